What follows belongs to an exercise in optimizing a design on an open flow for small area, a short achievable clock period and few clock cycles; a production flow would make more cautious choices. Where RTL was checked, it was by simulation tests only, not by an equivalence proof against the original. Order is by start time. A run may have started before the one above it ended, and the first run may already hold edits. Some runs may be left out. An edit can pass the tests and still lose a function that they never use. Function not checked in run 1: the RTL went through the layout flow alone.

$ cat flow/constraint.sdc
create_clock -name core_clock -period 16.0 [get_ports {clk}]
set_input_delay 3.2000 -clock core_clock [delete_from_list [all_inputs] [get_ports {clk}]]
set_output_delay 3.2000 -clock core_clock [all_outputs]
set_load 0.01 [all_outputs]
$ cat flow/run.sh
#!/bin/bash
# synth_recipe.tcl (not shown) runs the flow's synth.tcl, then flattens the netlist and writes it again
# the make line also repeats each setting of config.mk as NAME=value (left out here)
make -C /OpenROAD-flow-scripts/flow DESIGN_CONFIG=/design/flow/config.mk WORK_HOME=/design/flow/orfs CLKGATE_MAP_FILE= SYNTH_SCRIPT=/design/flow/synth_recipe.tcl finish
$ cat flow/config.mk
export PLATFORM = sky130hd
export DESIGN_NAME = symmetric_jacobi_poly_eval
export DESIGN_NICKNAME = symmetric_jacobi_poly_eval
export VERILOG_FILES = /design/flow/design.v
export SDC_FILE = /design/flow/constraint.sdc
export NUM_CORES = 4
export LEC_CHECK = 0
export ABC_CLOCK_PERIOD_IN_PS = 15000
export CAP_MARGIN = 20
export CORE_MARGIN = 2
export CORE_UTILIZATION = 40
export SLEW_MARGIN = 20
$ cat flow/design.v
package sjpe_pkg;
    localparam int MAX_DEGREE_DEF = 63;
    localparam int MAX_ORDER_DEF  = 15;
    localparam int K_W    = 5;     
    localparam int N_W    = 7;     
    localparam int X_W    = 32;
    localparam int V_W    = 64;
    localparam int M_W    = 128;
    localparam int MULT_W = 16;
    localparam logic [2:0] OP_VALUE   = 3'd0;
    localparam logic [2:0] OP_DERIV   = 3'd1;
    localparam logic [2:0] OP_WEIGHT  = 3'd2;
    localparam logic [2:0] OP_WDERIV  = 3'd3;
    localparam logic [2:0] OP_WDERIV2 = 3'd4;
    localparam logic [1:0] FIN_NONE   = 2'd0;
    localparam logic [1:0] FIN_SCALE  = 2'd1;
    localparam logic [1:0] FIN_WEIGHT = 2'd2;
    localparam logic [1:0] FIN_ZERO   = 2'd3;
    localparam logic [2:0] MS_C1X = 3'd0;
    localparam logic [2:0] MS_MA  = 3'd1;
    localparam logic [2:0] MS_MB  = 3'd2;
    localparam logic [2:0] MS_XX  = 3'd3;
    localparam logic [2:0] MS_FIN = 3'd4;
    typedef struct packed {
        logic signed [X_W-1:0] x;
        logic [K_W-1:0]        k;
        logic [N_W-1:0]        n;
        logic [1:0]            fin;
        logic                  negate;
        logic                  halve;
        logic [MULT_W-1:0]     mult;
        logic                  ns;
    } job_t;
    typedef struct packed {
        logic       init;
        logic       mul_start;
        logic [2:0] msel;
        logic       keep_t;
        logic       keep_ma;
        logic       combine;
        logic       div_start;
        logic       fin_rnd;
        logic       step;
        logic       load_w;
        logic       fin_res;
        logic       out_load;
    } cmd_t;
    typedef struct packed {
        logic mul_done;
        logic div_done;
        logic more;
        logic out_free;
    } stat_t;
endpackage
import sjpe_pkg::*;
module sjpe_mul
(
    input  logic           clk,
    input  logic           rst_n,
    input  logic           start,
    input  logic [V_W-1:0] a,
    input  logic [V_W-1:0] b,
    output logic [M_W-1:0] prod,
    output logic           done
);
    logic [V_W-1:0] a_reg, a_next;
    logic [V_W-1:0] b_reg, b_next;
    logic [M_W-1:0] acc_reg, acc_next;
    logic [1:0]     cnt_reg, cnt_next;
    logic           busy_reg, busy_next;
    logic           done_reg, done_next;
    logic [31:0]    ah, bh;
    logic [63:0]    pp;
    logic [M_W-1:0] pp_sh;
    always_comb
    begin
        ah = cnt_reg[1] ? a_reg[63:32] : a_reg[31:0];
        bh = cnt_reg[0] ? b_reg[63:32] : b_reg[31:0];
        pp = {32'b0, ah} * {32'b0, bh};
        case (cnt_reg)
            2'd0:    pp_sh = {64'b0, pp};
            2'd3:    pp_sh = {pp, 64'b0};
            default: pp_sh = {32'b0, pp, 32'b0};
        endcase
    end
    always_comb
    begin
        a_next    = a_reg;
        b_next    = b_reg;
        acc_next  = acc_reg;
        cnt_next  = cnt_reg;
        busy_next = busy_reg;
        done_next = 1'b0;
        if (start)
        begin
            a_next    = a;
            b_next    = b;
            acc_next  = '0;
            cnt_next  = 2'd0;
            busy_next = 1'b1;
        end
        else if (busy_reg)
        begin
            acc_next = acc_reg + pp_sh;
            cnt_next = cnt_reg + 2'd1;
            if (cnt_reg == 2'd3)
            begin
                busy_next = 1'b0;
                done_next = 1'b1;
            end
        end
    end
    always_ff @(posedge clk or negedge rst_n)
    begin
        if (!rst_n)
        begin
            busy_reg <= 1'b0;
            done_reg <= 1'b0;
            cnt_reg  <= 2'd0;
        end
        else
        begin
            busy_reg <= busy_next;
            done_reg <= done_next;
            cnt_reg  <= cnt_next;
        end
    end
    always_ff @(posedge clk)
    begin
        a_reg   <= a_next;
        b_reg   <= b_next;
        acc_reg <= acc_next;
    end
    assign prod = acc_reg;
    assign done = done_reg;
endmodule
import sjpe_pkg::*;
module sjpe_div
(
    input  logic           clk,
    input  logic           rst_n,
    input  logic           start,
    input  logic [M_W-1:0] dividend,
    input  logic [V_W-1:0] divisor,
    input  logic           neg,
    output logic [V_W-1:0] quot,
    output logic           sat,
    output logic           done
);
    logic [M_W-1:0] dvd_reg, dvd_next;
    logic [M_W-1:0] q_reg, q_next;
    logic [V_W-1:0] rem_reg, rem_next;
    logic [V_W-1:0] dsr_reg, dsr_next;
    logic           neg_reg, neg_next;
    logic [6:0]     cnt_reg, cnt_next;
    logic           busy_reg, busy_next;
    logic           done_reg, done_next;
    logic [V_W:0]   r2;
    logic [V_W:0]   r2_sub;
    logic           ge;
    logic [V_W-1:0] lim;
    logic [V_W-1:0] qmag;
    logic           over;
    always_comb
    begin
        r2     = {rem_reg, dvd_reg[M_W-1]};
        r2_sub = r2 - {1'b0, dsr_reg};
        ge     = (r2 >= {1'b0, dsr_reg});
    end
    always_comb
    begin
        dvd_next  = dvd_reg;
        q_next    = q_reg;
        rem_next  = rem_reg;
        dsr_next  = dsr_reg;
        neg_next  = neg_reg;
        cnt_next  = cnt_reg;
        busy_next = busy_reg;
        done_next = 1'b0;
        if (start)
        begin
            dvd_next  = dividend + {65'b0, divisor[V_W-1:1]};
            q_next    = '0;
            rem_next  = '0;
            dsr_next  = divisor;
            neg_next  = neg;
            cnt_next  = 7'd0;
            busy_next = 1'b1;
        end
        else if (busy_reg)
        begin
            rem_next = ge ? r2_sub[V_W-1:0] : r2[V_W-1:0];
            dvd_next = {dvd_reg[M_W-2:0], 1'b0};
            q_next   = {q_reg[M_W-2:0], ge};
            cnt_next = cnt_reg + 7'd1;
            if (cnt_reg == 7'd127)
            begin
                busy_next = 1'b0;
                done_next = 1'b1;
            end
        end
    end
    always_comb
    begin
        lim  = neg_reg ? 64'h8000_0000_0000_0000 : 64'h7fff_ffff_ffff_ffff;
        over = (|q_reg[M_W-1:V_W]) || (q_reg[V_W-1:0] > lim);
        qmag = over ? lim : q_reg[V_W-1:0];
        quot = neg_reg ? (~qmag + 64'd1) : qmag;
        sat  = over;
    end
    always_ff @(posedge clk or negedge rst_n)
    begin
        if (!rst_n)
        begin
            busy_reg <= 1'b0;
            done_reg <= 1'b0;
            cnt_reg  <= 7'd0;
        end
        else
        begin
            busy_reg <= busy_next;
            done_reg <= done_next;
            cnt_reg  <= cnt_next;
        end
    end
    always_ff @(posedge clk)
    begin
        dvd_reg <= dvd_next;
        q_reg   <= q_next;
        rem_reg <= rem_next;
        dsr_reg <= dsr_next;
        neg_reg <= neg_next;
    end
    assign done = done_reg;
endmodule
import sjpe_pkg::*;
module sjpe_datapath
(
    input  logic                  clk,
    input  logic                  rst_n,
    input  sjpe_pkg::cmd_t                  cmd,
    input  sjpe_pkg::job_t                  job_in,
    output sjpe_pkg::stat_t                 stat,
    output logic                  out_valid,
    input  logic                  out_stall,
    output logic signed [V_W-1:0] result_value,
    output logic                  saturated,
    output logic                  not_supported
);
    sjpe_pkg::job_t           job_reg;
    logic [N_W-1:0] i_reg;
    logic [V_W-1:0] p0_reg, p1_reg, t_reg, w_reg;
    logic [M_W-1:0] ma_reg, m_reg;
    logic           neg_reg, sat_reg;
    logic [M_W-1:0] rnd_reg;
    logic [V_W-1:0] res_out_reg;
    logic           sat_out_reg, ns_out_reg, out_valid_reg;
    logic [V_W-1:0] x_ext, x_mag, p0_mag, p1_mag, w_mag;
    logic [7:0]     ik, i2k;
    logic [8:0]     ik2m1;
    logic [16:0]    c1;
    logic [15:0]    c2, dd;
    logic [V_W-1:0] mul_a, mul_b;
    logic [M_W-1:0] prod;
    logic           mul_done;
    logic [M_W-1:0] div_dvd;
    logic [V_W-1:0] div_dsr;
    logic           div_neg;
    logic [V_W-1:0] quot;
    logic           div_sat, div_done;
    logic [M_W-1:0] sum;
    logic [M_W:0]   diff;
    logic           na, nb;
    logic [5:0]     kp1;
    logic signed [38:0] kx;
    logic [M_W-1:0] fin_half, fin_sum, fin_q;
    logic           fin_neg, fin_over;
    logic [V_W-1:0] fin_lim, fin_mag, fin_val;
    always_comb
    begin
        x_ext  = {{32{job_reg.x[X_W-1]}}, job_reg.x};
        x_mag = x_ext[V_W-1] ? (~x_ext + 64'd1) : x_ext;
        p0_mag = p0_reg[V_W-1] ? (~p0_reg + 64'd1) : p0_reg;
        p1_mag = p1_reg[V_W-1] ? (~p1_reg + 64'd1) : p1_reg;
        w_mag = w_reg[V_W-1] ? (~w_reg + 64'd1) : w_reg;
        ik     = 8'(i_reg) + 8'(job_reg.k);
        ik2m1  = {ik, 1'b0} - 9'd1;
        c1     = 17'(ik) * 17'(ik2m1);
        c2     = 16'(ik) * 16'(ik - 8'd1);
        i2k    = 8'(i_reg) + 8'({job_reg.k, 1'b0});
        dd     = 16'(i2k) * 16'(i_reg);
    end
    always_comb
    begin
        case (cmd.msel)
            MS_C1X:
            begin
                mul_a = 64'(c1);
                mul_b = x_mag;
            end
            MS_MA:
            begin
                mul_a = t_reg;
                mul_b = p1_mag;
            end
            MS_MB:
            begin
                mul_a = 64'({c2, 30'b0});
                mul_b = p0_mag;
            end
            MS_XX:
            begin
                mul_a = x_mag;
                mul_b = x_mag;
            end
            MS_FIN:
            begin
                mul_a = p1_mag;
                mul_b = (job_reg.fin == FIN_WEIGHT) ? w_mag : 64'(job_reg.mult);
            end
            default:
            begin
                mul_a = '0;
                mul_b = '0;
            end
        endcase
    end
    always_comb
    begin
        div_dvd = m_reg;
        div_dsr = 64'({dd, 30'b0});
        div_neg = neg_reg;
    end
    always_comb
    begin
        if (job_reg.fin == FIN_WEIGHT)
            fin_half = 128'd1 << 59;
        else if (job_reg.halve)
            fin_half = 128'd1;
        else
            fin_half = 128'd0;
        fin_sum = prod + fin_half;
        if (job_reg.fin == FIN_WEIGHT)
            fin_q = {60'b0, fin_sum[M_W-1:60]};
        else if (job_reg.halve)
            fin_q = {1'b0, fin_sum[M_W-1:1]};
        else
            fin_q = fin_sum;
    end
    always_comb
    begin
        fin_neg  = (job_reg.fin == FIN_WEIGHT) ? (p1_reg[V_W-1] ^ w_reg[V_W-1])
                                               : (p1_reg[V_W-1] ^ job_reg.negate);
        fin_lim  = fin_neg ? 64'h8000_0000_0000_0000 : 64'h7fff_ffff_ffff_ffff;
        fin_over = (|rnd_reg[M_W-1:V_W]) || (rnd_reg[V_W-1:0] > fin_lim);
        fin_mag  = fin_over ? fin_lim : rnd_reg[V_W-1:0];
        fin_val  = fin_neg ? (~fin_mag + 64'd1) : fin_mag;
    end
    always_comb
    begin
        na   = job_reg.x[X_W-1] ^ p1_reg[V_W-1];
        nb   = ~p0_reg[V_W-1];
        sum  = ma_reg + prod;
        diff = {1'b0, ma_reg} - {1'b0, prod};
    end
    always_comb
    begin
        kp1 = 6'(job_in.k) + 6'd1;
        kx  = $signed({1'b0, kp1}) * job_in.x;
    end
    sjpe_mul u_mul (
        .clk   (clk),
        .rst_n (rst_n),
        .start (cmd.mul_start),
        .a     (mul_a),
        .b     (mul_b),
        .prod  (prod),
        .done  (mul_done)
    );
    sjpe_div u_div (
        .clk      (clk),
        .rst_n    (rst_n),
        .start    (cmd.div_start),
        .dividend (div_dvd),
        .divisor  (div_dsr),
        .neg      (div_neg),
        .quot     (quot),
        .sat      (div_sat),
        .done     (div_done)
    );
    always_ff @(posedge clk)
    begin
        if (cmd.init)
        begin
            job_reg <= job_in;
            i_reg   <= 7'd2;
            p0_reg  <= 64'h0000_0000_4000_0000;
            p1_reg  <= (job_in.n == '0) ? 64'h0000_0000_4000_0000
                                        : {{25{kx[38]}}, kx};
            sat_reg <= 1'b0;
        end
        if (cmd.keep_t)
            t_reg <= prod[V_W-1:0];
        if (cmd.keep_ma)
            ma_reg <= prod;
        if (cmd.combine)
        begin
            if (na == nb)
            begin
                m_reg   <= sum;
                neg_reg <= na;
            end
            else if (!diff[M_W])
            begin
                m_reg   <= diff[M_W-1:0];
                neg_reg <= na;
            end
            else
            begin
                m_reg   <= ~diff[M_W-1:0] + 128'd1;
                neg_reg <= nb;
            end
        end
        if (cmd.step)
        begin
            p0_reg  <= p1_reg;
            p1_reg  <= quot;
            i_reg   <= i_reg + 7'd1;
            sat_reg <= sat_reg | div_sat;
        end
        if (cmd.fin_rnd)
            rnd_reg <= fin_q;
        if (cmd.fin_res)
        begin
            p1_reg  <= fin_val;
            sat_reg <= sat_reg | fin_over;
        end
        if (cmd.load_w)
            w_reg <= 64'h1000_0000_0000_0000 - prod[V_W-1:0];
        if (cmd.out_load)
        begin
            res_out_reg <= (job_reg.fin == FIN_ZERO) ? '0 : p1_reg;
            sat_out_reg <= sat_reg;
            ns_out_reg  <= job_reg.ns;
        end
    end
    always_ff @(posedge clk or negedge rst_n)
    begin
        if (!rst_n)
            out_valid_reg <= 1'b0;
        else if (cmd.out_load)
            out_valid_reg <= 1'b1;
        else if (!out_stall)
            out_valid_reg <= 1'b0;
    end
    assign stat.mul_done = mul_done;
    assign stat.div_done = div_done;
    assign stat.more     = (i_reg <= job_reg.n);
    assign stat.out_free = !out_valid_reg || !out_stall;
    assign out_valid     = out_valid_reg;
    assign result_value  = res_out_reg;
    assign saturated     = sat_out_reg;
    assign not_supported = ns_out_reg;
endmodule
import sjpe_pkg::*;
module sjpe_ctrl
#(
    parameter int MAX_DEGREE = MAX_DEGREE_DEF
)
(
    input  logic                  clk,
    input  logic                  rst_n,
    input  logic                  in_valid,
    output logic                  in_stall,
    input  logic [2:0]            operation,
    input  logic [5:0]            degree,
    input  logic signed [X_W-1:0] x_value,
    input  logic [3:0]            order_k,
    input  sjpe_pkg::stat_t                 stat,
    output sjpe_pkg::cmd_t                  cmd,
    output sjpe_pkg::job_t                  job
);
    localparam logic [4:0] S_IDLE  = 5'd0;
    localparam logic [4:0] S_CHECK = 5'd1;
    localparam logic [4:0] S_C1S   = 5'd2;
    localparam logic [4:0] S_C1W   = 5'd3;
    localparam logic [4:0] S_MAS   = 5'd4;
    localparam logic [4:0] S_MAW   = 5'd5;
    localparam logic [4:0] S_MBS   = 5'd6;
    localparam logic [4:0] S_MBW   = 5'd7;
    localparam logic [4:0] S_COMB  = 5'd8;
    localparam logic [4:0] S_DVS   = 5'd9;
    localparam logic [4:0] S_DVW   = 5'd10;
    localparam logic [4:0] S_FXS   = 5'd11;
    localparam logic [4:0] S_FXW   = 5'd12;
    localparam logic [4:0] S_FPS   = 5'd13;
    localparam logic [4:0] S_FPW   = 5'd14;
    localparam logic [4:0] S_FDS   = 5'd15;
    localparam logic [4:0] S_FDW   = 5'd16;
    localparam logic [4:0] S_DONE  = 5'd17;
    logic [4:0] state_reg, state_next;
    logic [1:0] fin_reg, fin_next;
    logic       accept;
    logic [5:0] deg_c;
    logic [N_W-1:0] n_c;
    logic [K_W-1:0] k_c;
    sjpe_pkg::job_t       deriv;
    assign accept   = in_valid && (state_reg == S_IDLE);
    assign in_stall = (state_reg != S_IDLE);
    always_comb
    begin
        deg_c = (32'(degree) > MAX_DEGREE) ? 6'(MAX_DEGREE) : degree;
        n_c   = 7'(deg_c);
        k_c   = 5'(order_k);
        deriv        = '0;
        deriv.x      = x_value;
        deriv.k      = k_c + 5'd1;
        deriv.n      = n_c - 7'd1;
        deriv.fin    = (n_c == '0) ? FIN_ZERO : FIN_SCALE;
        deriv.halve  = 1'b1;
        deriv.mult   = 16'(n_c) + 16'({k_c, 1'b0}) + 16'd1;
        job   = '0;
        job.x = x_value;
        job.k = k_c;
        job.n = n_c;
        unique case (operation)
            OP_VALUE:
                job.fin = FIN_NONE;
            OP_DERIV:
                job = deriv;
            OP_WEIGHT:
                job.fin = FIN_WEIGHT;
            OP_WDERIV:
            begin
                if (k_c == '0)
                    job = deriv;
                else
                begin
                    job.k      = k_c - 5'd1;
                    job.n      = n_c + 7'd1;
                    job.fin    = FIN_SCALE;
                    job.negate = 1'b1;
                    job.mult   = 16'({n_c + 7'd1, 1'b0});
                end
            end
            OP_WDERIV2:
            begin
                if (k_c == '0)
                begin
                    job.fin = FIN_ZERO;
                    job.ns  = 1'b1;
                end
                else
                begin
                    job.fin    = FIN_SCALE;
                    job.negate = 1'b1;
                    job.mult   = (16'(n_c) + 16'd1) * (16'(n_c) + 16'({k_c, 1'b0}));
                end
            end
            default:
                job.fin = FIN_ZERO;
        endcase
    end
    always_comb
    begin
        state_next = state_reg;
        fin_next   = fin_reg;
        cmd        = '0;
        unique case (state_reg)
            S_IDLE:
            begin
                if (accept)
                begin
                    cmd.init   = 1'b1;
                    fin_next   = job.fin;
                    state_next = S_CHECK;
                end
            end
            S_CHECK:
            begin
                if (fin_reg == FIN_ZERO)
                    state_next = S_DONE;
                else if (stat.more)
                    state_next = S_C1S;
                else if (fin_reg == FIN_SCALE)
                    state_next = S_FPS;
                else if (fin_reg == FIN_WEIGHT)
                    state_next = S_FXS;
                else
                    state_next = S_DONE;
            end
            S_C1S:
            begin
                cmd.mul_start = 1'b1;
                cmd.msel      = MS_C1X;
                state_next    = S_C1W;
            end
            S_C1W:
            begin
                if (stat.mul_done)
                begin
                    cmd.keep_t = 1'b1;
                    state_next = S_MAS;
                end
            end
            S_MAS:
            begin
                cmd.mul_start = 1'b1;
                cmd.msel      = MS_MA;
                state_next    = S_MAW;
            end
            S_MAW:
            begin
                if (stat.mul_done)
                begin
                    cmd.keep_ma = 1'b1;
                    state_next  = S_MBS;
                end
            end
            S_MBS:
            begin
                cmd.mul_start = 1'b1;
                cmd.msel      = MS_MB;
                state_next    = S_MBW;
            end
            S_MBW:
            begin
                if (stat.mul_done)
                    state_next = S_COMB;
            end
            S_COMB:
            begin
                cmd.combine = 1'b1;
                state_next  = S_DVS;
            end
            S_DVS:
            begin
                cmd.div_start = 1'b1;
                state_next    = S_DVW;
            end
            S_DVW:
            begin
                if (stat.div_done)
                begin
                    cmd.step   = 1'b1;
                    state_next = S_CHECK;
                end
            end
            S_FXS:
            begin
                cmd.mul_start = 1'b1;
                cmd.msel      = MS_XX;
                state_next    = S_FXW;
            end
            S_FXW:
            begin
                if (stat.mul_done)
                begin
                    cmd.load_w = 1'b1;
                    state_next = S_FPS;
                end
            end
            S_FPS:
            begin
                cmd.mul_start = 1'b1;
                cmd.msel      = MS_FIN;
                state_next    = S_FPW;
            end
            S_FPW:
            begin
                if (stat.mul_done)
                    state_next = S_FDS;
            end
            S_FDS:
            begin
                cmd.fin_rnd = 1'b1;
                state_next  = S_FDW;
            end
            S_FDW:
            begin
                cmd.fin_res = 1'b1;
                state_next  = S_DONE;
            end
            S_DONE:
            begin
                if (stat.out_free)
                begin
                    cmd.out_load = 1'b1;
                    state_next   = S_IDLE;
                end
            end
            default:
                state_next = S_IDLE;
        endcase
    end
    always_ff @(posedge clk or negedge rst_n)
    begin
        if (!rst_n)
        begin
            state_reg <= S_IDLE;
            fin_reg   <= FIN_NONE;
        end
        else
        begin
            state_reg <= state_next;
            fin_reg   <= fin_next;
        end
    end
endmodule
import sjpe_pkg::*;
module symmetric_jacobi_poly_eval
#(
    parameter int MAX_DEGREE = MAX_DEGREE_DEF,
    parameter int MAX_ORDER  = MAX_ORDER_DEF
)
(
    input  logic                  clk,
    input  logic                  rst_n,
    input  logic                  in_valid,
    output logic                  in_stall,
    input  logic [2:0]            operation,
    input  logic [5:0]            degree,
    input  logic signed [X_W-1:0] x_value,
    output logic                  out_valid,
    input  logic                  out_stall,
    output logic signed [V_W-1:0] result_value,
    output logic                  saturated,
    output logic                  not_supported,
    input  logic                  psel,
    input  logic                  penable,
    input  logic                  pwrite,
    input  logic [2:0]            paddr,
    input  logic [31:0]           pwdata,
    output logic [31:0]           prdata,
    output logic                  pready
);
    logic [3:0] order_reg;
    logic [3:0] order_next;
    sjpe_pkg::cmd_t       cmd;
    sjpe_pkg::stat_t      stat;
    sjpe_pkg::job_t       job;
    assign pready     = 1'b1;
    assign order_next = (32'(pwdata[3:0]) > MAX_ORDER) ? 4'(MAX_ORDER) : pwdata[3:0];
    always_ff @(posedge clk or negedge rst_n)
    begin
        if (!rst_n)
            order_reg <= 4'd0;
        else if (psel && penable && pwrite && (paddr[2] == 1'b0))
            order_reg <= order_next;
    end
    assign prdata = (paddr[2] == 1'b0) ? {28'b0, order_reg} : 32'b0;
    sjpe_ctrl #(
        .MAX_DEGREE (MAX_DEGREE)
    ) u_ctrl (
        .clk       (clk),
        .rst_n     (rst_n),
        .in_valid  (in_valid),
        .in_stall  (in_stall),
        .operation (operation),
        .degree    (degree),
        .x_value   (x_value),
        .order_k   (order_reg),
        .stat      (stat),
        .cmd       (cmd),
        .job       (job)
    );
    sjpe_datapath u_dp (
        .clk           (clk),
        .rst_n         (rst_n),
        .cmd           (cmd),
        .job_in        (job),
        .stat          (stat),
        .out_valid     (out_valid),
        .out_stall     (out_stall),
        .result_value  (result_value),
        .saturated     (saturated),
        .not_supported (not_supported)
    );
endmodule
==> summary.md, run 1 <==
| Metric | Value |
|---|---|
| Cell area after synthesis | `~0.15 mm²` |
| Sinks on Clock Net | `approximately 1.4k` |
| Final critical-path share of the clock period | `a little over nine tenths` |
| Total congestion overflow after global routing | `0` |
| Max-cap violations | `0` |
| Synthesis-stage register bit count | `1397` |
| Number of distinct library cells after synthesis | `110` |
| Sequential share of the synthesized area | `26.4%` |
| Final hold violation count | `0` |
| Area fraction of the dominant cell type after synthesis | `between 20% and 30%` |
| Worst-Margin Slew | `between 1 and 1.5 ns` |
| Count of nets left with antenna violations after detail routing | `0` |
| Nature of the critical path startpoint | `register` |
| Number of top-level pins | `about 180` |
| Area contributors post-synth | `sky130_fd_sc_hd__edfxtp_1 22%, sky130_fd_sc_hd__fa_1 16%, sky130_fd_sc_hd__ha_1 9.1%` |
| Family with the most delay on the worst path | `adder cells` |
| RSZ-0062 raised after global routing | `false` |
| CP Data Arrival Time | `roughly 16 ns` |
| Leading register cell type out of synthesis | `sky130_fd_sc_hd__edfxtp_1` |
| Drc violations | `0` |
| Synth warnings | `5` |
| Via count of the first global-routing pass | `120k` |
| Fin nets | `around 19k` |
| Die outline height | `~610 µm` |
| PortBufs | `124` |
| CTS tree | `done` |
| Longest individual stage delay on the worst path | `0.77 ns` |
| CP endpoint kind | `register` |
| Slowest cell on the critical path | `sky130_fd_sc_hd__mux2_1` |
| Setup TNS Final | `0 ns` |
| Starting density of the core | `around two fifths` |
| Vias post-DR | `roughly 120k` |
| Area growth, synth to finish | `9.29%` |
| Number of max-slew violations in the final report | `0` |
| CTS Root Buffer Type | `sky130_fd_sc_hd__clkbuf_16` |
| Bufs and invs on worst path | `9` |
| Total setup violations reported at the end of the flow | `0` |
| Clock transition at the registers of the reported paths | `0.07 ns` |
| Area of combinational cells with multiple inputs | `0.0990 mm²` |
| Clock period minus worst slack | `approximately 15 ns` |
| Global Route Usage Sum | `29.2%` |
| Via/cell ratio | `roughly 5.8` |
| Total die area | `0.371 mm²` |
| Crit path required time | `around 17 ns` |
| Mean post-synth cell area | `~8.8 µm²` |
| Routed Wire Length | `roughly 560000 µm` |
| Run status | `timing/DRC/antenna clean` |
| Maximum net fanout on the critical path | `21` |
| Violation count after the first detailed-route iteration | `around 14k` |
| Post-Route Skew | `between 0.1 and 0.15 ns` |
| Die outline width | `~610 µm` |
| Average wire length per cell after detail routing | `approximately 26 µm` |
| Max-Slew Margin vs Limit | `roughly 13%` |
| Area taken by flip-flops and latches | `about 0.039 mm²` |
| Number of buffers created by CTS | `about 170` |
| Number of enable-type register cells in the synthesized netlist | `approximately 1.1k` |
| Number of placement rows | `about 220` |
| Placer's final routability congestion estimate | `0.999` |
| Cell type with the highest occurrence count on the critical path | `sky130_fd_sc_hd__fa_1` |
| Clock H-tree levels | `4` |
| First-pass GRT wire length | `807000 µm` |
| Number of hold buffers added after cts | `0` |
| Detailed Routing Iterations Pass 1 | `8` |
| Number of antenna violations at the first check in global routing | `36` |
| Ratio of cells with drive above 1 in the final layout | `under 10%` |
| Maximum buffer depth of the clock tree | `4` |
| Clock latency at the later pin of the worst-skew pair | `between 0.9 and 1 ns` |
| Pin count of the biggest net entering global routing | `115` |
| Biggest area consumer among synthesized cells | `sky130_fd_sc_hd__edfxtp_1` |
| Highest attainable clock frequency | `65.9 MHz` |
| Worst Setup Path Type | `register to register` |
| Core region area | `0.365 mm²` |
| Type of the worst min-delay path | `register to register` |
| Placed wire-length estimate | `about 440000 µm` |
| Share of async-settable or async-resettable flops after synthesis | `under 10%` |
| Layout fillers | `approximately 36k` |
| Post-synthesis cell count | `between 15k and 20k` |
area by class of cell:
class | instances | area share, %
diodes | 19 | 0.0297
clock buffers | 216 | 2.89
clock inverters | 80 | 0.507
inverters | 1726 | 4.06
multi-input cells | 12700 | 61.9
flip-flops and latches | 1397 | 24.1
well taps | 4816 | 3.76
repair buffers | 533 | 2.76
logic make-up (layout without fill, tap and decap cells):
| kind of cell | count (synthesis) | count (layout) | synth area share (%) |
|---|---|---|---|
| AND/OR/NAND/NOR | 5358 | 5358 | 16.8 |
| AO/OA/AOI/OAI | 3350 | 3350 | 14.4 |
| buffers and inverters | 2562 | 2555 | 6.67 |
| adder cells (fa/ha/maj) | 2241 | 2241 | 25.1 |
| flip-flops | 1397 | 1397 | 26.4 |
| XOR/XNOR | 1242 | 1242 | 7.43 |
| multiplexers | 457 | 457 | 3.18 |
| other | 2 | 90 | 0.00513 |
cells in the mapped netlist (all sizes together), types with 54 or more instances:
cell type	number
a211oi	127
a21o	292
a21oi	1018
a22o	63
a31oi	94
and2	312
and3	147
buf	110
clkbuf	726
dfxtp	320
edfxtp	1052
fa	1170
ha	1071
inv	1715
mux2	69
mux2i	388
nand2	1563
nand2b	126
nand3	251
nand4	214
nor2	1863
nor2b	116
nor3	245
nor4	187
o211ai	61
o21a	54
o21ai	851
o21bai	166
o221ai	69
o31ai	139
or2	67
or3	125
or4	72
xnor2	840
xor2	402
repair_timing:
action | CTS | global route
setup buffers | 0 | 3
endpoints found under the setup margin | 0 | 2
resized for setup | 0 | 8
path summary, 6_finish.rpt:
kind,cells after the start,startpoint,slack (ns),endpoint
max,59,u_dp.u_mul.cnt_reg[0],0.82,u_dp.u_mul.acc_reg[127]
min in group asynchronous,2,rst_n,2.47,u_ctrl.fin_reg[1]
min reg2reg,0,u_dp.job_reg[0],0.44,u_dp.ns_out_reg
max in group asynchronous,2,rst_n,12.95,u_dp.u_div.busy_reg
max reg2reg,59,u_dp.u_mul.cnt_reg[0],0.82,u_dp.u_mul.acc_reg[127]
min,0,u_dp.job_reg[0],0.44,u_dp.ns_out_reg
per-layer routing:
layer  wire, µm  vias up  track usage [%]  share of wire, %
met5         43        -                0            0.0077
met4      31100        8             13.8               5.6
met3      50000      983             5.89               9.0
met2     244000     5213             45.0                44
met1     231000    61400             39.1                42
li1           -    56600                -                 -
cell usage in the layout (no fill, tap or decap), types with 127 or more instances in the layout:
master,Yosys,layout
sky130_fd_sc_hd__a211oi_1,127,127
sky130_fd_sc_hd__a21o_1,292,292
sky130_fd_sc_hd__a21oi_1,1017,1015
sky130_fd_sc_hd__and2_1,310,310
sky130_fd_sc_hd__and3_1,147,147
sky130_fd_sc_hd__buf_4,33,399
sky130_fd_sc_hd__clkbuf_16,0,173
sky130_fd_sc_hd__dfxtp_1,320,320
sky130_fd_sc_hd__edfxtp_1,1052,1052
sky130_fd_sc_hd__fa_1,1170,1170
sky130_fd_sc_hd__ha_1,1071,1070
sky130_fd_sc_hd__inv_1,1712,1709
sky130_fd_sc_hd__mux2i_1,388,342
sky130_fd_sc_hd__nand2_1,1562,1560
sky130_fd_sc_hd__nand3_1,249,249
sky130_fd_sc_hd__nand4_1,214,214
sky130_fd_sc_hd__nor2_1,1861,1854
sky130_fd_sc_hd__nor3_1,241,239
sky130_fd_sc_hd__nor4_1,187,181
sky130_fd_sc_hd__o21ai_0,845,839
sky130_fd_sc_hd__o21bai_1,166,166
sky130_fd_sc_hd__o31ai_1,139,138
sky130_fd_sc_hd__xnor2_1,840,824
sky130_fd_sc_hd__xor2_1,401,397
stage by stage:
stage	instance area, µm²	cells	hold WS [ns]	util [%]	setup WS (ns)
final	160000	21500	0.435	43.9	0.820
after global routing	160000	21500	0.454	43.9	0.00544
after detailed placement	154000	21200	0.409	42.3	0.973
after global placement	154000	21200	0.438	42.3	0.733
after CTS	160000	21500	0.437	43.8	0.883
after floorplan	147000	16700	0.400	-	2.35
worst reg2reg max path: cells and delay by family (launching register included):
family | cells | cell delay, ns
simple gates | 15 | 1.93
compound gates | 21 | 4.50
mux | 1 | 0.78
flops | 1 | 0.66
xor+xnor | 3 | 0.79
fa+ha+maj | 10 | 5.16
buf+inv | 9 | 1.23
Power of run 1 is left out: the tool's default activity adds up to more than one toggle a clock period on the data nets, which glitch-free logic cannot reach.
==> inputs of run 2 (changes only) <==
==> flow/design.v (replaced) <==
package sjpe_pkg;
    localparam int MAX_DEGREE_DEF = 63;
    localparam int MAX_ORDER_DEF  = 15;
    localparam int K_W    = 5;     
    localparam int N_W    = 7;     
    localparam int X_W    = 32;
    localparam int V_W    = 64;
    localparam int M_W    = 128;
    localparam int MULT_W = 16;
    localparam logic [2:0] OP_VALUE   = 3'd0;
    localparam logic [2:0] OP_DERIV   = 3'd1;
    localparam logic [2:0] OP_WEIGHT  = 3'd2;
    localparam logic [2:0] OP_WDERIV  = 3'd3;
    localparam logic [2:0] OP_WDERIV2 = 3'd4;
    localparam logic [1:0] FIN_NONE   = 2'd0;
    localparam logic [1:0] FIN_SCALE  = 2'd1;
    localparam logic [1:0] FIN_WEIGHT = 2'd2;
    localparam logic [1:0] FIN_ZERO   = 2'd3;
    localparam logic [2:0] MS_C1X = 3'd0;
    localparam logic [2:0] MS_MA  = 3'd1;
    localparam logic [2:0] MS_MB  = 3'd2;
    localparam logic [2:0] MS_XX  = 3'd3;
    localparam logic [2:0] MS_FIN = 3'd4;
    typedef struct packed {
        logic signed [X_W-1:0] x;
        logic [K_W-1:0]        k;
        logic [N_W-1:0]        n;
        logic [1:0]            fin;
        logic                  negate;
        logic                  halve;
        logic [MULT_W-1:0]     mult;
        logic                  ns;
    } job_t;
    typedef struct packed {
        logic       init;
        logic       mul_start;
        logic [2:0] msel;
        logic       keep_t;
        logic       keep_ma;
        logic       combine;
        logic       div_start;
        logic       fin_rnd;
        logic       step;
        logic       load_w;
        logic       fin_res;
        logic       out_load;
    } cmd_t;
    typedef struct packed {
        logic mul_done;
        logic div_done;
        logic more;
        logic out_free;
    } stat_t;
endpackage
module symmetric_jacobi_poly_eval
(
    input  logic               clk,
    input  logic               rst_n,
    input  logic               in_valid,
    output logic               in_stall,
    input  logic [2:0]         operation,
    input  logic [5:0]         degree,
    input  logic signed [31:0] x_value,
    output logic               out_valid,
    input  logic               out_stall,
    output logic signed [63:0] result_value,
    output logic               saturated,
    output logic               not_supported,
    input  logic               psel,
    input  logic               penable,
    input  logic               pwrite,
    input  logic [2:0]         paddr,
    input  logic [31:0]        pwdata,
    output logic [31:0]        prdata,
    output logic               pready
);
    localparam int R  = 8;           
    localparam int ND = 64 / R;      
    localparam int NX = 32 / R;      
    localparam logic [3:0] S_IDLE = 4'd0;
    localparam logic [3:0] S_DEC  = 4'd1;
    localparam logic [3:0] S_WARM = 4'd2;
    localparam logic [3:0] S_PASS = 4'd3;
    localparam logic [3:0] S_MLST = 4'd4;
    localparam logic [3:0] S_COMB = 4'd5;
    localparam logic [3:0] S_FIN1 = 4'd6;
    localparam logic [3:0] S_FIN2 = 4'd7;
    localparam logic [1:0] M_REC = 2'd0;    
    localparam logic [1:0] M_FIN = 2'd1;    
    localparam logic [1:0] M_X2  = 2'd2;    
    logic [3:0] order_reg;
    logic [3:0] prd_reg;
    assign pready = 1'b1;
    always_ff @(posedge clk or negedge rst_n)
    begin
        if (!rst_n)
            order_reg <= 4'd0;
        else if (psel && penable && pwrite && (paddr[2] == 1'b0))
            order_reg <= pwdata[3:0];
    end
    always_ff @(posedge clk)
    begin
        if (psel && !penable)
            prd_reg <= paddr[2] ? 4'd0 : order_reg;
    end
    assign prdata = {28'b0, prd_reg};
    logic [3:0]   state;
    logic [3:0]   cnt;          
    logic         x2act;        
    logic [1:0]   xcnt;
    logic         wload;        
    logic         dv;           
    logic         dfirst;
    logic [1:0]   dmode;
    logic         dsub;
    logic [R-1:0] dig_a, dig_b;
    logic [2:0]   op_r;
    logic [5:0]   deg_r;
    logic [31:0]  x_r;
    logic [3:0]   k_r;
    logic         xsign;
    logic [31:0]  xabs;
    logic [4:0]   kq;           
    logic [6:0]   nq;           
    logic         f_zero, f_weight, f_halve, f_neg, f_ns;
    logic [12:0]  mult;
    logic [45:0]  c1x;          
    logic [37:0]  xj;           
    logic [12:0]  c2;           
    logic [6:0]   jj;
    logic [12:0]  dnext;        
    logic [6:0]   ii;
    logic [12:0]  ddiv;         
    logic [12:0]  rem;
    logic [63:0]  dvd;
    logic         ovf;          
    logic         dneg;         
    logic [63:0]  pmag;         
    logic         psign;
    logic         cur_na;       
    logic         psub;
    logic [1:0]   pmode;
    logic         psrc_div;
    logic         pconst;       
    logic         sat_r;
    logic [61:0]  wabs;
    logic         wsign;
    logic [127:0] acc;
    logic [79:0]  q_r;
    logic         fneg;
    logic         ov_r;
    logic [63:0]  res_r;
    logic         sat_o, ns_o;
    assign in_stall      = (state != S_IDLE);
    assign out_valid     = ov_r;
    assign result_value  = res_r;
    assign saturated     = sat_o;
    assign not_supported = ns_o;
    wire accept   = in_valid && (state == S_IDLE);
    wire x2busy   = x2act || wload || (dv && dmode == M_X2);
    wire out_free = !ov_r || !out_stall;
    logic [4:0]  kq_c;
    logic [6:0]  nq_c;
    logic        zero_c, weight_c, halve_c, neg_c, ns_c;
    logic [12:0] mult_c;
    always_comb
    begin
        kq_c     = {1'b0, k_r};
        nq_c     = {1'b0, deg_r};
        zero_c   = 1'b0;
        weight_c = 1'b0;
        halve_c  = 1'b0;
        neg_c    = 1'b0;
        ns_c     = 1'b0;
        mult_c   = 13'd1;
        case (op_r)
            3'd0: ;
            3'd1, 3'd3:
            begin
                if (op_r == 3'd1 || k_r == 4'd0)
                begin
                    kq_c    = {1'b0, k_r} + 5'd1;
                    nq_c    = {1'b0, deg_r} - 7'd1;
                    zero_c  = (deg_r == 6'd0);
                    halve_c = 1'b1;
                    mult_c  = 13'(deg_r) + 13'({k_r, 1'b0}) + 13'd1;
                end
                else
                begin
                    kq_c   = {1'b0, k_r} - 5'd1;
                    nq_c   = {1'b0, deg_r} + 7'd1;
                    neg_c  = 1'b1;
                    mult_c = 13'({deg_r + 7'd1, 1'b0});
                end
            end
            3'd2:
                weight_c = 1'b1;
            3'd4:
            begin
                if (k_r == 4'd0)
                begin
                    zero_c = 1'b1;
                    ns_c   = 1'b1;
                end
                else
                begin
                    neg_c  = 1'b1;
                    mult_c = (13'(deg_r) + 13'd1) * (13'(deg_r) + 13'({k_r, 1'b0}));
                end
            end
            default:
                zero_c = 1'b1;
        endcase
    end
    logic [12:0]  dv_rem;
    logic [R-1:0] dv_q;
    logic [13:0]  dv_r2;
    logic [14:0]  dv_sub;
    always_comb
    begin
        dv_rem = rem;
        for (int b = 0; b < R; b++)
        begin
            dv_r2  = {dv_rem, dvd[63 - b]};
            dv_sub = {1'b0, dv_r2} - {2'b0, ddiv};
            dv_q[R - 1 - b] = !dv_sub[14];
            dv_rem = dv_sub[14] ? dv_r2[12:0] : dv_sub[12:0];
        end
    end
    logic [R-1:0] ovf_dig;
    always_comb
    begin
        if (cnt == 4'd0)
            ovf_dig = dneg ? {1'b1, {(R-1){1'b0}}} : {1'b0, {(R-1){1'b1}}};
        else
            ovf_dig = dneg ? {R{1'b0}} : {R{1'b1}};
    end
    logic [63:0]  p0_sh;
    logic [R-1:0] p0_dig;
    always_comb
    begin
        p0_sh  = 64'h0000_0000_4000_0000 << (R * cnt);
        p0_dig = p0_sh[63:64-R];
    end
    logic [R-1:0] div_dig;
    assign div_dig = ovf ? ovf_dig : dv_q;
    logic [61:0]  coef_a;
    logic [69:0]  prod_a;
    logic [20:0]  prod_b;
    logic [127:0] term_b;
    logic [127:0] acc_nx;
    always_comb
    begin
        case (dmode)
            M_REC:   coef_a = 62'(c1x);
            M_X2:    coef_a = 62'(xabs);
            default: coef_a = f_weight ? wabs : 62'(mult);
        endcase
        prod_a = coef_a * dig_a;
        prod_b = (dmode == M_REC) ? (c2 * dig_b) : 21'd0;
        term_b = {77'b0, prod_b, 30'b0};
        acc_nx = (dfirst ? 128'd0 : {acc[127-R:0], {R{1'b0}}}) + {58'b0, prod_a}
               + (dsub ? (~term_b + 128'd1) : term_b);
    end
    logic         cb_s;
    logic [127:0] cb_t;
    logic [97:0]  cb_T;
    logic [34:0]  cb_th;
    logic         cb_ovf, cb_sat, cb_neg;
    always_comb
    begin
        cb_s   = acc[127];
        cb_t   = (acc ^ {128{cb_s}}) + {127'b0, cb_s} + {86'b0, dnext, 29'b0};
        cb_T   = cb_t[127:30];
        cb_th  = cb_T[97:63];
        cb_neg = cur_na ^ cb_s;
        cb_ovf = (cb_th >= 35'(dnext));
        if (cb_neg)
            cb_sat = (cb_th > 35'(dnext)) || ((cb_th == 35'(dnext)) && (cb_T[62:0] >= 63'(dnext)));
        else
            cb_sat = cb_ovf;
    end
    logic [127:0] fn_sum;
    logic [79:0]  fn_q;
    logic [63:0]  fn_lim, fn_mag, fn_val;
    logic         fn_over;
    always_comb
    begin
        if (f_weight)
            fn_sum = acc + {68'b0, 1'b1, 59'b0};
        else
            fn_sum = acc + {127'b0, f_halve};
        if (f_weight)
            fn_q = {12'b0, fn_sum[127:60]};
        else if (f_halve)
            fn_q = fn_sum[80:1];
        else
            fn_q = fn_sum[79:0];
        fn_lim  = fneg ? 64'h8000_0000_0000_0000 : 64'h7fff_ffff_ffff_ffff;
        fn_over = (|q_r[79:64]) || (q_r[63:0] > fn_lim);
        fn_mag  = fn_over ? fn_lim : q_r[63:0];
        fn_val  = fneg ? (~fn_mag + 64'd1) : fn_mag;
    end
    always_ff @(posedge clk or negedge rst_n)
    begin
        if (!rst_n)
        begin
            state <= S_IDLE;
            x2act <= 1'b0;
            wload <= 1'b0;
            dv    <= 1'b0;
            ov_r  <= 1'b0;
        end
        else
        begin
            dv    <= 1'b0;
            wload <= dv && (dmode == M_X2) && !x2act;
            if (out_free)
                ov_r <= 1'b0;
            if (x2act)
            begin
                dv <= 1'b1;
                if (xcnt == 2'(NX - 1))
                    x2act <= 1'b0;
            end
            case (state)
                S_IDLE:
                    if (accept)
                        state <= S_DEC;
                S_DEC:
                begin
                    if (zero_c)
                        state <= S_FIN2;
                    else
                        state <= S_WARM;
                    x2act <= weight_c;
                end
                S_WARM:
                    if (jj == 7'(kq) + 7'd1)
                        state <= S_PASS;
                S_PASS:
                begin
                    if (x2busy)
                        ;
                    else
                    begin
                        dv <= 1'b1;
                        if (cnt == 4'(ND - 1))
                            state <= S_MLST;
                    end
                end
                S_MLST:
                    state <= (pmode == M_REC) ? S_COMB : S_FIN1;
                S_COMB:
                    state <= S_PASS;
                S_FIN1:
                    state <= S_FIN2;
                S_FIN2:
                    if (out_free)
                    begin
                        state <= S_IDLE;
                        ov_r  <= 1'b1;
                    end
                default:
                    state <= S_IDLE;
            endcase
        end
    end
    always_ff @(posedge clk)
    begin
        if (accept)
        begin
            op_r  <= operation;
            deg_r <= degree;
            x_r   <= x_value;
            k_r   <= order_reg;
        end
        if (x2act)
        begin
            xcnt   <= xcnt + 2'd1;
            dig_a  <= xabs[31 - R * xcnt -: R];
            dfirst <= (xcnt == 2'd0);
            dmode  <= M_X2;
            dsub   <= 1'b0;
        end
        if (dv)
            acc <= acc_nx;
        if (wload)
        begin
            wsign <= (acc[63:0] > 64'h1000_0000_0000_0000);
            if (acc[63:0] > 64'h1000_0000_0000_0000)
                wabs <= 62'(acc[63:0] - 64'h1000_0000_0000_0000);
            else
                wabs <= 62'(64'h1000_0000_0000_0000 - acc[63:0]);
        end
        case (state)
            S_DEC:
            begin
                kq       <= kq_c;
                nq       <= nq_c;
                f_zero   <= zero_c;
                f_weight <= weight_c;
                f_halve  <= halve_c;
                f_neg    <= neg_c;
                f_ns     <= ns_c;
                mult     <= mult_c;
                xsign    <= x_r[31];
                xabs     <= x_r[31] ? (~x_r + 32'd1) : x_r;
                c1x      <= '0;
                xj       <= '0;
                c2       <= '0;
                jj       <= '0;
                dnext    <= {6'b0, kq_c, 2'b0} + 13'd4;
                ii       <= 7'd2;
                pmag     <= 64'h0000_0000_4000_0000;
                psign    <= 1'b0;
                sat_r    <= 1'b0;
                xcnt     <= 2'd0;
                cnt      <= 4'd0;
            end
            S_WARM:
            begin
                c1x <= c1x + {6'b0, xj, 2'b0} + 46'(xabs);
                xj  <= xj + 38'(xabs);
                c2  <= c2 + {5'b0, jj, 1'b0};
                jj  <= jj + 7'd1;
                if (jj == 7'(kq) + 7'd1 && nq != 7'd0)
                begin
                    pmag  <= 64'(xj);
                    psign <= xsign;
                end
                cur_na   <= 1'b0;
                psub     <= 1'b1;
                pconst   <= 1'b1;
                psrc_div <= 1'b0;
                pmode    <= (nq >= 7'd2) ? M_REC : M_FIN;
            end
            S_PASS:
            begin
                if (!x2busy)
                begin
                    cnt    <= (cnt == 4'(ND - 1)) ? 4'd0 : cnt + 4'd1;
                    dfirst <= (cnt == 4'd0);
                    dmode  <= pmode;
                    dsub   <= psub;
                    dig_b  <= pconst ? p0_dig : pmag[63:64-R];
                    if (psrc_div)
                    begin
                        dig_a <= div_dig;
                        pmag  <= {pmag[63-R:0], div_dig};
                        rem   <= dv_rem;
                        dvd   <= {dvd[63-R:0], {R{1'b0}}};
                        if (cnt == 4'(ND - 1))
                            psign <= dneg;
                    end
                    else
                    begin
                        dig_a <= pmag[63:64-R];
                        pmag  <= {pmag[63-R:0], pmag[63:64-R]};
                    end
                end
            end
            S_COMB:
            begin
                rem      <= cb_T[76:64];
                dvd      <= cb_T[63:0];
                ddiv     <= dnext;
                ovf      <= cb_ovf;
                dneg     <= cb_neg;
                sat_r    <= sat_r | cb_sat;
                cur_na   <= xsign ^ cb_neg;
                psub     <= (xsign ^ cb_neg) != !psign;
                pconst   <= 1'b0;
                psrc_div <= 1'b1;
                pmode    <= (ii == nq) ? M_FIN : M_REC;
                dnext    <= dnext + {5'b0, ii, 1'b0} + {7'b0, kq, 1'b0} + 13'd1;
                ii       <= ii + 7'd1;
                c1x      <= c1x + {6'b0, xj, 2'b0} + 46'(xabs);
                xj       <= xj + 38'(xabs);
                c2       <= c2 + {5'b0, jj, 1'b0};
                jj       <= jj + 7'd1;
            end
            S_FIN1:
            begin
                q_r  <= fn_q;
                fneg <= f_weight ? (psign ^ wsign) : (psign ^ f_neg);
            end
            S_FIN2:
            begin
                if (out_free)
                begin
                    res_r <= f_zero ? 64'd0 : fn_val;
                    sat_o <= f_zero ? 1'b0 : (sat_r | fn_over);
                    ns_o  <= f_zero ? f_ns : 1'b0;
                end
            end
            default: ;
        endcase
    end
endmodule
==> run 2 against run 1 <==
Effect of this change: the layout now fails its checks (negative setup slack); synthesized cell count fell by 45%; clock skew shrank 0.078 ns; global-route usage down 3.0 points; sequential share of layout area grew 0.24 points; cell area is 41% lower; non-clock buffer count grew 98; worst setup slack worse by 1.7 ns; first-iteration DRC count is 50% lower; count of clock-buffer cells in the layout shrank 111.
==> summary.md, run 2 <==
| Metric | Value |
|---|---|
| Via/cell ratio | `5.78 (about the same)` |
| Max-cap violations | `0 (unchanged)` |
| Post-synthesis cell count | `9141 (was 16.6k)` |
| Cell count along the critical path | `98 (was 59)` |
| Total die area | `0.213 mm² (was 0.371 mm²)` |
| Family with the most delay on the worst path | `compound AO/OA/AOI/OAI gates (was adder cells)` |
| Worst Setup Path Type | `register to register (unchanged)` |
| CP Data Arrival Time | `17.38 ns (was 15.92 ns)` |
| Biggest area consumer among synthesized cells | `sky130_fd_sc_hd__edfxtp_1 (unchanged)` |
| Maximum buffer depth of the clock tree | `3 (was 4)` |
| Starting density of the core | `40.3% (was 40.1%)` |
| Clock latency at the later pin of the worst-skew pair | `0.78 ns (was 0.93 ns)` |
| Clock transition at the registers of the reported paths | `0.07 ns (about the same)` |
| Area contributors post-synth | `sky130_fd_sc_hd__edfxtp_1 27%, sky130_fd_sc_hd__fa_1 14%, sky130_fd_sc_hd__ha_1 9.6% (was sky130_fd_sc_hd__edfxtp_1 22%, sky130_fd_sc_hd__fa_1 16%, sky130_fd_sc_hd__ha_1 9.1%)` |
| Maximum net fanout on the critical path | `8 (was 21)` |
| Area growth, synth to finish | `13.0% (was 9.29%)` |
| Most frequent cells in the layout | `914 x sky130_fd_sc_hd__nand2_1, 748 x sky130_fd_sc_hd__edfxtp_1, 692 x sky130_fd_sc_hd__nor2_1 (was 1854 x sky130_fd_sc_hd__nor2_1, 1709 x sky130_fd_sc_hd__inv_1, 1560 x sky130_fd_sc_hd__nand2_1)` |
| RSZ-0062 raised after global routing | `true (was false)` |
| Most instantiated library cell after synthesis | `sky130_fd_sc_hd__nand2_1 (was sky130_fd_sc_hd__nor2_1)` |
| Slowest cell on the critical path | `sky130_fd_sc_hd__edfxtp_1 (was sky130_fd_sc_hd__mux2_1)` |
| Cell area after synthesis | `0.0837 mm² (was 0.146 mm²)` |
| Total congestion overflow after global routing | `0 (unchanged)` |
| Number of distinct library cells after synthesis | `101 (was 110)` |
| CP endpoint kind | `register (unchanged)` |
| Area fraction of the dominant cell type after synthesis | `26.8% (was 21.6%)` |
| Regs by FF count | `acc: 128 flops, q_r: 80 flops` |
| Vias post-DR | `70.7k (was 124k)` |
| Mean post-synth cell area | `9.15 µm² (was 8.82 µm²)` |
| Number of placement rows | `167 (was 222)` |
| Drc violations | `0 (unchanged)` |
| Depth of the worst register-to-register path | `98 (was 59)` |
| PortBufs | `124 (unchanged)` |
| Post-Route Skew | `0.0563 ns (was 0.134 ns)` |
| Total placed cells including tap cells | `12.0k (was 21.2k)` |
| Die outline width | `461 µm (was 609 µm)` |
| CTS tree | `done (unchanged)` |
| Placer's final routability congestion estimate | `0.985 (was 0.999)` |
| Count of nets left with antenna violations after detail routing | `0 (unchanged)` |
| Routed Wire Length | `281000 µm (was 555000 µm)` |
| Register-to-register setup slack | `-0.92 ns (was 0.82 ns)` |
| Global Route Usage Sum | `26.1% (was 29.2%)` |
| Reg-to-reg endpoint | `rem[11] (was u_dp.u_mul.acc_reg[127])` |
| Clock period minus worst slack | `16.92 ns (was 15.18 ns)` |
| WL met3 | `20300 µm (was 50000 µm)` |
| Longest individual stage delay on the worst path | `0.44 ns (was 0.77 ns)` |
| Ratio of cells with drive above 1 in the final layout | `9.93% (was 5.73%)` |
| Clock H-tree levels | `3 (was 4)` |
| Number of enable-type register cells in the synthesized netlist | `748 (was 1052)` |
| Violation count after the first detailed-route iteration | `6748 (was 13.5k)` |
| Number of max-slew violations in the final report | `0 (unchanged)` |
| Detailed Routing Iterations Pass 1 | `6 (was 8)` |
| Total setup violations reported at the end of the flow | `15 (was 0)` |
| Final critical-path share of the clock period | `106% (was 94.9%)` |
| Share of async-settable or async-resettable flops after synthesis | `1.42% (was 1.79%)` |
| Worst-case setup margin in the final layout | `-0.920 ns (was 0.820 ns)` |
| Synth warnings | `1 (was 5)` |
| End point of the critical path | `rem[11] (was u_dp.u_mul.acc_reg[127])` |
| Highest attainable clock frequency | `59.1 MHz (was 65.9 MHz)` |
| CP Launch Point | `ddiv[0] (was u_dp.u_mul.cnt_reg[0])` |
| Average wire length per cell after detail routing | `22.9 µm (was 25.8 µm)` |
| CTS Root Buffer Type | `sky130_fd_sc_hd__clkbuf_16 (unchanged)` |
| Max-Slew Margin vs Limit | `14.3% (was 12.9%)` |
| Leading register cell type out of synthesis | `sky130_fd_sc_hd__edfxtp_1 (unchanged)` |
| Sinks on Clock Net | `773 (was 1397)` |
| Max reg flops | `between 100 and 150` |
| Number of non-filler instances in the completed layout | `12.2k (was 21.5k)` |
| Highest Signal Layer | `met5 (unchanged)` |
| Register with the highest flop count | `acc` |
| Worst-Margin Slew | `1.29 ns (about the same)` |
| Layout check faults | `negative setup slack` |
| Bufs and invs on worst path | `18 (was 9)` |
| Number of buffers created by CTS | `95 (was 167)` |
| Crit path required time | `16.46 ns (was 16.74 ns)` |
| Most common cell after layout, fill and taps aside | `sky130_fd_sc_hd__nand2_1 (was sky130_fd_sc_hd__nor2_1)` |
| Final hold violation count | `0 (unchanged)` |
| Number of antenna violations at the first check in global routing | `3 (was 36)` |
| Via count of the first global-routing pass | `70.0k (was 120k)` |
| Met2 WL | `127000 µm (was 244000 µm)` |
| Launch instance of the worst register-to-register path | `ddiv[0] (was u_dp.u_mul.cnt_reg[0])` |
| Type of the worst min-delay path | `register to register (unchanged)` |
| Nature of the critical path startpoint | `register (unchanged)` |
| Die outline height | `461 µm (was 609 µm)` |
| Synthesis-stage register bit count | `773 (was 1397)` |
| Core region area | `0.207 mm² (was 0.365 mm²)` |
| Pin count of the biggest net entering global routing | `178 (was 115)` |
| Cell type with the highest occurrence count on the critical path | `sky130_fd_sc_hd__buf_4 (was sky130_fd_sc_hd__fa_1)` |
| Run status | `failed layout checks (was timing/DRC/antenna clean)` |
| First-pass GRT wire length | `428000 µm (was 807000 µm)` |
| Placed wire-length estimate | `217000 µm (was 444000 µm)` |
| Number of top-level pins | `184 (unchanged)` |
| Wire length on met1 | `119000 µm (was 231000 µm)` |
| Fin nets | `10.7k (was 18.9k)` |
| Sequential share of the synthesized area | `27.5% (was 26.4%)` |
| Synth cell count leaders | `920 x sky130_fd_sc_hd__nand2_1, 748 x sky130_fd_sc_hd__edfxtp_1, 703 x sky130_fd_sc_hd__nor2_1 (was 1861 x sky130_fd_sc_hd__nor2_1, 1712 x sky130_fd_sc_hd__inv_1, 1562 x sky130_fd_sc_hd__nand2_1)` |
run 2: cell count changes after synthesis, sizes merged, moves of 247 or more:
cell / delta
nor2: -1159
inv: -1081
nand2: -643
fa: -576
a21oi: -486
o21ai: -467
ha: -431
xnor2: -395
clkbuf: -323
dfxtp: -306
edfxtp: -304
mux2i: -247
run 2: worst register-to-register path: cells and delay by family, from the launching register on:
kind	cells	cell delay, ns
AOI/OAI and AO/OA	48	7.56
DFF	1	0.44
and+or+nand+nor	18	2.14
buffers and inverters	18	2.36
adders and majority gates	9	2.80
muxes	5	1.32
run 2: per-layer routing:
layer  up-vias  global-route usage [%]
met5         -                       0
met4         2                    11.4
met3       599                    3.77
met2      2675                    42.1
met1     34900                    34.8
li1      32500                       -
run 2: cell families (layout without fill, tap and decap cells):
kind of cell | Yosys count | in the layout | share of synthesized area (%)
multiplexers | 195 | 195 | 2.41
AO/OA/AOI/OAI | 1882 | 1882 | 14.7
buffers and inverters | 1165 | 1443 | 5.47
adder cells (fa/ha/maj) | 1234 | 1234 | 23.8
flip-flops | 773 | 773 | 27.5
AND/OR/NAND/NOR | 3181 | 3182 | 18.7
other | 2 | 31 | 0.00898
XOR/XNOR | 709 | 709 | 7.42
run 2: stage by stage:
| stage | setup slack [ns] | util [%] | hold WS, ns | TNS (ns) | instance area, µm² |
|---|---|---|---|---|---|
| finish | -0.920 | 45.6 | 0.461 | -12.45 | 94500 |
| floorplan | -1.04 | - | 0.408 | -13.77 | 84100 |
| detailed placement | -2.12 | 43.4 | 0.446 | -29.77 | 90100 |
| CTS | -0.827 | 45.4 | 0.459 | -11.46 | 94200 |
| global placement | -1.78 | 43.4 | 0.424 | -24.92 | 90100 |
| global route | -1.76 | 45.6 | 0.483 | -25.25 | 94500 |
run 2: final cells by class:
cell class / count / area [µm²]
well taps: 2788 / 3490
clock buffers: 105 / 2440
inverters: 636 / 2390
fillers: 19800 / 113000
multi-input cells: 7231 / 57000
repair buffers: 631 / 5150
flip-flops and latches: 773 / 23000
diodes: 2 / 5.00
clock inverters: 71 / 977
run 2: how the worst min path moves through the flow:
stage,startpoint,endpoint,slack [ns],depth (start not counted)
global route,psub,dsub,0.48,2
CTS,psub,dsub,0.46,2
finish,psub,dsub,0.46,2
detailed placement,psub,dsub,0.45,2
floorplan,psub,dsub,0.41,2
global placement,psub,dsub,0.42,2
run 2: timing repair:
action	CTS	global route
cloned	1	0
resized for setup	64	35
setup buffers	56	15
setup endpoints to repair	15	16
hold endpoints to repair	0	0
pin swaps	38	7
hold buffers	0	0
Testbench counts for the RTL of run 2, summed over its fixed seeds: cycles 101,678.
Power of run 2 is left out for the same reason.
==> inputs of run 3 (changes only) <==
--- a/flow/design.v
+++ b/flow/design.v
@@ -114,4 +114,4 @@
     logic [1:0]   dmode;
-    logic         dsub;
-    logic [R-1:0] dig_a, dig_b;
+    logic [R-1:0] dig_a;
+    logic [21:0]  tb_r;         
     logic [2:0]   op_r;
@@ -121,3 +121,3 @@
     logic         xsign;
-    logic [31:0]  xabs;
+    wire  [31:0]  xabs = x_r;   
     logic [4:0]   kq;           
@@ -133,2 +133,3 @@
     logic [12:0]  ddiv;         
+    logic [14:0]  ddiv3;        
     logic [12:0]  rem;
@@ -148,3 +149,3 @@
     logic [127:0] acc;
-    logic [79:0]  q_r;
+    logic         qhi;          
     logic         fneg;
@@ -216,4 +217,4 @@
     logic [R-1:0] dv_q;
-    logic [13:0]  dv_r2;
-    logic [14:0]  dv_sub;
+    logic [14:0]  dv_r4;
+    logic [15:0]  dv_s1, dv_s2, dv_s3;
     always_comb
@@ -221,8 +222,28 @@
         dv_rem = rem;
-        for (int b = 0; b < R; b++)
+        for (int b = 0; b < R / 2; b++)
         begin
-            dv_r2  = {dv_rem, dvd[63 - b]};
-            dv_sub = {1'b0, dv_r2} - {2'b0, ddiv};
-            dv_q[R - 1 - b] = !dv_sub[14];
-            dv_rem = dv_sub[14] ? dv_r2[12:0] : dv_sub[12:0];
+            dv_r4 = {dv_rem, dvd[63 - 2 * b -: 2]};
+            dv_s1 = {1'b0, dv_r4} - {3'b0, ddiv};
+            dv_s2 = {1'b0, dv_r4} - {2'b0, ddiv, 1'b0};
+            dv_s3 = {1'b0, dv_r4} - {1'b0, ddiv3};
+            if (!dv_s3[15])
+            begin
+                dv_q[R - 1 - 2 * b -: 2] = 2'd3;
+                dv_rem = dv_s3[12:0];
+            end
+            else if (!dv_s2[15])
+            begin
+                dv_q[R - 1 - 2 * b -: 2] = 2'd2;
+                dv_rem = dv_s2[12:0];
+            end
+            else if (!dv_s1[15])
+            begin
+                dv_q[R - 1 - 2 * b -: 2] = 2'd1;
+                dv_rem = dv_s1[12:0];
+            end
+            else
+            begin
+                dv_q[R - 1 - 2 * b -: 2] = 2'd0;
+                dv_rem = dv_r4[12:0];
+            end
         end
@@ -244,2 +265,13 @@
     end
+    always_comb
+    begin
+        b_dig  = pconst ? p0_dig : pmag[63:64-R];
+        b_prod = c2 * b_dig;
+        if (pmode != M_REC)
+            b_term = 22'd0;
+        else if (psub)
+            b_term = ~{1'b0, b_prod} + 22'd1;
+        else
+            b_term = {1'b0, b_prod};
+    end
     logic [R-1:0] div_dig;
@@ -248,3 +280,5 @@
     logic [69:0]  prod_a;
-    logic [20:0]  prod_b;
+    logic [R-1:0] b_dig;
+    logic [20:0]  b_prod;
+    logic [21:0]  b_term;
     logic [127:0] term_b;
@@ -259,6 +293,4 @@
         prod_a = coef_a * dig_a;
-        prod_b = (dmode == M_REC) ? (c2 * dig_b) : 21'd0;
-        term_b = {77'b0, prod_b, 30'b0};
-        acc_nx = (dfirst ? 128'd0 : {acc[127-R:0], {R{1'b0}}}) + {58'b0, prod_a}
-               + (dsub ? (~term_b + 128'd1) : term_b);
+        term_b = {{76{tb_r[21]}}, tb_r, 30'b0};
+        acc_nx = (dfirst ? 128'd0 : {acc[127-R:0], {R{1'b0}}}) + {58'b0, prod_a} + term_b;
     end
@@ -299,4 +331,4 @@
         fn_lim  = fneg ? 64'h8000_0000_0000_0000 : 64'h7fff_ffff_ffff_ffff;
-        fn_over = (|q_r[79:64]) || (q_r[63:0] > fn_lim);
-        fn_mag  = fn_over ? fn_lim : q_r[63:0];
+        fn_over = qhi || (dvd > fn_lim);
+        fn_mag  = fn_over ? fn_lim : dvd;
         fn_val  = fneg ? (~fn_mag + 64'd1) : fn_mag;
@@ -383,3 +415,3 @@
             dmode  <= M_X2;
-            dsub   <= 1'b0;
+            tb_r   <= 22'd0;
         end
@@ -407,3 +439,3 @@
                 xsign    <= x_r[31];
-                xabs     <= x_r[31] ? (~x_r + 32'd1) : x_r;
+                x_r      <= x_r[31] ? (~x_r + 32'd1) : x_r;
                 c1x      <= '0;
@@ -444,4 +476,3 @@
                     dmode  <= pmode;
-                    dsub   <= psub;
-                    dig_b  <= pconst ? p0_dig : pmag[63:64-R];
+                    tb_r   <= b_term;
                     if (psrc_div)
@@ -467,2 +498,3 @@
                 ddiv     <= dnext;
+                ddiv3    <= {2'b0, dnext} + {1'b0, dnext, 1'b0};
                 ovf      <= cb_ovf;
@@ -484,3 +516,4 @@
             begin
-                q_r  <= fn_q;
+                dvd  <= fn_q[63:0];
+                qhi  <= |fn_q[79:64];
                 fneg <= f_weight ? (psign ^ wsign) : (psign ^ f_neg);
--- a/flow/config.mk
+++ b/flow/config.mk
@@ -11,2 +11,3 @@
 export CORE_UTILIZATION = 40
+export SETUP_SLACK_MARGIN = 5
 export SLEW_MARGIN = 20
==> run 3 against run 2 <==
Effect of this change: critical endpoint is now acc[120]; register-to-register slack gained 6.3 ns; the run now finishes clean; cell area shrank 2.6%; critical path depth shrank 73; die area grew 1.1%; fmax grew 59%; area after synthesis grew 1.1%; worst hold slack gained 0.017 ns; flip-flop and latch count shrank 84; non-clock buffer count shrank 352; synthesized cell count grew 4.5%; highest routed layer is now met4.
==> summary.md, run 3 <==
| Metric | Value |
|---|---|
| Global Route met2 Usage | `41.4% (was 42.1%)` |
| Sequential share of the synthesized area | `24.0% (was 27.5%)` |
| Worst-Margin Slew | `1.17 ns (was 1.29 ns)` |
| Most frequent cells in the layout | `910 x sky130_fd_sc_hd__nand2_1, 706 x sky130_fd_sc_hd__ha_1, 675 x sky130_fd_sc_hd__inv_1 (was 914 x sky130_fd_sc_hd__nand2_1, 748 x sky130_fd_sc_hd__edfxtp_1, 692 x sky130_fd_sc_hd__nor2_1)` |
| RSZ-0062 raised after global routing | `false (was true)` |
| Crit path required time | `16.49 ns (was 16.46 ns)` |
| Number of antenna violations at the first check in global routing | `5 (was 3)` |
| Violation count after the first detailed-route iteration | `7347 (was 6748)` |
| Cell type with the highest occurrence count on the critical path | `sky130_fd_sc_hd__fa_1 (was sky130_fd_sc_hd__buf_4)` |
| CP Data Arrival Time | `11.14 ns (was 17.38 ns)` |
| Nature of the critical path startpoint | `register (unchanged)` |
| Top Usage Layer GRT | `met2 (unchanged)` |
| Routed Wire Length | `294000 µm (was 281000 µm)` |
| Leading register cell type out of synthesis | `sky130_fd_sc_hd__edfxtp_1 (unchanged)` |
| Number of top-level pins | `184 (unchanged)` |
| Starting density of the core | `40.3% (about the same)` |
| Hold-critical path depth | `0 (was 2)` |
| Drc violations | `0 (unchanged)` |
| First-pass GRT wire length | `444000 µm (was 428000 µm)` |
| Depth of the worst register-to-register path | `25 (was 98)` |
| Synth warnings | `1 (unchanged)` |
| Maximum net fanout on the critical path | `45 (was 8)` |
| Max-cap violations | `0 (unchanged)` |
| Number of max-slew violations in the final report | `0 (unchanged)` |
| Area contributors post-synth | `sky130_fd_sc_hd__edfxtp_1 23%, sky130_fd_sc_hd__fa_1 14%, sky130_fd_sc_hd__ha_1 10% (was sky130_fd_sc_hd__edfxtp_1 27%, sky130_fd_sc_hd__fa_1 14%, sky130_fd_sc_hd__ha_1 9.6%)` |
| Average wire length per cell after detail routing | `23.9 µm (was 22.9 µm)` |
| Pin count of the biggest net entering global routing | `138 (was 178)` |
| Core region area | `0.210 mm² (was 0.207 mm²)` |
| Share of async-settable or async-resettable flops after synthesis | `1.60% (was 1.42%)` |
| Area taken by flip-flops and latches | `0.0203 mm² (was 0.0230 mm²)` |
| Max-Slew Margin vs Limit | `21.2% (was 14.3%)` |
| Worst Setup Path Type | `register to register (unchanged)` |
| Synthesis-stage register bit count | `689 (was 773)` |
| Sinks on Clock Net | `689 (was 773)` |
| Area growth, synth to finish | `8.84% (was 13.0%)` |
| Highest attainable clock frequency | `93.9 MHz (was 59.1 MHz)` |
| CP endpoint kind | `register (unchanged)` |
| Total setup violations reported at the end of the flow | `0 (was 15)` |
| Synth cell count leaders | `915 x sky130_fd_sc_hd__nand2_1, 709 x sky130_fd_sc_hd__ha_1, 688 x sky130_fd_sc_hd__inv_1 (was 920 x sky130_fd_sc_hd__nand2_1, 748 x sky130_fd_sc_hd__edfxtp_1, 703 x sky130_fd_sc_hd__nor2_1)` |
| Placer's final routability congestion estimate | `1.01 (was 0.985)` |
| Total die area | `0.215 mm² (was 0.213 mm²)` |
| Via count of the first global-routing pass | `71.6k (was 70.0k)` |
| Area fraction of the dominant cell type after synthesis | `22.8% (was 26.8%)` |
| Area of combinational cells with multiple inputs | `0.0601 mm² (was 0.0570 mm²)` |
| Clock transition at the registers of the reported paths | `0.06 ns (was 0.07 ns)` |
| Placed wire-length estimate | `226000 µm (was 217000 µm)` |
| Layout fillers | `20.4k (was 19.8k)` |
| Number of distinct library cells after synthesis | `118 (was 101)` |
| Via/cell ratio | `5.95 (was 5.78)` |
| Fin nets | `10.8k (was 10.7k)` |
| Run status | `timing/DRC/antenna clean (was failed layout checks)` |
| Most instantiated library cell after synthesis | `sky130_fd_sc_hd__nand2_1 (unchanged)` |
| Die outline height | `464 µm (was 461 µm)` |
| Maximum buffer depth of the clock tree | `3 (unchanged)` |
| Global Route Usage Sum | `26.6% (was 26.1%)` |
| Post-Route Skew | `0.0714 ns (was 0.0563 ns)` |
| CTS tree | `done (unchanged)` |
| Clock period minus worst slack | `10.65 ns (was 16.92 ns)` |
| Detailed Routing Iterations Pass 1 | `6 (unchanged)` |
| PortBufs | `124 (unchanged)` |
| Type of the worst min-delay path | `register to register (unchanged)` |
| Most common cell after layout, fill and taps aside | `sky130_fd_sc_hd__nand2_1 (unchanged)` |
| CTS Root Buffer Type | `sky130_fd_sc_hd__clkbuf_16 (unchanged)` |
| Setup TNS Final | `0 ns (was -12.45 ns)` |
| Biggest area consumer among synthesized cells | `sky130_fd_sc_hd__edfxtp_1 (unchanged)` |
| Clock latency at the later pin of the worst-skew pair | `0.77 ns (was 0.78 ns)` |
| Total congestion overflow after global routing | `0 (unchanged)` |
| Final hold violation count | `0 (unchanged)` |
| Cell area after synthesis | `0.0846 mm² (was 0.0837 mm²)` |
| Slowest cell on the critical path | `sky130_fd_sc_hd__a2111oi_2 (was sky130_fd_sc_hd__edfxtp_1)` |
| Max reg flops | `128 (unchanged)` |
| Post-synthesis cell count | `9549 (was 9141)` |
| Number of placement rows | `168 (was 167)` |
| Register with the highest flop count | `acc (unchanged)` |
| Number of enable-type register cells in the synthesized netlist | `643 (was 748)` |
| Ratio of cells with drive above 1 in the final layout | `5.77% (was 9.93%)` |
| Hold Slack | `0.478 ns (was 0.461 ns)` |
| Clock H-tree levels | `3 (unchanged)` |
| M1 GR Usage | `36.4% (was 34.8%)` |
| Longest individual stage delay on the worst path | `0.85 ns (was 0.44 ns)` |
| Die outline width | `464 µm (was 461 µm)` |
| Vias post-DR | `73.2k (was 70.7k)` |
| Count of nets left with antenna violations after detail routing | `0 (unchanged)` |
| Mean post-synth cell area | `8.86 µm² (was 9.15 µm²)` |
| Final critical-path share of the clock period | `66.6% (was 106%)` |
| Number of buffers created by CTS | `89 (was 95)` |
| GR met3 Demand/Resource | `4.39% (was 3.77%)` |
## run 3: cell types whose count changed after synthesis, moves of 28 or more
cell                       previous run  this run
sky130_fd_sc_hd__o21ai_0            358       439
sky130_fd_sc_hd__nand3_1            211       254
sky130_fd_sc_hd__edfxtp_1           748       643
sky130_fd_sc_hd__nor2b_1            161       197
sky130_fd_sc_hd__ha_1               640       709
sky130_fd_sc_hd__a211oi_1            87       125
sky130_fd_sc_hd__inv_1              630       688
sky130_fd_sc_hd__nor2_1             703       675
sky130_fd_sc_hd__a21o_1             189       217
## run 3: worst paths after layout
path | slack (ns) | startpoint | endpoint
max reg2reg | 5.35 | dmode[1] | acc[120]
min | 0.48 | order_reg[0] | k_r[0]
min reg2reg | 0.48 | order_reg[0] | k_r[0]
min in group asynchronous | 2.92 | rst_n | dv
max in group asynchronous | 12.45 | rst_n | dv
max | 5.35 | dmode[1] | acc[120]
## run 3: per-stage QoR
stage | setup WS, ns | utilization (%) | instance area [µm²] | std cells
floorplan | 5.58 | - | 84700 | 9576
global placement | 2.44 | 42.0 | 88100 | 12100
detailed placement | 2.43 | 42.0 | 88100 | 12100
CTS | 4.99 | 43.6 | 91500 | 12300
global route | 4.94 | 43.8 | 92100 | 12300
finish | 5.35 | 43.8 | 92100 | 12300
## run 3: critical path: cells and delay by family, from the launching register on
| kind | cells | cell delay (ns) |
|---|---|---|
| AND/OR/NAND/NOR | 3 | 0.48 |
| buffers and inverters | 1 | 0.55 |
| adder cells (fa/ha/maj) | 6 | 2.73 |
| flip-flops | 1 | 0.37 |
| AO/OA/AOI/OAI | 14 | 6.00 |
| XOR/XNOR | 1 | 0.17 |
## run 3: layout make-up
type,count,share of cell area [%]
clock buffers,111,2.60
inverters,694,2.86
multi-input cells,7655,65.3
diodes,3,0.00815
repair buffers,279,2.65
clock inverters,52,0.705
flip-flops and latches,689,22.1
well taps,2805,3.81
## run 3: logic make-up after synthesis
family	Yosys count	synth area share, %
adders and majority gates	1308	24.7
xor gates and xnor gates	733	7.59
DFF	689	24.0
buffers and inverters	1234	5.78
other	2	0.00888
and+or+nand+nor	3253	19.1
AOI/OAI and AO/OA	2174	17.0
muxes	156	1.89
## run 3: what timing repair did
item                       in CTS  in global routing
cloned                          0                  2
pin swaps                       5                 13
resized for setup              53                 79
setup endpoints to repair      17                 25
setup buffers                  20                 30
hold buffers                    0                  0
## run 3: metal layers
metal  up-vias  wire [µm]
li1      33400          -
met1     36100     127000
met2      3083     130000
met3       546      22800
met4         0      14200
met5         -          0
Testbench counts for the RTL of run 3, summed over its fixed seeds: cycles 101,678.
Power of run 3 is left out for the same reason.
==> inputs of run 4 (changes only) <==
--- a/flow/design.v
+++ b/flow/design.v
@@ -132,6 +132,7 @@
     logic [6:0]   ii;
-    logic [12:0]  ddiv;         
-    logic [14:0]  ddiv3;        
-    logic [12:0]  rem;
-    logic [63:0]  dvd;
+    logic [6:0]   da, db;       
+    logic [8:0]   da3, db3;     
+    logic [6:0]   rem1, rem2;   
+    logic [71:0]  dvd;
+    logic [R-1:0] q1d;          
     logic         ovf;          
@@ -215,29 +216,83 @@
     end
-    logic [12:0]  dv_rem;
-    logic [R-1:0] dv_q;
-    logic [14:0]  dv_r4;
-    logic [15:0]  dv_s1, dv_s2, dv_s3;
+    function automatic logic [10:0] sub10(input logic [9:0] x, input logic [9:0] y);
+        logic [9:0] g, p, gg, pp, gn, pn;
+        g  = x & ~y;
+        p  = x ^ ~y;
+        gg = {g[9:1], g[0] | p[0]};
+        pp = {p[9:1], 1'b0};
+        for (int l = 0; l < 4; l++)
+        begin
+            gn = gg;
+            pn = pp;
+            for (int i = 0; i < 10; i++)
+            begin
+                if (i >= (1 << l))
+                begin
+                    gn[i] = gg[i] | (pp[i] & gg[i - (1 << l)]);
+                    pn[i] = pp[i] & pp[i - (1 << l)];
+                end
+            end
+            gg = gn;
+            pp = pn;
+        end
+        sub10 = {gg[9], p ^ {gg[8:0], 1'b1}};
+    endfunction
+    logic [6:0]   c1_rem, c2_rem;
+    logic [R-1:0] c1_q, dv_q;
+    logic [8:0]   c1_r4, c2_r4;
+    logic [10:0]  c1_s1, c1_s2, c1_s3, c2_s1, c2_s2, c2_s3;
+    always_comb
+    begin
+        c1_rem = rem1;
+        for (int b = 0; b < R / 2; b++)
+        begin
+            c1_r4 = {c1_rem, dvd[71 - 2 * b -: 2]};
+            c1_s1 = sub10({1'b0, c1_r4}, {3'b0, da});
+            c1_s2 = sub10({1'b0, c1_r4}, {2'b0, da, 1'b0});
+            c1_s3 = sub10({1'b0, c1_r4}, {1'b0, da3});
+            if (c1_s3[10])
+            begin
+                c1_q[R - 1 - 2 * b -: 2] = 2'd3;
+                c1_rem = c1_s3[6:0];
+            end
+            else if (c1_s2[10])
+            begin
+                c1_q[R - 1 - 2 * b -: 2] = 2'd2;
+                c1_rem = c1_s2[6:0];
+            end
+            else if (c1_s1[10])
+            begin
+                c1_q[R - 1 - 2 * b -: 2] = 2'd1;
+                c1_rem = c1_s1[6:0];
+            end
+            else
+            begin
+                c1_q[R - 1 - 2 * b -: 2] = 2'd0;
+                c1_rem = c1_r4[6:0];
+            end
+        end
+    end
     always_comb
     begin
-        dv_rem = rem;
+        c2_rem = rem2;
         for (int b = 0; b < R / 2; b++)
         begin
-            dv_r4 = {dv_rem, dvd[63 - 2 * b -: 2]};
-            dv_s1 = {1'b0, dv_r4} - {3'b0, ddiv};
-            dv_s2 = {1'b0, dv_r4} - {2'b0, ddiv, 1'b0};
-            dv_s3 = {1'b0, dv_r4} - {1'b0, ddiv3};
-            if (!dv_s3[15])
+            c2_r4 = {c2_rem, q1d[R - 1 - 2 * b -: 2]};
+            c2_s1 = sub10({1'b0, c2_r4}, {3'b0, db});
+            c2_s2 = sub10({1'b0, c2_r4}, {2'b0, db, 1'b0});
+            c2_s3 = sub10({1'b0, c2_r4}, {1'b0, db3});
+            if (c2_s3[10])
             begin
                 dv_q[R - 1 - 2 * b -: 2] = 2'd3;
-                dv_rem = dv_s3[12:0];
+                c2_rem = c2_s3[6:0];
             end
-            else if (!dv_s2[15])
+            else if (c2_s2[10])
             begin
                 dv_q[R - 1 - 2 * b -: 2] = 2'd2;
-                dv_rem = dv_s2[12:0];
+                c2_rem = c2_s2[6:0];
             end
-            else if (!dv_s1[15])
+            else if (c2_s1[10])
             begin
                 dv_q[R - 1 - 2 * b -: 2] = 2'd1;
-                dv_rem = dv_s1[12:0];
+                c2_rem = c2_s1[6:0];
             end
@@ -246,3 +301,3 @@
                 dv_q[R - 1 - 2 * b -: 2] = 2'd0;
-                dv_rem = dv_r4[12:0];
+                c2_rem = c2_r4[6:0];
             end
@@ -250,2 +305,6 @@
     end
+    logic [3:0] plast;
+    logic [3:0] didx;
+    assign plast = psrc_div ? 4'(ND + 1) : 4'(ND - 1);
+    assign didx  = psrc_div ? (cnt - 4'd2) : cnt;
     logic [R-1:0] ovf_dig;
@@ -253,3 +312,3 @@
     begin
-        if (cnt == 4'd0)
+        if (didx == 4'd0)
             ovf_dig = dneg ? {1'b1, {(R-1){1'b0}}} : {1'b0, {(R-1){1'b1}}};
@@ -262,3 +321,3 @@
     begin
-        p0_sh  = 64'h0000_0000_4000_0000 << (R * cnt);
+        p0_sh  = 64'h0000_0000_4000_0000 << (R * didx);
         p0_dig = p0_sh[63:64-R];
@@ -331,4 +390,4 @@
         fn_lim  = fneg ? 64'h8000_0000_0000_0000 : 64'h7fff_ffff_ffff_ffff;
-        fn_over = qhi || (dvd > fn_lim);
-        fn_mag  = fn_over ? fn_lim : dvd;
+        fn_over = qhi || (dvd[63:0] > fn_lim);
+        fn_mag  = fn_over ? fn_lim : dvd[63:0];
         fn_val  = fneg ? (~fn_mag + 64'd1) : fn_mag;
@@ -378,4 +437,5 @@
                     begin
-                        dv <= 1'b1;
-                        if (cnt == 4'(ND - 1))
+                        if (!psrc_div || cnt >= 4'd2)
+                            dv <= 1'b1;
+                        if (cnt == plast)
                             state <= S_MLST;
@@ -473,4 +533,4 @@
                 begin
-                    cnt    <= (cnt == 4'(ND - 1)) ? 4'd0 : cnt + 4'd1;
-                    dfirst <= (cnt == 4'd0);
+                    cnt    <= (cnt == plast) ? 4'd0 : cnt + 4'd1;
+                    dfirst <= (didx == 4'd0);
                     dmode  <= pmode;
@@ -479,7 +539,14 @@
                     begin
-                        dig_a <= div_dig;
-                        pmag  <= {pmag[63-R:0], div_dig};
-                        rem   <= dv_rem;
-                        dvd   <= {dvd[63-R:0], {R{1'b0}}};
-                        if (cnt == 4'(ND - 1))
+                        rem1 <= c1_rem;
+                        q1d  <= c1_q;
+                        dvd  <= {dvd[71-R:0], {R{1'b0}}};
+                        if (cnt == 4'd1)
+                            rem2 <= q1d[6:0];
+                        if (cnt >= 4'd2)
+                        begin
+                            rem2  <= c2_rem;
+                            dig_a <= div_dig;
+                            pmag  <= {pmag[63-R:0], div_dig};
+                        end
+                        if (cnt == plast)
                             psign <= dneg;
@@ -495,6 +562,8 @@
             begin
-                rem      <= cb_T[76:64];
-                dvd      <= cb_T[63:0];
-                ddiv     <= dnext;
-                ddiv3    <= {2'b0, dnext} + {1'b0, dnext, 1'b0};
+                rem1     <= cb_T[78:72];
+                dvd      <= cb_T[71:0];
+                da       <= ii;
+                da3      <= {2'b0, ii} + {1'b0, ii, 1'b0};
+                db       <= ii + {1'b0, kq, 1'b0};
+                db3      <= 9'(ii + {1'b0, kq, 1'b0}) * 9'd3;
                 ovf      <= cb_ovf;
@@ -516,3 +585,3 @@
             begin
-                dvd  <= fn_q[63:0];
+                dvd  <= {8'b0, fn_q[63:0]};
                 qhi  <= |fn_q[79:64];
==> run 4 against run 3 <==
Effect of this change: die area rose by 0.22%; via count fell by 1.7%; register-to-register slack improved by 0.15 ns; non-clock buffer count fell by 33; critical path depth rose by 1; first-iteration DRC count fell by 5.0%.
==> summary.md, run 4 <==
| Metric | Value |
|---|---|
| Area fraction of the dominant cell type after synthesis | `23.4% (was 22.8%)` |
| Setup TNS Final | `0 ns (unchanged)` |
| CTS tree | `done (unchanged)` |
| Global Route Usage Sum | `25.5% (was 26.6%)` |
| Synthesis-stage register bit count | `708 (was 689)` |
| Number of buffers created by CTS | `90 (was 89)` |
| Average wire length per cell after detail routing | `22.9 µm (was 23.9 µm)` |
| Fin nets | `10.8k (about the same)` |
| CP Launch Point | `dmode[0] (was dmode[1])` |
| Via/cell ratio | `5.89 (was 5.95)` |
| Starting density of the core | `40.1% (was 40.3%)` |
| Synth warnings | `1 (unchanged)` |
| Most instantiated library cell after synthesis | `sky130_fd_sc_hd__nand2_1 (unchanged)` |
| Synth cell count leaders | `936 x sky130_fd_sc_hd__nand2_1, 742 x sky130_fd_sc_hd__ha_1, 676 x sky130_fd_sc_hd__nor2_1 (was 915 x sky130_fd_sc_hd__nand2_1, 709 x sky130_fd_sc_hd__ha_1, 688 x sky130_fd_sc_hd__inv_1)` |
| Maximum buffer depth of the clock tree | `3 (unchanged)` |
| Number of max-slew violations in the final report | `0 (unchanged)` |
| Register with the highest flop count | `acc (unchanged)` |
| Final critical-path share of the clock period | `65.7% (was 66.6%)` |
| Area growth, synth to finish | `8.47% (was 8.84%)` |
| CP endpoint kind | `register (unchanged)` |
| Clock transition at the registers of the reported paths | `0.06 ns (about the same)` |
| Total congestion overflow after global routing | `0 (unchanged)` |
| Maximum net fanout on the critical path | `80 (was 45)` |
| Die outline width | `464 µm (about the same)` |
| Pin count of the biggest net entering global routing | `144 (was 138)` |
| Violation count after the first detailed-route iteration | `6983 (was 7347)` |
| First-pass GRT wire length | `429000 µm (was 444000 µm)` |
| Sinks on Clock Net | `708 (was 689)` |
| Nature of the critical path startpoint | `register (unchanged)` |
| Drc violations | `0 (unchanged)` |
| Clock latency at the later pin of the worst-skew pair | `0.80 ns (was 0.77 ns)` |
| Detailed Routing Iterations Pass 1 | `8 (was 6)` |
| Mean post-synth cell area | `8.92 µm² (was 8.86 µm²)` |
| Slowest cell on the critical path | `sky130_fd_sc_hd__o311ai_0 (was sky130_fd_sc_hd__a2111oi_2)` |
| Cell area after synthesis | `0.0848 mm² (was 0.0846 mm²)` |
| Most frequent cells in the layout | `933 x sky130_fd_sc_hd__nand2_1, 742 x sky130_fd_sc_hd__ha_1, 668 x sky130_fd_sc_hd__nor2_1 (was 910 x sky130_fd_sc_hd__nand2_1, 706 x sky130_fd_sc_hd__ha_1, 675 x sky130_fd_sc_hd__inv_1)` |
| Max reg flops | `128 (unchanged)` |
| Worst-Margin Slew | `1.15 ns (was 1.17 ns)` |
| Number of top-level pins | `184 (unchanged)` |
| Regs by FF count | `acc: 128 flops, dvd: 72 flops` |
| Clock period minus worst slack | `10.51 ns (was 10.65 ns)` |
| Number of distinct library cells after synthesis | `105 (was 118)` |
| Core region area | `0.211 mm² (was 0.210 mm²)` |
| PortBufs | `124 (unchanged)` |
| CTS Root Buffer Type | `sky130_fd_sc_hd__clkbuf_16 (unchanged)` |
| Post-synthesis cell count | `9501 (was 9549)` |
| Area contributors post-synth | `sky130_fd_sc_hd__edfxtp_1 23%, sky130_fd_sc_hd__fa_1 14%, sky130_fd_sc_hd__ha_1 11% (was sky130_fd_sc_hd__edfxtp_1 23%, sky130_fd_sc_hd__fa_1 14%, sky130_fd_sc_hd__ha_1 10%)` |
| Routed Wire Length | `280000 µm (was 294000 µm)` |
| Ratio of cells with drive above 1 in the final layout | `5.00% (was 5.77%)` |
| Total setup violations reported at the end of the flow | `0 (unchanged)` |
| Number of antenna violations at the first check in global routing | `5 (unchanged)` |
| Placer's final routability congestion estimate | `0.996 (was 1.01)` |
| Family with the most delay on the worst path | `compound AO/OA/AOI/OAI gates (unchanged)` |
| Longest individual stage delay on the worst path | `0.80 ns (was 0.85 ns)` |
| Number of placement rows | `169 (was 168)` |
| Cell type with the highest occurrence count on the critical path | `sky130_fd_sc_hd__fa_1 (unchanged)` |
| Number of enable-type register cells in the synthesized netlist | `662 (was 643)` |
| Crit path required time | `16.46 ns (was 16.49 ns)` |
| Number of hold buffers added after cts | `0 (unchanged)` |
| CP Data Arrival Time | `10.97 ns (was 11.14 ns)` |
| Most common cell after layout, fill and taps aside | `sky130_fd_sc_hd__nand2_1 (unchanged)` |
| Via count of the first global-routing pass | `70.5k (was 71.6k)` |
| Total die area | `0.216 mm² (was 0.215 mm²)` |
| Highest attainable clock frequency | `95.2 MHz (was 93.9 MHz)` |
| Layout fillers | `20.6k (was 20.4k)` |
| Worst Setup Path Type | `register to register (unchanged)` |
| Max-cap violations | `0 (unchanged)` |
| Launch instance of the worst register-to-register path | `dmode[0] (was dmode[1])` |
| Clock H-tree levels | `3 (unchanged)` |
| Type of the worst min-delay path | `register to register (unchanged)` |
| Final hold violation count | `0 (unchanged)` |
| Startpoint of the lowest-slack hold path | `dmode[0] (was order_reg[0])` |
| Run status | `timing/DRC/antenna clean (unchanged)` |
| Count of nets left with antenna violations after detail routing | `0 (unchanged)` |
| Vias post-DR | `72.0k (was 73.2k)` |
| Placed wire-length estimate | `214000 µm (was 226000 µm)` |
| Post-Route Skew | `0.114 ns (was 0.0714 ns)` |
| Die outline height | `464 µm (about the same)` |
| Bufs and invs on worst path | `3 (was 1)` |
| Sequential share of the synthesized area | `24.6% (was 24.0%)` |
| RSZ-0062 raised after global routing | `false (unchanged)` |
| Biggest area consumer among synthesized cells | `sky130_fd_sc_hd__edfxtp_1 (unchanged)` |
| Share of async-settable or async-resettable flops after synthesis | `1.55% (was 1.60%)` |
| Leading register cell type out of synthesis | `sky130_fd_sc_hd__edfxtp_1 (unchanged)` |
| Max-Slew Margin vs Limit | `22.0% (was 21.2%)` |
## run 4: changes by cell type in the layout (fill, tap and decap cells not counted), moves of 23 or more
| cell | before | now |
|---|---|---|
| sky130_fd_sc_hd__o21ai_0 | 423 | 397 |
| sky130_fd_sc_hd__a22o_1 | 80 | 104 |
| sky130_fd_sc_hd__ha_1 | 706 | 742 |
| sky130_fd_sc_hd__nand3_1 | 254 | 200 |
| sky130_fd_sc_hd__nand2_1 | 910 | 933 |
| sky130_fd_sc_hd__buf_4 | 150 | 119 |
| sky130_fd_sc_hd__a21oi_1 | 536 | 583 |
| sky130_fd_sc_hd__nand4_1 | 105 | 129 |
## run 4: path summary, 6_finish.rpt
kind                             to  slack, ns  depth (start not counted)
setup / recovery           acc[127]       5.49                         26
hold / removal                wload       0.43                          1
setup reg to reg           acc[127]       5.49                         26
hold reg to reg               wload       0.43                          1
max in group asynchronous        dv      12.43                          1
min in group asynchronous     wload       2.90                          1
## run 4: cell families (layout without fill, tap and decap cells)
family / after synthesis / count (layout) / share of synthesized area [%]
AND/OR/NAND/NOR: 3231 / 3231 / 18.9
adder cells (fa/ha/maj): 1347 / 1347 / 25.2
XOR/XNOR: 728 / 728 / 7.52
buffers and inverters: 1212 / 1081 / 5.54
AO/OA/AOI/OAI: 2129 / 2129 / 16.4
multiplexers: 144 / 144 / 1.76
other: 2 / 32 / 0.00886
flip-flops: 708 / 708 / 24.6
## run 4: layout make-up
type                    count  area [µm²]  share of cell area [%]
well taps                2821        3530                    3.84
diodes                      3        7.51                 0.00816
multi-input cells        7608       59600                    64.8
clock buffers             113        2420                    2.63
clock inverters            56         837                   0.910
inverters                 666        2520                    2.74
flip-flops and latches    708       20900                    22.7
repair buffers            246        2190                    2.38
## run 4: timing repair
action / in CTS / in global routing
endpoints found under the setup margin: 20 / 22
setup buffers: 4 / 14
gates resized for setup: 22 / 25
pin swaps: 2 / 5
## run 4: metal layers
metal | global-route usage, % | vias up | part of all wire [%]
met1 | 34.8 | 35500 | 43
li1 | - | 33100 | -
met4 | 10.1 | 2 | 4.2
met5 | 0 | - | 0.0046
met2 | 40.1 | 2821 | 45
met3 | 4.40 | 482 | 8.0
## run 4: per-stage QoR
step                hold slack, ns  std cells  utilization [%]  setup slack (ns)  area, µm²
floorplan                    0.425       9528                -              6.12      84900
global placement             0.414      12000             41.8              3.26      88400
detailed placement           0.426      12000             41.8              3.27      88400
CTS                          0.434      12200             43.4              5.05      91800
global route                 0.453      12200             43.5              4.99      92000
finish                       0.434      12200             43.5              5.49      92000
Testbench counts for the RTL of run 4, summed over its fixed seeds: cycles 120,606.
Power of run 4 is left out for the same reason.
==> inputs of run 5 (changes only) <==
==> flow/design.v: back to that of run 3 <==
--- a/flow/config.mk
+++ b/flow/config.mk
@@ -7,2 +7,3 @@
 export LEC_CHECK = 0
+export ABC_AREA = 1
 export ABC_CLOCK_PERIOD_IN_PS = 15000
@@ -10,3 +11,3 @@
 export CORE_MARGIN = 2
-export CORE_UTILIZATION = 40
+export CORE_UTILIZATION = 55
 export SETUP_SLACK_MARGIN = 5
==> run 5 against run 4 <==
Effect of this change: still clean; synthesized cell count rose by 24%; via count is 17% higher; non-clock buffer count up 13; fmax is 1.0% higher; flip-flop and latch count is 19 lower; cell area is 2.6% higher; sequential share of layout area fell by 1.2 points; die area shrank 25%; highest routed layer unchanged.
==> summary.md, run 5 <==
| Metric | Value |
|---|---|
| Clock latency at the later pin of the worst-skew pair | `0.75 ns (was 0.80 ns)` |
| Violation count after the first detailed-route iteration | `10.5k (was 6983)` |
| Global Route Usage Sum | `41.5% (was 25.5%)` |
| GR met3 Demand/Resource | `10.7% (was 4.40%)` |
| Final hold violation count | `0 (unchanged)` |
| Parity-gate share of the synthesized area counting xor and xnor cells | `6.92% (was 7.52%)` |
| Placer's final routability congestion estimate | `1.07 (was 0.996)` |
| Post-synthesis share of cell area spent on and, or, nand and nor gates | `23.2% (was 18.9%)` |
| Largest family of logic cells by synthesized area | `adder cells (unchanged)` |
| Max reg flops | `128 (unchanged)` |
| Nature of the critical path startpoint | `register (unchanged)` |
| Placed wire-length estimate | `278000 µm (was 214000 µm)` |
| Biggest area consumer among synthesized cells | `sky130_fd_sc_hd__edfxtp_1 (unchanged)` |
| Worst Setup Path Type | `register to register (unchanged)` |
| Total setup violations reported at the end of the flow | `0 (unchanged)` |
| Highest attainable clock frequency | `96.1 MHz (was 95.2 MHz)` |
| Top Usage Layer GRT | `met2 (unchanged)` |
| Area of combinational cells with multiple inputs | `0.0586 mm² (was 0.0596 mm²)` |
| Synth cell count leaders | `2169 x sky130_fd_sc_hd__nand2_1, 1965 x sky130_fd_sc_hd__inv_1, 1630 x sky130_fd_sc_hd__nor2_1 (was 936 x sky130_fd_sc_hd__nand2_1, 742 x sky130_fd_sc_hd__ha_1, 676 x sky130_fd_sc_hd__nor2_1)` |
| Synth warnings | `1 (unchanged)` |
| Most frequent cells in the layout | `2157 x sky130_fd_sc_hd__nand2_1, 1943 x sky130_fd_sc_hd__inv_1, 1624 x sky130_fd_sc_hd__nor2_1 (was 933 x sky130_fd_sc_hd__nand2_1, 742 x sky130_fd_sc_hd__ha_1, 668 x sky130_fd_sc_hd__nor2_1)` |
| PortBufs | `124 (unchanged)` |
| Number of max-slew violations in the final report | `0 (unchanged)` |
| Area taken by flip-flops and latches | `0.0203 mm² (was 0.0209 mm²)` |
| Register-to-register setup slack | `5.60 ns (was 5.49 ns)` |
| Launch instance of the worst register-to-register path | `dmode[0] (unchanged)` |
| Count of nets left with antenna violations after detail routing | `0 (unchanged)` |
| Depth of the worst register-to-register path | `32 (was 26)` |
| Clock transition at the registers of the reported paths | `0.07 ns (was 0.06 ns)` |
| Max-Slew Margin vs Limit | `22.0% (about the same)` |
| Drc violations | `0 (unchanged)` |
| CP endpoint kind | `register (unchanged)` |
| Area growth, synth to finish | `7.94% (was 8.47%)` |
| Vias post-DR | `84.3k (was 72.0k)` |
| Startpoint of the lowest-slack hold path | `order_reg[0] (was dmode[0])` |
| Die outline height | `403 µm (was 464 µm)` |
| Type of the worst min-delay path | `register to register (unchanged)` |
| Number of top-level pins | `184 (unchanged)` |
| Share of async-settable or async-resettable flops after synthesis | `1.60% (was 1.55%)` |
| Number of placement rows | `146 (was 169)` |
| Clock H-tree levels | `3 (unchanged)` |
| Post-Route Skew | `0.0702 ns (was 0.114 ns)` |
| RSZ-0062 raised after global routing | `false (unchanged)` |
| Setup TNS Final | `0 ns (unchanged)` |
| Sinks on Clock Net | `689 (was 708)` |
| Global Route met2 Usage | `61.7% (was 40.1%)` |
| Routed Wire Length | `341000 µm (was 280000 µm)` |
| Detailed Routing Iterations Pass 1 | `9 (was 8)` |
| Post-synthesis cell count | `11.8k (was 9501)` |
| Sequential share of the synthesized area | `23.2% (was 24.6%)` |
| Number of distinct library cells after synthesis | `83 (was 105)` |
| Total die area | `0.162 mm² (was 0.216 mm²)` |
| Complex-gate fraction of the synthesized area | `12.5% (was 16.4%)` |
| Area contributors post-synth | `sky130_fd_sc_hd__edfxtp_1 22%, sky130_fd_sc_hd__fa_1 14%, sky130_fd_sc_hd__ha_1 10% (was sky130_fd_sc_hd__edfxtp_1 23%, sky130_fd_sc_hd__fa_1 14%, sky130_fd_sc_hd__ha_1 11%)` |
| Final critical-path share of the clock period | `65.0% (was 65.7%)` |
| Synthesis-stage register bit count | `689 (was 708)` |
| End point of the most critical hold path | `k_r[0] (was wload)` |
| Via count of the first global-routing pass | `81.4k (was 70.5k)` |
| Starting density of the core | `55.3% (was 40.1%)` |
| Register with the highest flop count | `acc (unchanged)` |
| CP Data Arrival Time | `10.81 ns (was 10.97 ns)` |
| Slowest cell on the critical path | `sky130_fd_sc_hd__o21ai_0 (was sky130_fd_sc_hd__o311ai_0)` |
| Number of buffers created by CTS | `84 (was 90)` |
| Via/cell ratio | `6.04 (was 5.89)` |
| Most common cell after layout, fill and taps aside | `sky130_fd_sc_hd__nand2_1 (unchanged)` |
| Fin nets | `13.2k (was 10.8k)` |
| Worst-Margin Slew | `1.16 ns (was 1.15 ns)` |
| Area fraction of the dominant cell type after synthesis | `22.1% (was 23.4%)` |
| Die outline width | `403 µm (was 464 µm)` |
| Maximum buffer depth of the clock tree | `3 (unchanged)` |
| Cell area after synthesis | `0.0874 mm² (was 0.0848 mm²)` |
| Total congestion overflow after global routing | `0 (unchanged)` |
| Number of antenna violations at the first check in global routing | `12 (was 5)` |
| Longest individual stage delay on the worst path | `0.61 ns (was 0.80 ns)` |
| Clock period minus worst slack | `10.40 ns (was 10.51 ns)` |
| Crit path required time | `16.40 ns (was 16.46 ns)` |
| Number of hold buffers added after cts | `0 (unchanged)` |
| Pin count of the biggest net entering global routing | `134 (was 144)` |
| CTS Root Buffer Type | `sky130_fd_sc_hd__clkbuf_16 (unchanged)` |
| Ratio of cells with drive above 1 in the final layout | `4.32% (was 5.00%)` |
| Average wire length per cell after detail routing | `24.4 µm (was 22.9 µm)` |
| Max-cap violations | `0 (unchanged)` |
| Hold-critical path depth | `0 (was 1)` |
| M1 GR Usage | `56.5% (was 34.8%)` |
| Adder-cell area share of the yosys netlist | `23.9% (was 25.2%)` |
| Reg-to-reg endpoint | `acc[126] (was acc[127])` |
| Maximum net fanout on the critical path | `30 (was 80)` |
| First-pass GRT wire length | `506000 µm (was 429000 µm)` |
| CTS tree | `done (unchanged)` |
| Core region area | `0.158 mm² (was 0.211 mm²)` |
| Leading register cell type out of synthesis | `sky130_fd_sc_hd__edfxtp_1 (unchanged)` |
| Most instantiated library cell after synthesis | `sky130_fd_sc_hd__nand2_1 (unchanged)` |
| Cell type with the highest occurrence count on the critical path | `sky130_fd_sc_hd__nand2_1 (was sky130_fd_sc_hd__fa_1)` |
| Multiplexer fraction of the synthesized cell area | `0.0243% (was 1.76%)` |
| Mean post-synth cell area | `7.43 µm² (was 8.92 µm²)` |
| Layout fillers | `14.7k (was 20.6k)` |
| Run status | `timing/DRC/antenna clean (unchanged)` |
| Number of enable-type register cells in the synthesized netlist | `643 (was 662)` |
[run 5: changes by cell type after synthesis, moves of 226 or more]
cell,delta
sky130_fd_sc_hd__nor2_1,+954
sky130_fd_sc_hd__nand3_1,+243
sky130_fd_sc_hd__a21oi_1,+226
sky130_fd_sc_hd__nand2_1,+1233
sky130_fd_sc_hd__and2_1,-311
sky130_fd_sc_hd__inv_1,+1304
sky130_fd_sc_hd__xnor2_1,-226
[run 5: kinds of logic (layout without fill, tap and decap cells)]
| group | count (synthesis) | after routing |
|---|---|---|
| fa+ha+maj | 1308 | 1308 |
| buf+inv | 2322 | 2410 |
| xor+xnor | 688 | 688 |
| mux | 2 | 2 |
| simple gates | 4877 | 4880 |
| other cells | 2 | 33 |
| compound gates | 1881 | 1881 |
| flops | 689 | 689 |
[run 5: what timing repair did]
| action | in CTS | in global routing |
|---|---|---|
| resized for setup | 26 | 69 |
| pin swaps | 3 | 7 |
| gates cloned | 1 | 4 |
| setup buffers | 17 | 33 |
| endpoints found under the hold margin | 0 | 0 |
| endpoints found under the setup margin | 17 | 17 |
[run 5: how the worst max path moves through the flow]
stage / from / to / slack [ns] / cells after the start
finish: dmode[0] / acc[126] / 5.60 / 32
global route: ddiv[2] / rem[1] / 4.87 / 67
CTS: dvd[63] / pmag[1] / 5.01 / 69
detailed placement: ddiv3[1] / pmag[0] / 2.81 / 64
global placement: ddiv3[1] / pmag[0] / 2.94 / 64
floorplan: dv / psign / 5.22 / 7
[run 5: area by class of cell]
cell class | count | area share, %
diodes | 4 | 0.0106
repair buffers | 259 | 2.42
flip-flops and latches | 689 | 21.5
clock buffers | 97 | 2.35
repair inverters | 2 | 0.0106
clock inverters | 61 | 0.818
multi-input cells | 8788 | 62.1
inverters | 1991 | 8.00
well taps | 2072 | 2.75
[run 5: per-layer routing]
| layer | share of wire [%] | vias up |
|---|---|---|
| met3 | 12 | 857 |
| met4 | 5.7 | 18 |
| met5 | 0.058 | - |
| met2 | 42 | 4868 |
| li1 | - | 38400 |
| met1 | 40 | 40200 |
[run 5: through the flow]
step	cell area, µm²	instances	hold WS [ns]	worst slack, ns	util (%)
finish	94400	14000	0.488	5.60	59.7
global placement	90600	13700	0.465	2.94	57.3
CTS	93800	13900	0.485	5.01	59.3
global route	94400	14000	0.490	4.87	59.6
floorplan	87500	11800	0.425	5.22	-
detailed placement	90600	13700	0.458	2.81	57.3
[run 5: critical path: cells and delay by family, from the launching register on]
kind                     cells  cell delay, ns
AND/OR/NAND/NOR              7            1.49
XOR/XNOR                     1            0.20
AO/OA/AOI/OAI               12            3.51
buffers and inverters        6            1.75
flip-flops                   1            0.31
adder cells (fa/ha/maj)      6            2.77
Testbench counts for the RTL of run 5, summed over its fixed seeds: cycles 101,678.
Power of run 5 is left out for the same reason.
==> inputs of run 6 (changes only) <==
--- a/flow/design.v
+++ b/flow/design.v
@@ -162,2 +162,32 @@
     wire out_free = !ov_r || !out_stall;
+    function automatic logic [127:0] bk_add(input logic [127:0] a, input logic [127:0] b,
+                                            input logic cin);
+        logic [127:0] g, p, gg, pp;
+        g  = a & b;
+        p  = a ^ b;
+        gg = {g[127:1], g[0] | (p[0] & cin)};
+        pp = p;
+        for (int l = 0; l < 7; l++)
+            for (int i = 0; i < 128; i++)
+                if (((i + 1) % (2 << l)) == 0)
+                begin
+                    gg[i] = gg[i] | (pp[i] & gg[i - (1 << l)]);
+                    pp[i] = pp[i] & pp[i - (1 << l)];
+                end
+        for (int l = 5; l >= 0; l--)
+            for (int i = 0; i < 128; i++)
+                if ((((i + 1) % (2 << l)) == (1 << l)) && (i >= (2 << l)))
+                begin
+                    gg[i] = gg[i] | (pp[i] & gg[i - (1 << l)]);
+                    pp[i] = pp[i] & pp[i - (1 << l)];
+                end
+        bk_add = p ^ {gg[126:0], cin};
+    endfunction
+    function automatic logic [255:0] csa(input logic [127:0] a, input logic [127:0] b,
+                                         input logic [127:0] c);
+        logic [127:0] sm, cy;
+        sm  = a ^ b ^ c;
+        cy  = (a & b) | (a & c) | (b & c);
+        csa = {cy[126:0], 1'b0, sm};
+    endfunction
     logic [4:0]  kq_c;
@@ -279,3 +309,2 @@
     logic [61:0]  coef_a;
-    logic [69:0]  prod_a;
     logic [R-1:0] b_dig;
@@ -285,2 +314,8 @@
     logic [127:0] acc_nx;
+    logic [127:0] rows [0:R+1];
+    logic [127:0] l1s [0:2];
+    logic [127:0] l1c [0:2];
+    logic [127:0] l2s [0:1];
+    logic [127:0] l2c [0:1];
+    logic [127:0] l3s, l3c, l4s, l4c, l5s, l5c;
     always_comb
@@ -292,8 +327,19 @@
         endcase
-        prod_a = coef_a * dig_a;
         term_b = {{76{tb_r[21]}}, tb_r, 30'b0};
-        acc_nx = (dfirst ? 128'd0 : {acc[127-R:0], {R{1'b0}}}) + {58'b0, prod_a} + term_b;
+        for (int t = 0; t < R; t++)
+            rows[t] = dig_a[t] ? (128'(coef_a) << t) : 128'd0;
+        rows[R]     = dfirst ? 128'd0 : {acc[127-R:0], {R{1'b0}}};
+        rows[R + 1] = term_b;
+        {l1c[0], l1s[0]} = csa(rows[0], rows[1], rows[2]);
+        {l1c[1], l1s[1]} = csa(rows[3], rows[4], rows[5]);
+        {l1c[2], l1s[2]} = csa(rows[6], rows[7], rows[8]);
+        {l2c[0], l2s[0]} = csa(l1s[0], l1c[0], l1s[1]);
+        {l2c[1], l2s[1]} = csa(l1c[1], l1s[2], l1c[2]);
+        {l3c, l3s}       = csa(l2s[0], l2c[0], l2s[1]);
+        {l4c, l4s}       = csa(l3s, l3c, l2c[1]);
+        {l5c, l5s}       = csa(l4s, l4c, rows[9]);
+        acc_nx = bk_add(l5s, l5c, 1'b0);
     end
     logic         cb_s;
-    logic [127:0] cb_t;
+    logic [127:0] cb_t, cb_pc, cb_ps, cb_nc, cb_ns, cb_tp, cb_tn;
     logic [97:0]  cb_T;
@@ -303,4 +349,8 @@
     begin
-        cb_s   = acc[127];
-        cb_t   = (acc ^ {128{cb_s}}) + {127'b0, cb_s} + {86'b0, dnext, 29'b0};
+        cb_s   = acc_nx[127];
+        {cb_pc, cb_ps} = csa(l5s, l5c, {86'b0, dnext, 29'b0});
+        {cb_nc, cb_ns} = csa(~l5s, ~l5c, {86'b0, dnext, 29'b0});
+        cb_tp  = bk_add(cb_ps, cb_pc, 1'b0);
+        cb_tn  = bk_add(cb_ns, cb_nc | 128'd1, 1'b1);
+        cb_t   = cb_s ? cb_tn : cb_tp;
         cb_T   = cb_t[127:30];
@@ -308,5 +358,6 @@
         cb_neg = cur_na ^ cb_s;
-        cb_ovf = (cb_th >= 35'(dnext));
+        cb_ovf = (|cb_th[34:13]) || (cb_th[12:0] >= dnext);
         if (cb_neg)
-            cb_sat = (cb_th > 35'(dnext)) || ((cb_th == 35'(dnext)) && (cb_T[62:0] >= 63'(dnext)));
+            cb_sat = (|cb_th[34:13]) || (cb_th[12:0] > dnext)
+                  || ((cb_th[12:0] == dnext) && ((|cb_T[62:13]) || (cb_T[12:0] >= dnext)));
         else
@@ -317,2 +368,3 @@
     logic [63:0]  fn_lim, fn_mag, fn_val;
+    logic [127:0] fn_neg;
     logic         fn_over;
@@ -320,16 +372,26 @@
     begin
-        if (f_weight)
-            fn_sum = acc + {68'b0, 1'b1, 59'b0};
-        else
-            fn_sum = acc + {127'b0, f_halve};
-        if (f_weight)
-            fn_q = {12'b0, fn_sum[127:60]};
-        else if (f_halve)
-            fn_q = fn_sum[80:1];
-        else
-            fn_q = fn_sum[79:0];
+        fn_sum = bk_add(f_weight ? {59'b0, acc[127:59]} : {47'b0, acc[80:0]}, 128'd0, 1'b1);
+        fn_q   = (f_weight || f_halve) ? fn_sum[80:1] : acc[79:0];
         fn_lim  = fneg ? 64'h8000_0000_0000_0000 : 64'h7fff_ffff_ffff_ffff;
-        fn_over = qhi || (dvd > fn_lim);
+        fn_over = qhi || (dvd[63] && (!fneg || (|dvd[62:0])));
         fn_mag  = fn_over ? fn_lim : dvd;
-        fn_val  = fneg ? (~fn_mag + 64'd1) : fn_mag;
+        fn_neg  = bk_add({64'b0, ~fn_mag}, 128'd0, 1'b1);
+        fn_val  = fneg ? fn_neg[63:0] : fn_mag;
+    end
+    logic         w_gt;
+    logic [63:0]  w_dif;
+    logic [127:0] w_neg;
+    always_comb
+    begin
+        w_gt  = (|acc[63:61]) || (acc[60] && (|acc[59:0]));
+        w_dif = {acc[63:60] - 4'd1, acc[59:0]};
+        w_neg = bk_add({64'b0, ~w_dif}, 128'd0, 1'b1);
+    end
+    logic [127:0] x_neg, c1x_a, xj_a;
+    always_comb
+    begin
+        x_neg = bk_add({96'b0, ~x_r}, 128'd0, 1'b1);
+        c1x_a = bk_add(csa({82'b0, c1x}, {88'b0, xj, 2'b0}, {96'b0, xabs}) >> 128,
+                       128'(csa({82'b0, c1x}, {88'b0, xj, 2'b0}, {96'b0, xabs})), 1'b0);
+        xj_a  = bk_add({90'b0, xj}, {96'b0, xabs}, 1'b0);
     end
@@ -380,3 +442,3 @@
                         if (cnt == 4'(ND - 1))
-                            state <= S_MLST;
+                            state <= (pmode == M_REC) ? S_COMB : S_MLST;
                     end
@@ -384,3 +446,3 @@
                 S_MLST:
-                    state <= (pmode == M_REC) ? S_COMB : S_FIN1;
+                    state <= S_FIN1;
                 S_COMB:
@@ -417,11 +479,7 @@
         end
-        if (dv)
-            acc <= acc_nx;
+        acc <= acc_nx;
         if (wload)
         begin
-            wsign <= (acc[63:0] > 64'h1000_0000_0000_0000);
-            if (acc[63:0] > 64'h1000_0000_0000_0000)
-                wabs <= 62'(acc[63:0] - 64'h1000_0000_0000_0000);
-            else
-                wabs <= 62'(64'h1000_0000_0000_0000 - acc[63:0]);
+            wsign <= w_gt;
+            wabs  <= w_gt ? w_dif[61:0] : w_neg[61:0];
         end
@@ -439,3 +497,3 @@
                 xsign    <= x_r[31];
-                x_r      <= x_r[31] ? (~x_r + 32'd1) : x_r;
+                x_r      <= x_r[31] ? x_neg[31:0] : x_r;
                 c1x      <= '0;
@@ -454,4 +512,4 @@
             begin
-                c1x <= c1x + {6'b0, xj, 2'b0} + 46'(xabs);
-                xj  <= xj + 38'(xabs);
+                c1x <= c1x_a[45:0];
+                xj  <= xj_a[37:0];
                 c2  <= c2 + {5'b0, jj, 1'b0};
@@ -509,4 +567,4 @@
                 ii       <= ii + 7'd1;
-                c1x      <= c1x + {6'b0, xj, 2'b0} + 46'(xabs);
-                xj       <= xj + 38'(xabs);
+                c1x      <= c1x_a[45:0];
+                xj       <= xj_a[37:0];
                 c2       <= c2 + {5'b0, jj, 1'b0};
--- a/flow/config.mk
+++ b/flow/config.mk
@@ -7,3 +7,2 @@
 export LEC_CHECK = 0
-export ABC_AREA = 1
 export ABC_CLOCK_PERIOD_IN_PS = 15000
@@ -11,3 +10,3 @@
 export CORE_MARGIN = 2
-export CORE_UTILIZATION = 55
+export CORE_UTILIZATION = 40
 export SETUP_SLACK_MARGIN = 5
==> run 6 against run 5 <==
Effect of this change: final cell count decreased by 9.9%; area after synthesis is 0.35% lower; register-to-register slack worse by 0.76 ns; cell area increased by 6.0%; still clean; largest cell class unchanged; sequential share of layout area decreased by 2.5 points; global-route usage decreased by 15 points; fmax down 6.9%; flip-flop and latch count stayed put; die area grew 37%.
==> summary.md, run 6 <==
| Metric | Value |
|---|---|
| Drc violations | `0 (unchanged)` |
| Clock period minus worst slack | `11.17 ns (was 10.40 ns)` |
| Die outline width | `471 µm (was 403 µm)` |
| Clock H-tree levels | `3 (unchanged)` |
| Detailed Routing Iterations Pass 1 | `8 (was 9)` |
| CP endpoint kind | `register (unchanged)` |
| First-pass GRT wire length | `441000 µm (was 506000 µm)` |
| Starting density of the core | `40.2% (was 55.3%)` |
| Final critical-path share of the clock period | `69.8% (was 65.0%)` |
| Routed Wire Length | `294000 µm (was 341000 µm)` |
| Max reg flops | `128 (unchanged)` |
| Highest Signal Layer | `met5 (unchanged)` |
| Core region area | `0.217 mm² (was 0.158 mm²)` |
| Slowest cell on the critical path | `sky130_fd_sc_hd__or4_1 (was sky130_fd_sc_hd__o21ai_0)` |
| Biggest area consumer among synthesized cells | `sky130_fd_sc_hd__fa_1 (was sky130_fd_sc_hd__edfxtp_1)` |
| Number of buffers created by CTS | `86 (was 84)` |
| Share of async-settable or async-resettable flops after synthesis | `1.60% (unchanged)` |
| Fin nets | `11.7k (was 13.2k)` |
| Area taken by flip-flops and latches | `0.0190 mm² (was 0.0203 mm²)` |
| Sinks on Clock Net | `689 (unchanged)` |
| Setup TNS Final | `0 ns (unchanged)` |
| Count of nets left with antenna violations after detail routing | `0 (unchanged)` |
| Via count of the first global-routing pass | `71.0k (was 81.4k)` |
| RSZ-0062 raised after global routing | `true (was false)` |
| Layout fillers | `20.4k (was 14.7k)` |
| Placed wire-length estimate | `227000 µm (was 278000 µm)` |
| Final hold violation count | `0 (unchanged)` |
| WL met3 | `22800 µm (was 42200 µm)` |
| Sequential share of the synthesized area | `21.8% (was 23.2%)` |
| Number of placement rows | `171 (was 146)` |
| Synth cell count leaders | `1248 x sky130_fd_sc_hd__inv_1, 1087 x sky130_fd_sc_hd__ha_1, 866 x sky130_fd_sc_hd__fa_1 (was 2169 x sky130_fd_sc_hd__nand2_1, 1965 x sky130_fd_sc_hd__inv_1, 1630 x sky130_fd_sc_hd__nor2_1)` |
| Average wire length per cell after detail routing | `23.4 µm (was 24.4 µm)` |
| Area growth, synth to finish | `14.9% (was 7.94%)` |
| Cell area after synthesis | `0.0871 mm² (was 0.0874 mm²)` |
| Area fraction of the dominant cell type after synthesis | `19.9% (was 22.1%)` |
| Global Route Usage Sum | `26.1% (was 41.5%)` |
| Placer's final routability congestion estimate | `0.964 (was 1.07)` |
| PortBufs | `124 (unchanged)` |
| Clock latency at the later pin of the worst-skew pair | `0.78 ns (was 0.75 ns)` |
| Register with the highest flop count | `acc (unchanged)` |
| Highest attainable clock frequency | `89.6 MHz (was 96.1 MHz)` |
| Worst Setup Path Type | `register to register (unchanged)` |
| Maximum net fanout on the critical path | `41 (was 30)` |
| Via/cell ratio | `5.60 (was 6.04)` |
| Ratio of cells with drive above 1 in the final layout | `11.1% (was 4.32%)` |
| Post-synthesis cell count | `9400 (was 11.8k)` |
| Most common cell after layout, fill and taps aside | `sky130_fd_sc_hd__inv_1 (was sky130_fd_sc_hd__nand2_1)` |
| Maximum buffer depth of the clock tree | `3 (unchanged)` |
| Pin count of the biggest net entering global routing | `104 (was 134)` |
| Longest individual stage delay on the worst path | `0.61 ns (about the same)` |
| Post-Route Skew | `0.0563 ns (was 0.0702 ns)` |
| Number of hold buffers added after cts | `0 (unchanged)` |
| Total congestion overflow after global routing | `0 (unchanged)` |
| Total die area | `0.222 mm² (was 0.162 mm²)` |
| Worst-Margin Slew | `1.11 ns (was 1.16 ns)` |
| Die outline height | `471 µm (was 403 µm)` |
| Max-cap violations | `0 (unchanged)` |
| Number of enable-type register cells in the synthesized netlist | `515 (was 643)` |
| Violation count after the first detailed-route iteration | `6064 (was 10.5k)` |
| Area contributors post-synth | `sky130_fd_sc_hd__fa_1 20%, sky130_fd_sc_hd__edfxtp_1 18%, sky130_fd_sc_hd__ha_1 16% (was sky130_fd_sc_hd__edfxtp_1 22%, sky130_fd_sc_hd__fa_1 14%, sky130_fd_sc_hd__ha_1 10%)` |
| Wire length on met1 | `125000 µm (was 136000 µm)` |
| Number of antenna violations at the first check in global routing | `14 (was 12)` |
| CP Data Arrival Time | `11.67 ns (was 10.81 ns)` |
| Vias post-DR | `70.5k (was 84.3k)` |
| CTS tree | `done (unchanged)` |
| Run status | `timing/DRC/antenna clean (unchanged)` |
| Number of max-slew violations in the final report | `0 (unchanged)` |
| Leading register cell type out of synthesis | `sky130_fd_sc_hd__edfxtp_1 (unchanged)` |
| Synth warnings | `6 (was 1)` |
| Number of top-level pins | `184 (unchanged)` |
| Met2 WL | `131000 µm (was 143000 µm)` |
| Total setup violations reported at the end of the flow | `0 (unchanged)` |
| Clock transition at the registers of the reported paths | `0.07 ns (about the same)` |
| Number of distinct library cells after synthesis | `112 (was 83)` |
| Nature of the critical path startpoint | `register (unchanged)` |
| Area of combinational cells with multiple inputs | `0.0650 mm² (was 0.0586 mm²)` |
| Synthesis-stage register bit count | `689 (unchanged)` |
| Crit path required time | `16.51 ns (was 16.40 ns)` |
| CTS Root Buffer Type | `sky130_fd_sc_hd__clkbuf_16 (unchanged)` |
| Max-Slew Margin vs Limit | `23.8% (was 22.0%)` |
| Type of the worst min-delay path | `register to register (unchanged)` |
| Most frequent cells in the layout | `1224 x sky130_fd_sc_hd__inv_1, 1029 x sky130_fd_sc_hd__ha_1, 829 x sky130_fd_sc_hd__nand2_1 (was 2157 x sky130_fd_sc_hd__nand2_1, 1943 x sky130_fd_sc_hd__inv_1, 1624 x sky130_fd_sc_hd__nor2_1)` |
| Mean post-synth cell area | `9.27 µm² (was 7.43 µm²)` |
| Cell type with the highest occurrence count on the critical path | `sky130_fd_sc_hd__fa_1 (was sky130_fd_sc_hd__nand2_1)` |
| Most instantiated library cell after synthesis | `sky130_fd_sc_hd__inv_1 (was sky130_fd_sc_hd__nand2_1)` |
run 6: cell types whose count changed after synthesis, moves of 175 or more:
| cell | delta |
|---|---|
| sky130_fd_sc_hd__fa_1 | +267 |
| sky130_fd_sc_hd__nor2b_1 | +175 |
| sky130_fd_sc_hd__nand3_1 | -305 |
| sky130_fd_sc_hd__inv_1 | -717 |
| sky130_fd_sc_hd__nor2_1 | -1046 |
| sky130_fd_sc_hd__xor2_1 | -250 |
| sky130_fd_sc_hd__a21oi_1 | -286 |
| sky130_fd_sc_hd__ha_1 | +378 |
| sky130_fd_sc_hd__and2_1 | +323 |
| sky130_fd_sc_hd__nand2_1 | -1332 |
run 6: worst max-delay path: cells and delay by family (launching register included):
kind / cells / cell delay [ns]
AOI/OAI and AO/OA: 15 / 3.54
adders and majority gates: 7 / 3.03
and+or+nand+nor: 8 / 2.14
buffers and inverters: 10 / 1.38
DFF: 1 / 0.58
xor gates and xnor gates: 1 / 0.18
run 6: final timing paths:
path | startpoint | end | slack, ns | depth (start not counted)
min reg2reg | order_reg[2] | k_r[2] | 0.47 | 0
max reg2reg | x_r[9] | sat_r | 4.83 | 41
min | order_reg[2] | k_r[2] | 0.47 | 0
min in group asynchronous | rst_n | state[2] | 2.96 | 1
max in group asynchronous | rst_n | wload | 12.42 | 1
max | x_r[9] | sat_r | 4.83 | 41
run 6: final cells by class:
cell class	instances	area share, %
diodes	2	0.00500
clock buffers	109	2.40
clock inverters	52	0.656
inverters	1255	4.77
multi-input cells	7122	64.9
flip-flops and latches	689	19.0
well taps	2854	3.57
repair buffers	492	4.64
run 6: kinds of logic (layout without fill, tap and decap cells):
kind of cell	Yosys count	in the layout	share of synthesized area, %
adders and majority gates	1955	1955	35.5
xor gates and xnor gates	546	546	5.49
buffers and inverters	1618	1908	7.12
and+or+nand+nor	2658	2660	15.1
AOI/OAI and AO/OA	1761	1761	12.9
DFF	689	689	21.8
muxes	171	171	2.05
other	2	31	0.00862
run 6: repair_timing:
action	CTS	global route
gates resized for setup	380	216
gates cloned	12	3
pin swaps	90	107
endpoints found under the setup margin	89	19
setup buffers	148	84
run 6: routing by layer:
| layer | GRT usage, % | vias to the layer above |
|---|---|---|
| met1 | 35.4 | 35200 |
| met4 | 10.1 | 3 |
| met5 | 0 | - |
| met3 | 4.18 | 524 |
| li1 | - | 32200 |
| met2 | 41.5 | 2594 |
run 6: metrics by stage:
step | hold WS, ns | cell area [µm²] | instances | utilization [%] | setup slack (ns)
after global routing | 0.494 | 100000 | 12600 | 46.2 | 4.53
after CTS | 0.473 | 98400 | 12500 | 45.4 | 4.75
final | 0.470 | 100000 | 12600 | 46.2 | 4.83
after floorplan | 0.429 | 87700 | 9427 | - | 4.80
after detailed placement | 0.458 | 91900 | 12200 | 42.4 | 1.70
after global placement | 0.463 | 91900 | 12200 | 42.4 | 1.90
Testbench counts for the RTL of run 6, summed over its fixed seeds: cycles 92,214.
Power of run 6 is left out for the same reason.
==> inputs of run 7 (changes only) <==
--- a/flow/design.v
+++ b/flow/design.v
@@ -126,3 +126,3 @@
     logic [12:0]  mult;
-    logic [45:0]  c1x;          
+    logic [61:0]  c1x;          
     logic [37:0]  xj;           
@@ -146,3 +146,2 @@
     logic         sat_r;
-    logic [61:0]  wabs;
     logic         wsign;
@@ -322,7 +321,3 @@
     begin
-        case (dmode)
-            M_REC:   coef_a = 62'(c1x);
-            M_X2:    coef_a = 62'(xabs);
-            default: coef_a = f_weight ? wabs : 62'(mult);
-        endcase
+        coef_a = c1x;
         term_b = {{76{tb_r[21]}}, tb_r, 30'b0};
@@ -345,4 +340,16 @@
     logic [97:0]  cb_T;
-    logic [34:0]  cb_th;
-    logic         cb_ovf, cb_sat, cb_neg;
+    logic         cb_ovf, cb_sat, cb_neg, cb_ovf_p, cb_sat_p, cb_ovf_n, cb_sat_n;
+    function automatic logic [1:0] comb_chk(input logic [97:0] t, input logic neg,
+                                            input logic [12:0] d);
+        logic [34:0] th;
+        logic        ov, st;
+        th = t[97:63];
+        ov = (|th[34:13]) || (th[12:0] >= d);
+        if (neg)
+            st = (|th[34:13]) || (th[12:0] > d)
+              || ((th[12:0] == d) && ((|t[62:13]) || (t[12:0] >= d)));
+        else
+            st = ov;
+        comb_chk = {ov, st};
+    endfunction
     always_comb
@@ -356,10 +363,7 @@
         cb_T   = cb_t[127:30];
-        cb_th  = cb_T[97:63];
         cb_neg = cur_na ^ cb_s;
-        cb_ovf = (|cb_th[34:13]) || (cb_th[12:0] >= dnext);
-        if (cb_neg)
-            cb_sat = (|cb_th[34:13]) || (cb_th[12:0] > dnext)
-                  || ((cb_th[12:0] == dnext) && ((|cb_T[62:13]) || (cb_T[12:0] >= dnext)));
-        else
-            cb_sat = cb_ovf;
+        {cb_ovf_p, cb_sat_p} = comb_chk(cb_tp[127:30], cur_na, dnext);
+        {cb_ovf_n, cb_sat_n} = comb_chk(cb_tn[127:30], !cur_na, dnext);
+        cb_ovf = cb_s ? cb_ovf_n : cb_ovf_p;
+        cb_sat = cb_s ? cb_sat_n : cb_sat_p;
     end
@@ -393,4 +397,4 @@
         x_neg = bk_add({96'b0, ~x_r}, 128'd0, 1'b1);
-        c1x_a = bk_add(csa({82'b0, c1x}, {88'b0, xj, 2'b0}, {96'b0, xabs}) >> 128,
-                       128'(csa({82'b0, c1x}, {88'b0, xj, 2'b0}, {96'b0, xabs})), 1'b0);
+        c1x_a = bk_add(csa({82'b0, c1x[45:0]}, {88'b0, xj, 2'b0}, {96'b0, xabs}) >> 128,
+                       128'(csa({82'b0, c1x[45:0]}, {88'b0, xj, 2'b0}, {96'b0, xabs})), 1'b0);
         xj_a  = bk_add({90'b0, xj}, {96'b0, xabs}, 1'b0);
@@ -429,3 +433,2 @@
                         state <= S_WARM;
-                    x2act <= weight_c;
                 end
@@ -433,3 +436,7 @@
                     if (jj == 7'(kq) + 7'd1)
+                    begin
                         state <= S_PASS;
+                        if (nq < 7'd2 && f_weight)
+                            x2act <= 1'b1;
+                    end
                 S_PASS:
@@ -448,3 +455,7 @@
                 S_COMB:
+                begin
                     state <= S_PASS;
+                    if (ii == nq && f_weight)
+                        x2act <= 1'b1;
+                end
                 S_FIN1:
@@ -471,2 +482,4 @@
         end
+        if (!x2act)
+            xcnt <= 2'd0;
         if (x2act)
@@ -483,3 +496,3 @@
             wsign <= w_gt;
-            wabs  <= w_gt ? w_dif[61:0] : w_neg[61:0];
+            c1x   <= w_gt ? w_dif[61:0] : w_neg[61:0];
         end
@@ -512,3 +525,6 @@
             begin
-                c1x <= c1x_a[45:0];
+                if (jj == 7'(kq) + 7'd1 && nq < 7'd2)
+                    c1x <= f_weight ? 62'(xabs) : 62'(mult);
+                else
+                    c1x <= 62'(c1x_a[45:0]);
                 xj  <= xj_a[37:0];
@@ -567,3 +583,6 @@
                 ii       <= ii + 7'd1;
-                c1x      <= c1x_a[45:0];
+                if (ii == nq)
+                    c1x  <= f_weight ? 62'(xabs) : 62'(mult);
+                else
+                    c1x  <= 62'(c1x_a[45:0]);
                 xj       <= xj_a[37:0];
==> run 7 against run 6 <==
Effect of this change: area after synthesis decreased by 0.84%; synthesized cell count increased by 0.26%; flip-flop and latch count decreased by 46; critical path type unchanged.
==> summary.md, run 7 <==
| Metric | Value |
|---|---|
| Run status | `timing/DRC/antenna clean (unchanged)` |
| Detailed Routing Iterations Pass 1 | `8 (unchanged)` |
| Die outline height | `469 µm (was 471 µm)` |
| Clock H-tree levels | `3 (unchanged)` |
| Mean post-synth cell area | `9.17 µm² (was 9.27 µm²)` |
| Average wire length per cell after detail routing | `23.7 µm (was 23.4 µm)` |
| Pin count of the biggest net entering global routing | `180 (was 104)` |
| Number of placement rows | `170 (was 171)` |
| Total congestion overflow after global routing | `0 (unchanged)` |
| Register with the highest flop count | `acc (unchanged)` |
| Reg-to-reg endpoint | `dvd[29] (was sat_r)` |
| Number of enable-type register cells in the synthesized netlist | `469 (was 515)` |
| Number of antenna violations at the first check in global routing | `16 (was 14)` |
| Sinks on Clock Net | `643 (was 689)` |
| Number of top-level pins | `184 (unchanged)` |
| Routed Wire Length | `296000 µm (was 294000 µm)` |
| Drc violations | `0 (unchanged)` |
| Synth warnings | `6 (unchanged)` |
| Global Route Usage Sum | `26.4% (was 26.1%)` |
| Number of buffers created by CTS | `82 (was 86)` |
| Maximum net fanout on the critical path | `28 (was 41)` |
| Via count of the first global-routing pass | `70.1k (was 71.0k)` |
| Launch instance of the worst register-to-register path | `acc[27] (was x_r[9])` |
| CTS Root Buffer Type | `sky130_fd_sc_hd__clkbuf_16 (unchanged)` |
| Setup Slack @ Placement | `1.45 ns (was 1.70 ns)` |
| Max-cap violations | `0 (unchanged)` |
| CP Data Arrival Time | `11.20 ns (was 11.67 ns)` |
| Highest Signal Layer | `met5 (unchanged)` |
| Layout fillers | `20.5k (was 20.4k)` |
| Met2 WL | `132000 µm (was 131000 µm)` |
| Maximum buffer depth of the clock tree | `3 (unchanged)` |
| Max reg flops | `128 (unchanged)` |
| Ratio of cells with drive above 1 in the final layout | `6.83% (was 11.1%)` |
| Synthesis-stage register bit count | `643 (was 689)` |
| Clock period minus worst slack | `10.82 ns (was 11.17 ns)` |
| Biggest area consumer among synthesized cells | `sky130_fd_sc_hd__fa_1 (unchanged)` |
| First-pass GRT wire length | `438000 µm (was 441000 µm)` |
| Synth cell count leaders | `1338 x sky130_fd_sc_hd__inv_1, 1113 x sky130_fd_sc_hd__ha_1, 866 x sky130_fd_sc_hd__fa_1 (was 1248 x sky130_fd_sc_hd__inv_1, 1087 x sky130_fd_sc_hd__ha_1, 866 x sky130_fd_sc_hd__fa_1)` |
| Standard cell area after detailed placement | `0.0910 mm² (was 0.0919 mm²)` |
| Share of async-settable or async-resettable flops after synthesis | `1.71% (was 1.60%)` |
| Total setup violations reported at the end of the flow | `0 (unchanged)` |
| Sequential share of the synthesized area | `20.4% (was 21.8%)` |
| Most instantiated library cell after synthesis | `sky130_fd_sc_hd__inv_1 (unchanged)` |
| Most frequent cells in the layout | `1324 x sky130_fd_sc_hd__inv_1, 1101 x sky130_fd_sc_hd__ha_1, 862 x sky130_fd_sc_hd__fa_1 (was 1224 x sky130_fd_sc_hd__inv_1, 1029 x sky130_fd_sc_hd__ha_1, 829 x sky130_fd_sc_hd__nand2_1)` |
| Core region area | `0.215 mm² (was 0.217 mm²)` |
| Longest individual stage delay on the worst path | `0.79 ns (was 0.61 ns)` |
| Via/cell ratio | `5.58 (was 5.60)` |
| Total die area | `0.220 mm² (was 0.222 mm²)` |
| Final critical-path share of the clock period | `67.6% (was 69.8%)` |
| Placer's final routability congestion estimate | `0.997 (was 0.964)` |
| Leading register cell type out of synthesis | `sky130_fd_sc_hd__edfxtp_1 (unchanged)` |
| Number of hold buffers added after cts | `0 (unchanged)` |
| CP endpoint kind | `register (unchanged)` |
| Cell area after synthesis | `0.0864 mm² (was 0.0871 mm²)` |
| Worst-case setup margin in the final layout | `5.18 ns (was 4.83 ns)` |
| Number of distinct library cells after synthesis | `109 (was 112)` |
| Vias post-DR | `69.7k (was 70.5k)` |
| Final hold violation count | `0 (unchanged)` |
| CTS tree | `done (unchanged)` |
| Area growth, synth to finish | `11.4% (was 14.9%)` |
| Final Instance Area | `0.0962 mm² (was 0.100 mm²)` |
| Area contributors post-synth | `sky130_fd_sc_hd__fa_1 20%, sky130_fd_sc_hd__edfxtp_1 16%, sky130_fd_sc_hd__ha_1 16% (was sky130_fd_sc_hd__fa_1 20%, sky130_fd_sc_hd__edfxtp_1 18%, sky130_fd_sc_hd__ha_1 16%)` |
| PortBufs | `124 (unchanged)` |
| Hold-critical path depth | `1 (was 0)` |
| Violation count after the first detailed-route iteration | `5865 (was 6064)` |
| RSZ-0062 raised after global routing | `false (was true)` |
| Cell type with the highest occurrence count on the critical path | `sky130_fd_sc_hd__fa_1 (unchanged)` |
| Area fraction of the dominant cell type after synthesis | `20.1% (was 19.9%)` |
| Placed wire-length estimate | `230000 µm (was 227000 µm)` |
| Post-synthesis cell count | `9424 (was 9400)` |
| End point of the most critical hold path | `wload (was k_r[2])` |
| Max-Slew Margin vs Limit | `24.8% (was 23.8%)` |
| Number of max-slew violations in the final report | `0 (unchanged)` |
| Worst-Margin Slew | `1.12 ns (was 1.11 ns)` |
| WL met3 | `22800 µm (about the same)` |
| Slowest cell on the critical path | `sky130_fd_sc_hd__dfxtp_1 (was sky130_fd_sc_hd__or4_1)` |
| CP Launch Point | `acc[27] (was x_r[9])` |
| Register-to-register setup slack | `5.18 ns (was 4.83 ns)` |
| Count of nets left with antenna violations after detail routing | `0 (unchanged)` |
| Type of the worst min-delay path | `register to register (unchanged)` |
| Clock latency at the later pin of the worst-skew pair | `0.75 ns (was 0.78 ns)` |
| Die outline width | `469 µm (was 471 µm)` |
| Depth of the worst register-to-register path | `29 (was 41)` |
| Startpoint of the lowest-slack hold path | `dmode[0] (was order_reg[2])` |
| Worst Setup Path Type | `register to register (unchanged)` |
| Nature of the critical path startpoint | `register (unchanged)` |
| Starting density of the core | `40.3% (was 40.2%)` |
| Fin nets | `11.6k (was 11.7k)` |
| Most common cell after layout, fill and taps aside | `sky130_fd_sc_hd__inv_1 (unchanged)` |
| Crit path required time | `16.37 ns (was 16.51 ns)` |
| Highest attainable clock frequency | `92.4 MHz (was 89.6 MHz)` |
| Wire length on met1 | `125000 µm (about the same)` |
| Clock transition at the registers of the reported paths | `0.06 ns (was 0.07 ns)` |
| Post-Route Skew | `0.0430 ns (was 0.0563 ns)` |
| Setup TNS Final | `0 ns (unchanged)` |
-- run 7: cell types whose count changed after synthesis, sizes merged, moves of 42 or more --
cell | before | now
inv | 1252 | 1340
edfxtp | 515 | 469
and3 | 136 | 58
and2 | 333 | 449
a21oi | 532 | 465
o221ai | 16 | 58
-- run 7: final cells by class --
type	count	area, µm²	area share [%]
clock inverters	42	558	0.580
flip-flops and latches	643	17700	18.4
multi-input cells	7130	63600	66.0
diodes	8	20.0	0.0208
repair buffers	382	3560	3.70
clock buffers	109	2230	2.31
well taps	2838	3550	3.69
inverters	1344	5100	5.30
-- run 7: logic make-up after synthesis --
group                      after synthesis  synth area share (%)
muxes                                  170                  2.01
xor gates and xnor gates               535                  5.42
buffers and inverters                 1679                  7.47
AOI/OAI and AO/OA                     1728                  13.0
DFF                                    643                  20.4
other                                    2               0.00869
and+or+nand+nor                       2686                  15.5
adders and majority gates             1981                  36.2
-- run 7: timing repair --
item / in CTS / in global routing
pin swaps: 22 / 57
cloned: 1 / 3
setup buffers: 49 / 85
setup endpoints to repair: 89 / 61
resized for setup: 126 / 123
-- run 7: per-stage QoR --
| step | instances | hold slack, ns | util [%] |
|---|---|---|---|
| after detailed placement | 12200 | 0.430 | 42.4 |
| after global placement | 12200 | 0.424 | 42.4 |
| after floorplan | 9451 | 0.412 | - |
| after global routing | 12500 | 0.475 | 44.8 |
| final | 12500 | 0.434 | 44.8 |
| after CTS | 12400 | 0.438 | 44.2 |
-- run 7: critical path: cells and delay by family, from the launching register on --
family / cells / cell delay [ns]
simple gates: 6 / 2.42
compound gates: 10 / 2.85
buf+inv: 5 / 0.81
flops: 1 / 0.79
xor+xnor: 1 / 0.19
fa+ha+maj: 7 / 3.34
-- run 7: how the worst max path moves through the flow --
stage,end,slack (ns)
finish,dvd[29],5.18
global route,rem[2],4.91
CTS,pmag[1],4.98
detailed placement,pmag[1],1.45
global placement,pmag[1],1.77
floorplan,rem[2],5.00
-- run 7: layer usage --
layer / vias up / global-route usage, %
met5: - / 0
met4: 10 / 11.3
met3: 618 / 4.61
met2: 2513 / 42.2
met1: 34600 / 35.2
li1: 32000 / -
Testbench counts for the RTL of run 7, summed over its fixed seeds: cycles 92,575.
Power of run 7 is left out for the same reason.
==> inputs of run 8 (changes only) <==
--- a/flow/design.v
+++ b/flow/design.v
@@ -126,3 +126,3 @@
     logic [12:0]  mult;
-    logic [61:0]  c1x;          
+    logic [45:0]  c1x;          
     logic [37:0]  xj;           
@@ -146,2 +146,3 @@
     logic         sat_r;
+    logic [61:0]  wabs;
     logic         wsign;
@@ -321,3 +322,7 @@
     begin
-        coef_a = c1x;
+        case (dmode)
+            M_REC:   coef_a = 62'(c1x);
+            M_X2:    coef_a = 62'(xabs);
+            default: coef_a = f_weight ? wabs : 62'(mult);
+        endcase
         term_b = {{76{tb_r[21]}}, tb_r, 30'b0};
@@ -338,32 +343,19 @@
     logic         cb_s;
-    logic [127:0] cb_t, cb_pc, cb_ps, cb_nc, cb_ns, cb_tp, cb_tn;
+    logic [127:0] cb_t;
     logic [97:0]  cb_T;
-    logic         cb_ovf, cb_sat, cb_neg, cb_ovf_p, cb_sat_p, cb_ovf_n, cb_sat_n;
-    function automatic logic [1:0] comb_chk(input logic [97:0] t, input logic neg,
-                                            input logic [12:0] d);
-        logic [34:0] th;
-        logic        ov, st;
-        th = t[97:63];
-        ov = (|th[34:13]) || (th[12:0] >= d);
-        if (neg)
-            st = (|th[34:13]) || (th[12:0] > d)
-              || ((th[12:0] == d) && ((|t[62:13]) || (t[12:0] >= d)));
-        else
-            st = ov;
-        comb_chk = {ov, st};
-    endfunction
+    logic [34:0]  cb_th;
+    logic         cb_ovf, cb_sat, cb_neg;
     always_comb
     begin
-        cb_s   = acc_nx[127];
-        {cb_pc, cb_ps} = csa(l5s, l5c, {86'b0, dnext, 29'b0});
-        {cb_nc, cb_ns} = csa(~l5s, ~l5c, {86'b0, dnext, 29'b0});
-        cb_tp  = bk_add(cb_ps, cb_pc, 1'b0);
-        cb_tn  = bk_add(cb_ns, cb_nc | 128'd1, 1'b1);
-        cb_t   = cb_s ? cb_tn : cb_tp;
+        cb_s   = acc[127];
+        cb_t   = bk_add(acc ^ {128{cb_s}}, {86'b0, dnext, 29'b0}, cb_s);
         cb_T   = cb_t[127:30];
+        cb_th  = cb_T[97:63];
         cb_neg = cur_na ^ cb_s;
-        {cb_ovf_p, cb_sat_p} = comb_chk(cb_tp[127:30], cur_na, dnext);
-        {cb_ovf_n, cb_sat_n} = comb_chk(cb_tn[127:30], !cur_na, dnext);
-        cb_ovf = cb_s ? cb_ovf_n : cb_ovf_p;
-        cb_sat = cb_s ? cb_sat_n : cb_sat_p;
+        cb_ovf = (|cb_th[34:13]) || (cb_th[12:0] >= dnext);
+        if (cb_neg)
+            cb_sat = (|cb_th[34:13]) || (cb_th[12:0] > dnext)
+                  || ((cb_th[12:0] == dnext) && ((|cb_T[62:13]) || (cb_T[12:0] >= dnext)));
+        else
+            cb_sat = cb_ovf;
     end
@@ -397,4 +389,4 @@
         x_neg = bk_add({96'b0, ~x_r}, 128'd0, 1'b1);
-        c1x_a = bk_add(csa({82'b0, c1x[45:0]}, {88'b0, xj, 2'b0}, {96'b0, xabs}) >> 128,
-                       128'(csa({82'b0, c1x[45:0]}, {88'b0, xj, 2'b0}, {96'b0, xabs})), 1'b0);
+        c1x_a = bk_add(csa({82'b0, c1x}, {88'b0, xj, 2'b0}, {96'b0, xabs}) >> 128,
+                       128'(csa({82'b0, c1x}, {88'b0, xj, 2'b0}, {96'b0, xabs})), 1'b0);
         xj_a  = bk_add({90'b0, xj}, {96'b0, xabs}, 1'b0);
@@ -433,2 +425,3 @@
                         state <= S_WARM;
+                    x2act <= weight_c;
                 end
@@ -436,7 +429,3 @@
                     if (jj == 7'(kq) + 7'd1)
-                    begin
                         state <= S_PASS;
-                        if (nq < 7'd2 && f_weight)
-                            x2act <= 1'b1;
-                    end
                 S_PASS:
@@ -449,3 +438,3 @@
                         if (cnt == 4'(ND - 1))
-                            state <= (pmode == M_REC) ? S_COMB : S_MLST;
+                            state <= S_MLST;
                     end
@@ -453,9 +442,5 @@
                 S_MLST:
-                    state <= S_FIN1;
+                    state <= (pmode == M_REC) ? S_COMB : S_FIN1;
                 S_COMB:
-                begin
                     state <= S_PASS;
-                    if (ii == nq && f_weight)
-                        x2act <= 1'b1;
-                end
                 S_FIN1:
@@ -482,4 +467,2 @@
         end
-        if (!x2act)
-            xcnt <= 2'd0;
         if (x2act)
@@ -496,3 +479,3 @@
             wsign <= w_gt;
-            c1x   <= w_gt ? w_dif[61:0] : w_neg[61:0];
+            wabs  <= w_gt ? w_dif[61:0] : w_neg[61:0];
         end
@@ -525,6 +508,3 @@
             begin
-                if (jj == 7'(kq) + 7'd1 && nq < 7'd2)
-                    c1x <= f_weight ? 62'(xabs) : 62'(mult);
-                else
-                    c1x <= 62'(c1x_a[45:0]);
+                c1x <= c1x_a[45:0];
                 xj  <= xj_a[37:0];
@@ -583,6 +563,3 @@
                 ii       <= ii + 7'd1;
-                if (ii == nq)
-                    c1x  <= f_weight ? 62'(xabs) : 62'(mult);
-                else
-                    c1x  <= 62'(c1x_a[45:0]);
+                c1x      <= c1x_a[45:0];
                 xj       <= xj_a[37:0];
==> run 8 against run 7 <==
Effect of this change: area after synthesis down 9.8%; count of clock-buffer cells in the layout unchanged; sequential share of layout area up 3.6 points; register-to-register slack worse by 0.19 ns; clock skew up 0.00075 ns; flip-flop and latch count up 46; still clean; worst hold slack better by 0.039 ns.
==> summary.md, run 8 <==
| Metric | Value |
|---|---|
| Highest attainable clock frequency | `90.8 MHz (was 92.4 MHz)` |
| Via/cell ratio | `5.60 (was 5.58)` |
| Clock transition at the registers of the reported paths | `0.06 ns (about the same)` |
| Routed Wire Length | `248000 µm (was 296000 µm)` |
| Crit path required time | `16.49 ns (was 16.37 ns)` |
| Share of async-settable or async-resettable flops after synthesis | `1.60% (was 1.71%)` |
| Leading register cell type out of synthesis | `sky130_fd_sc_hd__edfxtp_1 (unchanged)` |
| Fin nets | `10.1k (was 11.6k)` |
| Slowest cell on the critical path | `sky130_fd_sc_hd__or4bb_1 (was sky130_fd_sc_hd__dfxtp_1)` |
| CTS Root Buffer Type | `sky130_fd_sc_hd__clkbuf_16 (unchanged)` |
| Type of the worst min-delay path | `register to register (unchanged)` |
| Core region area | `0.194 mm² (was 0.215 mm²)` |
| Number of max-slew violations in the final report | `0 (unchanged)` |
| Vias post-DR | `62.2k (was 69.7k)` |
| Post-synthesis cell count | `8431 (was 9424)` |
| Number of enable-type register cells in the synthesized netlist | `515 (was 469)` |
| Average wire length per cell after detail routing | `22.3 µm (was 23.7 µm)` |
| Area growth, synth to finish | `11.4% (about the same)` |
| First-pass GRT wire length | `377000 µm (was 438000 µm)` |
| Synthesis-stage register bit count | `689 (was 643)` |
| Post-Route Skew | `0.0438 ns (was 0.0430 ns)` |
| Setup TNS Final | `0 ns (unchanged)` |
| Max-cap violations | `0 (unchanged)` |
| Maximum net fanout on the critical path | `7 (was 28)` |
| Violation count after the first detailed-route iteration | `5116 (was 5865)` |
| Most frequent cells in the layout | `1058 x sky130_fd_sc_hd__inv_1, 764 x sky130_fd_sc_hd__ha_1, 697 x sky130_fd_sc_hd__fa_1 (was 1324 x sky130_fd_sc_hd__inv_1, 1101 x sky130_fd_sc_hd__ha_1, 862 x sky130_fd_sc_hd__fa_1)` |
| Cell type with the highest occurrence count on the critical path | `sky130_fd_sc_hd__a21oi_2 (was sky130_fd_sc_hd__fa_1)` |
| Total congestion overflow after global routing | `0 (unchanged)` |
| Pin count of the biggest net entering global routing | `129 (was 180)` |
| Number of distinct library cells after synthesis | `100 (was 109)` |
| Clock period minus worst slack | `11.01 ns (was 10.82 ns)` |
| Synth cell count leaders | `1075 x sky130_fd_sc_hd__inv_1, 788 x sky130_fd_sc_hd__ha_1, 701 x sky130_fd_sc_hd__fa_1 (was 1338 x sky130_fd_sc_hd__inv_1, 1113 x sky130_fd_sc_hd__ha_1, 866 x sky130_fd_sc_hd__fa_1)` |
| Worst Setup Path Type | `register to register (unchanged)` |
| Area contributors post-synth | `sky130_fd_sc_hd__edfxtp_1 20%, sky130_fd_sc_hd__fa_1 18%, sky130_fd_sc_hd__ha_1 13% (was sky130_fd_sc_hd__fa_1 20%, sky130_fd_sc_hd__edfxtp_1 16%, sky130_fd_sc_hd__ha_1 16%)` |
| Most instantiated library cell after synthesis | `sky130_fd_sc_hd__inv_1 (unchanged)` |
| Clock H-tree levels | `3 (unchanged)` |
| Area fraction of the dominant cell type after synthesis | `19.8% (was 20.1%)` |
| Detailed Routing Iterations Pass 1 | `7 (was 8)` |
| Total setup violations reported at the end of the flow | `0 (unchanged)` |
| Number of antenna violations at the first check in global routing | `6 (was 16)` |
| Startpoint of the lowest-slack hold path | `order_reg[3] (was dmode[0])` |
| RSZ-0062 raised after global routing | `true (was false)` |
| Longest individual stage delay on the worst path | `0.54 ns (was 0.79 ns)` |
| Antenna diode count | `0 (was 8)` |
| Worst-Margin Slew | `1.16 ns (was 1.12 ns)` |
| Biggest area consumer among synthesized cells | `sky130_fd_sc_hd__edfxtp_1 (was sky130_fd_sc_hd__fa_1)` |
| Synth warnings | `6 (unchanged)` |
| Register with the highest flop count | `acc (unchanged)` |
| Count of nets left with antenna violations after detail routing | `0 (unchanged)` |
| CTS tree | `done (unchanged)` |
| Number of placement rows | `162 (was 170)` |
| Global Route Usage Sum | `24.8% (was 26.4%)` |
| Most common cell after layout, fill and taps aside | `sky130_fd_sc_hd__inv_1 (unchanged)` |
| Sequential share of the synthesized area | `24.4% (was 20.4%)` |
| Starting density of the core | `40.1% (was 40.3%)` |
| Final hold violation count | `0 (unchanged)` |
| Drc violations | `0 (unchanged)` |
| Ratio of cells with drive above 1 in the final layout | `7.87% (was 6.83%)` |
| Placer's final routability congestion estimate | `0.966 (was 0.997)` |
| Die outline width | `445 µm (was 469 µm)` |
| Max-Slew Margin vs Limit | `21.9% (was 24.8%)` |
| Run status | `timing/DRC/antenna clean (unchanged)` |
| CP Launch Point | `dvd[63] (was acc[27])` |
| CP Data Arrival Time | `11.49 ns (was 11.20 ns)` |
| Number of hold buffers added after cts | `0 (unchanged)` |
| PortBufs | `124 (unchanged)` |
| Cell area after synthesis | `0.0779 mm² (was 0.0864 mm²)` |
| Launch instance of the worst register-to-register path | `dvd[63] (was acc[27])` |
| Placed wire-length estimate | `190000 µm (was 230000 µm)` |
| Sinks on Clock Net | `689 (was 643)` |
| Mean post-synth cell area | `9.25 µm² (was 9.17 µm²)` |
| Die outline height | `445 µm (was 469 µm)` |
| Number of buffers created by CTS | `88 (was 82)` |
| Max reg flops | `128 (unchanged)` |
| Clock latency at the later pin of the worst-skew pair | `0.74 ns (was 0.75 ns)` |
| Via count of the first global-routing pass | `62.4k (was 70.1k)` |
| Final critical-path share of the clock period | `68.8% (was 67.6%)` |
| Number of top-level pins | `184 (unchanged)` |
| Total die area | `0.198 mm² (was 0.220 mm²)` |
| CP endpoint kind | `register (unchanged)` |
| Nature of the critical path startpoint | `register (unchanged)` |
| Maximum buffer depth of the clock tree | `3 (unchanged)` |
## run 8: cell count changes after synthesis, sizes merged, moves of 70 or more
cell   before   now
ha       1113   788
and3       58   158
and2      449   375
inv      1340  1077
fa        866   701
a21oi     465   395
nand2     819   670
## run 8: final timing paths
kind                          end  slack, ns  depth (start not counted)
max                        rem[3]       4.99                         50
min                        k_r[3]       0.47                          0
max reg2reg                rem[3]       4.99                         50
min reg2reg                k_r[3]       0.47                          0
max in group asynchronous   wload      12.42                          1
min in group asynchronous      dv       2.98                          1
## run 8: area by class of cell
cell class	instances	area (µm²)
repair buffers	351	3050
flip-flops and latches	689	19000
inverters	1078	4100
multi-input cells	6285	54500
fillers	18700	107000
clock inverters	56	546
well taps	2542	3180
clock buffers	109	2400
## run 8: cells by family after synthesis
logic type	synth area share (%)
simple gates	16.5
compound gates	12.6
fa+ha+maj	30.7
buf+inv	7.34
flops	24.4
xor+xnor	6.33
mux	2.24
other cells	0.00963
## run 8: timing repair
action                     4_1_cts  5_1_grt
resized for setup              142       89
cloned                           3        0
setup endpoints to repair       20       18
pin swaps                       65       76
setup buffers                   95       36
## run 8: through the flow
stage          util, %  cells  instance area, µm²  setup slack [ns]  hold WS, ns
2_1_floorplan        -   8458               78200              5.03        0.433
3_3_place_gp      42.1  10800               81700              2.02        0.448
3_5_place_dp      42.1  10800               81700              2.01        0.454
4_1_cts           44.4  11100               86200              4.91        0.467
5_1_grt           44.7  11100               86800              4.56        0.479
6_report          44.7  11100               86800              4.99        0.473
## run 8: metal layers
metal	wire, µm	global-route usage (%)
met5	11	0
met4	12200	11.0
met1	106000	33.0
met3	16000	3.16
met2	114000	40.3
## run 8: worst max-delay path: cells and delay by family, from the launching register on
family	cells	cell delay (ns)
AO/OA/AOI/OAI	30	5.52
AND/OR/NAND/NOR	12	2.80
adder cells (fa/ha/maj)	4	1.20
flip-flops	1	0.50
buffers and inverters	3	0.49
multiplexers	1	0.21
Testbench counts for the RTL of run 8, summed over its fixed seeds: cycles 101,678.
Power of run 8 is left out for the same reason.
==> inputs of run 9 (changes only) <==
--- a/flow/design.v
+++ b/flow/design.v
@@ -79,10 +79,9 @@
     localparam int NX = 32 / R;      
-    localparam logic [3:0] S_IDLE = 4'd0;
-    localparam logic [3:0] S_DEC  = 4'd1;
-    localparam logic [3:0] S_WARM = 4'd2;
-    localparam logic [3:0] S_PASS = 4'd3;
-    localparam logic [3:0] S_MLST = 4'd4;
-    localparam logic [3:0] S_COMB = 4'd5;
-    localparam logic [3:0] S_FIN1 = 4'd6;
-    localparam logic [3:0] S_FIN2 = 4'd7;
+    localparam logic [2:0] S_IDLE = 3'd0;
+    localparam logic [2:0] S_WARM = 3'd1;
+    localparam logic [2:0] S_PASS = 3'd2;
+    localparam logic [2:0] S_MLST = 3'd3;    
+    localparam logic [2:0] S_COMB = 3'd4;    
+    localparam logic [2:0] S_FIN1 = 3'd5;    
+    localparam logic [2:0] S_FIN  = 3'd6;    
     localparam logic [1:0] M_REC = 2'd0;    
@@ -106,3 +105,3 @@
     assign prdata = {28'b0, prd_reg};
-    logic [3:0]   state;
+    logic [2:0]   state;
     logic [3:0]   cnt;          
@@ -116,6 +115,3 @@
     logic [21:0]  tb_r;         
-    logic [2:0]   op_r;
-    logic [5:0]   deg_r;
     logic [31:0]  x_r;
-    logic [3:0]   k_r;
     logic         xsign;
@@ -126,3 +122,3 @@
     logic [12:0]  mult;
-    logic [45:0]  c1x;          
+    logic [61:0]  c1x;          
     logic [37:0]  xj;           
@@ -146,3 +142,2 @@
     logic         sat_r;
-    logic [61:0]  wabs;
     logic         wsign;
@@ -154,3 +149,4 @@
     logic         sat_o, ns_o;
-    assign in_stall      = (state != S_IDLE);
+    wire take_ok = (state == S_IDLE) || ((state == S_FIN) && !ov_r);
+    assign in_stall      = !take_ok;
     assign out_valid     = ov_r;
@@ -159,3 +155,3 @@
     assign not_supported = ns_o;
-    wire accept   = in_valid && (state == S_IDLE);
+    wire accept   = in_valid && take_ok;
     wire x2busy   = x2act || wload || (dv && dmode == M_X2);
@@ -198,4 +194,4 @@
     begin
-        kq_c     = {1'b0, k_r};
-        nq_c     = {1'b0, deg_r};
+        kq_c     = {1'b0, order_reg};
+        nq_c     = {1'b0, degree};
         zero_c   = 1'b0;
@@ -206,3 +202,3 @@
         mult_c   = 13'd1;
-        case (op_r)
+        case (operation)
             3'd0: ;
@@ -210,9 +206,9 @@
             begin
-                if (op_r == 3'd1 || k_r == 4'd0)
+                if (operation == 3'd1 || order_reg == 4'd0)
                 begin
-                    kq_c    = {1'b0, k_r} + 5'd1;
-                    nq_c    = {1'b0, deg_r} - 7'd1;
-                    zero_c  = (deg_r == 6'd0);
+                    kq_c    = {1'b0, order_reg} + 5'd1;
+                    nq_c    = {1'b0, degree} - 7'd1;
+                    zero_c  = (degree == 6'd0);
                     halve_c = 1'b1;
-                    mult_c  = 13'(deg_r) + 13'({k_r, 1'b0}) + 13'd1;
+                    mult_c  = 13'(degree) + 13'({order_reg, 1'b0}) + 13'd1;
                 end
@@ -220,6 +216,6 @@
                 begin
-                    kq_c   = {1'b0, k_r} - 5'd1;
-                    nq_c   = {1'b0, deg_r} + 7'd1;
+                    kq_c   = {1'b0, order_reg} - 5'd1;
+                    nq_c   = {1'b0, degree} + 7'd1;
                     neg_c  = 1'b1;
-                    mult_c = 13'({deg_r + 7'd1, 1'b0});
+                    mult_c = 13'({degree + 7'd1, 1'b0});
                 end
@@ -230,3 +226,3 @@
             begin
-                if (k_r == 4'd0)
+                if (order_reg == 4'd0)
                 begin
@@ -238,3 +234,3 @@
                     neg_c  = 1'b1;
-                    mult_c = (13'(deg_r) + 13'd1) * (13'(deg_r) + 13'({k_r, 1'b0}));
+                    mult_c = (13'(degree) + 13'd1) * (13'(degree) + 13'({order_reg, 1'b0}));
                 end
@@ -322,7 +318,3 @@
     begin
-        case (dmode)
-            M_REC:   coef_a = 62'(c1x);
-            M_X2:    coef_a = 62'(xabs);
-            default: coef_a = f_weight ? wabs : 62'(mult);
-        endcase
+        coef_a = c1x;
         term_b = {{76{tb_r[21]}}, tb_r, 30'b0};
@@ -345,4 +337,16 @@
     logic [97:0]  cb_T;
-    logic [34:0]  cb_th;
     logic         cb_ovf, cb_sat, cb_neg;
+    function automatic logic [1:0] comb_chk(input logic [97:0] t, input logic neg,
+                                            input logic [12:0] d);
+        logic [34:0] th;
+        logic        ov, st;
+        th = t[97:63];
+        ov = (|th[34:13]) || (th[12:0] >= d);
+        if (neg)
+            st = (|th[34:13]) || (th[12:0] > d)
+              || ((th[12:0] == d) && ((|t[62:13]) || (t[12:0] >= d)));
+        else
+            st = ov;
+        comb_chk = {ov, st};
+    endfunction
     always_comb
@@ -352,10 +356,4 @@
         cb_T   = cb_t[127:30];
-        cb_th  = cb_T[97:63];
         cb_neg = cur_na ^ cb_s;
-        cb_ovf = (|cb_th[34:13]) || (cb_th[12:0] >= dnext);
-        if (cb_neg)
-            cb_sat = (|cb_th[34:13]) || (cb_th[12:0] > dnext)
-                  || ((cb_th[12:0] == dnext) && ((|cb_T[62:13]) || (cb_T[12:0] >= dnext)));
-        else
-            cb_sat = cb_ovf;
+        {cb_ovf, cb_sat} = comb_chk(cb_T, cb_neg, dnext);
     end
@@ -385,9 +383,18 @@
     end
-    logic [127:0] x_neg, c1x_a, xj_a;
+    logic [127:0] x_neg, c1x_a, xj_a, u1s, u1c, u2s, u2c;
+    logic [31:0]  xin_abs;
+    logic         warm_last, dbl, j0;
+    assign warm_last = (jj == 7'(kq) + 7'd1);
+    assign dbl       = (state == S_WARM) && !warm_last;
+    assign xin_abs   = x_value[31] ? x_neg[31:0] : x_value;
+    assign j0        = !kq_c[0];       
     always_comb
     begin
-        x_neg = bk_add({96'b0, ~x_r}, 128'd0, 1'b1);
-        c1x_a = bk_add(csa({82'b0, c1x}, {88'b0, xj, 2'b0}, {96'b0, xabs}) >> 128,
-                       128'(csa({82'b0, c1x}, {88'b0, xj, 2'b0}, {96'b0, xabs})), 1'b0);
-        xj_a  = bk_add({90'b0, xj}, {96'b0, xabs}, 1'b0);
+        {u1c, u1s} = csa({82'b0, c1x[45:0]},
+                         dbl ? {87'b0, xj, 3'b0} : {88'b0, xj, 2'b0},
+                         dbl ? {94'b0, xabs, 2'b0} : {96'b0, xabs});
+        {u2c, u2s} = csa(u1s, u1c, dbl ? {95'b0, xabs, 1'b0} : 128'd0);
+        c1x_a = bk_add(u2s, u2c, 1'b0);
+        xj_a  = bk_add({90'b0, xj}, dbl ? {95'b0, xabs, 1'b0} : {96'b0, xabs}, 1'b0);
+        x_neg = bk_add({96'b0, ~x_value}, 128'd0, 1'b1);
     end
@@ -418,14 +425,10 @@
                     if (accept)
-                        state <= S_DEC;
-                S_DEC:
-                begin
-                    if (zero_c)
-                        state <= S_FIN2;
-                    else
-                        state <= S_WARM;
-                    x2act <= weight_c;
-                end
+                        state <= zero_c ? S_FIN : S_WARM;
                 S_WARM:
-                    if (jj == 7'(kq) + 7'd1)
+                    if (warm_last)
+                    begin
                         state <= S_PASS;
+                        if (nq < 7'd2 && f_weight)
+                            x2act <= 1'b1;
+                    end
                 S_PASS:
@@ -443,11 +446,18 @@
                     state <= (pmode == M_REC) ? S_COMB : S_FIN1;
+                S_FIN1:
+                    state <= S_FIN;
                 S_COMB:
+                begin
                     state <= S_PASS;
-                S_FIN1:
-                    state <= S_FIN2;
-                S_FIN2:
+                    if (ii == nq && f_weight)
+                        x2act <= 1'b1;
+                end
+                S_FIN:
                     if (out_free)
                     begin
-                        state <= S_IDLE;
-                        ov_r  <= 1'b1;
+                        ov_r <= 1'b1;
+                        if (accept)
+                            state <= zero_c ? S_FIN : S_WARM;
+                        else
+                            state <= S_IDLE;
                     end
@@ -462,7 +472,25 @@
         begin
-            op_r  <= operation;
-            deg_r <= degree;
-            x_r   <= x_value;
-            k_r   <= order_reg;
+            kq       <= kq_c;
+            nq       <= nq_c;
+            f_zero   <= zero_c;
+            f_weight <= weight_c;
+            f_halve  <= halve_c;
+            f_neg    <= neg_c;
+            f_ns     <= ns_c;
+            mult     <= mult_c;
+            xsign    <= x_value[31];
+            x_r      <= xin_abs;
+            c1x      <= j0 ? 62'(xin_abs) : 62'd0;
+            xj       <= j0 ? 38'(xin_abs) : 38'd0;
+            c2       <= '0;
+            jj       <= {6'b0, j0};
+            dnext    <= {6'b0, kq_c, 2'b0} + 13'd4;
+            ii       <= 7'd2;
+            pmag     <= 64'h0000_0000_4000_0000;
+            psign    <= 1'b0;
+            sat_r    <= 1'b0;
+            cnt      <= 4'd0;
         end
+        if (!x2act)
+            xcnt <= 2'd0;
         if (x2act)
@@ -479,36 +507,15 @@
             wsign <= w_gt;
-            wabs  <= w_gt ? w_dif[61:0] : w_neg[61:0];
+            c1x   <= w_gt ? w_dif[61:0] : w_neg[61:0];
         end
         case (state)
-            S_DEC:
-            begin
-                kq       <= kq_c;
-                nq       <= nq_c;
-                f_zero   <= zero_c;
-                f_weight <= weight_c;
-                f_halve  <= halve_c;
-                f_neg    <= neg_c;
-                f_ns     <= ns_c;
-                mult     <= mult_c;
-                xsign    <= x_r[31];
-                x_r      <= x_r[31] ? x_neg[31:0] : x_r;
-                c1x      <= '0;
-                xj       <= '0;
-                c2       <= '0;
-                jj       <= '0;
-                dnext    <= {6'b0, kq_c, 2'b0} + 13'd4;
-                ii       <= 7'd2;
-                pmag     <= 64'h0000_0000_4000_0000;
-                psign    <= 1'b0;
-                sat_r    <= 1'b0;
-                xcnt     <= 2'd0;
-                cnt      <= 4'd0;
-            end
             S_WARM:
             begin
-                c1x <= c1x_a[45:0];
+                if (warm_last && nq < 7'd2)
+                    c1x <= f_weight ? 62'(xabs) : 62'(mult);
+                else
+                    c1x <= 62'(c1x_a[45:0]);
                 xj  <= xj_a[37:0];
-                c2  <= c2 + {5'b0, jj, 1'b0};
-                jj  <= jj + 7'd1;
-                if (jj == 7'(kq) + 7'd1 && nq != 7'd0)
+                c2  <= dbl ? (c2 + {4'b0, jj, 2'b0} + 13'd2) : (c2 + {5'b0, jj, 1'b0});
+                jj  <= dbl ? (jj + 7'd2) : (jj + 7'd1);
+                if (warm_last && nq != 7'd0)
                 begin
@@ -563,3 +570,6 @@
                 ii       <= ii + 7'd1;
-                c1x      <= c1x_a[45:0];
+                if (ii == nq)
+                    c1x  <= f_weight ? 62'(xabs) : 62'(mult);
+                else
+                    c1x  <= 62'(c1x_a[45:0]);
                 xj       <= xj_a[37:0];
@@ -574,3 +584,3 @@
             end
-            S_FIN2:
+            S_FIN:
             begin
==> run 9 against run 8 <==
Effect of this change: still clean; global-route usage is 0.86 points higher; final cell count increased by 4.0%; core utilization shrank 0.43 points; synthesized cell count increased by 5.9%; worst hold slack got worse by 0.019 ns; routed wire length up 3.2%; count of clock-buffer cells in the layout fell by 3; first-iteration DRC count is 15% higher; sequential share of layout area is 2.7 points lower; cell area decreased by 0.76%; critical path type unchanged; highest routed layer unchanged.
==> summary.md, run 9 <==
| Metric | Value |
|---|---|
| CP Data Arrival Time | `11.29 ns (was 11.49 ns)` |
| Drc violations | `0 (unchanged)` |
| Slowest cell on the critical path | `sky130_fd_sc_hd__edfxtp_1 (was sky130_fd_sc_hd__or4bb_1)` |
| Fin nets | `10.6k (was 10.1k)` |
| Most common cell after layout, fill and taps aside | `sky130_fd_sc_hd__inv_1 (unchanged)` |
| Via/cell ratio | `5.61 (was 5.60)` |
| Final hold violation count | `0 (unchanged)` |
| Post-synthesis cell count | `8927 (was 8431)` |
| Most instantiated library cell after synthesis | `sky130_fd_sc_hd__inv_1 (unchanged)` |
| Pin count of the biggest net entering global routing | `121 (was 129)` |
| Mean post-synth cell area | `8.76 µm² (was 9.25 µm²)` |
| Violation count after the first detailed-route iteration | `5861 (was 5116)` |
| Synth cell count leaders | `1200 x sky130_fd_sc_hd__inv_1, 927 x sky130_fd_sc_hd__nand2_1, 806 x sky130_fd_sc_hd__ha_1 (was 1075 x sky130_fd_sc_hd__inv_1, 788 x sky130_fd_sc_hd__ha_1, 701 x sky130_fd_sc_hd__fa_1)` |
| Placer's final routability congestion estimate | `0.967 (was 0.966)` |
| Number of antenna violations at the first check in global routing | `6 (unchanged)` |
| Vias post-DR | `64.8k (was 62.2k)` |
| Met2 WL | `118000 µm (was 114000 µm)` |
| CTS tree | `done (unchanged)` |
| WL met3 | `17700 µm (was 16000 µm)` |
| Number of distinct library cells after synthesis | `107 (was 100)` |
| Area contributors post-synth | `sky130_fd_sc_hd__fa_1 19%, sky130_fd_sc_hd__edfxtp_1 15%, sky130_fd_sc_hd__ha_1 13% (was sky130_fd_sc_hd__edfxtp_1 20%, sky130_fd_sc_hd__fa_1 18%, sky130_fd_sc_hd__ha_1 13%)` |
| Area growth, synth to finish | `10.2% (was 11.4%)` |
| Run status | `timing/DRC/antenna clean (unchanged)` |
| Layout fillers | `19.0k (was 18.7k)` |
| Synth warnings | `6 (unchanged)` |
| Count of nets left with antenna violations after detail routing | `0 (unchanged)` |
| Crit path required time | `16.59 ns (was 16.49 ns)` |
| Final critical-path share of the clock period | `66.9% (was 68.8%)` |
| Biggest area consumer among synthesized cells | `sky130_fd_sc_hd__fa_1 (was sky130_fd_sc_hd__edfxtp_1)` |
| Cell area after synthesis | `0.0782 mm² (was 0.0779 mm²)` |
| Average wire length per cell after detail routing | `22.2 µm (was 22.3 µm)` |
| Max-Slew Margin vs Limit | `23.1% (was 21.9%)` |
| Setup TNS Final | `0 ns (unchanged)` |
| Highest attainable clock frequency | `93.4 MHz (was 90.8 MHz)` |
| Clock transition at the registers of the reported paths | `0.07 ns (was 0.06 ns)` |
| First-pass GRT wire length | `392000 µm (was 377000 µm)` |
| Worst-Margin Slew | `1.14 ns (was 1.16 ns)` |
| Max reg flops | `128 (unchanged)` |
| Number of enable-type register cells in the synthesized netlist | `388 (was 515)` |
| Total die area | `0.199 mm² (was 0.198 mm²)` |
| Maximum net fanout on the critical path | `7 (unchanged)` |
| Max-cap violations | `0 (unchanged)` |
| Most frequent cells in the layout | `1186 x sky130_fd_sc_hd__inv_1, 920 x sky130_fd_sc_hd__nand2_1, 790 x sky130_fd_sc_hd__ha_1 (was 1058 x sky130_fd_sc_hd__inv_1, 764 x sky130_fd_sc_hd__ha_1, 697 x sky130_fd_sc_hd__fa_1)` |
| Ratio of cells with drive above 1 in the final layout | `6.48% (was 7.87%)` |
| Clock latency at the later pin of the worst-skew pair | `0.75 ns (was 0.74 ns)` |
| Worst Setup Path Type | `register to register (unchanged)` |
| Number of buffers created by CTS | `80 (was 88)` |
| Highest Signal Layer | `met5 (unchanged)` |
| Detailed Routing Iterations Pass 1 | `7 (unchanged)` |
| Longest individual stage delay on the worst path | `0.51 ns (was 0.54 ns)` |
| Cell type with the highest occurrence count on the critical path | `sky130_fd_sc_hd__o21a_1 (was sky130_fd_sc_hd__a21oi_2)` |
| Routed Wire Length | `256000 µm (was 248000 µm)` |
| RSZ-0062 raised after global routing | `true (unchanged)` |
| Post-Route Skew | `0.0446 ns (was 0.0438 ns)` |
| CTS Root Buffer Type | `sky130_fd_sc_hd__clkbuf_16 (unchanged)` |
| Global Route Usage Sum | `25.6% (was 24.8%)` |
| Core region area | `0.195 mm² (was 0.194 mm²)` |
| Number of top-level pins | `184 (unchanged)` |
| Nature of the critical path startpoint | `register (unchanged)` |
| Sequential share of the synthesized area | `21.2% (was 24.4%)` |
| Number of hold buffers added after cts | `0 (unchanged)` |
| Wire length on met1 | `110000 µm (was 106000 µm)` |
| CP endpoint kind | `register (unchanged)` |
| Type of the worst min-delay path | `register to register (unchanged)` |
| Share of async-settable or async-resettable flops after synthesis | `1.74% (was 1.60%)` |
| Number of max-slew violations in the final report | `0 (unchanged)` |
| Clock period minus worst slack | `10.71 ns (was 11.01 ns)` |
| Area fraction of the dominant cell type after synthesis | `19.0% (was 19.8%)` |
| Die outline height | `446 µm (was 445 µm)` |
| Clock H-tree levels | `3 (unchanged)` |
| Leading register cell type out of synthesis | `sky130_fd_sc_hd__edfxtp_1 (unchanged)` |
| Maximum buffer depth of the clock tree | `3 (unchanged)` |
| Die outline width | `446 µm (was 445 µm)` |
| Total setup violations reported at the end of the flow | `0 (unchanged)` |
| Number of placement rows | `162 (unchanged)` |
| Via count of the first global-routing pass | `64.7k (was 62.4k)` |
| PortBufs | `124 (unchanged)` |
| Synthesis-stage register bit count | `631 (was 689)` |
| Total congestion overflow after global routing | `0 (unchanged)` |
| Starting density of the core | `40.2% (was 40.1%)` |
| Sinks on Clock Net | `631 (was 689)` |
| Register with the highest flop count | `acc (unchanged)` |
| Placed wire-length estimate | `198000 µm (was 190000 µm)` |
[run 9: worst max-delay path: cells and delay by family, from the launching register on]
family,cells,cell delay [ns]
fa+ha+maj,4,1.12
buf+inv,6,0.95
simple gates,11,1.86
mux,3,0.67
compound gates,26,5.42
flops,1,0.51
[run 9: repair_timing]
action	CTS	global route
gates resized for setup	106	82
setup endpoints to repair	19	17
gates cloned	1	0
setup buffers	47	43
pin swaps	18	51
[run 9: through the flow]
| stage | hold slack [ns] | setup WS (ns) | utilization, % | instances | instance area, µm² |
|---|---|---|---|---|---|
| after global placement | 0.425 | 1.68 | 42.1 | 11300 | 82000 |
| after floorplan | 0.412 | 5.00 | - | 8954 | 78300 |
| after CTS | 0.453 | 5.00 | 43.9 | 11500 | 85500 |
| final | 0.454 | 5.29 | 44.3 | 11600 | 86200 |
| after global routing | 0.467 | 4.92 | 44.3 | 11600 | 86200 |
| after detailed placement | 0.445 | 1.44 | 42.1 | 11300 | 82000 |
[run 9: cell type report]
type                    instances  area (µm²)  share of cell area (%)
diodes                          2        5.00                 0.00581
clock buffers                 106        2290                    2.66
clock inverters                40         430                   0.499
inverters                    1204        4560                    5.29
multi-input cells            6711       56400                    65.4
flip-flops and latches        631       16600                    19.3
well taps                    2542        3180                    3.69
repair buffers                318        2730                    3.17
[run 9: cell families (layout without fill, tap and decap cells)]
family	count (synthesis)	in the layout	synth area share [%]
compound gates	1763	1763	14.2
buf+inv	1612	1668	7.92
fa+ha+maj	1550	1550	31.9
mux	132	132	1.76
xor+xnor	544	544	6.09
simple gates	2693	2693	16.9
other cells	2	31	0.00960
flops	631	631	21.2
[run 9: path summary, 6_finish.rpt]
| path | start | endpoint | slack [ns] | cells past startpoint |
|---|---|---|---|---|
| setup reg to reg | ddiv3[1] | pmag[1] | 5.29 | 50 |
| setup / recovery | ddiv3[1] | pmag[1] | 5.29 | 50 |
| hold reg to reg | dmode[0] | wload | 0.45 | 1 |
| max in group asynchronous | rst_n | state[0] | 12.25 | 1 |
| min in group asynchronous | rst_n | wload | 3.03 | 1 |
| hold / removal | dmode[0] | wload | 0.45 | 1 |
[run 9: routing by layer]
metal | track usage (%) | up-vias
met1 | 34.4 | 32300
li1 | - | 29900
met2 | 41.8 | 2144
met4 | 9.41 | 8
met5 | 0 | -
met3 | 3.70 | 427
Testbench counts for the RTL of run 9, summed over its fixed seeds: cycles 100,054.
Power of run 9 is left out for the same reason.
==> inputs of run 10 (changes only) <==
--- a/flow/design.v
+++ b/flow/design.v
@@ -130,2 +130,3 @@
     logic [14:0]  ddiv3;        
+    logic [15:0]  ddiv5, ddiv7;  
     logic [12:0]  rem;
@@ -241,2 +242,30 @@
     end
+    function automatic logic [15:0] r8step(input logic [12:0] rm, input logic [2:0] bits,
+                                           input logic [12:0] d, input logic [14:0] d3,
+                                           input logic [15:0] d5, input logic [15:0] d7);
+        logic [15:0] r8;
+        logic [16:0] sb [1:7];
+        logic [7:1]  ge;
+        logic [2:0]  q;
+        logic [12:0] r;
+        r8 = {rm, bits};
+        sb[1] = {1'b0, r8} - {4'b0, d};
+        sb[2] = {1'b0, r8} - {3'b0, d, 1'b0};
+        sb[3] = {1'b0, r8} - {2'b0, d3};
+        sb[4] = {1'b0, r8} - {2'b0, d, 2'b0};
+        sb[5] = {1'b0, r8} - {1'b0, d5};
+        sb[6] = {1'b0, r8} - {1'b0, d3, 1'b0};
+        sb[7] = {1'b0, r8} - {1'b0, d7};
+        for (int m = 1; m <= 7; m++)
+            ge[m] = !sb[m][16];
+        q = 3'd0;
+        r = r8[12:0];
+        for (int m = 1; m <= 7; m++)
+            if (ge[m])
+            begin
+                q = 3'(m);
+                r = sb[m][12:0];
+            end
+        r8step = {q, r};
+    endfunction
     logic [12:0]  dv_rem;
@@ -247,29 +276,27 @@
     begin
-        dv_rem = rem;
-        for (int b = 0; b < R / 2; b++)
+        {dv_q[7:5], dv_rem} = r8step(rem, dvd[63:61], ddiv, ddiv3, ddiv5, ddiv7);
+        {dv_q[4:2], dv_rem} = r8step(dv_rem, dvd[60:58], ddiv, ddiv3, ddiv5, ddiv7);
+        dv_r4 = {dv_rem, dvd[57:56]};
+        dv_s1 = {1'b0, dv_r4} - {3'b0, ddiv};
+        dv_s2 = {1'b0, dv_r4} - {2'b0, ddiv, 1'b0};
+        dv_s3 = {1'b0, dv_r4} - {1'b0, ddiv3};
+        if (!dv_s3[15])
         begin
-            dv_r4 = {dv_rem, dvd[63 - 2 * b -: 2]};
-            dv_s1 = {1'b0, dv_r4} - {3'b0, ddiv};
-            dv_s2 = {1'b0, dv_r4} - {2'b0, ddiv, 1'b0};
-            dv_s3 = {1'b0, dv_r4} - {1'b0, ddiv3};
-            if (!dv_s3[15])
-            begin
-                dv_q[R - 1 - 2 * b -: 2] = 2'd3;
-                dv_rem = dv_s3[12:0];
-            end
-            else if (!dv_s2[15])
-            begin
-                dv_q[R - 1 - 2 * b -: 2] = 2'd2;
-                dv_rem = dv_s2[12:0];
-            end
-            else if (!dv_s1[15])
-            begin
-                dv_q[R - 1 - 2 * b -: 2] = 2'd1;
-                dv_rem = dv_s1[12:0];
-            end
-            else
-            begin
-                dv_q[R - 1 - 2 * b -: 2] = 2'd0;
-                dv_rem = dv_r4[12:0];
-            end
+            dv_q[1:0] = 2'd3;
+            dv_rem = dv_s3[12:0];
+        end
+        else if (!dv_s2[15])
+        begin
+            dv_q[1:0] = 2'd2;
+            dv_rem = dv_s2[12:0];
+        end
+        else if (!dv_s1[15])
+        begin
+            dv_q[1:0] = 2'd1;
+            dv_rem = dv_s1[12:0];
+        end
+        else
+        begin
+            dv_q[1:0] = 2'd0;
+            dv_rem = dv_r4[12:0];
         end
@@ -560,2 +587,4 @@
                 ddiv3    <= {2'b0, dnext} + {1'b0, dnext, 1'b0};
+                ddiv5    <= {3'b0, dnext} + {1'b0, dnext, 2'b0};
+                ddiv7    <= {dnext, 3'b0} - {3'b0, dnext};
                 ovf      <= cb_ovf;
==> flow/flow/run.sh (new file) <==
#!/bin/bash
set -euo pipefail
MARGIN_NS=8
sed -e "s/ SETUP_SLACK_MARGIN=[0-9.]*//" \
    -e "s/CLKGATE_MAP_FILE= /CLKGATE_MAP_FILE= SETUP_SLACK_MARGIN=${MARGIN_NS} /" \
    standard.sh > standard_margin.sh
grep -q "SETUP_SLACK_MARGIN=${MARGIN_NS}" standard_margin.sh
bash standard_margin.sh > flow_make.log 2>&1
==> flow/standard.sh (new file) <==
#!/bin/bash
# synth_recipe.tcl (not shown) runs the flow's synth.tcl, then flattens the netlist and writes it again
# the make line also repeats each setting of config.mk as NAME=value (left out here)
make -C /OpenROAD-flow-scripts/flow DESIGN_CONFIG=/design/flow/config.mk WORK_HOME=/design/flow/orfs CLKGATE_MAP_FILE= SYNTH_SCRIPT=/design/flow/synth_recipe.tcl "${@:-finish}"
removed: flow/run.sh
==> run 10 against run 9 <==
Effect of this change: via count grew 12%; non-clock buffer count up 340; fmax increased by 23%; die area rose by 6.9%; count of clock-buffer cells in the layout is 4 higher; sequential share of layout area decreased by 1.4 points; core utilization grew 2.8 points; still clean on timing, DRC and antenna; cell area is 13% higher; final cell count is 11% higher; flip-flop and latch count grew 28; routed wire length is 17% higher.
==> summary.md, run 10 <==
| Metric | Value |
|---|---|
| Longest individual stage delay on the worst path | `0.52 ns (was 0.51 ns)` |
| Reg-to-reg endpoint | `pmag[1] (unchanged)` |
| Placer's final routability congestion estimate | `0.987 (was 0.967)` |
| PortBufs | `124 (unchanged)` |
| Worst Setup Path Type | `register to register (unchanged)` |
| CP Data Arrival Time | `9.30 ns (was 11.29 ns)` |
| Slowest cell on the critical path | `sky130_fd_sc_hd__edfxtp_1 (unchanged)` |
| Max-cap violations | `0 (unchanged)` |
| Most frequent cells in the layout | `1238 x sky130_fd_sc_hd__inv_1, 960 x sky130_fd_sc_hd__nand2_1, 843 x sky130_fd_sc_hd__ha_1 (was 1186 x sky130_fd_sc_hd__inv_1, 920 x sky130_fd_sc_hd__nand2_1, 790 x sky130_fd_sc_hd__ha_1)` |
| Maximum buffer depth of the clock tree | `3 (unchanged)` |
| Nature of the critical path startpoint | `register (unchanged)` |
| Ratio of cells with drive above 1 in the final layout | `12.3% (was 6.48%)` |
| Biggest area consumer among synthesized cells | `sky130_fd_sc_hd__fa_1 (unchanged)` |
| CTS Root Buffer Type | `sky130_fd_sc_hd__clkbuf_16 (unchanged)` |
| Area growth, synth to finish | `16.8% (was 10.2%)` |
| Cell type with the highest occurrence count on the critical path | `sky130_fd_sc_hd__buf_6 (was sky130_fd_sc_hd__o21a_1)` |
| Hold-critical path depth | `1 (unchanged)` |
| Area of combinational cells with multiple inputs | `0.0626 mm² (was 0.0564 mm²)` |
| Total placed cells including tap cells | `12.2k (was 11.3k)` |
| Area contributors post-synth | `sky130_fd_sc_hd__fa_1 18%, sky130_fd_sc_hd__edfxtp_1 15%, sky130_fd_sc_hd__ha_1 13% (was sky130_fd_sc_hd__fa_1 19%, sky130_fd_sc_hd__edfxtp_1 15%, sky130_fd_sc_hd__ha_1 13%)` |
| Mean post-synth cell area | `8.74 µm² (was 8.76 µm²)` |
| Clock transition at the registers of the reported paths | `0.06 ns (was 0.07 ns)` |
| Most common cell after layout, fill and taps aside | `sky130_fd_sc_hd__inv_1 (unchanged)` |
| Starting density of the core | `40.3% (was 40.2%)` |
| Number of buffers created by CTS | `82 (was 80)` |
| Setup TNS Final | `0 ns (unchanged)` |
| Most instantiated library cell after synthesis | `sky130_fd_sc_hd__inv_1 (unchanged)` |
| Count of nets left with antenna violations after detail routing | `0 (unchanged)` |
| Synth cell count leaders | `1262 x sky130_fd_sc_hd__inv_1, 978 x sky130_fd_sc_hd__nand2_1, 901 x sky130_fd_sc_hd__ha_1 (was 1200 x sky130_fd_sc_hd__inv_1, 927 x sky130_fd_sc_hd__nand2_1, 806 x sky130_fd_sc_hd__ha_1)` |
| Number of antenna violations at the first check in global routing | `17 (was 6)` |
| Average wire length per cell after detail routing | `23.3 µm (was 22.2 µm)` |
| Number of distinct library cells after synthesis | `112 (was 107)` |
| Max-Slew Margin vs Limit | `18.0% (was 23.1%)` |
| Number of hold buffers added after cts | `0 (unchanged)` |
| Area fraction of the dominant cell type after synthesis | `17.9% (was 19.0%)` |
| Family with the most delay on the worst path | `compound AO/OA/AOI/OAI gates (unchanged)` |
| Layout fillers | `19.7k (was 19.0k)` |
| Number of placement rows | `167 (was 162)` |
| Placed wire-length estimate | `221000 µm (was 198000 µm)` |
| Core region area | `0.207 mm² (was 0.195 mm²)` |
| First-pass GRT wire length | `442000 µm (was 392000 µm)` |
| Cell count along the critical path | `43 (was 50)` |
| Post-Route Skew | `0.0554 ns (was 0.0446 ns)` |
| Worst-Margin Slew | `1.22 ns (was 1.14 ns)` |
| Routed Wire Length | `299000 µm (was 256000 µm)` |
| Synth warnings | `8 (was 6)` |
| Depth of the worst register-to-register path | `43 (was 50)` |
| Register with the highest flop count | `acc (unchanged)` |
| Violation count after the first detailed-route iteration | `6971 (was 5861)` |
| RSZ-0062 raised after global routing | `true (unchanged)` |
| Pin count of the biggest net entering global routing | `112 (was 121)` |
| Drc violations | `0 (unchanged)` |
| Total die area | `0.213 mm² (was 0.199 mm²)` |
| Number of enable-type register cells in the synthesized netlist | `416 (was 388)` |
| Die outline height | `461 µm (was 446 µm)` |
| Total congestion overflow after global routing | `0 (unchanged)` |
| Startpoint of the lowest-slack hold path | `dmode[0] (unchanged)` |
| Cell area after synthesis | `0.0836 mm² (was 0.0782 mm²)` |
| Global Route Usage Sum | `27.3% (was 25.6%)` |
| Maximum net fanout on the critical path | `5 (was 7)` |
| Sinks on Clock Net | `659 (was 631)` |
| CTS tree | `done (unchanged)` |
| Final critical-path share of the clock period | `54.3% (was 66.9%)` |
| Clock H-tree levels | `3 (unchanged)` |
| Post-synthesis cell count | `9573 (was 8927)` |
| Synthesis-stage register bit count | `659 (was 631)` |
| Sequential share of the synthesized area | `20.8% (was 21.2%)` |
| Total setup violations reported at the end of the flow | `0 (unchanged)` |
| Standard cell area after detailed placement | `0.0882 mm² (was 0.0820 mm²)` |
| Run status | `timing/DRC/antenna clean (unchanged)` |
| Via/cell ratio | `5.65 (was 5.61)` |
| Highest attainable clock frequency | `115 MHz (was 93.4 MHz)` |
| Final hold violation count | `0 (unchanged)` |
| Final Instance Area | `0.0977 mm² (was 0.0862 mm²)` |
| Bufs and invs on worst path | `11 (was 6)` |
| Area taken by flip-flops and latches | `0.0175 mm² (was 0.0166 mm²)` |
| Number of non-filler instances in the completed layout | `12.8k (was 11.6k)` |
| Launch instance of the worst register-to-register path | `ddiv5[1] (was ddiv3[1])` |
| Leading register cell type out of synthesis | `sky130_fd_sc_hd__edfxtp_1 (unchanged)` |
| Crit path required time | `16.62 ns (was 16.59 ns)` |
| Vias post-DR | `72.3k (was 64.8k)` |
| Number of top-level pins | `184 (unchanged)` |
| Max reg flops | `128 (unchanged)` |
| CP endpoint kind | `register (unchanged)` |
| Number of max-slew violations in the final report | `0 (unchanged)` |
| Detailed Routing Iterations Pass 1 | `13 (was 7)` |
| Clock latency at the later pin of the worst-skew pair | `0.75 ns (about the same)` |
| Register-to-register setup slack | `7.31 ns (was 5.29 ns)` |
| Via count of the first global-routing pass | `72.2k (was 64.7k)` |
| Die outline width | `461 µm (was 446 µm)` |
| End point of the most critical hold path | `wload (unchanged)` |
| Share of async-settable or async-resettable flops after synthesis | `1.67% (was 1.74%)` |
| Fin nets | `11.7k (was 10.6k)` |
| Clock period minus worst slack | `8.69 ns (was 10.71 ns)` |
| Type of the worst min-delay path | `register to register (unchanged)` |
## run 10: through the flow
step                util [%]  hold slack, ns  setup slack (ns)
floorplan                  -           0.412              7.98
finish                  47.1           0.457              7.31
detailed placement      42.5           0.442              4.76
global route            47.1           0.469              7.17
global placement        42.5           0.432              4.78
CTS                     45.9           0.453              7.37
## run 10: final cells by class
| class | instances | share of cell area [%] |
|---|---|---|
| Tap cell | 2788 | 3.57 |
| Clock inverter | 43 | 0.465 |
| Clock buffer | 110 | 2.52 |
| Sequential cell | 659 | 17.9 |
| Inverter | 1268 | 4.95 |
| Antenna cell | 9 | 0.0230 |
| Multi-Input combinational cell | 7263 | 64.1 |
| Timing Repair Buffer | 658 | 6.51 |
## run 10: kinds of logic (layout without fill, tap and decap cells)
family	count (synthesis)	in the layout	share of synthesized area (%)
other	2	38	0.00898
muxes	119	119	1.50
buffers and inverters	1679	2079	7.72
xor gates and xnor gates	596	596	6.24
DFF	659	659	20.8
and+or+nand+nor	2862	2862	16.8
adders and majority gates	1647	1647	31.3
AOI/OAI and AO/OA	2009	2010	15.6
## run 10: per-layer routing
layer  vias up  wire (µm)  GRT usage, %
li1      33100          -             -
met2      2800     136000          44.1
met4         4      16900          13.1
met5         -         67             0
met3       610      22300          3.90
met1     35800     124000          35.9
## run 10: worst max path at each step
stage | to | startpoint | slack [ns]
detailed placement | rem[1] | ddiv5[1] | 4.76
global placement | rem[1] | ddiv5[1] | 4.78
floorplan | rem[9] | ddiv5[1] | 7.98
CTS | rem[2] | ddiv5[1] | 7.37
finish | pmag[1] | ddiv5[1] | 7.31
global route | rem[2] | ddiv7[0] | 7.17
## run 10: timing repair
action / in CTS / in global routing
endpoints found under the setup margin: 89 / 37
gates cloned: 8 / 11
pin swaps: 141 / 142
resized for setup: 391 / 214
setup buffers: 250 / 128
Testbench counts for the RTL of run 10, summed over its fixed seeds: cycles 100,054.
Power of run 10 is left out for the same reason.
==> inputs of run 11 (changes only) <==
--- a/flow/config.mk
+++ b/flow/config.mk
@@ -10,3 +10,3 @@
 export CORE_MARGIN = 2
-export CORE_UTILIZATION = 40
+export CORE_UTILIZATION = 55
 export SETUP_SLACK_MARGIN = 5
==> run 11 against run 10 <==
Effect of this change: still clean; first-iteration DRC count shrank 6.8%; worst setup slack lost 0.15 ns; routed wire length down 2.7%; fmax is 1.7% lower; final cell count is 6.6% lower; clock skew shrank 0.014 ns; via count down 0.65%; critical endpoint is now rem[10].
==> summary.md, run 11 <==
| Metric | Value |
|---|---|
| Layout fillers | `13.2k (was 19.7k)` |
| Register with the highest flop count | `acc (unchanged)` |
| Most frequent cells in the layout | `1243 x sky130_fd_sc_hd__inv_1, 964 x sky130_fd_sc_hd__nand2_1, 860 x sky130_fd_sc_hd__ha_1 (was 1238 x sky130_fd_sc_hd__inv_1, 960 x sky130_fd_sc_hd__nand2_1, 843 x sky130_fd_sc_hd__ha_1)` |
| Detailed Routing Iterations Pass 1 | `9 (was 13)` |
| Die outline width | `394 µm (was 461 µm)` |
| Final hold violation count | `0 (unchanged)` |
| Routed Wire Length | `291000 µm (was 299000 µm)` |
| Via count of the first global-routing pass | `71.9k (was 72.2k)` |
| Clock period minus worst slack | `8.84 ns (was 8.69 ns)` |
| Area fraction of the dominant cell type after synthesis | `17.9% (unchanged)` |
| Run status | `timing/DRC/antenna clean (unchanged)` |
| Most instantiated library cell after synthesis | `sky130_fd_sc_hd__inv_1 (unchanged)` |
| Top Usage Layer GRT | `met2 (unchanged)` |
| Crit path required time | `16.41 ns (was 16.62 ns)` |
| Violation count after the first detailed-route iteration | `6494 (was 6971)` |
| Maximum buffer depth of the clock tree | `3 (unchanged)` |
| PortBufs | `124 (unchanged)` |
| Highest attainable clock frequency | `113 MHz (was 115 MHz)` |
| CP endpoint kind | `register (unchanged)` |
| RSZ-0062 raised after global routing | `true (unchanged)` |
| Global Route Usage Sum | `36.9% (was 27.3%)` |
| Number of top-level pins | `184 (unchanged)` |
| CP Launch Point | `ddiv5[1] (unchanged)` |
| Clock transition at the registers of the reported paths | `0.07 ns (was 0.06 ns)` |
| Area contributors post-synth | `sky130_fd_sc_hd__fa_1 18%, sky130_fd_sc_hd__edfxtp_1 15%, sky130_fd_sc_hd__ha_1 13% (unchanged)` |
| Placed wire-length estimate | `224000 µm (was 221000 µm)` |
| End point of the most critical hold path | `wload (unchanged)` |
| Launch instance of the worst register-to-register path | `ddiv5[1] (unchanged)` |
| Sequential share of the synthesized area | `20.8% (unchanged)` |
| Core region area | `0.152 mm² (was 0.207 mm²)` |
| Post-synthesis share of cell area spent on and, or, nand and nor gates | `16.8% (unchanged)` |
| Most common cell after layout, fill and taps aside | `sky130_fd_sc_hd__inv_1 (unchanged)` |
| Area growth, synth to finish | `13.5% (was 16.8%)` |
| Slowest cell on the critical path | `sky130_fd_sc_hd__edfxtp_1 (unchanged)` |
| Post-synthesis cell count | `9573 (unchanged)` |
| Share of async-settable or async-resettable flops after synthesis | `1.67% (unchanged)` |
| Adder-cell area share of the yosys netlist | `31.3% (unchanged)` |
| Total die area | `0.155 mm² (was 0.213 mm²)` |
| Vias post-DR | `71.9k (was 72.3k)` |
| Startpoint of the lowest-slack hold path | `dmode[1] (was dmode[0])` |
| Parity-gate share of the synthesized area counting xor and xnor cells | `6.24% (unchanged)` |
| Pin count of the biggest net entering global routing | `142 (was 112)` |
| Number of distinct library cells after synthesis | `112 (unchanged)` |
| First-pass GRT wire length | `437000 µm (was 442000 µm)` |
| Leading register cell type out of synthesis | `sky130_fd_sc_hd__edfxtp_1 (unchanged)` |
| Multiplexer fraction of the synthesized cell area | `1.50% (unchanged)` |
| CTS Root Buffer Type | `sky130_fd_sc_hd__clkbuf_16 (unchanged)` |
| Final critical-path share of the clock period | `55.2% (was 54.3%)` |
| Die outline height | `394 µm (was 461 µm)` |
| Cell area after synthesis | `0.0836 mm² (unchanged)` |
| Biggest area consumer among synthesized cells | `sky130_fd_sc_hd__fa_1 (unchanged)` |
| Register-to-register setup slack | `7.16 ns (was 7.31 ns)` |
| Via/cell ratio | `6.01 (was 5.65)` |
| Number of hold buffers added after cts | `0 (unchanged)` |
| Max-Slew Margin vs Limit | `26.0% (was 18.0%)` |
| CP Data Arrival Time | `9.25 ns (was 9.30 ns)` |
| Total congestion overflow after global routing | `0 (unchanged)` |
| Starting density of the core | `55.2% (was 40.3%)` |
| Drc violations | `0 (unchanged)` |
| Clock latency at the later pin of the worst-skew pair | `0.71 ns (was 0.75 ns)` |
| Sinks on Clock Net | `659 (unchanged)` |
| Synth warnings | `8 (unchanged)` |
| Clock H-tree levels | `3 (unchanged)` |
| Complex-gate fraction of the synthesized area | `15.6% (unchanged)` |
| CTS tree | `done (unchanged)` |
| Number of max-slew violations in the final report | `0 (unchanged)` |
| Number of placement rows | `143 (was 167)` |
| Nature of the critical path startpoint | `register (unchanged)` |
| Longest individual stage delay on the worst path | `0.50 ns (was 0.52 ns)` |
| Count of nets left with antenna violations after detail routing | `0 (unchanged)` |
| GR met3 Demand/Resource | `6.73% (was 3.90%)` |
| Reg-to-reg endpoint | `rem[10] (was pmag[1])` |
| Max-cap violations | `0 (unchanged)` |
| M1 GR Usage | `47.5% (was 35.9%)` |
| Worst Setup Path Type | `register to register (unchanged)` |
| Synth cell count leaders | `1262 x sky130_fd_sc_hd__inv_1, 978 x sky130_fd_sc_hd__nand2_1, 901 x sky130_fd_sc_hd__ha_1 (unchanged)` |
| Maximum net fanout on the critical path | `5 (unchanged)` |
| Fin nets | `11.6k (was 11.7k)` |
| Average wire length per cell after detail routing | `24.3 µm (was 23.3 µm)` |
| Hold-critical path depth | `2 (was 1)` |
| Cell type with the highest occurrence count on the critical path | `sky130_fd_sc_hd__buf_6 (unchanged)` |
| Total setup violations reported at the end of the flow | `0 (unchanged)` |
| Number of enable-type register cells in the synthesized netlist | `416 (unchanged)` |
| Depth of the worst register-to-register path | `42 (was 43)` |
| Mean post-synth cell area | `8.74 µm² (unchanged)` |
| Worst-Margin Slew | `1.10 ns (was 1.22 ns)` |
| Setup TNS Final | `0 ns (unchanged)` |
| Max reg flops | `128 (unchanged)` |
| Type of the worst min-delay path | `register to register (unchanged)` |
| Global Route met2 Usage | `58.6% (was 44.1%)` |
| Number of antenna violations at the first check in global routing | `7 (was 17)` |
| Post-Route Skew | `0.0414 ns (was 0.0554 ns)` |
| Placer's final routability congestion estimate | `1.00 (was 0.987)` |
| Ratio of cells with drive above 1 in the final layout | `10.9% (was 12.3%)` |
| Synthesis-stage register bit count | `659 (unchanged)` |
| Number of buffers created by CTS | `85 (was 82)` |
| Largest family of logic cells by synthesized area | `adder cells (unchanged)` |
[run 11: cell count changes in the layout (fill, tap and decap cells not counted), moves of 15 or more]
cell and change:
sky130_fd_sc_hd__buf_12 -30, sky130_fd_sc_hd__dfxtp_1 +15, sky130_fd_sc_hd__ha_4 -19, sky130_fd_sc_hd__ha_1 +17
sky130_fd_sc_hd__buf_4 -38
[run 11: kinds of logic (layout without fill, tap and decap cells)]
family	after synthesis	after routing
other cells	2	32
compound gates	2009	2010
simple gates	2862	2862
mux	119	120
flops	659	659
xor+xnor	596	596
buf+inv	1679	2000
fa+ha+maj	1647	1647
[run 11: what timing repair did]
item	4_1_cts	5_1_grt
cloned	5	3
setup buffers	183	109
endpoints found under the setup margin	86	50
pin swaps	122	121
resized for setup	355	144
[run 11: worst max-delay path by stage]
stage | end | slack [ns] | cells after the start
after floorplan | rem[9] | 7.98 | 39
after global placement | rem[0] | 4.94 | 37
after detailed placement | rem[0] | 4.88 | 37
after CTS | rem[0] | 7.35 | 41
after global routing | dig_a[1] | 6.99 | 43
final | rem[10] | 7.16 | 42
[run 11: cell type report]
class | instances | area, µm² | share of cell area [%]
clock inverters | 50 | 460 | 0.485
clock buffers | 108 | 2420 | 2.55
repair buffers | 574 | 5100 | 5.37
inverters | 1268 | 4810 | 5.07
multi-input cells | 7264 | 62200 | 65.5
well taps | 2030 | 2540 | 2.67
flip-flops and latches | 659 | 17400 | 18.4
diodes | 3 | 7.51 | 0.00791
[run 11: metrics by stage]
stage	setup WS (ns)	hold slack, ns	utilization, %	area, µm²	std cells
finish	7.16	0.445	62.7	95000	12000
global route	6.99	0.488	62.7	94900	12000
CTS	7.35	0.443	61.6	93400	11800
detailed placement	4.88	0.449	57.6	87300	11500
global placement	4.94	0.423	57.6	87300	11500
floorplan	7.98	0.412	-	84000	9600
[run 11: worst max-delay path, delay by kind of cell, from the launching register on]
| kind | cells | cell delay [ns] |
|---|---|---|
| AND/OR/NAND/NOR | 7 | 0.76 |
| buffers and inverters | 10 | 1.63 |
| AO/OA/AOI/OAI | 22 | 4.99 |
| flip-flops | 1 | 0.50 |
| adder cells (fa/ha/maj) | 3 | 0.64 |
[run 11: routing by layer]
layer | vias up | wire, µm
met3 | 759 | 23000
met2 | 2877 | 131000
met4 | 2 | 19600
met5 | - | 13
li1 | 33000 | -
met1 | 35300 | 117000
Power of run 11 is left out for the same reason.
==> inputs of run 12 (changes only) <==
--- a/flow/config.mk
+++ b/flow/config.mk
@@ -11,2 +11,3 @@
 export CORE_UTILIZATION = 55
+export PLACE_DENSITY = 0.75
 export SETUP_SLACK_MARGIN = 5
==> run 12 against run 11 <==
Effect of this change: sequential share of layout area barely moved; via count up 3.3%; non-clock buffer count grew 12; flip-flop and latch count did not move; clock skew down 0.0023 ns; die area stayed put; first-iteration DRC count grew 10%; global-route usage shrank 0.25 points; synthesized cell count unchanged.
==> summary.md, run 12 <==
| Metric | Value |
|---|---|
| Run status | `timing/DRC/antenna clean (unchanged)` |
| Layout fillers | `12.4k (was 13.2k)` |
| Number of enable-type register cells in the synthesized netlist | `416 (unchanged)` |
| Cell area after synthesis | `0.0836 mm² (unchanged)` |
| Clock H-tree levels | `3 (unchanged)` |
| CP Data Arrival Time | `9.40 ns (was 9.25 ns)` |
| Biggest area consumer among synthesized cells | `sky130_fd_sc_hd__fa_1 (unchanged)` |
| Final hold violation count | `0 (unchanged)` |
| Placer's final routability congestion estimate | `1.05 (was 1.00)` |
| Nature of the critical path startpoint | `register (unchanged)` |
| Crit path required time | `16.55 ns (was 16.41 ns)` |
| Global Route met2 Usage | `57.9% (was 58.6%)` |
| Launch instance of the worst register-to-register path | `ddiv5[1] (unchanged)` |
| Sequential share of the synthesized area | `20.8% (unchanged)` |
| Maximum net fanout on the critical path | `8 (was 5)` |
| Max-cap violations | `0 (unchanged)` |
| Number of top-level pins | `184 (unchanged)` |
| Number of max-slew violations in the final report | `0 (unchanged)` |
| Post-synthesis cell count | `9573 (unchanged)` |
| Number of placement rows | `143 (unchanged)` |
| Drc violations | `0 (unchanged)` |
| Max reg flops | `128 (unchanged)` |
| Register-to-register setup slack | `7.15 ns (was 7.16 ns)` |
| CTS tree | `done (unchanged)` |
| Average wire length per cell after detail routing | `24.4 µm (was 24.3 µm)` |
| Number of buffers created by CTS | `79 (was 85)` |
| Longest individual stage delay on the worst path | `0.50 ns (about the same)` |
| Reg-to-reg endpoint | `rem[8] (was rem[10])` |
| Clock latency at the later pin of the worst-skew pair | `0.72 ns (was 0.71 ns)` |
| Startpoint of the lowest-slack hold path | `dmode[0] (was dmode[1])` |
| Highest attainable clock frequency | `113 MHz (about the same)` |
| Area fraction of the dominant cell type after synthesis | `17.9% (unchanged)` |
| M1 GR Usage | `45.4% (was 47.5%)` |
| Violation count after the first detailed-route iteration | `7156 (was 6494)` |
| Synth cell count leaders | `1262 x sky130_fd_sc_hd__inv_1, 978 x sky130_fd_sc_hd__nand2_1, 901 x sky130_fd_sc_hd__ha_1 (unchanged)` |
| CTS Root Buffer Type | `sky130_fd_sc_hd__clkbuf_16 (unchanged)` |
| Area growth, synth to finish | `13.7% (was 13.5%)` |
| Number of antenna violations at the first check in global routing | `10 (was 7)` |
| Max-Slew Margin vs Limit | `18.6% (was 26.0%)` |
| Die outline height | `394 µm (unchanged)` |
| Area contributors post-synth | `sky130_fd_sc_hd__fa_1 18%, sky130_fd_sc_hd__edfxtp_1 15%, sky130_fd_sc_hd__ha_1 13% (unchanged)` |
| Most frequent cells in the layout | `1242 x sky130_fd_sc_hd__inv_1, 960 x sky130_fd_sc_hd__nand2_1, 856 x sky130_fd_sc_hd__ha_1 (was 1243 x sky130_fd_sc_hd__inv_1, 964 x sky130_fd_sc_hd__nand2_1, 860 x sky130_fd_sc_hd__ha_1)` |
| Via count of the first global-routing pass | `74.1k (was 71.9k)` |
| Number of hold buffers added after cts | `0 (unchanged)` |
| Setup TNS Final | `0 ns (unchanged)` |
| Maximum buffer depth of the clock tree | `3 (unchanged)` |
| Ratio of cells with drive above 1 in the final layout | `10.9% (about the same)` |
| Area of combinational cells with multiple inputs | `0.0622 mm² (about the same)` |
| Placed wire-length estimate | `217000 µm (was 224000 µm)` |
| Leading register cell type out of synthesis | `sky130_fd_sc_hd__edfxtp_1 (unchanged)` |
| Core region area | `0.152 mm² (unchanged)` |
| Total congestion overflow after global routing | `0 (unchanged)` |
| RSZ-0062 raised after global routing | `true (unchanged)` |
| CP endpoint kind | `register (unchanged)` |
| Clock period minus worst slack | `8.85 ns (was 8.84 ns)` |
| Most instantiated library cell after synthesis | `sky130_fd_sc_hd__inv_1 (unchanged)` |
| Global Route Usage Sum | `36.7% (was 36.9%)` |
| Share of async-settable or async-resettable flops after synthesis | `1.67% (unchanged)` |
| Final critical-path share of the clock period | `55.3% (was 55.2%)` |
| Type of the worst min-delay path | `register to register (unchanged)` |
| Via/cell ratio | `6.21 (was 6.01)` |
| Routed Wire Length | `292000 µm (was 291000 µm)` |
| Slowest cell on the critical path | `sky130_fd_sc_hd__edfxtp_1 (unchanged)` |
| PortBufs | `124 (unchanged)` |
| Die outline width | `394 µm (unchanged)` |
| Starting density of the core | `55.2% (unchanged)` |
| Register with the highest flop count | `acc (unchanged)` |
| Clock transition at the registers of the reported paths | `0.06 ns (was 0.07 ns)` |
| Fin nets | `11.6k (about the same)` |
| Post-Route Skew | `0.0391 ns (was 0.0414 ns)` |
| Worst Setup Path Type | `register to register (unchanged)` |
| Worst-Margin Slew | `1.21 ns (was 1.10 ns)` |
| Pin count of the biggest net entering global routing | `126 (was 142)` |
| Total setup violations reported at the end of the flow | `0 (unchanged)` |
| Area taken by flip-flops and latches | `0.0175 mm² (was 0.0174 mm²)` |
| Number of distinct library cells after synthesis | `112 (unchanged)` |
| End point of the most critical hold path | `wload (unchanged)` |
| Sinks on Clock Net | `659 (unchanged)` |
| Synthesis-stage register bit count | `659 (unchanged)` |
| Mean post-synth cell area | `8.74 µm² (unchanged)` |
| Hold-critical path depth | `1 (was 2)` |
| Top Usage Layer GRT | `met2 (unchanged)` |
| Total die area | `0.155 mm² (unchanged)` |
| Depth of the worst register-to-register path | `45 (was 42)` |
| First-pass GRT wire length | `437000 µm (about the same)` |
| Most common cell after layout, fill and taps aside | `sky130_fd_sc_hd__inv_1 (unchanged)` |
| Synth warnings | `8 (unchanged)` |
| Count of nets left with antenna violations after detail routing | `0 (unchanged)` |
| Vias post-DR | `74.2k (was 71.9k)` |
| Detailed Routing Iterations Pass 1 | `10 (was 9)` |
| GR met3 Demand/Resource | `7.78% (was 6.73%)` |
[run 12: per-stage QoR]
step                      hold WS (ns)  utilization [%]  cell area, µm²  std cells  setup slack, ns
after global placement           0.423             57.5           87200      11500             5.07
after CTS                        0.442             61.8           93700      11900             7.61
after floorplan                  0.412                -           84000       9600             7.98
after detailed placement         0.432             57.5           87200      11500             5.01
final                            0.455             62.8           95100      12000             7.15
after global routing             0.483             62.8           95100      12000             6.89
[run 12: what timing repair did]
item                                    CTS  global route
resized for setup                       401           143
pin swaps                               153           105
setup buffers                           229            86
endpoints found under the setup margin  110            38
cloned                                    9             2
[run 12: worst max path at each step]
stage | start | end | cells past startpoint | slack [ns]
final | ddiv5[1] | rem[8] | 45 | 7.15
after global routing | ddiv[4] | rem[12] | 41 | 6.89
after floorplan | ddiv5[1] | rem[9] | 39 | 7.98
after CTS | ddiv5[1] | rem[0] | 39 | 7.61
after global placement | ddiv5[1] | rem[10] | 36 | 5.07
after detailed placement | ddiv5[1] | dig_a[1] | 35 | 5.01
[run 12: cell families (layout without fill, tap and decap cells)]
kind of cell / Yosys count / in the layout / synth area share (%)
buffers and inverters: 1679 / 2001 / 7.72
AND/OR/NAND/NOR: 2862 / 2862 / 16.8
other: 2 / 33 / 0.00898
AO/OA/AOI/OAI: 2009 / 2010 / 15.6
flip-flops: 659 / 659 / 20.8
adder cells (fa/ha/maj): 1647 / 1647 / 31.3
multiplexers: 119 / 119 / 1.50
XOR/XNOR: 596 / 596 / 6.24
[run 12: layout make-up]
cell class	instances	share of cell area, %
sequential	659	18.4
tap	2030	2.67
clock inverter	35	0.374
timing repair buffer	586	5.71
multi-input combinational	7263	65.4
antenna	4	0.0105
clock buffer	112	2.38
inverter	1268	5.07
[run 12: layer usage]
layer,wire [µm],part of all wire (%)
met1,109000,37
met2,130000,45
met3,29600,10
met4,22700,7.8
met5,39,0.013
[run 12: critical path: cells and delay by family, from the launching register on]
family                   cells  cell delay, ns
AO/OA/AOI/OAI               24            4.34
buffers and inverters       12            1.85
adder cells (fa/ha/maj)      3            0.91
AND/OR/NAND/NOR              4            0.64
flip-flops                   1            0.50
multiplexers                 2            0.43
Power of run 12 is left out for the same reason.
==> inputs of run 13 (changes only) <==
--- a/flow/design.v
+++ b/flow/design.v
@@ -107,2 +107,3 @@
     logic [3:0]   cnt;          
+    logic [3:0]   pstart;       
     logic         x2act;        
@@ -386,2 +387,36 @@
     end
+    logic [2:0]   sk;
+    logic [3:0]   sk_l;            
+    logic [127:0] sk_x;            
+    logic [15:0]  sk_b;            
+    logic [16:0]  sk_s;            
+    logic [103:35] sk_z;           
+    logic [7:1]   sk_a, sk_p;
+    always_comb
+    begin
+        sk_x = acc ^ {128{acc[127]}};
+        for (int j = 0; j < 16; j++)
+            sk_b[j] = |sk_x[8 * j +: 8];
+        sk_s[16] = 1'b0;
+        for (int j = 15; j >= 0; j--)
+            sk_s[j] = sk_s[j + 1] | sk_b[j];
+        for (int k = 35; k <= 103; k++)
+            sk_z[k] = !(sk_s[(k >> 3) + 1] | (|(sk_x[8 * (k >> 3) +: 8] >> (k & 7))));
+        sk_l = 4'd0;
+        for (int b = 0; b < 13; b++)
+            if (dnext[b])
+                sk_l = 4'(b);
+        for (int t = 1; t <= 7; t++)
+        begin
+            sk_a[t] = 1'b0;
+            for (int l = 0; l < 13; l++)
+                if (sk_l == 4'(l))
+                    sk_a[t] = sk_z[91 + l - 8 * t];
+            sk_p[t] = (ii == nq) || ((pmag >> (64 - 8 * t)) == 64'd0);
+        end
+        sk = 3'd0;
+        for (int t = 1; t <= 7; t++)
+            if (sk_a[t] && sk_p[t])
+                sk = 3'(t);
+    end
     logic [127:0] fn_sum;
@@ -519,2 +554,3 @@
             cnt      <= 4'd0;
+            pstart   <= 4'd0;
         end
@@ -562,3 +598,3 @@
                     cnt    <= (cnt == 4'(ND - 1)) ? 4'd0 : cnt + 4'd1;
-                    dfirst <= (cnt == 4'd0);
+                    dfirst <= (cnt == pstart);
                     dmode  <= pmode;
@@ -583,4 +619,6 @@
             begin
-                rem      <= cb_T[76:64];
-                dvd      <= cb_T[63:0];
+                {rem, dvd} <= cb_T[76:0] << (R * sk);
+                pmag     <= pmag << (R * sk);
+                cnt      <= {1'b0, sk};
+                pstart   <= {1'b0, sk};
                 ddiv     <= dnext;
==> run 13 against run 12 <==
Effect of this change: fmax decreased by 6.9%; routed wire length rose by 18%; critical endpoint is now rem[11]; count of clock-buffer cells in the layout down 10; largest cell class unchanged; still clean on timing, DRC and antenna.
==> summary.md, run 13 <==
| Metric | Value |
|---|---|
| Number of buffers created by CTS | `81 (was 79)` |
| Placer's final routability congestion estimate | `1.09 (was 1.05)` |
| Detailed Routing Iterations Pass 1 | `14 (was 10)` |
| Ratio of cells with drive above 1 in the final layout | `10.4% (was 10.9%)` |
| Number of enable-type register cells in the synthesized netlist | `419 (was 416)` |
| Highest attainable clock frequency | `105 MHz (was 113 MHz)` |
| CTS Root Buffer Type | `sky130_fd_sc_hd__clkbuf_16 (unchanged)` |
| WL met3 | `40700 µm (was 29600 µm)` |
| Final critical-path share of the clock period | `59.5% (was 55.3%)` |
| Total die area | `0.167 mm² (was 0.155 mm²)` |
| Count of nets left with antenna violations after detail routing | `0 (unchanged)` |
| Clock latency at the later pin of the worst-skew pair | `0.73 ns (was 0.72 ns)` |
| Die outline height | `408 µm (was 394 µm)` |
| Synth warnings | `8 (unchanged)` |
| Longest individual stage delay on the worst path | `0.60 ns (was 0.50 ns)` |
| Crit path required time | `16.42 ns (was 16.55 ns)` |
| CP Data Arrival Time | `9.93 ns (was 9.40 ns)` |
| Worst Setup Path Type | `register to register (unchanged)` |
| Global Route Usage Sum | `40.0% (was 36.7%)` |
| Synth cell count leaders | `1261 x sky130_fd_sc_hd__inv_1, 1089 x sky130_fd_sc_hd__nand2_1, 903 x sky130_fd_sc_hd__ha_1 (was 1262 x sky130_fd_sc_hd__inv_1, 978 x sky130_fd_sc_hd__nand2_1, 901 x sky130_fd_sc_hd__ha_1)` |
| Number of distinct library cells after synthesis | `126 (was 112)` |
| Type of the worst min-delay path | `register to register (unchanged)` |
| Leading register cell type out of synthesis | `sky130_fd_sc_hd__edfxtp_1 (unchanged)` |
| Clock period minus worst slack | `9.51 ns (was 8.85 ns)` |
| Average wire length per cell after detail routing | `26.5 µm (was 24.4 µm)` |
| Cell area after synthesis | `0.0900 mm² (was 0.0836 mm²)` |
| Utilization after layout | `62.0% (was 62.8%)` |
| Highest Signal Layer | `met5 (unchanged)` |
| Setup TNS Final | `0 ns (unchanged)` |
| Max reg flops | `128 (unchanged)` |
| Placed wire-length estimate | `258000 µm (was 217000 µm)` |
| Post-synthesis cell count | `10.5k (was 9573)` |
| CTS tree | `done (unchanged)` |
| Total congestion overflow after global routing | `0 (unchanged)` |
| Number of placement rows | `148 (was 143)` |
| Number of antenna violations at the first check in global routing | `12 (was 10)` |
| Starting density of the core | `55.3% (was 55.2%)` |
| Area growth, synth to finish | `12.0% (was 13.7%)` |
| Fin nets | `12.5k (was 11.6k)` |
| Sequential share of the synthesized area | `19.5% (was 20.8%)` |
| Violation count after the first detailed-route iteration | `10.2k (was 7156)` |
| Vias post-DR | `83.6k (was 74.2k)` |
| Slowest cell on the critical path | `sky130_fd_sc_hd__or4_4 (was sky130_fd_sc_hd__edfxtp_1)` |
| Biggest area consumer among synthesized cells | `sky130_fd_sc_hd__fa_1 (unchanged)` |
| Number of top-level pins | `184 (unchanged)` |
| Drc violations | `0 (unchanged)` |
| Number of max-slew violations in the final report | `0 (unchanged)` |
| Register with the highest flop count | `acc (unchanged)` |
| Clock H-tree levels | `3 (unchanged)` |
| Routed Wire Length | `344000 µm (was 292000 µm)` |
| Die outline width | `408 µm (was 394 µm)` |
| Clock transition at the registers of the reported paths | `0.07 ns (was 0.06 ns)` |
| Nature of the critical path startpoint | `register (unchanged)` |
| Area contributors post-synth | `sky130_fd_sc_hd__fa_1 17%, sky130_fd_sc_hd__edfxtp_1 14%, sky130_fd_sc_hd__ha_1 13% (was sky130_fd_sc_hd__fa_1 18%, sky130_fd_sc_hd__edfxtp_1 15%, sky130_fd_sc_hd__ha_1 13%)` |
| Final hold violation count | `0 (unchanged)` |
| Wire length on met1 | `127000 µm (was 109000 µm)` |
| First-pass GRT wire length | `507000 µm (was 437000 µm)` |
| Core region area | `0.163 mm² (was 0.152 mm²)` |
| Most common cell after layout, fill and taps aside | `sky130_fd_sc_hd__inv_1 (unchanged)` |
| Area fraction of the dominant cell type after synthesis | `16.6% (was 17.9%)` |
| Via/cell ratio | `6.44 (was 6.21)` |
| Cell type with the highest occurrence count on the critical path | `sky130_fd_sc_hd__o21ai_4` |
| Hold Slack | `0.432 ns (was 0.455 ns)` |
| Number of hold buffers added after cts | `0 (unchanged)` |
| Sinks on Clock Net | `662 (was 659)` |
| Mean post-synth cell area | `8.55 µm² (was 8.74 µm²)` |
| Post-Route Skew | `0.0393 ns (was 0.0391 ns)` |
| Max-Slew Margin vs Limit | `17.1% (was 18.6%)` |
| Via count of the first global-routing pass | `81.8k (was 74.1k)` |
| Maximum buffer depth of the clock tree | `3 (unchanged)` |
| Pin count of the biggest net entering global routing | `149 (was 126)` |
| PortBufs | `124 (unchanged)` |
| Standard cell area after detailed placement | `0.0935 mm² (was 0.0872 mm²)` |
| Final Instance Area | `0.101 mm² (was 0.0951 mm²)` |
| Most instantiated library cell after synthesis | `sky130_fd_sc_hd__inv_1 (unchanged)` |
| Worst-Margin Slew | `1.24 ns (was 1.21 ns)` |
| Most frequent cells in the layout | `1228 x sky130_fd_sc_hd__inv_1, 1075 x sky130_fd_sc_hd__nand2_1, 881 x sky130_fd_sc_hd__ha_1 (was 1242 x sky130_fd_sc_hd__inv_1, 960 x sky130_fd_sc_hd__nand2_1, 856 x sky130_fd_sc_hd__ha_1)` |
| Share of async-settable or async-resettable flops after synthesis | `1.66% (was 1.67%)` |
| RSZ-0062 raised after global routing | `true (unchanged)` |
| Run status | `timing/DRC/antenna clean (unchanged)` |
| Total setup violations reported at the end of the flow | `0 (unchanged)` |
| Maximum net fanout on the critical path | `7 (was 8)` |
| CP endpoint kind | `register (unchanged)` |
| Synthesis-stage register bit count | `662 (was 659)` |
| Max-cap violations | `0 (unchanged)` |
| Met2 WL | `148000 µm (was 130000 µm)` |
==> run 13: cell types whose count changed after synthesis, moves of 29 or more <==
cell | before | now
sky130_fd_sc_hd__nand2_1 | 978 | 1089
sky130_fd_sc_hd__o22ai_1 | 45 | 86
sky130_fd_sc_hd__clkbuf_1 | 309 | 370
sky130_fd_sc_hd__o21ai_0 | 580 | 525
sky130_fd_sc_hd__buf_2 | 18 | 51
sky130_fd_sc_hd__nor2_1 | 581 | 661
sky130_fd_sc_hd__mux2i_1 | 66 | 204
sky130_fd_sc_hd__o211ai_1 | 34 | 70
sky130_fd_sc_hd__a21oi_1 | 449 | 594
sky130_fd_sc_hd__a221o_1 | 24 | 53
sky130_fd_sc_hd__a221oi_1 | 9 | 66
==> run 13: cell families (layout without fill, tap and decap cells) <==
kind of cell | Yosys count | count (layout) | synth area share, %
fa+ha+maj | 1649 | 1649 | 29.2
other cells | 2 | 36 | 0.00835
simple gates | 3217 | 3217 | 17.6
xor+xnor | 608 | 608 | 5.92
compound gates | 2320 | 2320 | 16.9
mux | 280 | 280 | 3.23
buf+inv | 1787 | 2033 | 7.76
flops | 662 | 662 | 19.5
==> run 13: worst paths after layout <==
| path | to | depth (start not counted) | from | slack (ns) |
|---|---|---|---|---|
| hold / removal | wload | 1 | dmode[0] | 0.43 |
| min in group asynchronous | state[0] | 1 | rst_n | 2.98 |
| setup reg to reg | rem[11] | 37 | ddiv5[1] | 6.49 |
| hold reg to reg | wload | 1 | dmode[0] | 0.43 |
| max in group asynchronous | dv | 1 | rst_n | 12.47 |
| setup / recovery | rem[11] | 37 | ddiv5[1] | 6.49 |
==> run 13: routing by layer <==
metal | track usage, % | vias to the layer above
met5 | 0 | -
met4 | 26.6 | 12
met3 | 9.86 | 1222
met2 | 60.9 | 5165
met1 | 50.4 | 40600
li1 | - | 36600
==> run 13: timing repair <==
action | CTS | global route
setup buffers | 149 | 160
resized for setup | 226 | 206
setup endpoints to repair | 104 | 46
gates cloned | 4 | 3
pin swaps | 65 | 104
==> run 13: layout make-up <==
type	instances	area (µm²)
Multi-Input combinational cell	8103	67400
Fill cell	13700	61800
Sequential cell	662	17600
Timing Repair Buffer	613	5460
Inverter	1269	4870
Tap cell	2175	2720
Clock buffer	102	2180
Clock inverter	49	559
Antenna cell	7	17.5
==> run 13: worst max-delay path: cells and delay by family, from the launching register on <==
kind / cells / cell delay, ns
simple gates: 9 / 2.18
buf+inv: 1 / 0.24
fa+ha+maj: 3 / 0.98
flops: 1 / 0.56
compound gates: 21 / 4.25
mux: 3 / 0.97
==> run 13: stage by stage <==
stage | setup slack, ns | cells
CTS | 6.69 | 12800
finish | 6.49 | 13000
global placement | 3.89 | 12500
global route | 6.43 | 13000
floorplan | 6.67 | 10600
detailed placement | 3.92 | 12500
Testbench counts for the RTL of run 13, summed over its fixed seeds: cycles 75,254.
Power of run 13 is left out for the same reason.
==> inputs of run 14 (changes only) <==
--- a/flow/design.v
+++ b/flow/design.v
@@ -582,7 +582,10 @@
                 jj  <= dbl ? (jj + 7'd2) : (jj + 7'd1);
-                if (warm_last && nq != 7'd0)
+                if (warm_last)
                 begin
-                    pmag  <= 64'(xj);
-                    psign <= xsign;
+                    pmag   <= (nq != 7'd0) ? {2'b0, xj, 24'b0} : {pmag[39:0], 24'b0};
+                    cnt    <= 4'd3;
+                    pstart <= 4'd3;
                 end
+                if (warm_last && nq != 7'd0)
+                    psign <= xsign;
                 cur_na   <= 1'b0;
==> run 14 against run 13 <==
Effect of this change: register-to-register slack better by 0.51 ns; highest routed layer unchanged; global-route usage up 1.7 points; critical path type unchanged; worst setup slack better by 0.51 ns; still clean on timing, DRC and antenna; non-clock buffer count down 36; die area about the same.
==> summary.md, run 14 <==
| Metric | Value |
|---|---|
| Die outline height | `408 µm (about the same)` |
| Sinks on Clock Net | `663 (was 662)` |
| Biggest area consumer among synthesized cells | `sky130_fd_sc_hd__fa_1 (unchanged)` |
| Via count of the first global-routing pass | `81.5k (was 81.8k)` |
| Max reg flops | `128 (unchanged)` |
| Count of nets left with antenna violations after detail routing | `0 (unchanged)` |
| Total die area | `0.167 mm² (about the same)` |
| CTS Root Buffer Type | `sky130_fd_sc_hd__clkbuf_16 (unchanged)` |
| Setup TNS Final | `0 ns (unchanged)` |
| Number of distinct library cells after synthesis | `112 (was 126)` |
| Area fraction of the dominant cell type after synthesis | `16.6% (about the same)` |
| RSZ-0062 raised after global routing | `true (unchanged)` |
| Fin nets | `12.4k (was 12.5k)` |
| Vias post-DR | `83.2k (was 83.6k)` |
| Placed wire-length estimate | `266000 µm (was 258000 µm)` |
| Crit path required time | `16.41 ns (was 16.42 ns)` |
| Worst Setup Path Type | `register to register (unchanged)` |
| Clock latency at the later pin of the worst-skew pair | `0.73 ns (about the same)` |
| Most common cell after layout, fill and taps aside | `sky130_fd_sc_hd__nand2_1 (was sky130_fd_sc_hd__inv_1)` |
| Die outline width | `408 µm (about the same)` |
| Area growth, synth to finish | `12.3% (was 12.0%)` |
| Final Instance Area | `0.101 mm² (about the same)` |
| Nature of the critical path startpoint | `register (unchanged)` |
| Highest attainable clock frequency | `111 MHz (was 105 MHz)` |
| Average wire length per cell after detail routing | `27.5 µm (was 26.5 µm)` |
| Type of the worst min-delay path | `register to register (unchanged)` |
| Max-Slew Margin vs Limit | `14.6% (was 17.1%)` |
| Clock H-tree levels | `3 (unchanged)` |
| Layout fillers | `14.0k (was 13.7k)` |
| Number of buffers created by CTS | `83 (was 81)` |
| Worst-Margin Slew | `1.27 ns (was 1.24 ns)` |
| CP Data Arrival Time | `9.41 ns (was 9.93 ns)` |
| PortBufs | `124 (unchanged)` |
| Number of enable-type register cells in the synthesized netlist | `416 (was 419)` |
| Most instantiated library cell after synthesis | `sky130_fd_sc_hd__nand2_1 (was sky130_fd_sc_hd__inv_1)` |
| Longest individual stage delay on the worst path | `0.54 ns (was 0.60 ns)` |
| Global Route Usage Sum | `41.7% (was 40.0%)` |
| Final critical-path share of the clock period | `56.3% (was 59.5%)` |
| Clock period minus worst slack | `9.00 ns (was 9.51 ns)` |
| Post-synthesis cell count | `10.6k (was 10.5k)` |
| Most frequent cells in the layout | `1199 x sky130_fd_sc_hd__nand2_1, 1179 x sky130_fd_sc_hd__inv_1, 874 x sky130_fd_sc_hd__ha_1 (was 1228 x sky130_fd_sc_hd__inv_1, 1075 x sky130_fd_sc_hd__nand2_1, 881 x sky130_fd_sc_hd__ha_1)` |
| Sequential share of the synthesized area | `19.4% (was 19.5%)` |
| Max-cap violations | `0 (unchanged)` |
| Post-Route Skew | `0.0531 ns (was 0.0393 ns)` |
| Number of max-slew violations in the final report | `0 (unchanged)` |
| Clock transition at the registers of the reported paths | `0.06 ns (was 0.07 ns)` |
| Number of placement rows | `148 (unchanged)` |
| Register with the highest flop count | `acc (unchanged)` |
| First-pass GRT wire length | `523000 µm (was 507000 µm)` |
| Placer's final routability congestion estimate | `1.06 (was 1.09)` |
| Number of top-level pins | `184 (unchanged)` |
| Final hold violation count | `0 (unchanged)` |
| Ratio of cells with drive above 1 in the final layout | `10.4% (about the same)` |
| Mean post-synth cell area | `8.52 µm² (was 8.55 µm²)` |
| Total congestion overflow after global routing | `0 (unchanged)` |
| Synth cell count leaders | `1215 x sky130_fd_sc_hd__nand2_1, 1214 x sky130_fd_sc_hd__inv_1, 904 x sky130_fd_sc_hd__ha_1 (was 1261 x sky130_fd_sc_hd__inv_1, 1089 x sky130_fd_sc_hd__nand2_1, 903 x sky130_fd_sc_hd__ha_1)` |
| CP endpoint kind | `register (unchanged)` |
| Total setup violations reported at the end of the flow | `0 (unchanged)` |
| Run status | `timing/DRC/antenna clean (unchanged)` |
| Slowest cell on the critical path | `sky130_fd_sc_hd__o41a_1 (was sky130_fd_sc_hd__or4_4)` |
| Violation count after the first detailed-route iteration | `9179 (was 10.2k)` |
| Cell area after synthesis | `0.0900 mm² (about the same)` |
| Maximum net fanout on the critical path | `9 (was 7)` |
| Starting density of the core | `55.3% (about the same)` |
| Standard cell area after detailed placement | `0.0935 mm² (about the same)` |
| Drc violations | `0 (unchanged)` |
| Share of async-settable or async-resettable flops after synthesis | `1.66% (about the same)` |
| Pin count of the biggest net entering global routing | `133 (was 149)` |
| Synth warnings | `8 (unchanged)` |
| Via/cell ratio | `6.41 (was 6.44)` |
| Maximum buffer depth of the clock tree | `3 (unchanged)` |
| Area contributors post-synth | `sky130_fd_sc_hd__fa_1 17%, sky130_fd_sc_hd__edfxtp_1 14%, sky130_fd_sc_hd__ha_1 13% (unchanged)` |
| CTS tree | `done (unchanged)` |
| Synthesis-stage register bit count | `663 (was 662)` |
| Core region area | `0.163 mm² (unchanged)` |
| Routed Wire Length | `357000 µm (was 344000 µm)` |
| Number of antenna violations at the first check in global routing | `20 (was 12)` |
| Detailed Routing Iterations Pass 1 | `7 (was 14)` |
| Leading register cell type out of synthesis | `sky130_fd_sc_hd__edfxtp_1 (unchanged)` |
run 14: cell types whose count changed after synthesis, moves of 20 or more:
cell | before | now
sky130_fd_sc_hd__a21oi_1 | 594 | 553
sky130_fd_sc_hd__a221oi_1 | 66 | 30
sky130_fd_sc_hd__a22oi_1 | 24 | 58
sky130_fd_sc_hd__and2_1 | 436 | 415
sky130_fd_sc_hd__buf_2 | 51 | 74
sky130_fd_sc_hd__inv_1 | 1261 | 1214
sky130_fd_sc_hd__mux2i_1 | 204 | 169
sky130_fd_sc_hd__nand2_1 | 1089 | 1215
sky130_fd_sc_hd__nand3_1 | 136 | 157
sky130_fd_sc_hd__o21ai_0 | 525 | 500
sky130_fd_sc_hd__o21ai_1 | 32 | 12
sky130_fd_sc_hd__o22ai_1 | 86 | 60
sky130_fd_sc_hd__xnor2_1 | 352 | 398
run 14: cells by family after synthesis:
kind of cell    Yosys count  synth area share, %
simple gates           3349                 18.0
other cells               2              0.00835
xor+xnor                648                 6.31
buf+inv                1760                 7.60
mux                     264                 3.19
fa+ha+maj              1650                 29.2
compound gates         2224                 16.3
flops                   663                 19.4
run 14: worst max-delay path: cells and delay by family (launching register included):
kind / cells / cell delay, ns
compound gates: 22 / 4.48
fa+ha+maj: 3 / 0.97
buf+inv: 9 / 1.36
flops: 1 / 0.51
mux: 1 / 0.29
simple gates: 7 / 1.10
run 14: layout make-up:
type	count	area [µm²]	area share [%]
Inverter	1221	4700	4.65
Antenna cell	8	20.0	0.0198
Clock buffer	98	2220	2.19
Clock inverter	56	542	0.536
Multi-Input combinational cell	8166	67900	67.2
Sequential cell	663	17500	17.4
Timing Repair Buffer	577	5440	5.39
Tap cell	2175	2720	2.69
run 14: per-stage QoR:
| step | hold WS, ns | utilization, % | instances | setup slack (ns) |
|---|---|---|---|---|
| after floorplan | 0.432 | - | 10600 | 7.55 |
| after global placement | 0.441 | 57.5 | 12500 | 4.48 |
| after detailed placement | 0.453 | 57.5 | 12500 | 4.45 |
| after CTS | 0.460 | 61.3 | 12900 | 7.18 |
| after global routing | 0.494 | 62.1 | 13000 | 6.81 |
| final | 0.460 | 62.1 | 13000 | 7.00 |
run 14: worst paths after layout:
| kind | cells past startpoint | start | to | slack, ns |
|---|---|---|---|---|
| setup / recovery | 42 | ddiv5[1] | rem[5] | 7.00 |
| hold / removal | 2 | pstart[0] | pstart[0] | 0.46 |
| setup reg to reg | 42 | ddiv5[1] | rem[5] | 7.00 |
| hold reg to reg | 2 | pstart[0] | pstart[0] | 0.46 |
| max in group asynchronous | 1 | rst_n | state[1] | 12.45 |
| min in group asynchronous | 1 | rst_n | x2act | 2.95 |
run 14: what timing repair did:
item	in CTS	in global routing
gates resized for setup	312	138
hold buffers	0	0
endpoints found under the hold margin	0	0
endpoints found under the setup margin	142	65
pin swaps	109	99
cloned	11	3
setup buffers	186	80
run 14: layer usage:
layer	vias up	track usage [%]	share of wire, %
met5	-	0	0.015
met4	8	27.2	8.0
met3	1210	10.0	11
met2	4815	64.3	44
met1	40700	52.2	37
li1	36500	-	-
Testbench counts for the RTL of run 14, summed over its fixed seeds: cycles 74,330.
Power of run 14 is left out for the same reason.
==> inputs of run 15 (changes only) <==
--- a/flow/flow/run.sh
+++ b/flow/flow/run.sh
@@ -2,3 +2,3 @@
 set -euo pipefail
-MARGIN_NS=8
+MARGIN_NS=7
 sed -e "s/ SETUP_SLACK_MARGIN=[0-9.]*//" \
==> run 15 against run 14 <==
Effect of this change: still clean on timing, DRC and antenna; register-to-register slack better by 0.02 ns; first-iteration DRC count is 1.3% higher; critical path depth is the same; final cell count down 0.29%; routed wire length decreased by 3.7%; global-route usage shrank 1.6 points; fmax grew 0.19%; worst setup slack gained 0.017 ns; area after synthesis is the same; via count is 1.1% lower; non-clock buffer count is 32 lower.
==> summary.md, run 15 <==
| Metric | Value |
|---|---|
| Run status | `timing/DRC/antenna clean (unchanged)` |
| Maximum buffer depth of the clock tree | `3 (unchanged)` |
| PortBufs | `124 (unchanged)` |
| Family with the most delay on the worst path | `compound AO/OA/AOI/OAI gates (unchanged)` |
| Mean post-synth cell area | `8.52 µm² (unchanged)` |
| Launch instance of the worst register-to-register path | `ddiv5[1] (unchanged)` |
| Sinks on Clock Net | `663 (unchanged)` |
| Number of placement rows | `148 (unchanged)` |
| Synthesis-stage register bit count | `663 (unchanged)` |
| Total placed cells including tap cells | `12.5k (about the same)` |
| Hold Slack | `0.463 ns (was 0.460 ns)` |
| Synth warnings | `8 (unchanged)` |
| Area fraction of the dominant cell type after synthesis | `16.6% (unchanged)` |
| Highest attainable clock frequency | `111 MHz (about the same)` |
| Number of antenna violations at the first check in global routing | `17 (was 20)` |
| Most instantiated library cell after synthesis | `sky130_fd_sc_hd__nand2_1 (unchanged)` |
| Violation count after the first detailed-route iteration | `9300 (was 9179)` |
| Cell area after synthesis | `0.0900 mm² (unchanged)` |
| First-pass GRT wire length | `507000 µm (was 523000 µm)` |
| CTS Root Buffer Type | `sky130_fd_sc_hd__clkbuf_16 (unchanged)` |
| Depth of the worst register-to-register path | `42 (unchanged)` |
| Crit path required time | `16.50 ns (was 16.41 ns)` |
| Die outline height | `408 µm (unchanged)` |
| Register with the highest flop count | `acc (unchanged)` |
| Worst Setup Path Type | `register to register (unchanged)` |
| Share of async-settable or async-resettable flops after synthesis | `1.66% (unchanged)` |
| Clock period minus worst slack | `8.98 ns (was 9.00 ns)` |
| Post-synthesis cell count | `10.6k (unchanged)` |
| Nature of the critical path startpoint | `register (unchanged)` |
| Leading register cell type out of synthesis | `sky130_fd_sc_hd__edfxtp_1 (unchanged)` |
| Clock latency at the later pin of the worst-skew pair | `0.75 ns (was 0.73 ns)` |
| Post-Route Skew | `0.0529 ns (was 0.0531 ns)` |
| Longest individual stage delay on the worst path | `0.49 ns (was 0.54 ns)` |
| Startpoint of the lowest-slack hold path | `pstart[0] (unchanged)` |
| Slowest cell on the critical path | `sky130_fd_sc_hd__edfxtp_1 (was sky130_fd_sc_hd__o41a_1)` |
| Maximum net fanout on the critical path | `12 (was 9)` |
| Max-Slew Margin vs Limit | `14.7% (was 14.6%)` |
| Layout fillers | `14.0k (about the same)` |
| Drc violations | `0 (unchanged)` |
| Core region area | `0.163 mm² (unchanged)` |
| Global Route Usage Sum | `40.1% (was 41.7%)` |
| Total die area | `0.167 mm² (unchanged)` |
| Most frequent cells in the layout | `1208 x sky130_fd_sc_hd__nand2_1, 1183 x sky130_fd_sc_hd__inv_1, 878 x sky130_fd_sc_hd__ha_1 (was 1199 x sky130_fd_sc_hd__nand2_1, 1179 x sky130_fd_sc_hd__inv_1, 874 x sky130_fd_sc_hd__ha_1)` |
| Max-cap violations | `0 (unchanged)` |
| Final critical-path share of the clock period | `56.2% (was 56.3%)` |
| Total setup violations reported at the end of the flow | `0 (unchanged)` |
| Number of distinct library cells after synthesis | `112 (unchanged)` |
| Area of combinational cells with multiple inputs | `0.0673 mm² (was 0.0679 mm²)` |
| Detailed Routing Iterations Pass 1 | `10 (was 7)` |
| Number of non-filler instances in the completed layout | `12.9k (was 13.0k)` |
| Starting density of the core | `55.3% (unchanged)` |
| Average wire length per cell after detail routing | `26.6 µm (was 27.5 µm)` |
| Routed Wire Length | `343000 µm (was 357000 µm)` |
| Count of nets left with antenna violations after detail routing | `0 (unchanged)` |
| Fin nets | `12.4k (about the same)` |
| Hold-critical path depth | `2 (unchanged)` |
| End point of the most critical hold path | `pstart[0] (unchanged)` |
| Total congestion overflow after global routing | `0 (unchanged)` |
| RSZ-0062 raised after global routing | `true (unchanged)` |
| Area growth, synth to finish | `11.2% (was 12.3%)` |
| Die outline width | `408 µm (unchanged)` |
| Pin count of the biggest net entering global routing | `177 (was 133)` |
| Clock H-tree levels | `3 (unchanged)` |
| Number of max-slew violations in the final report | `0 (unchanged)` |
| Reg-to-reg endpoint | `rem[6] (was rem[5])` |
| Via/cell ratio | `6.36 (was 6.41)` |
| Type of the worst min-delay path | `register to register (unchanged)` |
| Biggest area consumer among synthesized cells | `sky130_fd_sc_hd__fa_1 (unchanged)` |
| Max reg flops | `128 (unchanged)` |
| Register-to-register setup slack | `7.02 ns (was 7.00 ns)` |
| CTS tree | `done (unchanged)` |
| Vias post-DR | `82.2k (was 83.2k)` |
| CP Data Arrival Time | `9.48 ns (was 9.41 ns)` |
| Most common cell after layout, fill and taps aside | `sky130_fd_sc_hd__nand2_1 (unchanged)` |
| CP endpoint kind | `register (unchanged)` |
| Setup TNS Final | `0 ns (unchanged)` |
| Clock transition at the registers of the reported paths | `0.07 ns (was 0.06 ns)` |
| Bufs and invs on worst path | `7 (was 9)` |
| Synth cell count leaders | `1215 x sky130_fd_sc_hd__nand2_1, 1214 x sky130_fd_sc_hd__inv_1, 904 x sky130_fd_sc_hd__ha_1 (unchanged)` |
| Final hold violation count | `0 (unchanged)` |
| Area contributors post-synth | `sky130_fd_sc_hd__fa_1 17%, sky130_fd_sc_hd__edfxtp_1 14%, sky130_fd_sc_hd__ha_1 13% (unchanged)` |
| Placer's final routability congestion estimate | `1.09 (was 1.06)` |
| Number of buffers created by CTS | `82 (was 83)` |
| Via count of the first global-routing pass | `81.0k (was 81.5k)` |
| Sequential share of the synthesized area | `19.4% (unchanged)` |
| Number of top-level pins | `184 (unchanged)` |
| Worst-Margin Slew | `1.27 ns (about the same)` |
| Placed wire-length estimate | `261000 µm (was 266000 µm)` |
| Area taken by flip-flops and latches | `0.0175 mm² (about the same)` |
| Ratio of cells with drive above 1 in the final layout | `9.43% (was 10.4%)` |
| Number of enable-type register cells in the synthesized netlist | `416 (unchanged)` |
==> run 15: cell counts after synthesis <==
No cell type changed its count.
==> run 15: metal layers <==
layer	track usage, %	share of wire (%)	up-vias
met5	0	0.042	-
met4	25.0	7.8	22
met3	10.4	11	1168
met2	61.9	43	4623
met1	50.0	37	40000
li1	-	-	36500
==> run 15: worst max path at each step <==
stage	start	to	cells past startpoint
2_1_floorplan	acc[127]	sat_r	45
3_3_place_gp	ddiv5[1]	rem[11]	37
3_5_place_dp	ddiv5[1]	rem[8]	37
4_1_cts	ddiv7[0]	rem[8]	39
5_1_grt	ddiv5[1]	rem[10]	42
6_report	ddiv5[1]	rem[6]	42
==> run 15: timing repair <==
| item | in CTS | in global routing |
|---|---|---|
| hold buffers | 0 | 0 |
| endpoints found under the hold margin | 0 | 0 |
| pin swaps | 64 | 76 |
| setup endpoints to repair | 42 | 29 |
| gates cloned | 4 | 3 |
| gates resized for setup | 211 | 171 |
| setup buffers | 126 | 112 |
==> run 15: cell type report <==
| type | instances | share of cell area [%] |
|---|---|---|
| inverters | 1221 | 4.68 |
| diodes | 5 | 0.0125 |
| repair buffers | 545 | 4.96 |
| clock buffers | 104 | 2.26 |
| flip-flops and latches | 663 | 17.5 |
| well taps | 2175 | 2.72 |
| multi-input cells | 8165 | 67.3 |
| clock inverters | 48 | 0.518 |
==> run 15: tightest hold or removal path, cell delays in order, from the launching register on <==
cell	delay [ns]
sky130_fd_sc_hd__dfxtp_1	0.32
sky130_fd_sc_hd__nand2_1	0.05
sky130_fd_sc_hd__nand2_1	0.05
==> run 15: cell families after synthesis <==
family / Yosys count / synth area share (%)
mux: 264 / 3.19
fa+ha+maj: 1650 / 29.2
flops: 663 / 19.4
simple gates: 3349 / 18.0
xor+xnor: 648 / 6.31
buf+inv: 1760 / 7.60
compound gates: 2224 / 16.3
other cells: 2 / 0.00835
==> run 15: metrics by stage <==
| step | worst slack [ns] | util (%) | area (µm²) |
|---|---|---|---|
| final | 7.02 | 61.5 | 100000 |
| after global routing | 6.85 | 61.5 | 100000 |
| after CTS | 6.99 | 60.4 | 98200 |
| after detailed placement | 3.75 | 57.4 | 93400 |
| after global placement | 3.81 | 57.4 | 93400 |
| after floorplan | 7.01 | - | 90100 |
Power of run 15 is left out for the same reason.
==> inputs of run 16 (changes only) <==
--- a/flow/design.v
+++ b/flow/design.v
@@ -414,2 +414,5 @@
                     sk_a[t] = sk_z[91 + l - 8 * t];
+            if (t <= 6)
+                if (sk_z[107 - 8 * t] && (sk_x[94 - 8 * t +: 13] < dnext - 13'd2))
+                    sk_a[t] = 1'b1;
             sk_p[t] = (ii == nq) || ((pmag >> (64 - 8 * t)) == 64'd0);
--- a/flow/flow/run.sh
+++ b/flow/flow/run.sh
@@ -2,3 +2,3 @@
 set -euo pipefail
-MARGIN_NS=7
+MARGIN_NS=8
 sed -e "s/ SETUP_SLACK_MARGIN=[0-9.]*//" \
==> run 16 against run 15 <==
Effect of this change: final cell count increased by 2.4%; non-clock buffer count is 81 higher; routed wire length is 6.5% higher; first-iteration DRC count grew 10%.
==> summary.md, run 16 <==
| Metric | Value |
|---|---|
| Average wire length per cell after detail routing | `27.6 µm (was 26.6 µm)` |
| Pin count of the biggest net entering global routing | `131 (was 177)` |
| Most frequent cells in the layout | `1200 x sky130_fd_sc_hd__inv_1, 1085 x sky130_fd_sc_hd__nand2_1, 950 x sky130_fd_sc_hd__ha_1 (was 1208 x sky130_fd_sc_hd__nand2_1, 1183 x sky130_fd_sc_hd__inv_1, 878 x sky130_fd_sc_hd__ha_1)` |
| Violation count after the first detailed-route iteration | `10.2k (was 9300)` |
| Post-synthesis share of cell area spent on and, or, nand and nor gates | `17.5% (was 18.0%)` |
| Final hold violation count | `0 (unchanged)` |
| Clock period minus worst slack | `9.23 ns (was 8.98 ns)` |
| Via/cell ratio | `6.44 (was 6.36)` |
| Cell area after synthesis | `0.0916 mm² (was 0.0900 mm²)` |
| Type of the worst min-delay path | `register to register (unchanged)` |
| Slowest cell on the critical path | `sky130_fd_sc_hd__edfxtp_1 (unchanged)` |
| Longest individual stage delay on the worst path | `0.82 ns (was 0.49 ns)` |
| Number of placement rows | `149 (was 148)` |
| Most instantiated library cell after synthesis | `sky130_fd_sc_hd__inv_1 (was sky130_fd_sc_hd__nand2_1)` |
| Synthesis-stage register bit count | `663 (unchanged)` |
| Number of distinct library cells after synthesis | `112 (unchanged)` |
| Most common cell after layout, fill and taps aside | `sky130_fd_sc_hd__inv_1 (was sky130_fd_sc_hd__nand2_1)` |
| Routed Wire Length | `366000 µm (was 343000 µm)` |
| Register-to-register setup slack | `6.77 ns (was 7.02 ns)` |
| Reg-to-reg endpoint | `rem[8] (was rem[6])` |
| Crit path required time | `16.57 ns (was 16.50 ns)` |
| Global Route Usage Sum | `41.6% (was 40.1%)` |
| Starting density of the core | `55.5% (was 55.3%)` |
| Max reg flops | `128 (unchanged)` |
| CP endpoint kind | `register (unchanged)` |
| CP Data Arrival Time | `9.80 ns (was 9.48 ns)` |
| Post-synthesis cell count | `10.7k (was 10.6k)` |
| Maximum net fanout on the critical path | `8 (was 12)` |
| Die outline width | `412 µm (was 408 µm)` |
| Launch instance of the worst register-to-register path | `rem[4] (was ddiv5[1])` |
| Setup TNS Final | `0 ns (unchanged)` |
| CTS Root Buffer Type | `sky130_fd_sc_hd__clkbuf_16 (unchanged)` |
| Detailed Routing Iterations Pass 1 | `7 (was 10)` |
| Highest attainable clock frequency | `108 MHz (was 111 MHz)` |
| Ratio of cells with drive above 1 in the final layout | `11.2% (was 9.43%)` |
| Via count of the first global-routing pass | `82.7k (was 81.0k)` |
| End point of the most critical hold path | `wload (was pstart[0])` |
| Leading register cell type out of synthesis | `sky130_fd_sc_hd__edfxtp_1 (unchanged)` |
| Clock latency at the later pin of the worst-skew pair | `0.77 ns (was 0.75 ns)` |
| Clock H-tree levels | `3 (unchanged)` |
| Worst Setup Path Type | `register to register (unchanged)` |
| Number of enable-type register cells in the synthesized netlist | `416 (unchanged)` |
| Synth cell count leaders | `1236 x sky130_fd_sc_hd__inv_1, 1094 x sky130_fd_sc_hd__nand2_1, 984 x sky130_fd_sc_hd__ha_1 (was 1215 x sky130_fd_sc_hd__nand2_1, 1214 x sky130_fd_sc_hd__inv_1, 904 x sky130_fd_sc_hd__ha_1)` |
| Synth warnings | `8 (unchanged)` |
| Depth of the worst register-to-register path | `38 (was 42)` |
| Nature of the critical path startpoint | `register (unchanged)` |
| Total congestion overflow after global routing | `0 (unchanged)` |
| Cell type with the highest occurrence count on the critical path | `sky130_fd_sc_hd__a21oi_2` |
| Area growth, synth to finish | `13.4% (was 11.2%)` |
| Share of async-settable or async-resettable flops after synthesis | `1.66% (unchanged)` |
| Fin nets | `12.8k (was 12.4k)` |
| Count of nets left with antenna violations after detail routing | `0 (unchanged)` |
| Area contributors post-synth | `sky130_fd_sc_hd__fa_1 16%, sky130_fd_sc_hd__edfxtp_1 14%, sky130_fd_sc_hd__ha_1 13% (was sky130_fd_sc_hd__fa_1 17%, sky130_fd_sc_hd__edfxtp_1 14%, sky130_fd_sc_hd__ha_1 13%)` |
| Adder-cell area share of the yosys netlist | `29.7% (was 29.2%)` |
| Largest family of logic cells by synthesized area | `adder cells (unchanged)` |
| Total setup violations reported at the end of the flow | `0 (unchanged)` |
| Number of antenna violations at the first check in global routing | `27 (was 17)` |
| Final critical-path share of the clock period | `57.7% (was 56.2%)` |
| Family with the most delay on the worst path | `compound AO/OA/AOI/OAI gates (unchanged)` |
| Bufs and invs on worst path | `5 (was 7)` |
| Complex-gate fraction of the synthesized area | `17.0% (was 16.3%)` |
| Worst-Margin Slew | `1.23 ns (was 1.27 ns)` |
| Startpoint of the lowest-slack hold path | `dmode[0] (was pstart[0])` |
| First-pass GRT wire length | `528000 µm (was 507000 µm)` |
| Clock transition at the registers of the reported paths | `0.07 ns (about the same)` |
| Sinks on Clock Net | `663 (unchanged)` |
| Parity-gate share of the synthesized area counting xor and xnor cells | `5.94% (was 6.31%)` |
| Number of hold buffers added after cts | `0 (unchanged)` |
| Multiplexer fraction of the synthesized cell area | `3.20% (was 3.19%)` |
| Biggest area consumer among synthesized cells | `sky130_fd_sc_hd__fa_1 (unchanged)` |
| Mean post-synth cell area | `8.52 µm² (about the same)` |
| Hold-critical path depth | `1 (was 2)` |
| Total die area | `0.170 mm² (was 0.167 mm²)` |
| Max-Slew Margin vs Limit | `17.5% (was 14.7%)` |
| CTS tree | `done (unchanged)` |
| Setup Slack @ Placement | `4.35 ns (was 3.75 ns)` |
| Worst-case setup margin in the final layout | `6.77 ns (was 7.02 ns)` |
| Number of top-level pins | `184 (unchanged)` |
| Area fraction of the dominant cell type after synthesis | `16.3% (was 16.6%)` |
| Vias post-DR | `85.3k (was 82.2k)` |
| Placer's final routability congestion estimate | `1.07 (was 1.09)` |
| Core region area | `0.165 mm² (was 0.163 mm²)` |
| RSZ-0062 raised after global routing | `true (unchanged)` |
| Max-cap violations | `0 (unchanged)` |
| Number of max-slew violations in the final report | `0 (unchanged)` |
| Drc violations | `0 (unchanged)` |
| Maximum buffer depth of the clock tree | `3 (unchanged)` |
| PortBufs | `124 (unchanged)` |
| Register with the highest flop count | `acc (unchanged)` |
| Placed wire-length estimate | `274000 µm (was 261000 µm)` |
| Sequential share of the synthesized area | `19.1% (was 19.4%)` |
| Run status | `timing/DRC/antenna clean (unchanged)` |
| Post-Route Skew | `0.0881 ns (was 0.0529 ns)` |
| Die outline height | `412 µm (was 408 µm)` |
| Number of buffers created by CTS | `83 (was 82)` |
==> run 16: cell count changes after synthesis, moves of 22 or more <==
cell                       before   now
sky130_fd_sc_hd__nor2_1       677   706
sky130_fd_sc_hd__ha_1         904   984
sky130_fd_sc_hd__buf_2         74    39
sky130_fd_sc_hd__mux2i_1      169   201
sky130_fd_sc_hd__xnor2_1      398   358
sky130_fd_sc_hd__inv_1       1214  1236
sky130_fd_sc_hd__nand2_1     1215  1094
sky130_fd_sc_hd__a222oi_1      33     9
sky130_fd_sc_hd__o21ai_0      500   592
sky130_fd_sc_hd__nand2b_1      89   118
sky130_fd_sc_hd__a211oi_1     100   125
sky130_fd_sc_hd__o22ai_1       60    89
==> run 16: logic make-up after synthesis <==
kind of cell | count (synthesis)
and+or+nand+nor | 3302
buffers and inverters | 1763
adders and majority gates | 1730
other | 2
AOI/OAI and AO/OA | 2385
xor gates and xnor gates | 621
DFF | 663
muxes | 281
==> run 16: cell type report <==
| type | count | area, µm² |
|---|---|---|
| multi-input combinational | 8350 | 69900 |
| sequential | 663 | 17600 |
| antenna | 7 | 17.5 |
| clock buffer | 112 | 2420 |
| clock inverter | 43 | 524 |
| inverter | 1240 | 4760 |
| fill | 14000 | 61300 |
| tap | 2189 | 2740 |
| timing repair buffer | 626 | 5950 |
==> run 16: what timing repair did <==
action                     in CTS  in global routing
setup buffers                 190                108
resized for setup             374                218
pin swaps                     130                127
gates cloned                    7                 13
setup endpoints to repair     196                 67
==> run 16: worst max path at each step <==
stage	startpoint	endpoint	slack, ns	depth (start not counted)
finish	rem[4]	rem[8]	6.77	38
global route	dvd[61]	rem[6]	6.63	46
CTS	dvd[61]	rem[12]	7.11	43
detailed placement	ddiv5[1]	rem[12]	4.35	35
global placement	ddiv5[1]	rem[12]	4.51	37
floorplan	ddiv5[1]	rem[11]	7.52	42
==> run 16: per-stage QoR <==
| stage | util [%] | hold WS [ns] | instance area (µm²) | std cells |
|---|---|---|---|---|
| floorplan | - | 0.412 | 91900 | 10800 |
| detailed placement | 57.7 | 0.432 | 95200 | 12800 |
| finish | 62.9 | 0.447 | 104000 | 13200 |
| global placement | 57.7 | 0.431 | 95200 | 12800 |
| CTS | 61.5 | 0.445 | 102000 | 13100 |
| global route | 62.9 | 0.468 | 104000 | 13200 |
==> run 16: layer usage <==
layer  track usage (%)  wire length, µm  up-vias
met1              53.4           138000    41600
met2              63.4           157000     4994
met5                 0               84        -
met3              9.34            40300     1223
met4              26.4            29300       12
li1                  -                -    37400
Testbench counts for the RTL of run 16, summed over its fixed seeds: cycles 70,716.
Power of run 16 is left out for the same reason.
==> inputs of run 17 (changes only) <==
--- a/flow/flow/run.sh
+++ b/flow/flow/run.sh
@@ -2,3 +2,3 @@
 set -euo pipefail
-MARGIN_NS=8
+MARGIN_NS=7
 sed -e "s/ SETUP_SLACK_MARGIN=[0-9.]*//" \
==> run 17 against run 16 <==
Effect of this change: first-iteration DRC count fell by 9.2%; register-to-register slack got worse by 0.11 ns; core utilization fell by 1.5 points; via count fell by 1.5%; worst setup slack got worse by 0.11 ns; die area did not move; area after synthesis did not move; count of clock-buffer cells in the layout fell by 5; non-clock buffer count fell by 99; synthesized cell count did not move; highest routed layer unchanged.
==> summary.md, run 17 <==
| Metric | Value |
|---|---|
| Run status | `timing/DRC/antenna clean (unchanged)` |
| Complex-gate fraction of the synthesized area | `17.0% (unchanged)` |
| Number of placement rows | `149 (unchanged)` |
| Type of the worst min-delay path | `register to register (unchanged)` |
| Post-synthesis share of cell area spent on and, or, nand and nor gates | `17.5% (unchanged)` |
| Largest family of logic cells by synthesized area | `adder cells (unchanged)` |
| Final Instance Area | `0.101 mm² (was 0.104 mm²)` |
| Worst-Margin Slew | `1.29 ns (was 1.23 ns)` |
| Worst Setup Path Type | `register to register (unchanged)` |
| Post-Route Skew | `0.0709 ns (was 0.0881 ns)` |
| Violation count after the first detailed-route iteration | `9297 (was 10.2k)` |
| Synth cell count leaders | `1236 x sky130_fd_sc_hd__inv_1, 1094 x sky130_fd_sc_hd__nand2_1, 984 x sky130_fd_sc_hd__ha_1 (unchanged)` |
| Hold Slack | `0.475 ns (was 0.447 ns)` |
| RSZ-0062 raised after global routing | `true (unchanged)` |
| Setup Slack @ Placement | `3.90 ns (was 4.35 ns)` |
| Total congestion overflow after global routing | `0 (unchanged)` |
| Nature of the critical path startpoint | `register (unchanged)` |
| Global Route Usage Sum | `41.6% (about the same)` |
| Ratio of cells with drive above 1 in the final layout | `9.03% (was 11.2%)` |
| Number of hold buffers added after cts | `0 (unchanged)` |
| Multiplexer fraction of the synthesized cell area | `3.20% (unchanged)` |
| Area growth, synth to finish | `10.6% (was 13.4%)` |
| Most frequent cells in the layout | `1218 x sky130_fd_sc_hd__inv_1, 1089 x sky130_fd_sc_hd__nand2_1, 969 x sky130_fd_sc_hd__ha_1 (was 1200 x sky130_fd_sc_hd__inv_1, 1085 x sky130_fd_sc_hd__nand2_1, 950 x sky130_fd_sc_hd__ha_1)` |
| Synthesis-stage register bit count | `663 (unchanged)` |
| Family with the most delay on the worst path | `compound AO/OA/AOI/OAI gates (unchanged)` |
| Final critical-path share of the clock period | `58.4% (was 57.7%)` |
| Most common cell after layout, fill and taps aside | `sky130_fd_sc_hd__inv_1 (unchanged)` |
| Standard cell area after detailed placement | `0.0952 mm² (about the same)` |
| Core region area | `0.165 mm² (unchanged)` |
| Max-Slew Margin vs Limit | `13.9% (was 17.5%)` |
| CP endpoint kind | `register (unchanged)` |
| Share of async-settable or async-resettable flops after synthesis | `1.66% (unchanged)` |
| Parity-gate share of the synthesized area counting xor and xnor cells | `5.94% (unchanged)` |
| Maximum buffer depth of the clock tree | `3 (unchanged)` |
| Cell type with the highest occurrence count on the critical path | `sky130_fd_sc_hd__a21oi_2 (unchanged)` |
| Post-synthesis cell count | `10.7k (unchanged)` |
| Area contributors post-synth | `sky130_fd_sc_hd__fa_1 16%, sky130_fd_sc_hd__edfxtp_1 14%, sky130_fd_sc_hd__ha_1 13% (unchanged)` |
| Max-cap violations | `0 (unchanged)` |
| Clock latency at the later pin of the worst-skew pair | `0.77 ns (about the same)` |
| Number of distinct library cells after synthesis | `112 (unchanged)` |
| Pin count of the biggest net entering global routing | `185 (was 131)` |
| Adder-cell area share of the yosys netlist | `29.7% (unchanged)` |
| CTS Root Buffer Type | `sky130_fd_sc_hd__clkbuf_16 (unchanged)` |
| Vias post-DR | `84.0k (was 85.3k)` |
| Biggest area consumer among synthesized cells | `sky130_fd_sc_hd__fa_1 (unchanged)` |
| Clock transition at the registers of the reported paths | `0.06 ns (was 0.07 ns)` |
| Total setup violations reported at the end of the flow | `0 (unchanged)` |
| Detailed Routing Iterations Pass 1 | `6 (was 7)` |
| Crit path required time | `16.49 ns (was 16.57 ns)` |
| Sequential share of the synthesized area | `19.1% (unchanged)` |
| Worst-case setup margin in the final layout | `6.66 ns (was 6.77 ns)` |
| Longest individual stage delay on the worst path | `0.43 ns (was 0.82 ns)` |
| Setup TNS Final | `0 ns (unchanged)` |
| Number of antenna violations at the first check in global routing | `23 (was 27)` |
| Area fraction of the dominant cell type after synthesis | `16.3% (unchanged)` |
| Synth warnings | `8 (unchanged)` |
| Routed Wire Length | `359000 µm (was 366000 µm)` |
| Bufs and invs on worst path | `5 (unchanged)` |
| Maximum net fanout on the critical path | `7 (was 8)` |
| Average wire length per cell after detail routing | `27.3 µm (was 27.6 µm)` |
| PortBufs | `124 (unchanged)` |
| Starting density of the core | `55.5% (unchanged)` |
| Register with the highest flop count | `acc (unchanged)` |
| Mean post-synth cell area | `8.52 µm² (unchanged)` |
| Leading register cell type out of synthesis | `sky130_fd_sc_hd__edfxtp_1 (unchanged)` |
| Placed wire-length estimate | `277000 µm (was 274000 µm)` |
| Fin nets | `12.7k (was 12.8k)` |
| Most instantiated library cell after synthesis | `sky130_fd_sc_hd__inv_1 (unchanged)` |
| First-pass GRT wire length | `527000 µm (was 528000 µm)` |
| Drc violations | `0 (unchanged)` |
| Count of nets left with antenna violations after detail routing | `0 (unchanged)` |
| Via/cell ratio | `6.39 (was 6.44)` |
| Sinks on Clock Net | `663 (unchanged)` |
| Highest attainable clock frequency | `107 MHz (was 108 MHz)` |
| Slowest cell on the critical path | `sky130_fd_sc_hd__a2111oi_4 (was sky130_fd_sc_hd__edfxtp_1)` |
| Number of top-level pins | `184 (unchanged)` |
| Final hold violation count | `0 (unchanged)` |
| Clock H-tree levels | `3 (unchanged)` |
| Via count of the first global-routing pass | `81.9k (was 82.7k)` |
| CP Data Arrival Time | `9.83 ns (was 9.80 ns)` |
| Die outline height | `412 µm (unchanged)` |
| Number of enable-type register cells in the synthesized netlist | `416 (unchanged)` |
| Die outline width | `412 µm (unchanged)` |
| Cell area after synthesis | `0.0916 mm² (unchanged)` |
| CTS tree | `done (unchanged)` |
| Placer's final routability congestion estimate | `1.06 (was 1.07)` |
| Clock period minus worst slack | `9.34 ns (was 9.23 ns)` |
| Total die area | `0.170 mm² (unchanged)` |
| Max reg flops | `128 (unchanged)` |
| Number of max-slew violations in the final report | `0 (unchanged)` |
| Number of buffers created by CTS | `83 (unchanged)` |
## run 17: cell counts after synthesis
Identical to the previous run, type by type.
## run 17: cell type report
class                      instances  area [µm²]
antenna                            7        17.5
timing repair buffer             527        4570
inverter                        1240        4700
clock buffer                     107        2320
clock inverter                    49         543
multi-input combinational       8350       68900
tap                             2189        2740
fill                           14400       63800
sequential                       663       17500
## run 17: tightest hold or removal path, stage by stage, from the launching register on
cell	delay, ns
sky130_fd_sc_hd__dfxtp_1	0.32
sky130_fd_sc_hd__nand3_1	0.06
sky130_fd_sc_hd__nand2_1	0.05
## run 17: cells by family (layout without fill, tap and decap cells)
family | count (synthesis) | count (layout)
muxes | 281 | 281
DFF | 663 | 663
AOI/OAI and AO/OA | 2385 | 2386
adders and majority gates | 1730 | 1730
and+or+nand+nor | 3302 | 3303
xor gates and xnor gates | 621 | 621
other | 2 | 36
buffers and inverters | 1763 | 1923
## run 17: final timing paths
check | startpoint | endpoint | slack (ns) | cells past startpoint
setup / recovery | ddiv3[5] | rem[11] | 6.66 | 41
hold / removal | pstart[2] | pstart[2] | 0.47 | 2
setup reg to reg | ddiv3[5] | rem[11] | 6.66 | 41
hold reg to reg | pstart[2] | pstart[2] | 0.47 | 2
max in group asynchronous | rst_n | asynchronous set/reset pin | 12.59 | 1
min in group asynchronous | rst_n | order_reg[2] | 2.89 | 1
## run 17: per-layer routing
metal | global-route usage, % | part of all wire, %
met5 | 0 | 0.037
met4 | 25.4 | 7.5
met3 | 9.56 | 10
met2 | 64.0 | 44
met1 | 53.2 | 39
## run 17: what timing repair did
| item | in CTS | in global routing |
|---|---|---|
| setup buffers | 155 | 43 |
| gates cloned | 3 | 2 |
| setup endpoints to repair | 29 | 33 |
| endpoints found under the hold margin | 0 | 0 |
| resized for setup | 244 | 120 |
| pin swaps | 100 | 93 |
## run 17: stage by stage
step                instances  utilization [%]
floorplan               10800                -
global placement        12800             57.6
detailed placement      12800             57.6
CTS                     13100             60.8
global route            13100             61.3
finish                  13100             61.3
Power of run 17 is left out for the same reason.

port drivers added, routing unchanged:
The results above use ideal ports. As a check the final layouts listed here were re-extracted and re-timed, cells and wires unchanged. Step 1: set_driving_cell puts a clkbuf_16 on clk and a buf_2 on each other input, an assumption about the parent block. Step 2 moves the port delays by t, midway between the first and last clock arrival at a register: inputs arrive t later, outputs are due t later. That takes back most of the time a late clock gives input paths. Slacks: no drivers / after step 1 / after step 2; pairs: no drivers / after step 1.
run | shift t [ns] | setup slack, ns | hold WS [ns] | latest minus earliest clock arrival (ns)
run 1 | 0.953 | 0.820 / 0.820 / 0.820 | 0.435 / 0.435 / 0.435 | 0.136 / 0.136
run 2 | 0.840 | -0.920 / -0.920 / -0.920 | 0.461 / 0.461 / 0.461 | 0.056 / 0.056
run 3 | 0.835 | 5.346 / 5.346 / 5.346 | 0.478 / 0.478 / 0.478 | 0.072 / 0.072
run 4 | 0.846 | 5.491 / 5.491 / 5.491 | 0.434 / 0.434 / 0.434 | 0.114 / 0.114
run 5 | 0.807 | 5.599 / 5.599 / 5.599 | 0.488 / 0.488 / 0.488 | 0.072 / 0.073
run 6 | 0.834 | 4.834 / 4.834 / 4.834 | 0.470 / 0.470 / 0.470 | 0.059 / 0.059
run 7 | 0.815 | 5.179 / 5.179 / 5.179 | 0.434 / 0.434 / 0.434 | 0.043 / 0.044
run 8 | 0.805 | 4.991 / 4.991 / 4.991 | 0.473 / 0.473 / 0.473 | 0.044 / 0.044
run 9 | 0.812 | 5.292 / 5.292 / 5.292 | 0.454 / 0.454 / 0.454 | 0.045 / 0.045
run 10 | 0.814 | 7.312 / 7.312 / 7.312 | 0.457 / 0.457 / 0.457 | 0.055 / 0.056
run 11 | 0.780 | 7.162 / 7.162 / 7.162 | 0.445 / 0.445 / 0.445 | 0.043 / 0.042
run 12 | 0.791 | 7.146 / 7.146 / 7.146 | 0.455 / 0.455 / 0.455 | 0.041 / 0.040
run 13 | 0.801 | 6.488 / 6.488 / 6.488 | 0.432 / 0.432 / 0.432 | 0.039 / 0.039
run 14 | 0.796 | 6.998 / 6.998 / 6.998 | 0.460 / 0.460 / 0.460 | 0.054 / 0.054
run 15 | 0.810 | 7.016 / 7.016 / 6.715 | 0.463 / 0.463 / 0.463 | 0.052 / 0.053
run 16 | 0.818 | 6.775 / 6.775 / 6.775 | 0.447 / 0.447 / 0.447 | 0.088 / 0.088
run 17 | 0.825 | 6.662 / 6.662 / 6.541 | 0.475 / 0.475 / 0.475 | 0.073 / 0.073
The setup slack of run 15, which loses most, moves by 0.000 ns with the drivers and by -0.301 ns with both steps.
